Source: an optimization exercise on an open RTL-to-GDS flow (aim: small area, a short achievable clock period and few clock cycles). Production flows keep margins and buffers that such runs may drop. The RTL was checked by simulation tests, not by an equivalence proof against the original design. The runs stand in the order in which they began. Some may have run side by side, so a run need not build on the results above it, and the first need not be the original design. Some runs may be left out. An edit can pass the tests and still lose a function that they never use. No activity file was given, so power comes from the tool's default toggle rates.

## flow/design.v

```verilog
module psl_ram #(
  parameter int unsigned Depth = 64,
  parameter int unsigned Width = 96,
  parameter int unsigned AddrW = (Depth > 1) ? $clog2(Depth) : 1
) (
  input  logic             clk_i,
  input  logic             we_i,
  input  logic [AddrW-1:0] waddr_i,
  input  logic [Width-1:0] wdata_i,
  input  logic             re_i,
  input  logic [AddrW-1:0] raddr_i,
  output logic [Width-1:0] rdata_o
);
  logic [Width-1:0] mem [Depth];
  logic [Width-1:0] rdata_q;
  always_ff @(posedge clk_i) begin
    if (we_i) begin
      mem[waddr_i] <= wdata_i;
    end
  end
  always_ff @(posedge clk_i) begin
    if (re_i) begin
      rdata_q <= mem[raddr_i];
    end
  end
  assign rdata_o = rdata_q;
endmodule
module positional_sequential_list (
  input  logic        clk_i,
  input  logic        rst_ni,
  input  logic        req_valid_i,
  output logic        req_ready_o,
  input  logic [1:0]  req_kind_i,
  input  logic [6:0]  req_position_i,
  input  logic [31:0] req_key_i,
  input  logic [63:0] req_payload_i,
  output logic        rsp_valid_o,
  input  logic        rsp_ready_i,
  output logic [1:0]  rsp_status_o,
  output logic [6:0]  rsp_found_position_o,
  output logic [31:0] rsp_record_key_o,
  output logic [63:0] rsp_record_payload_o,
  output logic [6:0]  rsp_count_o
);
  localparam int unsigned Capacity = 64;
  localparam int unsigned AddrW    = 6;
  localparam int unsigned CountW   = 7;
  localparam int unsigned PosW     = 7;
  localparam int unsigned CmpW     = 8;
  localparam int unsigned EntryW   = 96;
  localparam logic [1:0] KindGet    = 2'd0;
  localparam logic [1:0] KindInsert = 2'd1;
  localparam logic [1:0] KindDelete = 2'd2;
  localparam logic [1:0] KindSearch = 2'd3;
  localparam logic [1:0] StOk      = 2'd0;
  localparam logic [1:0] StRange   = 2'd1;
  localparam logic [1:0] StFull    = 2'd2;
  localparam logic [1:0] StMissing = 2'd3;
  localparam logic [2:0] SIdle     = 3'd0;
  localparam logic [2:0] SGetWait  = 3'd1;
  localparam logic [2:0] SInsShift = 3'd2;
  localparam logic [2:0] SInsPut   = 3'd3;
  localparam logic [2:0] SDelShift = 3'd4;
  localparam logic [2:0] SSearch   = 3'd5;
  localparam logic [2:0] SReply    = 3'd6;
  logic [2:0] state_q, state_d;
  logic [AddrW-1:0] addr_q, addr_d;
  logic [AddrW-1:0] lim_q, lim_d;
  logic [CountW-1:0] fill_q, fill_d;
  logic [1:0] status_q, status_d;
  logic [PosW-1:0] found_q, found_d;
  logic rec_ok_q, rec_ok_d;
  logic [31:0] key_q, key_d;
  logic [63:0] pay_q, pay_d;
  logic [1:0]  rsp_status_q, rsp_status_d;
  logic [6:0]  rsp_found_q, rsp_found_d;
  logic [31:0] rsp_key_q, rsp_key_d;
  logic [63:0] rsp_pay_q, rsp_pay_d;
  logic [6:0]  rsp_count_q, rsp_count_d;
  logic rsp_valid_q, rsp_valid_d;
  logic ram_we, ram_re;
  logic [AddrW-1:0] ram_waddr, ram_raddr;
  logic [EntryW-1:0] ram_wdata, ram_rdata;
  logic [31:0] rd_key;
  logic [63:0] rd_pay;
  logic [CmpW-1:0] pos_c, fill_c;
  logic [AddrW-1:0] pos_m1, fill_m1, addr_p1, addr_m1;
  logic [PosW-1:0] hit_pos;
  logic req_xfer, slot_free;
  psl_ram #(
    .Depth (Capacity),
    .Width (EntryW),
    .AddrW (AddrW)
  ) u_ram (
    .clk_i   (clk_i),
    .we_i    (ram_we),
    .waddr_i (ram_waddr),
    .wdata_i (ram_wdata),
    .re_i    (ram_re),
    .raddr_i (ram_raddr),
    .rdata_o (ram_rdata)
  );
  assign rd_key      = ram_rdata[95:64];
  assign rd_pay      = ram_rdata[63:0];
  assign req_ready_o = (state_q == SIdle);
  assign req_xfer    = req_valid_i && req_ready_o;
  assign slot_free   = !rsp_valid_q || rsp_ready_i;
  assign pos_c   = CmpW'(req_position_i);
  assign fill_c  = CmpW'(fill_q);
  assign pos_m1  = AddrW'(req_position_i - PosW'(1));
  assign fill_m1 = AddrW'(fill_q - CountW'(1));
  assign addr_p1 = addr_q + AddrW'(1);
  assign addr_m1 = addr_q - AddrW'(1);
  assign hit_pos = PosW'({1'b0, addr_q} + 7'd1);
  always_comb begin
    state_d      = state_q;
    addr_d       = addr_q;
    lim_d        = lim_q;
    fill_d       = fill_q;
    status_d     = status_q;
    found_d      = found_q;
    rec_ok_d     = rec_ok_q;
    key_d        = key_q;
    pay_d        = pay_q;
    rsp_status_d = rsp_status_q;
    rsp_found_d  = rsp_found_q;
    rsp_key_d    = rsp_key_q;
    rsp_pay_d    = rsp_pay_q;
    rsp_count_d  = rsp_count_q;
    rsp_valid_d  = rsp_valid_q;
    ram_we       = 1'b0;
    ram_re       = 1'b0;
    ram_waddr    = addr_p1;
    ram_raddr    = addr_q;
    ram_wdata    = ram_rdata;
    if (rsp_valid_q && rsp_ready_i) begin
      rsp_valid_d = 1'b0;
    end
    case (state_q)
      SIdle: begin
        if (req_xfer) begin
          key_d    = req_key_i;
          pay_d    = req_payload_i;
          status_d = StOk;
          found_d  = '0;
          rec_ok_d = 1'b0;
          lim_d    = pos_m1;
          state_d  = SReply;
          case (req_kind_i)
            KindGet: begin
              if (pos_c == '0 || pos_c > fill_c) begin
                status_d = StRange;
              end else begin
                ram_re    = 1'b1;
                ram_raddr = pos_m1;
                state_d   = SGetWait;
              end
            end
            KindInsert: begin
              if (pos_c == '0 || pos_c > fill_c + CmpW'(1)) begin
                status_d = StRange;
              end else if (fill_c >= CmpW'(Capacity)) begin
                status_d = StFull;
              end else if (pos_c == fill_c + CmpW'(1)) begin
                state_d = SInsPut;
              end else begin
                ram_re    = 1'b1;
                ram_raddr = fill_m1;
                addr_d    = fill_m1;
                state_d   = SInsShift;
              end
            end
            KindDelete: begin
              if (pos_c == '0 || pos_c > fill_c) begin
                status_d = StRange;
              end else if (pos_c == fill_c) begin
                fill_d = fill_q - CountW'(1);
              end else begin
                ram_re    = 1'b1;
                ram_raddr = AddrW'(req_position_i);
                addr_d    = AddrW'(req_position_i);
                state_d   = SDelShift;
              end
            end
            default: begin  
              if (fill_q == '0) begin
                status_d = StMissing;
              end else begin
                ram_re    = 1'b1;
                ram_raddr = '0;
                addr_d    = '0;
                state_d   = SSearch;
              end
            end
          endcase
        end
      end
      SGetWait: begin
        rec_ok_d = 1'b1;
        state_d  = SReply;
      end
      SInsShift: begin
        ram_we    = 1'b1;
        ram_waddr = addr_p1;
        ram_wdata = ram_rdata;
        if (addr_q == lim_q) begin
          state_d = SInsPut;
        end else begin
          ram_re    = 1'b1;
          ram_raddr = addr_m1;
          addr_d    = addr_m1;
        end
      end
      SInsPut: begin
        ram_we    = 1'b1;
        ram_waddr = lim_q;
        ram_wdata = {key_q, pay_q};
        fill_d    = fill_q + CountW'(1);
        state_d   = SReply;
      end
      SDelShift: begin
        ram_we    = 1'b1;
        ram_waddr = addr_m1;
        ram_wdata = ram_rdata;
        if (addr_q == fill_m1) begin
          fill_d  = fill_q - CountW'(1);
          state_d = SReply;
        end else begin
          ram_re    = 1'b1;
          ram_raddr = addr_p1;
          addr_d    = addr_p1;
        end
      end
      SSearch: begin
        if (rd_key == key_q) begin
          found_d = hit_pos;
          state_d = SReply;
        end else if (addr_q == fill_m1) begin
          status_d = StMissing;
          state_d  = SReply;
        end else begin
          ram_re    = 1'b1;
          ram_raddr = addr_p1;
          addr_d    = addr_p1;
        end
      end
      SReply: begin
        if (slot_free) begin
          rsp_status_d = status_q;
          rsp_found_d  = found_q;
          rsp_key_d    = rec_ok_q ? rd_key : '0;
          rsp_pay_d    = rec_ok_q ? rd_pay : '0;
          rsp_count_d  = PosW'(fill_q);
          rsp_valid_d  = 1'b1;
          state_d      = SIdle;
        end
      end
      default: state_d = SIdle;
    endcase
  end
  always_ff @(posedge clk_i or negedge rst_ni) begin
    if (!rst_ni) begin
      state_q     <= SIdle;
      fill_q      <= '0;
      rsp_valid_q <= 1'b0;
    end else begin
      state_q     <= state_d;
      fill_q      <= fill_d;
      rsp_valid_q <= rsp_valid_d;
    end
  end
  always_ff @(posedge clk_i) begin
    addr_q       <= addr_d;
    lim_q        <= lim_d;
    status_q     <= status_d;
    found_q      <= found_d;
    rec_ok_q     <= rec_ok_d;
    key_q        <= key_d;
    pay_q        <= pay_d;
    rsp_status_q <= rsp_status_d;
    rsp_found_q  <= rsp_found_d;
    rsp_key_q    <= rsp_key_d;
    rsp_pay_q    <= rsp_pay_d;
    rsp_count_q  <= rsp_count_d;
  end
  assign rsp_valid_o          = rsp_valid_q;
  assign rsp_status_o         = rsp_status_q;
  assign rsp_found_position_o = rsp_found_q;
  assign rsp_record_key_o     = rsp_key_q;
  assign rsp_record_payload_o = rsp_pay_q;
  assign rsp_count_o          = rsp_count_q;
endmodule
```

## flow/run.sh

```bash
#!/bin/bash
# synth_recipe.tcl (not shown) runs the flow's synth.tcl, then flattens the netlist and writes it again
# the make line also repeats each setting of config.mk as NAME=value (left out here)
make -C /OpenROAD-flow-scripts/flow DESIGN_CONFIG=/design/flow/config.mk WORK_HOME=/design/flow/orfs CLKGATE_MAP_FILE= SYNTH_SCRIPT=/design/flow/synth_recipe.tcl finish
```

## flow/config.mk

```make
export PLATFORM = sky130hd
export DESIGN_NAME = positional_sequential_list
export DESIGN_NICKNAME = positional_sequential_list
export VERILOG_FILES = /design/flow/design.v
export SDC_FILE = /design/flow/constraint.sdc
export NUM_CORES = 8
export LEC_CHECK = 0
export CAP_MARGIN = 20
export CORE_MARGIN = 2
export CORE_UTILIZATION = 45
export SLEW_MARGIN = 20
export SYNTH_MEMORY_MAX_BITS = 8192
```

## flow/constraint.sdc

```tcl
create_clock -name core_clock -period 10.0 [get_ports {clk_i}]
set_input_delay 2.0000 -clock core_clock [delete_from_list [all_inputs] [get_ports {clk_i}]]
set_output_delay 2.0000 -clock core_clock [all_outputs]
set_load 0.01 [all_outputs]
```

==> results.ini, run 1 <==
[status]
status=finished clean

[sta]
hold_viol=0
slew_headroom_pct=5.44
fmax_mhz=134
holdWs_ps=415
rsz0062_at_grt=false
worst_pin_slew_ps=1420
fin_skew_ps=101
finalMaxSlewViolations=0
setup_viol=0
tns_ps=0
finalCritPeriodShare_pct=74.7
period_needed_ps=7470

[logic_synthesis]
ys_ff_latch=6481
yosysMostFrequentCell=edfxtp_1
synth_nets=19200
synth-async-reset-ratio_pct=0.170
synth_cells=19000
synth-edff-count=6470
ys_seq_area_share_pct=76.2
synth_top_cells_by_area=edfxtp_1 76%, nand2_1 8.4%, nand3_1 5.3%
synth.avg_cell_area_sq_um=13.4
synth_area_leader_cell=edfxtp_1
yosys_warnings=2
yosys.area.top_type_share_pct=76.1
yosys_most_used_dff=edfxtp_1
syn_area_sq_um=255000
ys_types=83
synth_common_cells=6,470 x edfxtp_1, 5,690 x nand2_1, 2,706 x nand3_1

[detailed_routing]
drt_wl_total_mm=888
routed_via_density=6.24
via_count=171000
remaining_drc_errors=0
first_pass_iters=8
first_iter_violations=30100
antenna_left=0
wl_per_cell_um=32.5

[global_routing]
grt_max_degree=213
overflow=0
grt_pass1_wl_mm=1220
grt.total_usage_pct=30.1
grt_pass1_vias=155000
antenna_found_initial=31

[worst_setup_path]
required_ps=10910
crit_arrival_ps=8380
critPathLaunchType=primary input
r2r_end=u_ram.rdata_q[0]
crit_path_max_fanout=98
rr_worst_depth=13
cp-endpoint=u_ram.rdata_q[22]
end_kind=flop
r2r_start=key_q[8]
critPathLaunch=req_position_i[5]
critPathKind=in2reg
reg2reg_slack_ps=2620

[worst_hold_path]
hold_class=reg2reg
min-delay-start=status_q[1]

[cts]
postCtsResizedCells=0
max-clock-path-buffers=4
root_buffer=clkbuf_16
clk_latency_ps=1160
cts_setup_buffers=0
cts_hold_buf=0
path_clk_slew_ps=60
cts-buffers-inserted=664
cts_tree=built
htree_levels=6
cts_sinks=6481

[placement]
port_buffers=222
post-dp-hpwl_mm=444
gp_congestion=0.851

[run]
cap_violations=0

[floorplan]
dieArea_sq_um=573000
io_pins=223
die_y_um=757
coreArea_sq_um=565000
num_rows=276
start_util_pct=45.2
die_w_um=757

[finish]
area_growth_pct=13.4
drive_gt1_share_pct=7.97
final_net_count=19400

-- cells by family after synthesis --
| group | after synthesis | share of synthesized area [%] |
|---|---|---|
| buffers and inverters | 1253 | 2.07 |
| AOI/OAI and AO/OA | 1560 | 4.20 |
| muxes | 352 | 1.38 |
| and+or+nand+nor | 9303 | 15.8 |
| adders and majority gates | 24 | 0.118 |
| DFF | 6481 | 76.2 |
| xor gates and xnor gates | 71 | 0.249 |
-- area by class of cell --
class | instances | area, sq um
fillers | 47300 | 275000
diodes | 20 | 50.0
flip-flops and latches | 6481 | 195000
multi-input cells | 11300 | 56400
clock buffers | 859 | 17500
inverters | 25 | 101
repair buffers | 792 | 8560
well taps | 7506 | 9390
clock inverters | 332 | 3000
-- sequential cells by signal, summed over array words and instances, names as in the netlist, 32 cells and up --
register and cells:
key_q 32, rsp_key_q 32, rsp_pay_q 64, pay_q 64, u_ram.mem 6144, u_ram.rdata_q 96
-- worst min path at each step --
stage,end,cells after the start
final,rsp_status_q[1],0
after global routing,rsp_status_q[1],0
after detailed placement,rsp_status_q[1],0
after floorplan,rsp_found_q[0],0
after global placement,rsp_status_q[1],0
after CTS,rsp_status_q[1],0
-- layer usage --
layer / wire length [um] / GRT usage (%) / up-vias / share of wire, %
met5: 56 / 0 / - / 0.0063
met2: 396000 / 45.7 / 11800 / 45
met1: 343000 / 42.9 / 86300 / 39
met3: 114000 / 6.59 / 1774 / 13
met4: 35200 / 10.6 / 10 / 4.0
li1: - / - / 70700 / -
-- through the flow --
stage | instances | worst slack, ps | cell area [sq um] | utilization (%)
final | 27300 | 2530 | 290000 | 51.2
after global routing | 27300 | 2510 | 289000 | 51.2
after CTS | 27300 | 2770 | 289000 | 51.2
after detailed placement | 26100 | 1580 | 269000 | 47.6
after global placement | 26100 | 1590 | 269000 | 47.6
after floorplan | 19000 | 445 | 255000 | -
-- worst max-delay path, stage by stage --
cell             delay [ps]
clkdlybuf4s50_1         560
ha_1                    380
nand4_1                 160
or3_1                   440
o21a_1                  180
o21ai_0                 540
a21boi_0                180
o32ai_1                 680
buf_4                   300
and2_4                  550
buf_4                   470
nor2_4                  110
buf_12                  310
and3_1                  290
a31oi_1                 230
a31oi_1                 250
or4_1                   510
-- layout by cell type, fill, tap and decap left out, types with 142 or more instances in the layout --
cell,netlist,final
edfxtp_1,6470,6470
nand2_1,5690,5656
nand3_1,2706,2702
clkbuf_16,0,669
a31oi_1,501,501
buf_4,4,407
and3_1,395,395
mux2i_1,350,350
a21oi_1,255,254
clkdlybuf4s50_1,0,222
clkbuf_1,614,190
clkinv_1,3,160
buf_12,0,160
a211oi_1,147,147
a32oi_1,142,142
Testbench counts, summed over its fixed seeds: cycles 239,412.
Power of run 1 is left out: the tool's default activity adds up to more than one toggle a clock period on the data nets, which glitch-free logic cannot reach.
==> run 2, diff against run 1 <==
==> flow/design.v (replaced) <==
module psl_slot (
  input  logic        clk_i,
  input  logic        rst_ni,
  input  logic        ins_i,      
  input  logic        del_i,      
  input  logic        adv_i,      
  input  logic        srch_i,     
  input  logic        get_i,      
  input  logic        free_i,     
  input  logic [5:0]  q_i,        
  input  logic [31:0] key_i,      
  input  logic [63:0] pay_i,      
  input  logic        rdget_i,    
  input  logic [7:0]  mhi_i,      
  output logic        used_o,
  output logic [7:0]  zhi_no,     
  output logic [7:0]  zlo_no,     
  output logic [95:0] rd_no       
);
  logic [31:0] key_q;
  logic [63:0] pay_q;
  logic [5:0]  pos_q;
  logic        used_q;
  logic        vec_q;
  logic hit, match, ge, gt, cand;
  assign hit   = used_q && (pos_q == q_i);
  assign match = used_q && (key_q == key_i);
  assign ge    = (pos_q >= q_i);
  assign gt    = (pos_q > q_i);
  always_ff @(posedge clk_i) begin
    if (ins_i && free_i) begin
      key_q <= key_i;
      pay_q <= pay_i;
    end
    if (ins_i) begin
      if (free_i) pos_q <= q_i;
      else if (ge) pos_q <= pos_q + 6'd1;
    end else if (del_i) begin
      if (gt) pos_q <= pos_q - 6'd1;
    end
    if (adv_i) vec_q <= (srch_i && match) || (get_i && hit);
  end
  always_ff @(posedge clk_i or negedge rst_ni) begin
    if (!rst_ni) begin
      used_q <= 1'b0;
    end else if (ins_i && free_i) begin
      used_q <= 1'b1;
    end else if (del_i && hit) begin
      used_q <= 1'b0;
    end
  end
  assign used_o = used_q;
  assign cand   = vec_q && mhi_i[pos_q[5:3]];
  always_comb begin
    for (int v = 0; v < 8; v++) begin
      zhi_no[v] = !(match && pos_q[5:3] == 3'(v));
      zlo_no[v] = !(cand && pos_q[2:0] == 3'(v));
    end
  end
  assign rd_no = ~({key_q, pay_q} & {96{vec_q && rdget_i}});
endmodule
module psl_quad (
  input  logic        clk_i,
  input  logic        rst_ni,
  input  logic        ins_i,
  input  logic        del_i,
  input  logic        adv_i,
  input  logic        srch_i,
  input  logic        get_i,
  input  logic [3:0]  free_i,
  input  logic [5:0]  q_i,
  input  logic [31:0] key_i,
  input  logic [63:0] pay_i,
  input  logic        rdget_i,
  input  logic [7:0]  mhi_i,
  output logic [3:0]  used_o,
  output logic [7:0]  zhi_o,
  output logic [7:0]  zlo_o,
  output logic [95:0] rd_o
);
  logic [7:0]  zhi_n [4];
  logic [7:0]  zlo_n [4];
  logic [95:0] rd_n  [4];
  for (genvar j = 0; j < 4; j++) begin : g_s
    psl_slot u (
      .clk_i, .rst_ni, .ins_i, .del_i, .adv_i, .srch_i, .get_i,
      .free_i (free_i[j]),
      .q_i, .key_i, .pay_i, .rdget_i, .mhi_i,
      .used_o (used_o[j]),
      .zhi_no (zhi_n[j]),
      .zlo_no (zlo_n[j]),
      .rd_no  (rd_n[j])
    );
  end
  assign zhi_o = ~(zhi_n[0] & zhi_n[1] & zhi_n[2] & zhi_n[3]);
  assign zlo_o = ~(zlo_n[0] & zlo_n[1] & zlo_n[2] & zlo_n[3]);
  assign rd_o  = ~(rd_n[0] & rd_n[1] & rd_n[2] & rd_n[3]);
endmodule
module psl_hex (
  input  logic        clk_i,
  input  logic        rst_ni,
  input  logic        ins_i,
  input  logic        del_i,
  input  logic        adv_i,
  input  logic        srch_i,
  input  logic        get_i,
  input  logic [15:0] free_i,
  input  logic [5:0]  q_i,
  input  logic [31:0] key_i,
  input  logic [63:0] pay_i,
  input  logic        rdget_i,
  input  logic [7:0]  mhi_i,
  output logic [15:0] used_o,
  output logic [7:0]  zhi_no,
  output logic [7:0]  zlo_no,
  output logic [95:0] rd_no
);
  logic [7:0]  zhi [4];
  logic [7:0]  zlo [4];
  logic [95:0] rd  [4];
  for (genvar k = 0; k < 4; k++) begin : g_q
    psl_quad u (
      .clk_i, .rst_ni, .ins_i, .del_i, .adv_i, .srch_i, .get_i,
      .free_i (free_i[4*k +: 4]),
      .q_i, .key_i, .pay_i, .rdget_i, .mhi_i,
      .used_o (used_o[4*k +: 4]),
      .zhi_o  (zhi[k]),
      .zlo_o  (zlo[k]),
      .rd_o   (rd[k])
    );
  end
  assign zhi_no = ~(zhi[0] | zhi[1] | zhi[2] | zhi[3]);
  assign zlo_no = ~(zlo[0] | zlo[1] | zlo[2] | zlo[3]);
  assign rd_no  = ~(rd[0] | rd[1] | rd[2] | rd[3]);
endmodule
module positional_sequential_list (
  input  logic        clk_i,
  input  logic        rst_ni,
  input  logic        req_valid_i,
  output logic        req_ready_o,
  input  logic [1:0]  req_kind_i,
  input  logic [6:0]  req_position_i,
  input  logic [31:0] req_key_i,
  input  logic [63:0] req_payload_i,
  output logic        rsp_valid_o,
  input  logic        rsp_ready_i,
  output logic [1:0]  rsp_status_o,
  output logic [6:0]  rsp_found_position_o,
  output logic [31:0] rsp_record_key_o,
  output logic [63:0] rsp_record_payload_o,
  output logic [6:0]  rsp_count_o
);
  localparam int N = 64;
  localparam logic [1:0] KindGet    = 2'd0;
  localparam logic [1:0] KindInsert = 2'd1;
  localparam logic [1:0] KindDelete = 2'd2;
  localparam logic [1:0] KindSearch = 2'd3;
  localparam logic [1:0] StOk      = 2'd0;
  localparam logic [1:0] StRange   = 2'd1;
  localparam logic [1:0] StFull    = 2'd2;
  localparam logic [1:0] StMissing = 2'd3;
  logic [6:0] cnt_q;
  logic        r_valid_q;
  logic [1:0]  r_kind_q;
  logic [6:0]  r_q_q;
  logic        r_pzero_q;
  logic [31:0] r_key_q;
  logic [63:0] r_pay_q;
  logic        p_valid_q;
  logic        p_get_q;
  logic        p_search_q;
  logic [1:0]  p_status_q;
  logic [6:0]  p_cnt_q;
  logic        p_any_q;
  logic [7:0]  p_mhi_q;     
  logic [2:0]  p_mhib_q;    
  logic [3:0]  p_mhi1_q;    
  logic        o_valid_q, s_valid_q;
  logic [1:0]  o_status_q, s_status_q;
  logic [6:0]  o_found_q, s_found_q;
  logic [31:0] o_key_q, s_key_q;
  logic [63:0] o_pay_q, s_pay_q;
  logic [6:0]  o_cnt_q, s_cnt_q;
  logic adv, exec, ready_q;
  assign adv  = !s_valid_q;
  assign exec = adv && r_valid_q;
  assign req_ready_o = ready_q;
  logic q_lt_cnt, q_le_cnt, full;
  logic is_get, is_ins, is_del, is_search;
  logic ins_ok, del_ok, get_ok;
  logic [1:0] e1_status;
  logic [6:0] e1_cnt;
  logic [N-1:0] used, free;
  assign q_lt_cnt = (r_q_q < cnt_q);
  assign q_le_cnt = (r_q_q <= cnt_q);
  assign full     = cnt_q[6];
  assign is_get    = r_kind_q == KindGet;
  assign is_ins    = r_kind_q == KindInsert;
  assign is_del    = r_kind_q == KindDelete;
  assign is_search = r_kind_q == KindSearch;
  assign get_ok = is_get && !r_pzero_q && q_lt_cnt;
  assign del_ok = is_del && !r_pzero_q && q_lt_cnt;
  assign ins_ok = is_ins && !r_pzero_q && q_le_cnt && !full;
  always_comb begin
    if (is_search) e1_status = StOk;
    else if (r_pzero_q) e1_status = StRange;
    else if (is_ins) e1_status = !q_le_cnt ? StRange : full ? StFull : StOk;
    else e1_status = q_lt_cnt ? StOk : StRange;
  end
  assign e1_cnt = ins_ok ? cnt_q + 7'd1 : del_ok ? cnt_q - 7'd1 : cnt_q;
  always_comb begin
    logic seen;
    seen = 1'b0;
    for (int s = 0; s < N; s++) begin
      free[s] = !used[s] && !seen;
      seen = seen || !used[s];
    end
  end
  logic [7:0]  zhi_n [4];
  logic [7:0]  zlo_n [4];
  logic [95:0] rd_n  [4];
  logic [7:0]  zhi, zlo;
  logic [95:0] rd;
  logic [7:0]  mhi;
  logic [2:0]  mhib;
  logic [3:0]  mlo1;
  for (genvar h = 0; h < 4; h++) begin : g_h
    psl_hex u (
      .clk_i,
      .rst_ni,
      .ins_i   (exec && ins_ok),
      .del_i   (exec && del_ok),
      .adv_i   (adv),
      .srch_i  (is_search),
      .get_i   (get_ok),
      .free_i  (free[16*h +: 16]),
      .q_i     (r_q_q[5:0]),
      .key_i   (r_key_q),
      .pay_i   (r_pay_q),
      .rdget_i (p_get_q),
      .mhi_i   (p_mhi_q),
      .used_o  (used[16*h +: 16]),
      .zhi_no  (zhi_n[h]),
      .zlo_no  (zlo_n[h]),
      .rd_no   (rd_n[h])
    );
  end
  assign zhi = ~(zhi_n[0] & zhi_n[1] & zhi_n[2] & zhi_n[3]);
  assign zlo = ~(zlo_n[0] & zlo_n[1] & zlo_n[2] & zlo_n[3]);
  assign rd  = ~(rd_n[0] & rd_n[1] & rd_n[2] & rd_n[3]);
  logic [1:0]  e2_status;
  logic [6:0]  e2_found;
  logic        any;
  always_comb begin
    mhi  = '0;
    mhib = '0;
    for (int v = 7; v >= 0; v--) if (zhi[v]) begin
      mhi  = 8'(1) << v;
      mhib = 3'(v);
    end
    mlo1 = '0;
    for (int v = 7; v >= 0; v--) if (zlo[v]) mlo1 = 4'(v + 1);
  end
  assign any = p_any_q;
  assign e2_status = p_search_q ? (any ? StOk : StMissing) : p_status_q;
  always_comb begin
    e2_found = 7'd0;
    if (p_search_q && any) begin
      if (mlo1[3]) e2_found = {p_mhi1_q, 3'd0};
      else e2_found = {1'b0, p_mhib_q, mlo1[2:0]};
    end
  end
  always_ff @(posedge clk_i or negedge rst_ni) begin
    if (!rst_ni) begin
      cnt_q     <= '0;
      r_valid_q <= 1'b0;
      p_valid_q <= 1'b0;
    end else begin
      r_valid_q <= r_valid_d;
      if (adv) p_valid_q <= r_valid_q;
      if (exec) cnt_q <= e1_cnt;
    end
  end
  always_ff @(posedge clk_i) begin
    if (ready_q) begin
      r_kind_q  <= req_kind_i;
      r_q_q     <= req_position_i - 7'd1;
      r_pzero_q <= (req_position_i == 7'd0);
      r_key_q   <= req_key_i;
      r_pay_q   <= req_payload_i;
    end
    if (adv) begin
      p_get_q    <= get_ok;
      p_search_q <= is_search;
      p_status_q <= e1_status;
      p_cnt_q    <= e1_cnt;
      p_any_q    <= |zhi;
      p_mhi_q    <= mhi;
      p_mhib_q   <= mhib;
      p_mhi1_q   <= {1'b0, mhib} + 4'd1;
    end
  end
  logic e2_out, o_free;
  assign e2_out = adv && p_valid_q;
  assign o_free = !o_valid_q || rsp_ready_i;
  logic s_valid_d, r_valid_d;
  always_comb begin
    s_valid_d = s_valid_q;
    if (o_free) s_valid_d = 1'b0;
    else if (e2_out) s_valid_d = 1'b1;
    r_valid_d = ready_q ? req_valid_i : r_valid_q;
  end
  always_ff @(posedge clk_i or negedge rst_ni) begin
    if (!rst_ni) begin
      o_valid_q <= 1'b0;
      s_valid_q <= 1'b0;
      ready_q   <= 1'b1;
    end else begin
      if (o_free) o_valid_q <= s_valid_q || e2_out;
      s_valid_q <= s_valid_d;
      ready_q   <= !r_valid_d || !s_valid_d;
    end
  end
  always_ff @(posedge clk_i) begin
    if (o_free) begin
      if (s_valid_q) begin
        o_status_q <= s_status_q;
        o_found_q  <= s_found_q;
        o_key_q    <= s_key_q;
        o_pay_q    <= s_pay_q;
        o_cnt_q    <= s_cnt_q;
      end else begin
        o_status_q <= e2_status;
        o_found_q  <= e2_found;
        o_key_q    <= rd[95:64];
        o_pay_q    <= rd[63:0];
        o_cnt_q    <= p_cnt_q;
      end
    end
    if (!o_free && e2_out) begin
      s_status_q <= e2_status;
      s_found_q  <= e2_found;
      s_key_q    <= rd[95:64];
      s_pay_q    <= rd[63:0];
      s_cnt_q    <= p_cnt_q;
    end
  end
  assign rsp_valid_o          = o_valid_q;
  assign rsp_status_o         = o_status_q;
  assign rsp_found_position_o = o_found_q;
  assign rsp_record_key_o     = o_key_q;
  assign rsp_record_payload_o = o_pay_q;
  assign rsp_count_o          = o_cnt_q;
endmodule
--- a/flow/config.mk
+++ b/flow/config.mk
@@ -10,3 +10,5 @@
 export CORE_UTILIZATION = 45
+export SETUP_SLACK_MARGIN = 5
 export SLEW_MARGIN = 20
+export SYNTH_HIERARCHICAL = 1
 export SYNTH_MEMORY_MAX_BITS = 8192
==> run 2 against run 1 <==
Compared with the run above: still clean; first-iteration DRC count grew 14%; synthesized area is 28% higher; non-clock buffer count grew 160; sequential share of layout area decreased by 10 points; global-route usage grew 1.8 points; via count rose by 36%; count of clock-buffer cells in the layout increased by 71; wire length grew 37%; critical endpoint is now g_h[2].u.g_q[2].u.g_s[0].u.key_q[21].
==> results.ini, run 2 <==
[status]
status=finished clean

[power]
switching_share_pct=30.6
pwr-share-clk_pct=35.1
power_frac_seq_pct=44.9
cellInternalPower_mw=53.4
p_per_area_nw_per_um2=208
power_leakage_nw=125
comb_power_share_pct=20.0
vdd_drop_max_uv=204
switching_power_mw=23.6
finalPower_mw=77.0

[global_routing]
globalRouteMet3Util_pct=6.04  ; -0.55 points
overflow=0  ; unchanged
grt.total_usage_pct=31.9  ; +1.8 points
grt_max_degree=142  ; -33%
grt.busiest_layer=met2
antenna_found_initial=103  ; +230%
met2_usage_pct=46.4  ; +0.70 points
grt_pass1_vias=214000  ; +38%
grt_pass1_wl_mm=1670  ; +37%
grt_util_met1_pct=44.8  ; +1.9 points

[finish]
stdcell_count=38000  ; +39%
drive_gt1_share_pct=9.71  ; +1.7 points
layout_common_cells=7,204 x nand2_1, 6,949 x edfxtp_1, 2,354 x nand4_1
mostFrequentLayoutCell=nand2_1
nFillCells=62800  ; +33%
reg_top3=g_h.u.g_q.u.g_s.u.pay_q x4096, g_h.u.g_q.u.g_s.u.key_q x2048, g_h.u.g_q.u.g_s.u.pos_q x384
area_growth_pct=12.9
largest_register_ffs=4096  ; -33%
top_register=g_h.u.g_q.u.g_s.u.pay_q
final_net_count=28500  ; +47%
seqCellArea_sq_um=211000  ; +8.2%
multiInputGateArea_sq_um=107000  ; +90%

[sta]
fmax_mhz=197  ; +47%
finalMaxSlewViolations=0  ; unchanged
hold_viol=0  ; unchanged
tns_ps=0  ; unchanged
rsz0062_at_grt=true
finalCritPeriodShare_pct=50.8  ; -24 points
setup_viol=0  ; unchanged
fin_skew_ps=79.8  ; -20.7 ps
slew_headroom_pct=7.36  ; +1.9 points
worst_pin_slew_ps=1390  ; -28.8 ps
period_needed_ps=5080  ; -2400 ps

[detailed_routing]
wl_per_cell_um=32.1  ; -1.4%
antenna_left=0  ; unchanged
first_pass_iters=10  ; +2
drt_wl_total_mm=1220  ; +37%
remaining_drc_errors=0  ; unchanged
via_count=232000  ; +36%
first_iter_violations=34200  ; +14%
routed_via_density=6.11  ; -2.1%

[cts]
cts_hold_buf=0  ; unchanged
clk_latency_ps=1180  ; +20 ps
path_clk_slew_ps=60  ; about the same
cts-buffers-inserted=734  ; +11%
root_buffer=clkbuf_16
htree_levels=6  ; unchanged
cts_sinks=7025  ; +8.4%
max-clock-path-buffers=4  ; unchanged
cts_tree=built

[run]
cap_violations=0  ; unchanged

[worst_hold_path]
min-delay-start=p_cnt_q[1]
min_path_cells=0  ; unchanged
hold_class=reg2reg
whs_endpoint=s_cnt_q[1]

[logic_synthesis]
ys_ff_latch=7025  ; +8.4%
synth_cells=27000  ; +42%
synth-async-reset-ratio_pct=1.08  ; +0.91 points
ys_seq_area_share_pct=64.4  ; -12 points
synth_nets=27900  ; +46%
yosys_warnings=19  ; +17
synth_top_cells_by_area=edfxtp_1 64%, nand2_1 8.3%, nand4_1 4.5%
syn_area_sq_um=327000  ; +28%
synth_common_cells=7,208 x nand2_1, 6,949 x edfxtp_1, 2,354 x nand4_1
yosysMostFrequentCell=nand2_1
yosys.area.top_type_share_pct=63.8  ; -12 points
synth.avg_cell_area_sq_um=12.1  ; -9.6%
synth_area_leader_cell=edfxtp_1
ys_types=68  ; -18%
synth-edff-count=6949  ; +7.4%
yosys_most_used_dff=edfxtp_1

[placement]
port_buffers=222  ; unchanged
gp_congestion=0.995  ; +17%
dp_cells=36300  ; +39%
post-dp-hpwl_mm=804  ; +81%

[floorplan]
die_y_um=857  ; +13%
dieArea_sq_um=734000  ; +28%
start_util_pct=45.1  ; -0.095 points
num_rows=313  ; +13%
io_pins=223  ; unchanged
die_w_um=857  ; +13%
coreArea_sq_um=725000  ; +28%

[worst_setup_path]
r2r_start=r_q_q[0]
rr_worst_depth=12  ; -1
required_ps=10560  ; -350 ps
crit_chain=buf_16 -> inv_1 -> ha_1 -> nand3b_1 -> a21oi_2 -> o31ai_4 -> and2_4 -> buf_12 -> buf_4 -> nand2_1 -> clkinvlp_4 -> buf_16
end_kind=flop
slowest_delay_ps=500  ; -180 ps
crit_arrival_ps=5630  ; -2750 ps
critPathLaunchType=flop
reg2reg_slack_ps=4920  ; +2300 ps
critPathKind=reg2reg
cp_slowest_cell=a21oi_2
r2r_end=g_h[2].u.g_q[2].u.g_s[0].u.key_q[21]
cp_common_cell=buf_16
crit_path_max_fanout=85  ; -13%

run 2: changes by cell type in the layout (fill, tap and decap cells not counted), moves of 613 or more:
| cell | delta |
|---|---|
| nand4_1 | +2311 |
| inv_1 | +1347 |
| ha_1 | +820 |
| xnor2_1 | +1258 |
| nand3_1 | -2302 |
| nor2_1 | +613 |
| nand2_1 | +1548 |
run 2: power groups by stage:
stage | combinational (mW) | clock, mW | sequential (mW)
after floorplan | 6.62 | 0 | 36.0
after global placement | 14.8 | 0 | 35.2
after detailed placement | 14.9 | 0 | 35.2
after CTS | 15.0 | 27.2 | 34.6
after global routing | 15.8 | 28.4 | 34.6
final | 15.4 | 27.0 | 34.6
run 2: cell type report:
| type | instances | share of cell area (%) |
|---|---|---|
| Antenna cell | 214 | 0.145 |
| Clock buffer | 930 | 5.24 |
| Clock inverter | 413 | 1.08 |
| Inverter | 1433 | 1.52 |
| Multi-Input combinational cell | 17400 | 29.1 |
| Sequential cell | 7025 | 57.0 |
| Tap cell | 9607 | 3.26 |
| Timing Repair Buffer | 952 | 2.62 |
| Timing Repair inverter | 8 | 0.0122 |
run 2: through the flow:
step	hold slack [ps]	setup slack [ps]	utilization, %	instance area [sq um]
final	449	4920	50.9	369000
after global routing	459	4910	50.9	369000
after CTS	452	5000	50.7	367000
after detailed placement	438	3960	47.3	343000
after global placement	435	4000	47.3	343000
after floorplan	422	3740	-	327000
run 2: repair_timing:
| action | 4_1_cts | 5_1_grt |
|---|---|---|
| cloned | 8 | 5 |
| pin swaps | 13 | 19 |
| gates resized for setup | 67 | 91 |
| setup endpoints to repair | 5484 | 1632 |
| endpoints found under the hold margin | 0 | 0 |
| setup buffers | 66 | 71 |
run 2: layer usage:
| metal | vias to the layer above | share of wire [%] | wire [um] |
|---|---|---|---|
| li1 | 99900 | - | - |
| met5 | - | 0.012 | 150 |
| met3 | 1995 | 11 | 129000 |
| met4 | 22 | 7.1 | 86500 |
| met1 | 117000 | 40 | 487000 |
| met2 | 13600 | 42 | 516000 |
run 2: critical path: cells and delay by family (launching register included):
kind	cells	cell delay, ps
buffers and inverters	6	1670
AOI/OAI and AO/OA	2	630
DFF	1	420
adders and majority gates	1	200
and+or+nand+nor	3	820
run 2: per-module statistics from Yosys, one instance, submodules excluded:
module	times used	flip-flops and latches	area (sq um)
psl_hex	4	0	1400
psl_slot	64	104	4610
positional_sequential_list	1	369	15100
psl_quad	16	0	701
run 2: worst max path at each step:
stage	start	endpoint	slack, ps	cells past startpoint
6_report	r_q_q[0]	g_h[2].u.g_q[2].u.g_s[0].u.key_q[21]	4920	12
5_1_grt	r_key_q[22]	p_mhi1_q[2]	4910	15
4_1_cts	r_q_q[0]	g_h[0].u.g_q[0].u.g_s[0].u.pay_q[5]	5000	13
3_5_place_dp	p_mhi_q[4]	o_found_q[4]	3960	13
3_3_place_gp	r_q_q[2]	g_h[0].u.g_q[0].u.g_s[3].u.pay_q[19]	4000	11
2_1_floorplan	r_q_q[0]	g_h[0].u.g_q[0].u.g_s[0].u.key_q[0]	3740	10
run 2: cells by family (layout without fill, tap and decap cells):
family	count (synthesis)	after routing	share of synthesized area, %
AO/OA/AOI/OAI	1838	1838	3.70
XOR/XNOR	1744	1744	4.67
adder cells (fa/ha/maj)	844	844	3.23
buffers and inverters	2541	3736	3.00
flip-flops	7025	7025	64.4
multiplexers	367	367	1.65
other	0	214	0
AND/OR/NAND/NOR	12600	12600	19.4
Testbench counts for the RTL of run 2, summed over its fixed seeds: cycles 12,024.
==> run 3, diff against run 2 <==
--- a/flow/design.v
+++ b/flow/design.v
@@ -3,2 +3,6 @@
   input  logic        rst_ni,
+  input  logic        ld_i,       
+  input  logic        we_i,       
+  input  logic [31:0] kin_i,      
+  input  logic        kpatch_i,   
   input  logic        ins_i,      
@@ -8,3 +12,2 @@
   input  logic        get_i,      
-  input  logic        free_i,     
   input  logic [5:0]  q_i,        
@@ -14,3 +17,5 @@
   input  logic [7:0]  mhi_i,      
-  output logic        used_o,
+  output logic        used_o,     
+  output logic        hit_o,      
+  output logic        we_o,       
   output logic [7:0]  zhi_no,     
@@ -22,11 +27,22 @@
   logic [5:0]  pos_q;
-  logic        used_q;
+  logic        used_q, used_d;
   logic        vec_q;
+  logic        we_q;
+  logic        raw_q;
   logic hit, match, ge, gt, cand;
+  logic [5:0] step;
   assign hit   = used_q && (pos_q == q_i);
-  assign match = used_q && (key_q == key_i);
+  assign match = used_q && raw_q;
   assign ge    = (pos_q >= q_i);
   assign gt    = (pos_q > q_i);
+  always_comb begin
+    step[0] = 1'b1;
+    for (int i = 1; i < 6; i++) step[i] = step[i-1] && (pos_q[i-1] ^ del_i);
+  end
   always_ff @(posedge clk_i) begin
-    if (ins_i && free_i) begin
+    if (ld_i) begin
+      we_q  <= we_i;
+      raw_q <= (ins_i && we_q) ? kpatch_i : (key_q == kin_i);
+    end
+    if (we_q) begin
       key_q <= key_i;
@@ -34,21 +50,19 @@
     end
-    if (ins_i) begin
-      if (free_i) pos_q <= q_i;
-      else if (ge) pos_q <= pos_q + 6'd1;
-    end else if (del_i) begin
-      if (gt) pos_q <= pos_q - 6'd1;
-    end
-    if (adv_i) vec_q <= (srch_i && match) || (get_i && hit);
+    if (ins_i && we_q) pos_q <= q_i;
+    else if ((ins_i && ge) || (del_i && gt)) pos_q <= pos_q ^ step;
+    if (adv_i) vec_q <= (srch_i && cand) || (get_i && hit);
+  end
+  always_comb begin
+    used_d = used_q;
+    if (ins_i && we_q) used_d = 1'b1;
+    else if (del_i && hit) used_d = 1'b0;
   end
   always_ff @(posedge clk_i or negedge rst_ni) begin
-    if (!rst_ni) begin
-      used_q <= 1'b0;
-    end else if (ins_i && free_i) begin
-      used_q <= 1'b1;
-    end else if (del_i && hit) begin
-      used_q <= 1'b0;
-    end
+    if (!rst_ni) used_q <= 1'b0;
+    else used_q <= used_d;
   end
   assign used_o = used_q;
-  assign cand   = vec_q && mhi_i[pos_q[5:3]];
+  assign hit_o  = hit;
+  assign we_o   = we_q;
+  assign cand   = match && mhi_i[pos_q[5:3]];
   always_comb begin
@@ -56,3 +70,3 @@
       zhi_no[v] = !(match && pos_q[5:3] == 3'(v));
-      zlo_no[v] = !(cand && pos_q[2:0] == 3'(v));
+      zlo_no[v] = !(vec_q && pos_q[2:0] == 3'(v));
     end
@@ -64,2 +78,6 @@
   input  logic        rst_ni,
+  input  logic        ld_i,
+  input  logic [3:0]  we_i,
+  input  logic [31:0] kin_i,
+  input  logic        kpatch_i,
   input  logic        ins_i,
@@ -69,3 +87,2 @@
   input  logic        get_i,
-  input  logic [3:0]  free_i,
   input  logic [5:0]  q_i,
@@ -76,2 +93,4 @@
   output logic [3:0]  used_o,
+  output logic [3:0]  hit_o,
+  output logic [3:0]  we_o,
   output logic [7:0]  zhi_o,
@@ -85,6 +104,10 @@
     psl_slot u (
-      .clk_i, .rst_ni, .ins_i, .del_i, .adv_i, .srch_i, .get_i,
-      .free_i (free_i[j]),
+      .clk_i, .rst_ni, .ld_i,
+      .we_i   (we_i[j]),
+      .kin_i, .kpatch_i,
+      .ins_i, .del_i, .adv_i, .srch_i, .get_i,
       .q_i, .key_i, .pay_i, .rdget_i, .mhi_i,
       .used_o (used_o[j]),
+      .hit_o  (hit_o[j]),
+      .we_o   (we_o[j]),
       .zhi_no (zhi_n[j]),
@@ -101,2 +124,6 @@
   input  logic        rst_ni,
+  input  logic        ld_i,
+  input  logic [15:0] we_i,
+  input  logic [31:0] kin_i,
+  input  logic        kpatch_i,
   input  logic        ins_i,
@@ -106,3 +133,2 @@
   input  logic        get_i,
-  input  logic [15:0] free_i,
   input  logic [5:0]  q_i,
@@ -113,2 +139,4 @@
   output logic [15:0] used_o,
+  output logic [15:0] hit_o,
+  output logic [15:0] we_o,
   output logic [7:0]  zhi_no,
@@ -122,6 +150,10 @@
     psl_quad u (
-      .clk_i, .rst_ni, .ins_i, .del_i, .adv_i, .srch_i, .get_i,
-      .free_i (free_i[4*k +: 4]),
+      .clk_i, .rst_ni, .ld_i,
+      .we_i   (we_i[4*k +: 4]),
+      .kin_i, .kpatch_i,
+      .ins_i, .del_i, .adv_i, .srch_i, .get_i,
       .q_i, .key_i, .pay_i, .rdget_i, .mhi_i,
       .used_o (used_o[4*k +: 4]),
+      .hit_o  (hit_o[4*k +: 4]),
+      .we_o   (we_o[4*k +: 4]),
       .zhi_o  (zhi[k]),
@@ -163,5 +195,5 @@
   logic        r_valid_q;
-  logic [1:0]  r_kind_q;
+  logic        r_get_q, r_ins_q, r_del_q, r_search_q;
+  logic [1:0]  r_status_q;
   logic [6:0]  r_q_q;
-  logic        r_pzero_q;
   logic [31:0] r_key_q;
@@ -174,3 +206,2 @@
   logic        p_any_q;
-  logic [7:0]  p_mhi_q;     
   logic [2:0]  p_mhib_q;    
@@ -183,37 +214,61 @@
   logic [6:0]  o_cnt_q, s_cnt_q;
-  logic adv, exec, ready_q;
+  logic adv, exec, ready_q, ready_out_q, o_valid_out_q;
   assign adv  = !s_valid_q;
   assign exec = adv && r_valid_q;
-  assign req_ready_o = ready_q;
-  logic q_lt_cnt, q_le_cnt, full;
-  logic is_get, is_ins, is_del, is_search;
-  logic ins_ok, del_ok, get_ok;
-  logic [1:0] e1_status;
+  assign req_ready_o = ready_out_q;
+  logic ins_x, del_x;
   logic [6:0] e1_cnt;
-  logic [N-1:0] used, free;
-  assign q_lt_cnt = (r_q_q < cnt_q);
-  assign q_le_cnt = (r_q_q <= cnt_q);
-  assign full     = cnt_q[6];
-  assign is_get    = r_kind_q == KindGet;
-  assign is_ins    = r_kind_q == KindInsert;
-  assign is_del    = r_kind_q == KindDelete;
-  assign is_search = r_kind_q == KindSearch;
-  assign get_ok = is_get && !r_pzero_q && q_lt_cnt;
-  assign del_ok = is_del && !r_pzero_q && q_lt_cnt;
-  assign ins_ok = is_ins && !r_pzero_q && q_le_cnt && !full;
+  logic [N-1:0] used, hit, wev;
+  assign ins_x  = exec && r_ins_q;
+  assign del_x  = exec && r_del_q;
+  assign e1_cnt = ins_x ? cnt_q + 7'd1 : del_x ? cnt_q - 7'd1 : cnt_q;
+  logic       a_zero;
+  logic [6:0] a_q;
+  logic       lt_same, lt_inc, lt_dec, le_same, le_inc, le_dec, full_same, full_inc;
+  logic       a_lt, a_le, a_full;
+  logic       a_get, a_ins, a_del, a_search;
+  logic [1:0] a_status;
+  logic [N-1:0] free1, free2, a_free, a_we;
+  assign a_zero = (req_position_i == 7'd0);
+  assign a_q    = req_position_i - 7'd1;
+  assign lt_same   = ({1'b0, req_position_i} <= {1'b0, cnt_q});
+  assign lt_inc    = ({1'b0, req_position_i} <= {1'b0, cnt_q} + 8'd1);
+  assign lt_dec    = ({1'b0, req_position_i} + 8'd1 <= {1'b0, cnt_q});
+  assign le_same   = lt_inc;
+  assign le_inc    = ({1'b0, req_position_i} <= {1'b0, cnt_q} + 8'd2);
+  assign le_dec    = lt_same;
+  assign full_same = (cnt_q == 7'd64);
+  assign full_inc  = (cnt_q == 7'd63);
+  always_comb begin
+    if (ins_x) begin
+      a_lt = lt_inc; a_le = le_inc; a_full = full_inc;
+    end else if (del_x) begin
+      a_lt = lt_dec; a_le = le_dec; a_full = 1'b0;
+    end else begin
+      a_lt = lt_same; a_le = le_same; a_full = full_same;
+    end
+  end
+  assign a_search = req_kind_i == KindSearch;
+  assign a_get    = req_kind_i == KindGet    && !a_zero && a_lt;
+  assign a_del    = req_kind_i == KindDelete && !a_zero && a_lt;
+  assign a_ins    = req_kind_i == KindInsert && !a_zero && a_le && !a_full;
   always_comb begin
-    if (is_search) e1_status = StOk;
-    else if (r_pzero_q) e1_status = StRange;
-    else if (is_ins) e1_status = !q_le_cnt ? StRange : full ? StFull : StOk;
-    else e1_status = q_lt_cnt ? StOk : StRange;
+    if (a_search) a_status = StOk;
+    else if (a_zero) a_status = StRange;
+    else if (req_kind_i == KindInsert) a_status = !a_le ? StRange : a_full ? StFull : StOk;
+    else a_status = a_lt ? StOk : StRange;
   end
-  assign e1_cnt = ins_ok ? cnt_q + 7'd1 : del_ok ? cnt_q - 7'd1 : cnt_q;
   always_comb begin
-    logic seen;
-    seen = 1'b0;
+    logic seen1, seen2;
+    seen1 = 1'b0;
+    seen2 = 1'b0;
     for (int s = 0; s < N; s++) begin
-      free[s] = !used[s] && !seen;
-      seen = seen || !used[s];
+      free1[s] = !used[s] && !seen1;
+      free2[s] = !used[s] && !wev[s] && !seen2;
+      seen1 = seen1 || !used[s];
+      seen2 = seen2 || (!used[s] && !wev[s]);
     end
   end
+  assign a_free = ins_x ? free2 : (del_x && &used) ? hit : free1;
+  assign a_we = a_free & {N{req_valid_i && a_ins}};
   logic [7:0]  zhi_n [4];
@@ -225,2 +280,3 @@
   logic [2:0]  mhib;
+  logic [3:0]  mhi1;
   logic [3:0]  mlo1;
@@ -230,8 +286,11 @@
       .rst_ni,
-      .ins_i   (exec && ins_ok),
-      .del_i   (exec && del_ok),
+      .ld_i    (ready_q),
+      .we_i    (a_we[16*h +: 16]),
+      .kin_i   (req_key_i),
+      .kpatch_i(req_key_i == r_key_q),
+      .ins_i   (ins_x),
+      .del_i   (del_x),
       .adv_i   (adv),
-      .srch_i  (is_search),
-      .get_i   (get_ok),
-      .free_i  (free[16*h +: 16]),
+      .srch_i  (r_search_q),
+      .get_i   (r_get_q),
       .q_i     (r_q_q[5:0]),
@@ -240,4 +299,6 @@
       .rdget_i (p_get_q),
-      .mhi_i   (p_mhi_q),
+      .mhi_i   (mhi),
       .used_o  (used[16*h +: 16]),
+      .hit_o   (hit[16*h +: 16]),
+      .we_o    (wev[16*h +: 16]),
       .zhi_no  (zhi_n[h]),
@@ -252,3 +313,2 @@
   logic [6:0]  e2_found;
-  logic        any;
   always_comb begin
@@ -256,2 +316,3 @@
     mhib = '0;
+    mhi1 = '0;
     for (int v = 7; v >= 0; v--) if (zhi[v]) begin
@@ -259,2 +320,3 @@
       mhib = 3'(v);
+      mhi1 = 4'(v + 1);
     end
@@ -263,7 +325,6 @@
   end
-  assign any = p_any_q;
-  assign e2_status = p_search_q ? (any ? StOk : StMissing) : p_status_q;
+  assign e2_status = p_search_q ? (p_any_q ? StOk : StMissing) : p_status_q;
   always_comb begin
     e2_found = 7'd0;
-    if (p_search_q && any) begin
+    if (p_search_q && p_any_q) begin
       if (mlo1[3]) e2_found = {p_mhi1_q, 3'd0};
@@ -272,2 +333,12 @@
   end
+  logic e2_out, o_free;
+  logic s_valid_d, r_valid_d;
+  assign e2_out = adv && p_valid_q;
+  assign o_free = !o_valid_q || rsp_ready_i;
+  always_comb begin
+    s_valid_d = s_valid_q;
+    if (o_free) s_valid_d = 1'b0;
+    else if (e2_out) s_valid_d = 1'b1;
+    r_valid_d = ready_q ? req_valid_i : r_valid_q;
+  end
   always_ff @(posedge clk_i or negedge rst_ni) begin
@@ -277,2 +348,7 @@
       p_valid_q <= 1'b0;
+      o_valid_q <= 1'b0;
+      s_valid_q <= 1'b0;
+      ready_q   <= 1'b1;
+      ready_out_q   <= 1'b1;
+      o_valid_out_q <= 1'b0;
     end else begin
@@ -281,2 +357,7 @@
       if (exec) cnt_q <= e1_cnt;
+      if (o_free) o_valid_q <= s_valid_q || e2_out;
+      if (!o_valid_out_q || rsp_ready_i) o_valid_out_q <= s_valid_q || e2_out;
+      s_valid_q <= s_valid_d;
+      ready_q     <= !r_valid_d || !s_valid_d;
+      ready_out_q <= !(ready_out_q ? req_valid_i : r_valid_q) || !s_valid_d;
     end
@@ -285,38 +366,19 @@
     if (ready_q) begin
-      r_kind_q  <= req_kind_i;
-      r_q_q     <= req_position_i - 7'd1;
-      r_pzero_q <= (req_position_i == 7'd0);
-      r_key_q   <= req_key_i;
-      r_pay_q   <= req_payload_i;
+      r_get_q    <= a_get;
+      r_ins_q    <= a_ins;
+      r_del_q    <= a_del;
+      r_search_q <= a_search;
+      r_status_q <= a_status;
+      r_q_q      <= a_q;
+      r_key_q    <= req_key_i;
+      r_pay_q    <= req_payload_i;
     end
     if (adv) begin
-      p_get_q    <= get_ok;
-      p_search_q <= is_search;
-      p_status_q <= e1_status;
+      p_get_q    <= r_get_q;
+      p_search_q <= r_search_q;
+      p_status_q <= r_status_q;
       p_cnt_q    <= e1_cnt;
       p_any_q    <= |zhi;
-      p_mhi_q    <= mhi;
       p_mhib_q   <= mhib;
-      p_mhi1_q   <= {1'b0, mhib} + 4'd1;
-    end
-  end
-  logic e2_out, o_free;
-  assign e2_out = adv && p_valid_q;
-  assign o_free = !o_valid_q || rsp_ready_i;
-  logic s_valid_d, r_valid_d;
-  always_comb begin
-    s_valid_d = s_valid_q;
-    if (o_free) s_valid_d = 1'b0;
-    else if (e2_out) s_valid_d = 1'b1;
-    r_valid_d = ready_q ? req_valid_i : r_valid_q;
-  end
-  always_ff @(posedge clk_i or negedge rst_ni) begin
-    if (!rst_ni) begin
-      o_valid_q <= 1'b0;
-      s_valid_q <= 1'b0;
-      ready_q   <= 1'b1;
-    end else begin
-      if (o_free) o_valid_q <= s_valid_q || e2_out;
-      s_valid_q <= s_valid_d;
-      ready_q   <= !r_valid_d || !s_valid_d;
+      p_mhi1_q   <= mhi1;
     end
@@ -347,3 +409,3 @@
   end
-  assign rsp_valid_o          = o_valid_q;
+  assign rsp_valid_o          = o_valid_out_q;
   assign rsp_status_o         = o_status_q;
==> flow/flow/run.sh (new file) <==
#!/bin/bash
set -euo pipefail
bash standard.sh SETUP_SLACK_MARGIN=6 finish > make_finish.log 2>&1
==> flow/standard.sh (new file) <==
#!/bin/bash
# synth_recipe.tcl (not shown) runs the flow's synth.tcl, then flattens the netlist and writes it again
# the make line also repeats each setting of config.mk as NAME=value (left out here)
make -C /OpenROAD-flow-scripts/flow DESIGN_CONFIG=/design/flow/config.mk WORK_HOME=/design/flow/orfs CLKGATE_MAP_FILE= SYNTH_SCRIPT=/design/flow/synth_recipe.tcl "${@:-finish}"
--- a/flow/config.mk
+++ b/flow/config.mk
@@ -10,3 +10,2 @@
 export CORE_UTILIZATION = 45
-export SETUP_SLACK_MARGIN = 5
 export SLEW_MARGIN = 20
removed: flow/run.sh
==> run 3 against run 2 <==
Compared with the run above: core utilization is 0.19 points higher; first-iteration DRC count grew 6.4%; synthesized cell count fell by 2.6%; non-clock buffer count is 219 higher; critical path type unchanged; highest routed layer unchanged.
==> results.ini, run 3 <==
[logic_synthesis]
synth_area_leader_cell=edfxtp_1
yosys.area.top_type_share_pct=65.3  ; +1.5 points
synth-edff-count=7071  ; +1.8%
yosysMostFrequentCell=nand2_1
syn_area_sq_um=325000  ; -0.63%
yosys_warnings=19  ; unchanged
synth-async-reset-ratio_pct=1.09  ; +0.0092 points
synth.avg_cell_area_sq_um=12.4  ; +2.0%
synth_cells=26300  ; -2.6%
ys_types=72  ; +5.9%
synth_nets=26800  ; -4.0%
synth_top_cells_by_area=edfxtp_1 65%, nand2_1 8.6%, nand4_1 4.4%
synth_common_cells=7,417 x nand2_1, 7,071 x edfxtp_1, 2,308 x nand4_1
ys_ff_latch=7149  ; +1.8%
yosys_most_used_dff=edfxtp_1
ys_seq_area_share_pct=65.9  ; +1.6 points

[finish]
layout_common_cells=7,405 x nand2_1, 7,071 x edfxtp_1, 2,308 x nand4_1
largest_register_ffs=4096  ; unchanged
multiInputGateArea_sq_um=106000  ; -1.5%
final_net_count=27600  ; -3.2%
reg_top3=g_h.u.g_q.u.g_s.u.pay_q x4096, g_h.u.g_q.u.g_s.u.key_q x2048, g_h.u.g_q.u.g_s.u.pos_q x384
post-route-util_pct=51.1  ; +0.19 points
seqCellArea_sq_um=214000  ; +1.8%
top_register=g_h.u.g_q.u.g_s.u.pay_q
drive_gt1_share_pct=10.6  ; +0.90 points
mostFrequentLayoutCell=nand2_1
nFillCells=61800  ; -1.5%
area_growth_pct=13.3
fin_area_sq_um=368000  ; -0.28%
stdcell_count=37300  ; -1.8%

[global_routing]
grt.total_usage_pct=33.8  ; +1.9 points
grt_pass1_vias=214000  ; +0.082%
overflow=0  ; unchanged
antenna_found_initial=101  ; -1.9%
grt_pass1_wl_mm=1730  ; +3.5%
grt_max_degree=150  ; +5.6%

[placement]
post-place-ws_ps=4400  ; +436 ps
post_dp_cell_area_sq_um=341000  ; -0.62%
post-dp-hpwl_mm=812  ; +0.91%
port_buffers=222  ; unchanged
dp_cells=35600  ; -1.8%
gp_congestion=0.985  ; -0.99%

[floorplan]
dieArea_sq_um=729000  ; -0.63%
coreArea_sq_um=721000  ; -0.64%
die_w_um=854  ; -0.32%
num_rows=312  ; -0.32%
die_y_um=854  ; -0.32%
start_util_pct=45.1  ; about the same
io_pins=223  ; unchanged

[sta]
slew_headroom_pct=13.2  ; +5.8 points
holdWs_ps=417  ; -32.3 ps
setup_viol=0  ; unchanged
tns_ps=0  ; unchanged
finalCritPeriodShare_pct=42.2  ; -8.5 points
worst_pin_slew_ps=1300  ; -87.3 ps
rsz0062_at_grt=true
setup_ws_ps=5780  ; +853 ps
hold_viol=0  ; unchanged
finalMaxSlewViolations=0  ; unchanged
fmax_mhz=237  ; +20%
period_needed_ps=4220  ; -853 ps
fin_skew_ps=106  ; +26.1 ps

[worst_setup_path]
end_kind=flop
crit_arrival_ps=5140  ; -490 ps
critPathKind=reg2reg
slowest_delay_ps=600  ; +100 ps
crit_path_max_fanout=44  ; -48%
required_ps=10920  ; +360 ps
critPathLaunchType=flop
crit_chain=buf_6 -> and2_4 -> buf_4 -> buf_4 -> nand2_1 -> nand4_1 -> nor4_2 -> nand4_1 -> mux2_2
cp_slowest_cell=nor4_2
cp_top_family=simple AND/OR/NAND/NOR gates
cp.buffers_inverters=3  ; -3

[detailed_routing]
routed_via_density=6.22  ; +1.7%
first_pass_iters=6  ; -4
first_iter_violations=36400  ; +6.4%
remaining_drc_errors=0  ; unchanged
drt_wl_total_mm=1280  ; +4.8%
via_count=232000  ; -0.078%
wl_per_cell_um=34.2  ; +6.7%
antenna_left=0  ; unchanged

[worst_hold_path]
hold_class=reg2reg

[cts]
max-clock-path-buffers=4  ; unchanged
cts_tree=built
cts_sinks=7149  ; +1.8%
root_buffer=clkbuf_16
cts_hold_buf=0  ; unchanged
clk_latency_ps=1190  ; about the same
cts-buffers-inserted=751  ; +2.3%
htree_levels=6  ; unchanged
path_clk_slew_ps=60  ; about the same

[power]
switching_power_mw=30.2  ; +28%
vdd_drop_max_uv=224  ; +10%
finalPower_mw=89.7  ; +17%
power_leakage_nw=123  ; -2.0%
power_frac_seq_pct=44.5  ; -0.4 points
pwr-share-clk_pct=30.7  ; -4.4 points
comb_power_share_pct=24.8  ; +4.8 points
p_per_area_nw_per_um2=244  ; +17%
switching_share_pct=33.6  ; +3.0 points
cellInternalPower_mw=59.5  ; +11%

[run]
cap_violations=0  ; unchanged

[status]
status=finished clean

## run 3: worst reg2reg max path, stage by stage (launching register included)
cell      delay (ps)
edfxtp_1         430
buf_6            270
and2_4           560
buf_4            410
buf_4            510
nand2_1          170
nand4_1          130
nor4_2           600
nand4_1          460
mux2_2           420
## run 3: kinds of logic (layout without fill, tap and decap cells)
| logic type | Yosys count | count (layout) | share of synthesized area (%) |
|---|---|---|---|
| AND/OR/NAND/NOR | 12900 | 12900 | 19.5 |
| flip-flops | 7149 | 7149 | 65.9 |
| XOR/XNOR | 2556 | 2556 | 6.89 |
| buffers and inverters | 1669 | 3067 | 2.13 |
| AO/OA/AOI/OAI | 1293 | 1293 | 2.29 |
| adder cells (fa/ha/maj) | 419 | 419 | 1.61 |
| multiplexers | 306 | 306 | 1.65 |
| other | 0 | 61 | 0 |
## run 3: per-module statistics from Yosys, one instance, submodules excluded
module,flip-flops and latches,times used
psl_quad,0,16
psl_slot,106,64
psl_hex,0,4
positional_sequential_list,365,1
## run 3: worst paths after layout
check,from,cells after the start,slack (ps),to
hold / removal,r_status_q[1],0,420,p_status_q[1]
setup reg to reg,p_get_q,9,5780,o_pay_q[7]
setup / recovery,p_get_q,9,5780,o_pay_q[7]
hold reg to reg,r_status_q[1],0,420,p_status_q[1]
max in group asynchronous,rst_ni,2,8130,cnt_q[0]
min in group asynchronous,rst_ni,1,720,g_h[2].u.g_q[2].u.g_s[3].u.used_q
## run 3: power by group through the flow
stage	Clock, mW	Combinational (mW)	Sequential [mW]
after floorplan	0	9.23	41.3
after global placement	0	20.4	40.4
after detailed placement	0	20.6	40.5
after CTS	27.7	21.1	39.9
after global routing	28.9	22.7	40.2
final	27.6	22.3	39.9
## run 3: cell type report
class | instances | share of cell area, %
antenna | 61 | 0.0415
sequential | 7149 | 58.2
tap | 9577 | 3.26
timing repair buffer | 1171 | 2.76
multi-input combinational | 17500 | 28.7
inverter | 540 | 0.555
clock buffer | 950 | 5.38
clock inverter | 406 | 1.08
## run 3: layer usage
metal | share of wire, % | up-vias | track usage (%)
met5 | 0.017 | - | 0
met4 | 6.6 | 30 | 18.2
met3 | 12 | 2585 | 7.88
met2 | 43 | 15200 | 50.2
met1 | 38 | 117000 | 46.3
li1 | - | 97200 | -
## run 3: timing repair
item                                    4_1_cts  5_1_grt
setup buffers                               102      163
cloned                                        5       14
gates resized for setup                     253      100
pin swaps                                    78       48
endpoints found under the setup margin      578      149
Testbench counts for the RTL of run 3, summed over its fixed seeds: cycles 12,024.
==> run 4, diff against run 3 <==
--- a/flow/design.v
+++ b/flow/design.v
@@ -4,5 +4,4 @@
   input  logic        ld_i,       
+  input  logic        wr_i,       
   input  logic        we_i,       
-  input  logic [31:0] kin_i,      
-  input  logic        kpatch_i,   
   input  logic        ins_i,      
@@ -44,5 +43,5 @@
       we_q  <= we_i;
-      raw_q <= (ins_i && we_q) ? kpatch_i : (key_q == kin_i);
+      raw_q <= (key_q == key_i);
     end
-    if (we_q) begin
+    if (wr_i) begin
       key_q <= key_i;
@@ -79,5 +78,4 @@
   input  logic        ld_i,
+  input  logic [3:0]  wr_i,
   input  logic [3:0]  we_i,
-  input  logic [31:0] kin_i,
-  input  logic        kpatch_i,
   input  logic        ins_i,
@@ -105,4 +103,4 @@
       .clk_i, .rst_ni, .ld_i,
+      .wr_i   (wr_i[j]),
       .we_i   (we_i[j]),
-      .kin_i, .kpatch_i,
       .ins_i, .del_i, .adv_i, .srch_i, .get_i,
@@ -125,5 +123,4 @@
   input  logic        ld_i,
+  input  logic [15:0] wr_i,
   input  logic [15:0] we_i,
-  input  logic [31:0] kin_i,
-  input  logic        kpatch_i,
   input  logic        ins_i,
@@ -151,4 +148,4 @@
       .clk_i, .rst_ni, .ld_i,
+      .wr_i   (wr_i[4*k +: 4]),
       .we_i   (we_i[4*k +: 4]),
-      .kin_i, .kpatch_i,
       .ins_i, .del_i, .adv_i, .srch_i, .get_i,
@@ -198,4 +195,2 @@
   logic [6:0]  r_q_q;
-  logic [31:0] r_key_q;
-  logic [63:0] r_pay_q;
   logic        p_valid_q;
@@ -287,5 +282,4 @@
       .ld_i    (ready_q),
+      .wr_i    (a_free[16*h +: 16] & {16{ready_q}}),
       .we_i    (a_we[16*h +: 16]),
-      .kin_i   (req_key_i),
-      .kpatch_i(req_key_i == r_key_q),
       .ins_i   (ins_x),
@@ -296,4 +290,4 @@
       .q_i     (r_q_q[5:0]),
-      .key_i   (r_key_q),
-      .pay_i   (r_pay_q),
+      .key_i   (req_key_i),
+      .pay_i   (req_payload_i),
       .rdget_i (p_get_q),
@@ -372,4 +366,2 @@
       r_q_q      <= a_q;
-      r_key_q    <= req_key_i;
-      r_pay_q    <= req_payload_i;
     end
==> flow/flow/run.sh (replaced) <==
#!/bin/bash
set -euo pipefail
bash standard.sh SETUP_SLACK_MARGIN=6.5 finish > make_finish.log 2>&1
--- a/flow/config.mk
+++ b/flow/config.mk
@@ -9,3 +9,5 @@
 export CORE_MARGIN = 2
-export CORE_UTILIZATION = 45
+export CORE_UTILIZATION = 60
+export CTS_CLUSTER_DIAMETER = 100
+export CTS_CLUSTER_SIZE = 20
 export SLEW_MARGIN = 20
==> run 4 against run 3 <==
Compared with the run above: still clean; non-clock buffer count up 2352; critical path depth up 2; synthesized cell count up 0.43%; core utilization up 23 points; worst setup slack worse by 38 ps; combinational power up 15%; clock skew up 6.2 ps; fmax down 0.90%; final cell count down 1.9%; sequential cell count down 96; die area down 25%; largest cell class unchanged.
==> results.ini, run 4 <==
[status]
status=finished clean

[worst_setup_path]
crit_chain=buf_8 -> buf_16 -> buf_16 -> and2_4 -> buf_12 -> nand2_1 -> nand4_1 -> nor4_4 -> nand4_1 -> buf_4 -> mux2_4
critPathKind=reg2reg
r2r_end=o_pay_q[0]
crit_path_max_fanout=41  ; -6.8%
cp_slowest_cell=nor4_4
critPathLaunchType=flop
rr_worst_depth=11  ; +2
reg2reg_slack_ps=5740  ; -40 ps
required_ps=10860  ; -60 ps
cp_top_family=simple AND/OR/NAND/NOR gates
slowest_delay_ps=920  ; +320 ps
crit_arrival_ps=5120  ; -20 ps
end_kind=flop
cp.buffers_inverters=5  ; +2
r2r_start=p_get_q

[cts]
clk_latency_ps=1190  ; about the same
htree_levels=5  ; -1
path_clk_slew_ps=100  ; +40 ps
root_buffer=clkbuf_16
cts_tree=built
cts_sinks=7053  ; -1.3%
max-clock-path-buffers=4  ; unchanged
cts-buffers-inserted=398  ; -47%
cts_hold_buf=0  ; unchanged

[finish]
final_net_count=29700  ; +7.6%
mostFrequentLayoutCell=nand2_1
reg_top3=g_h.u.g_q.u.g_s.u.pay_q x4096, g_h.u.g_q.u.g_s.u.key_q x2048, g_h.u.g_q.u.g_s.u.pos_q x384
drive_gt1_share_pct=18.2  ; +7.6 points
area_growth_pct=23.7
largest_register_ffs=4096  ; unchanged
top_register=g_h.u.g_q.u.g_s.u.pay_q
fin_area_sq_um=401000  ; +8.9%
layout_common_cells=7,130 x nand2_1, 6,975 x edfxtp_1, 2,242 x xor2_1

[worst_hold_path]
hold_class=reg2reg
min-delay-start=r_status_q[1]
whs_endpoint=p_status_q[1]
min_path_cells=0  ; unchanged

[logic_synthesis]
synth_compound_area_share_pct=2.38  ; +0.089 points
yosys_warnings=19  ; unchanged
yosysMostFrequentCell=nand2_1
synth-edff-count=6975  ; -1.4%
synth_comb_area_leader=simple AND/OR/NAND/NOR gates
synth_area_leader_cell=edfxtp_1
ys_ff_latch=7053  ; -1.3%
synth_nets=26900  ; +0.42%
yosys.area.top_type_share_pct=64.6  ; -0.74 points
synthMuxAreaShare_pct=1.23  ; -0.42 points
synth_adder_area_share_pct=1.61  ; about the same
ys_seq_area_share_pct=65.2  ; -0.73 points
synth-async-reset-ratio_pct=1.11  ; +0.015 points
ys_types=78  ; +8.3%
synthXorXnorAreaFrac_pct=6.82  ; -0.070 points
syn_area_sq_um=324000  ; -0.23%
synthSimpleGateAreaFrac_pct=20.4  ; +0.85 points
synth_cells=26400  ; +0.43%
synth_common_cells=7,237 x nand2_1, 6,975 x edfxtp_1, 2,245 x xor2_1
yosys_most_used_dff=edfxtp_1
synth_top_cells_by_area=edfxtp_1 65%, nand2_1 8.4%, xor2_1 6.1%
synth.avg_cell_area_sq_um=12.3  ; -0.67%

[detailed_routing]
via_count=261000  ; +12%
first_pass_iters=14  ; +8
routed_via_density=7.12  ; +15%
remaining_drc_errors=0  ; unchanged
first_iter_violations=51100  ; +40%
antenna_left=0  ; unchanged
drt_wl_total_mm=1530  ; +20%
wl_per_cell_um=41.9  ; +23%

[sta]
hold_viol=0  ; unchanged
tns_ps=0  ; unchanged
fin_skew_ps=112  ; +6.19 ps
holdWs_ps=433  ; +16.1 ps
worst_pin_slew_ps=1330  ; +31.5 ps
period_needed_ps=4260  ; +38.2 ps
fmax_mhz=235  ; -0.90%
setup_viol=0  ; unchanged
finalCritPeriodShare_pct=42.6  ; +0.38 points
setup_ws_ps=5740  ; -38.2 ps
rsz0062_at_grt=true
finalMaxSlewViolations=0  ; unchanged
slew_headroom_pct=11.1  ; -2.1 points

[floorplan]
num_rows=270  ; -13%
die_w_um=739  ; -13%
die_y_um=739  ; -13%
dieArea_sq_um=546000  ; -25%
io_pins=223  ; unchanged
start_util_pct=60.1  ; +15 points
coreArea_sq_um=540000  ; -25%

[power]
power_leakage_nw=140  ; +14%
vdd_drop_max_uv=213  ; -4.8%
finalPower_mw=78.8  ; -12%
p_per_area_nw_per_um2=197  ; -19%

[global_routing]
antenna_found_initial=147  ; +46%
overflow=0  ; unchanged
grt.total_usage_pct=46.3  ; +12 points
grt_max_degree=139  ; -7.3%
grt_pass1_vias=216000  ; +0.62%
grt_pass1_wl_mm=1750  ; +0.92%

[placement]
post-place-ws_ps=3450  ; -948 ps
post-dp-hpwl_mm=741  ; -8.7%
post_dp_cell_area_sq_um=335000  ; -1.8%
port_buffers=222  ; unchanged
gp_congestion=0.990  ; +0.52%

[run]
cap_violations=0  ; unchanged

-- run 4: cell types whose count changed in the layout (fill, tap and decap cells not counted), moves of 153 or more --
cell       before   now
buf_8           3   176
clkbuf_16     767   940
nand2_1      7405  7130
xnor2_1      1496   277
nor4_4         99   275
buf_6          36   354
buf_12         48   614
a21oi_1       510   347
buf_4         879  1191
clkbuf_1      177    24
buf_16          4   450
nor4_1        235   426
clkinv_1      170     2
xor2_1       1060  2242
-- run 4: power by group --
part	total (mW)	switching, mW	internal, mW
combinational	25.7	16.7	8.93
sequential	35.9	1.51	34.3
clock	17.3	9.98	7.33
total	78.8	28.2	50.6
-- run 4: metal layers --
layer	wire (um)	vias to the layer above	track usage (%)
li1	-	102000	-
met1	483000	127000	62.2
met2	573000	25600	63.7
met3	311000	5897	16.6
met4	163000	130	30.2
met5	4700	-	0
-- run 4: final cells by class --
class / count / area, sq um
multi-input cells: 17700 / 112000
inverters: 487 / 1870
diodes: 146 / 365
clock inverters: 46 / 613
well taps: 7208 / 9020
clock buffers: 427 / 10200
fillers: 34200 / 138000
repair buffers: 3523 / 55900
flip-flops and latches: 7053 / 211000
-- run 4: per-module statistics from Yosys (local to each module, per instance) --
module                      cell area, sq um  cells inside  times used  flops+latches
positional_sequential_list             14800          1315           1            269
psl_hex                                 1400           112           4              0
psl_slot                                4570           357          64            106
psl_quad                                 701           112          16              0
-- run 4: cell families (layout without fill, tap and decap cells) --
kind of cell | Yosys count | in the layout
other | 0 | 146
flip-flops | 7053 | 7053
multiplexers | 304 | 304
buffers and inverters | 1677 | 4483
adder cells (fa/ha/maj) | 418 | 418
AO/OA/AOI/OAI | 1290 | 1290
XOR/XNOR | 2524 | 2524
AND/OR/NAND/NOR | 13100 | 13200
-- run 4: worst reg2reg max path: stages, from the launching register on --
cell      delay [ps]
edfxtp_1         400
buf_8            150
buf_16           140
buf_16           160
and2_4           270
buf_12           220
nand2_1          400
nand4_1          660
nor4_4           920
nand4_1          210
buf_4            210
mux2_4           300
-- run 4: through the flow --
stage	std cells	utilization, %
2_1_floorplan	26400	-
3_3_place_gp	33200	62.0
3_5_place_dp	33200	62.0
4_1_cts	34800	68.2
5_1_grt	36500	74.3
6_report	36600	74.3
-- run 4: worst max path at each step --
stage                                              from                               end  slack [ps]  cells after the start
floorplan                                   rsp_ready_i                        s_cnt_q[0]        3790                      2
global placement                           req_key_i[3]  g_h[3].u.g_q[3].u.g_s[3].u.raw_q        3440                      7
detailed placement                        req_key_i[21]  g_h[3].u.g_q[3].u.g_s[3].u.raw_q        3450                      7
CTS                                          o_pay_q[0]           rsp_record_payload_o[0]        6110                      1
global route        g_h[3].u.g_q[2].u.g_s[2].u.pos_q[3]  g_h[3].u.g_q[2].u.g_s[2].u.vec_q        5990                     14
finish                                          p_get_q                        o_pay_q[0]        5740                     11
-- run 4: timing repair --
action,in CTS,in global routing
resized for setup,2238,1692
setup buffers,830,963
gates cloned,264,740
pin swaps,370,560
endpoints found under the setup margin,7375,6237
Testbench counts for the RTL of run 4, summed over its fixed seeds: cycles 12,024.
==> run 5, diff against run 4 <==
--- a/flow/design.v
+++ b/flow/design.v
@@ -4,4 +4,5 @@
   input  logic        ld_i,       
-  input  logic        wr_i,       
   input  logic        we_i,       
+  input  logic [31:0] kin_i,      
+  input  logic        kpatch_i,   
   input  logic        ins_i,      
@@ -43,5 +44,5 @@
       we_q  <= we_i;
-      raw_q <= (key_q == key_i);
+      raw_q <= (ins_i && we_q) ? kpatch_i : (key_q == kin_i);
     end
-    if (wr_i) begin
+    if (we_q) begin
       key_q <= key_i;
@@ -78,4 +79,5 @@
   input  logic        ld_i,
-  input  logic [3:0]  wr_i,
   input  logic [3:0]  we_i,
+  input  logic [31:0] kin_i,
+  input  logic        kpatch_i,
   input  logic        ins_i,
@@ -103,4 +105,4 @@
       .clk_i, .rst_ni, .ld_i,
-      .wr_i   (wr_i[j]),
       .we_i   (we_i[j]),
+      .kin_i, .kpatch_i,
       .ins_i, .del_i, .adv_i, .srch_i, .get_i,
@@ -123,4 +125,5 @@
   input  logic        ld_i,
-  input  logic [15:0] wr_i,
   input  logic [15:0] we_i,
+  input  logic [31:0] kin_i,
+  input  logic        kpatch_i,
   input  logic        ins_i,
@@ -148,4 +151,4 @@
       .clk_i, .rst_ni, .ld_i,
-      .wr_i   (wr_i[4*k +: 4]),
       .we_i   (we_i[4*k +: 4]),
+      .kin_i, .kpatch_i,
       .ins_i, .del_i, .adv_i, .srch_i, .get_i,
@@ -195,2 +198,4 @@
   logic [6:0]  r_q_q;
+  logic [31:0] r_key_q;
+  logic [63:0] r_pay_q;
   logic        p_valid_q;
@@ -282,4 +287,5 @@
       .ld_i    (ready_q),
-      .wr_i    (a_free[16*h +: 16] & {16{ready_q}}),
       .we_i    (a_we[16*h +: 16]),
+      .kin_i   (req_key_i),
+      .kpatch_i(req_key_i == r_key_q),
       .ins_i   (ins_x),
@@ -290,4 +296,4 @@
       .q_i     (r_q_q[5:0]),
-      .key_i   (req_key_i),
-      .pay_i   (req_payload_i),
+      .key_i   (r_key_q),
+      .pay_i   (r_pay_q),
       .rdget_i (p_get_q),
@@ -366,2 +372,4 @@
       r_q_q      <= a_q;
+      r_key_q    <= req_key_i;
+      r_pay_q    <= req_payload_i;
     end
==> flow/flow/run.sh (replaced) <==
#!/bin/bash
# Layout flow: the standard flow (standard.sh, which runs ORFS) unchanged, except
#  - before global placement (after the pins are placed) the register driving each
#    output port is put next to that port's pin and held there for global placement
#    only (place_outregs.tcl, unfix.tcl); everything else is placed by ORFS as usual.
# Each ORFS step writes its full log under orfs/logs/; make's own output goes to
# make_finish.log in this folder.
set -euo pipefail
here=$(pwd)
bash standard.sh SETUP_SLACK_MARGIN=6.5 \
  PRE_GLOBAL_PLACE_TCL="$here/flow/place_outregs.tcl" \
  POST_GLOBAL_PLACE_TCL="$here/flow/unfix.tcl" \
  finish > make_finish.log 2>&1
==> flow/flow/place_outregs.tcl (new file) <==
# put the register driving each output port next to the port's pin
set block [ord::get_db_block]
set core [$block getCoreArea]
set cx0 [$core xMin]; set cy0 [$core yMin]; set cx1 [$core xMax]; set cy1 [$core yMax]
set rows [$block getRows]
set nrows [llength $rows]
set site_w 460
set row_h 2720
array unset ::po_occ
array set ::po_occ {}
foreach inst [$block getInsts] {
  if {[$inst isFixed]} {
    set bb [$inst getBBox]
    set ri [expr {([$bb yMin] - $cy0) / $row_h}]
    lappend ::po_occ($ri) [list [$bb xMin] [$bb xMax]]
  }
}
proc ::po_fits {ri x w} {
  if {![info exists ::po_occ($ri)]} { return 1 }
  foreach iv $::po_occ($ri) {
    if {$x < [lindex $iv 1] && $x + $w > [lindex $iv 0]} { return 0 }
  }
  return 1
}
set nplaced 0
foreach bt [$block getBTerms] {
  if {[$bt getIoType] != "OUTPUT"} continue
  set net [$bt getNet]
  set drv ""
  foreach it [$net getITerms] { if {[$it isOutputSignal]} { set drv [$it getInst] } }
  if {$drv == "" || ![[$drv getMaster] isSequential]} continue
  set bb [lindex [$bt getBPins] 0]
  set pb [$bb getBBox]
  set px [expr {([$pb xMin] + [$pb xMax]) / 2}]
  set py [expr {([$pb yMin] + [$pb yMax]) / 2}]
  set w [[$drv getMaster] getWidth]
  set tx [expr {max($cx0, min($cx1 - $w, $px - $w / 2))}]
  set tri [expr {max(0, min($nrows - 1, ($py - $cy0) / $row_h))}]
  # search outward for a free spot
  set done 0
  for {set d 0} {$d < 60 && !$done} {incr d} {
    foreach dr [list 0 1 -1 2 -2] {
      set ri [expr {$tri + $dr}]
      if {$ri < 0 || $ri >= $nrows} continue
      foreach sgn {1 -1} {
        set x [expr {$cx0 + (($tx - $cx0) / $site_w + $sgn * $d) * $site_w}]
        if {$x < $cx0 || $x + $w > $cx1} continue
        if {[::po_fits $ri $x $w]} {
          $drv setOrient [[lindex $rows $ri] getOrient]
          $drv setLocation $x [expr {$cy0 + $ri * $row_h}]
          $drv setPlacementStatus FIRM
          lappend ::po_occ($ri) [list $x [expr {$x + $w}]]
          set done 1
          incr nplaced
          break
        }
      }
      if {$done} break
    }
  }
}
puts "place_outregs: placed $nplaced output registers"
==> flow/flow/unfix.tcl (new file) <==
# release the registers place_outregs.tcl fixed for global placement
foreach inst [[ord::get_db_block] getInsts] {
  if {[$inst getPlacementStatus] == "FIRM"} { $inst setPlacementStatus PLACED }
}
==> run 5 against run 4 <==
Compared with the run above: wire length decreased by 19%; final cell count is 6.0% lower; critical path type unchanged; synthesized area up 0.24%; sequential share of layout area grew 7.1 points; global-route usage fell by 2.9 points; highest routed layer unchanged.
==> results.ini, run 5 <==
[status]
status=finished clean

[sta]
tns_ps=0  ; unchanged
finalCritPeriodShare_pct=41.1  ; -1.5 points
finalMaxSlewViolations=0  ; unchanged
fin_skew_ps=106  ; -6.06 ps
period_needed_ps=4110  ; -147 ps
fmax_mhz=243  ; +3.6%
setup_viol=0  ; unchanged
rsz0062_at_grt=true
slew_headroom_pct=17.3  ; +6.3 points
hold_viol=0  ; unchanged
worst_pin_slew_ps=1240  ; -93.8 ps

[power]
p_per_area_nw_per_um2=225  ; +15%
power_leakage_nw=119  ; -15%
vdd_drop_max_uv=204  ; -4.6%

[worst_hold_path]
hold_class=reg2reg
min_path_cells=0  ; unchanged
whs_endpoint=p_status_q[0]
min-delay-start=r_status_q[0]

[finish]
mostFrequentLayoutCell=nand2_1
drive_gt1_share_pct=10.7  ; -7.6 points
reg_top3=g_h.u.g_q.u.g_s.u.pay_q x4096, g_h.u.g_q.u.g_s.u.key_q x2048, g_h.u.g_q.u.g_s.u.pos_q x384
stdcell_count=34400  ; -6.0%
final_net_count=27600  ; -7.3%
layout_common_cells=7,388 x nand2_1, 7,071 x edfxtp_1, 2,308 x nand4_1
area_growth_pct=10.2
largest_register_ffs=4096  ; unchanged
top_register=g_h.u.g_q.u.g_s.u.pay_q

[global_routing]
grt_pass1_vias=212000  ; -1.7%
grt.total_usage_pct=43.4  ; -2.9 points
grt_max_degree=119  ; -14%
overflow=0  ; unchanged
grt_pass1_wl_mm=1660  ; -4.9%
antenna_found_initial=97  ; -34%

[logic_synthesis]
ys_seq_area_share_pct=65.9  ; +0.73 points
synth_cells=26300  ; -0.43%
synth_top_cells_by_area=edfxtp_1 65%, nand2_1 8.6%, nand4_1 4.4%
synth_nets=26800  ; -0.42%
synth-async-reset-ratio_pct=1.09  ; -0.015 points
synth.avg_cell_area_sq_um=12.4  ; +0.67%
syn_area_sq_um=325000  ; +0.24%
yosys.area.top_type_share_pct=65.3  ; +0.74 points
yosys_most_used_dff=edfxtp_1
ys_ff_latch=7149  ; +1.4%
synth_area_leader_cell=edfxtp_1
synth_common_cells=7,417 x nand2_1, 7,071 x edfxtp_1, 2,308 x nand4_1
yosysMostFrequentCell=nand2_1
ys_types=72  ; -7.7%
synth-edff-count=7071  ; +1.4%
yosys_warnings=19  ; unchanged

[worst_setup_path]
reg2reg_slack_ps=5890  ; +150 ps
cp_slowest_cell=nor4_4
required_ps=10900  ; +40 ps
r2r_end=g_h[1].u.g_q[0].u.g_s[3].u.vec_q
critPathLaunch=g_h[1].u.g_q[1].u.g_s[2].u.raw_q
crit_chain=buf_6 -> and3_4 -> nand2_2 -> nand4_1 -> nor4_4 -> nand4_1 -> buf_6 -> nor3_4 -> nor3b_4 -> buf_12 -> buf_12 -> mux4_2 -> mux2_4 -> a32oi_1 -> nor2b_1
r2r_start=g_h[1].u.g_q[1].u.g_s[2].u.raw_q
crit_arrival_ps=5010  ; -110 ps
cp.buffers_inverters=4  ; -1
crit_path_max_fanout=13  ; -68%
slowest_delay_ps=630  ; -290 ps
critPathLaunchType=flop
rr_worst_depth=15  ; +4
critPathKind=reg2reg
cp_top_family=simple AND/OR/NAND/NOR gates
end_kind=flop

[cts]
cts_tree=built
path_clk_slew_ps=90  ; about the same
cts-buffers-inserted=401  ; +0.75%
root_buffer=clkbuf_16
htree_levels=5  ; unchanged
cts_sinks=7149  ; +1.4%
max-clock-path-buffers=4  ; unchanged
clk_latency_ps=1120  ; -70 ps

[detailed_routing]
remaining_drc_errors=0  ; unchanged
routed_via_density=6.76  ; -5.0%
drt_wl_total_mm=1240  ; -19%
via_count=233000  ; -11%
first_iter_violations=39500  ; -23%
wl_per_cell_um=35.9  ; -14%
antenna_left=0  ; unchanged
first_pass_iters=9  ; -5

[placement]
post-dp-hpwl_mm=759  ; +2.4%
port_buffers=222  ; unchanged
dp_cells=33200  ; +0.078%

[floorplan]
die_y_um=740  ; +0.12%
start_util_pct=60.2  ; +0.066 points
dieArea_sq_um=548000  ; +0.23%
num_rows=270  ; unchanged
die_w_um=740  ; +0.12%
coreArea_sq_um=540000  ; +0.13%
io_pins=223  ; unchanged

[run]
cap_violations=0  ; unchanged

[run 5: power breakdown]
group / switching (mW) / internal (mW) / leakage, nW / total [mW]
logic: 16.3 / 7.33 / 47.3 / 23.7
registers: 2.02 / 37.7 / 66.2 / 39.7
clock network: 9.81 / 7.49 / 5.37 / 17.3
total: 28.1 / 52.5 / 119 / 80.7
[run 5: area by class of cell]
type	instances	area, sq um
Timing Repair inverter	1	8.76
Tap cell	7208	9020
Inverter	540	2050
Clock buffer	447	10400
Multi-Input combinational cell	17500	107000
Clock inverter	43	656
Timing Repair Buffer	1419	14300
Sequential cell	7149	214000
Antenna cell	113	283
Fill cell	39900	182000
[run 5: cell families (layout without fill, tap and decap cells)]
kind of cell / Yosys count / in the layout / share of synthesized area, %
other cells: 0 / 113 / 0
fa+ha+maj: 419 / 419 / 1.61
buf+inv: 1669 / 2450 / 2.13
mux: 306 / 306 / 1.65
flops: 7149 / 7149 / 65.9
xor+xnor: 2556 / 2556 / 6.89
simple gates: 12900 / 12900 / 19.5
compound gates: 1293 / 1293 / 2.29
[run 5: how the worst max path moves through the flow]
stage	endpoint	cells after the start
after global routing	g_h[1].u.g_q[0].u.g_s[3].u.vec_q	15
after detailed placement	g_h[3].u.g_q[3].u.g_s[3].u.raw_q	8
after global placement	g_h[0].u.g_q[0].u.g_s[1].u.raw_q	8
after floorplan	s_cnt_q[0]	2
final	g_h[1].u.g_q[0].u.g_s[3].u.vec_q	15
after CTS	g_h[1].u.g_q[2].u.g_s[2].u.vec_q	17
[run 5: layer usage]
metal	global-route usage [%]	wire, um	up-vias
met5	0	600	-
met4	28.7	103000	52
met3	12.3	181000	2995
met2	61.2	513000	17800
met1	59.2	439000	115000
li1	-	-	96600
[run 5: per-module statistics from Yosys (local to each module, per instance)]
| module | cell area (sq um) | cells |
|---|---|---|
| psl_slot | 4540 | 354 |
| psl_quad | 701 | 112 |
| positional_sequential_list | 17800 | 1393 |
| psl_hex | 1400 | 112 |
[run 5: worst register-to-register path, stage by stage (launching register included)]
cell and delay [ps]:
edfxtp_1 560, buf_6 200, and3_4 180, nand2_2 70, nand4_1 230, nor4_4 640, nand4_1 190, buf_6 200
nor3_4 210, nor3b_4 320, buf_12 210, buf_12 180, mux4_2 280, mux2_4 140, a32oi_1 80, nor2b_1 230
[run 5: stage by stage]
step           hold WS (ps)  cell area, sq um  setup slack [ps]  utilization (%)  power, mW
4_1_cts                 427            354000              6130             65.5       78.8
6_report                431            358000              5890             66.3       80.7
5_1_grt                 427            358000              6010             66.3       82.1
3_5_place_dp            407            337000              4360             62.5       60.3
2_1_floorplan           400            325000              3790                -       50.5
3_3_place_gp            406            337000              4390             62.4       60.0
[run 5: timing repair]
item | CTS | global route
gates resized for setup | 1002 | 375
setup endpoints to repair | 1013 | 602
hold buffers | 0 | 0
setup buffers | 335 | 167
pin swaps | 159 | 138
cloned | 55 | 49
Testbench counts for the RTL of run 5, summed over its fixed seeds: cycles 12,024.
==> run 6, diff against run 5 <==
--- a/flow/design.v
+++ b/flow/design.v
@@ -15,3 +15,2 @@
   input  logic [63:0] pay_i,      
-  input  logic        rdget_i,    
   input  logic [7:0]  mhi_i,      
@@ -28,3 +27,5 @@
   logic        used_q, used_d;
-  logic        vec_q;
+  logic        srch_q;     
+  logic        sel_q;      
+  logic        sel2_q;     
   logic        we_q;
@@ -46,3 +47,3 @@
     end
-    if (we_q) begin
+    if (ins_i && we_q) begin
       key_q <= key_i;
@@ -52,3 +53,7 @@
     else if ((ins_i && ge) || (del_i && gt)) pos_q <= pos_q ^ step;
-    if (adv_i) vec_q <= (srch_i && cand) || (get_i && hit);
+    if (adv_i) begin
+      srch_q <= srch_i && match;
+      sel_q  <= get_i && hit;
+      sel2_q <= sel_q;
+    end
   end
@@ -66,3 +71,3 @@
   assign we_o   = we_q;
-  assign cand   = match && mhi_i[pos_q[5:3]];
+  assign cand   = srch_q && mhi_i[pos_q[5:3]];
   always_comb begin
@@ -70,6 +75,6 @@
       zhi_no[v] = !(match && pos_q[5:3] == 3'(v));
-      zlo_no[v] = !(vec_q && pos_q[2:0] == 3'(v));
+      zlo_no[v] = !(cand && pos_q[2:0] == 3'(v));
     end
   end
-  assign rd_no = ~({key_q, pay_q} & {96{vec_q && rdget_i}});
+  assign rd_no = ~({key_q, pay_q} & {96{sel2_q}});
 endmodule
@@ -90,3 +95,2 @@
   input  logic [63:0] pay_i,
-  input  logic        rdget_i,
   input  logic [7:0]  mhi_i,
@@ -108,3 +112,3 @@
       .ins_i, .del_i, .adv_i, .srch_i, .get_i,
-      .q_i, .key_i, .pay_i, .rdget_i, .mhi_i,
+      .q_i, .key_i, .pay_i, .mhi_i,
       .used_o (used_o[j]),
@@ -136,3 +140,2 @@
   input  logic [63:0] pay_i,
-  input  logic        rdget_i,
   input  logic [7:0]  mhi_i,
@@ -154,3 +157,3 @@
       .ins_i, .del_i, .adv_i, .srch_i, .get_i,
-      .q_i, .key_i, .pay_i, .rdget_i, .mhi_i,
+      .q_i, .key_i, .pay_i, .mhi_i,
       .used_o (used_o[4*k +: 4]),
@@ -201,3 +204,2 @@
   logic        p_valid_q;
-  logic        p_get_q;
   logic        p_search_q;
@@ -206,4 +208,13 @@
   logic        p_any_q;
+  logic [7:0]  p_mhi_q;     
   logic [2:0]  p_mhib_q;    
   logic [3:0]  p_mhi1_q;    
+  logic        p2_valid_q;
+  logic        p2_search_q;
+  logic [1:0]  p2_status_q;
+  logic [6:0]  p2_cnt_q;
+  logic        p2_any_q;
+  logic [2:0]  p2_mhib_q;
+  logic [3:0]  p2_mhi1_q;
+  logic [7:0]  p2_zlo_q;
   logic        o_valid_q, s_valid_q;
@@ -214,6 +225,6 @@
   logic [6:0]  o_cnt_q, s_cnt_q;
-  logic adv, exec, ready_q, ready_out_q, o_valid_out_q;
+  logic adv, exec, ready_q, nready_out_q, o_valid_out_q;
   assign adv  = !s_valid_q;
   assign exec = adv && r_valid_q;
-  assign req_ready_o = ready_out_q;
+  assign req_ready_o = !nready_out_q;
   logic ins_x, del_x;
@@ -298,4 +309,3 @@
       .pay_i   (r_pay_q),
-      .rdget_i (p_get_q),
-      .mhi_i   (mhi),
+      .mhi_i   (p_mhi_q),
       .used_o  (used[16*h +: 16]),
@@ -311,4 +321,4 @@
   assign rd  = ~(rd_n[0] & rd_n[1] & rd_n[2] & rd_n[3]);
-  logic [1:0]  e2_status;
-  logic [6:0]  e2_found;
+  logic [1:0]  e3_status;
+  logic [6:0]  e3_found;
   always_comb begin
@@ -323,15 +333,15 @@
     mlo1 = '0;
-    for (int v = 7; v >= 0; v--) if (zlo[v]) mlo1 = 4'(v + 1);
+    for (int v = 7; v >= 0; v--) if (p2_zlo_q[v]) mlo1 = 4'(v + 1);
   end
-  assign e2_status = p_search_q ? (p_any_q ? StOk : StMissing) : p_status_q;
+  assign e3_status = p2_search_q ? (p2_any_q ? StOk : StMissing) : p2_status_q;
   always_comb begin
-    e2_found = 7'd0;
-    if (p_search_q && p_any_q) begin
-      if (mlo1[3]) e2_found = {p_mhi1_q, 3'd0};
-      else e2_found = {1'b0, p_mhib_q, mlo1[2:0]};
+    e3_found = 7'd0;
+    if (p2_search_q && p2_any_q) begin
+      if (mlo1[3]) e3_found = {p2_mhi1_q, 3'd0};
+      else e3_found = {1'b0, p2_mhib_q, mlo1[2:0]};
     end
   end
-  logic e2_out, o_free;
+  logic e3_out, o_free;
   logic s_valid_d, r_valid_d;
-  assign e2_out = adv && p_valid_q;
+  assign e3_out = adv && p2_valid_q;
   assign o_free = !o_valid_q || rsp_ready_i;
@@ -340,3 +350,3 @@
     if (o_free) s_valid_d = 1'b0;
-    else if (e2_out) s_valid_d = 1'b1;
+    else if (e3_out) s_valid_d = 1'b1;
     r_valid_d = ready_q ? req_valid_i : r_valid_q;
@@ -348,2 +358,3 @@
       p_valid_q <= 1'b0;
+      p2_valid_q <= 1'b0;
       o_valid_q <= 1'b0;
@@ -351,3 +362,3 @@
       ready_q   <= 1'b1;
-      ready_out_q   <= 1'b1;
+      nready_out_q  <= 1'b0;
       o_valid_out_q <= 1'b0;
@@ -355,9 +366,12 @@
       r_valid_q <= r_valid_d;
-      if (adv) p_valid_q <= r_valid_q;
+      if (adv) begin
+        p_valid_q  <= r_valid_q;
+        p2_valid_q <= p_valid_q;
+      end
       if (exec) cnt_q <= e1_cnt;
-      if (o_free) o_valid_q <= s_valid_q || e2_out;
-      if (!o_valid_out_q || rsp_ready_i) o_valid_out_q <= s_valid_q || e2_out;
+      if (o_free) o_valid_q <= s_valid_q || e3_out;
+      if (!o_valid_out_q || rsp_ready_i) o_valid_out_q <= s_valid_q || e3_out;
       s_valid_q <= s_valid_d;
       ready_q     <= !r_valid_d || !s_valid_d;
-      ready_out_q <= !(ready_out_q ? req_valid_i : r_valid_q) || !s_valid_d;
+      nready_out_q <= (nready_out_q ? r_valid_q : req_valid_i) && s_valid_d;
     end
@@ -376,3 +390,2 @@
     if (adv) begin
-      p_get_q    <= r_get_q;
       p_search_q <= r_search_q;
@@ -381,4 +394,12 @@
       p_any_q    <= |zhi;
+      p_mhi_q    <= mhi;
       p_mhib_q   <= mhib;
       p_mhi1_q   <= mhi1;
+      p2_search_q <= p_search_q;
+      p2_status_q <= p_status_q;
+      p2_cnt_q    <= p_cnt_q;
+      p2_any_q    <= p_any_q;
+      p2_mhib_q   <= p_mhib_q;
+      p2_mhi1_q   <= p_mhi1_q;
+      p2_zlo_q    <= zlo;
     end
@@ -394,15 +415,15 @@
       end else begin
-        o_status_q <= e2_status;
-        o_found_q  <= e2_found;
+        o_status_q <= e3_status;
+        o_found_q  <= e3_found;
         o_key_q    <= rd[95:64];
         o_pay_q    <= rd[63:0];
-        o_cnt_q    <= p_cnt_q;
+        o_cnt_q    <= p2_cnt_q;
       end
     end
-    if (!o_free && e2_out) begin
-      s_status_q <= e2_status;
-      s_found_q  <= e2_found;
+    if (!o_free && e3_out) begin
+      s_status_q <= e3_status;
+      s_found_q  <= e3_found;
       s_key_q    <= rd[95:64];
       s_pay_q    <= rd[63:0];
-      s_cnt_q    <= p_cnt_q;
+      s_cnt_q    <= p2_cnt_q;
     end
==> run 6 against run 5 <==
Compared with the run above: largest cell class unchanged; still clean; hold slack got worse by 18 ps; core utilization decreased by 0.92 points; clock power about the same; total power increased by 7.7%; highest routed layer unchanged; final cell count decreased by 0.76%; sequential power decreased by 2%; via count decreased by 1.6%.
==> results.ini, run 6 <==
[finish]
mostFrequentLayoutCell=nand2_1
layout_common_cells=7,593 x nand2_1, 7,231 x edfxtp_1, 2,244 x nand4_1
stdcell_count=34200  ; -0.76%
reg_top3=g_h.u.g_q.u.g_s.u.pay_q x4096, g_h.u.g_q.u.g_s.u.key_q x2048, g_h.u.g_q.u.g_s.u.pos_q x384
drive_gt1_share_pct=10.3  ; -0.36 points
largest_register_ffs=4096  ; unchanged
fin_area_sq_um=358000  ; about the same
area_growth_pct=8.66
final_net_count=27300  ; -0.91%
top_register=g_h.u.g_q.u.g_s.u.pay_q

[worst_setup_path]
cp.buffers_inverters=1  ; -3
crit_arrival_ps=1870  ; -3140 ps
crit_path_max_fanout=1  ; -12
critPathKind=reg2out
r2r_start=g_h[1].u.g_q[1].u.g_s[0].u.sel2_q
crit_chain=buf_2
required_ps=8000  ; -2900 ps
end_kind=output pin
slowest_delay_ps=590  ; -40 ps
critPathLaunch=o_pay_q[63]
cp_top_family=flip-flops
cp_slowest_cell=edfxtp_1
critPathLaunchType=flop

[sta]
finalMaxSlewViolations=0  ; unchanged
period_needed_ps=3870  ; -247 ps
fin_skew_ps=75.0  ; -31.0 ps
tns_ps=0  ; unchanged
rsz0062_at_grt=true
finalCritPeriodShare_pct=38.7  ; -2.5 points
slew_headroom_pct=19.8  ; +2.4 points
hold_viol=0  ; unchanged
fmax_mhz=259  ; +6.4%
setup_viol=0  ; unchanged
worst_pin_slew_ps=1200  ; -36.2 ps

[global_routing]
met2_usage_pct=60.4  ; -0.77 points
grt.busiest_layer=met2
globalRouteMet3Util_pct=11.9  ; -0.33 points
grt_pass1_vias=210000  ; -0.82%
antenna_found_initial=73  ; -25%
overflow=0  ; unchanged
grt.total_usage_pct=42.3  ; -1.2 points
grt_pass1_wl_mm=1650  ; -0.78%
grt_util_met1_pct=58.7  ; -0.43 points
grt_max_degree=102  ; -14%

[worst_hold_path]
hold_class=reg2reg
min-delay-start=g_h[2].u.g_q[1].u.g_s[2].u.sel_q

[floorplan]
start_util_pct=60.2  ; about the same
coreArea_sq_um=548000  ; +1.4%
die_y_um=745  ; +0.72%
io_pins=223  ; unchanged
dieArea_sq_um=556000  ; +1.4%
num_rows=272  ; +0.74%
die_w_um=745  ; +0.72%

[cts]
htree_levels=5  ; unchanged
cts_tree=built
cts_hold_buf=0  ; unchanged
clk_latency_ps=1100  ; -20 ps
path_clk_slew_ps=90  ; about the same
cts-buffers-inserted=410  ; +2.2%
cts_sinks=7310  ; +2.3%
root_buffer=clkbuf_16
max-clock-path-buffers=4  ; unchanged

[placement]
dp_cells=33500  ; +0.84%
post_dp_cell_area_sq_um=343000  ; +1.7%
port_buffers=222  ; unchanged
post-dp-hpwl_mm=770  ; +1.4%

[logic_synthesis]
synthMuxAreaShare_pct=1.48  ; -0.17 points
synth_common_cells=7,624 x nand2_1, 7,231 x edfxtp_1, 2,244 x nand4_1
synthXorXnorAreaFrac_pct=6.79  ; -0.099 points
synth_adder_area_share_pct=1.59  ; -0.027 points
yosys_most_used_dff=edfxtp_1
synth_area_leader_cell=edfxtp_1
yosys.area.top_type_share_pct=65.9  ; +0.52 points
ys_types=80  ; +11%
syn_area_sq_um=330000  ; +1.5%
synth_nets=27000  ; +0.85%
synthSimpleGateAreaFrac_pct=19.3  ; -0.17 points
synth.avg_cell_area_sq_um=12.4  ; +0.58%
synth_top_cells_by_area=edfxtp_1 66%, nand2_1 8.7%, nand4_1 4.3%
ys_ff_latch=7310  ; +2.3%
synth_cells=26500  ; +0.87%
synth-async-reset-ratio_pct=1.08  ; -0.010 points
ys_seq_area_share_pct=66.5  ; +0.52 points
yosysMostFrequentCell=nand2_1
synth_comb_area_leader=simple AND/OR/NAND/NOR gates
yosys_warnings=19  ; unchanged
synth-edff-count=7231  ; +2.3%
synth_compound_area_share_pct=2.23  ; -0.053 points

[detailed_routing]
wl_per_cell_um=35.5  ; -1.2%
antenna_left=0  ; unchanged
first_iter_violations=35900  ; -8.9%
via_count=229000  ; -1.6%
drt_wl_total_mm=1210  ; -2.0%
first_pass_iters=10  ; +1
remaining_drc_errors=0  ; unchanged
routed_via_density=6.70  ; -0.88%

[power]
power_leakage_nw=118  ; -0.94%
p_per_area_nw_per_um2=242  ; +7.7%
vdd_drop_max_uv=300  ; +47%

[run]
cap_violations=0  ; unchanged

[status]
status=finished clean

run 6: area by class of cell:
cell class                      count  area (sq um)
Sequential cell                  7310        219000
Fill cell                       40600        190000
Multi-Input combinational cell  17500        107000
Clock buffer                      475         10700
Tap cell                         7261          9080
Timing Repair Buffer              889          8610
Inverter                          605          3380
Clock inverter                     41           514
Timing Repair inverter             19           166
Antenna cell                       33          82.6
run 6: per-layer routing:
layer  vias up  share of wire (%)  routed length (um)
li1      96000                  -                   -
met1    114000                 37              443000
met2     16400                 42              507000
met3      2611                 14              175000
met4        36                7.1               86300
met5         -              0.038                 462
run 6: repair_timing:
action,CTS,global route
hold endpoints to repair,0,0
gates resized for setup,818,233
endpoints found under the setup margin,6276,1756
gates cloned,20,22
pin swaps,44,46
setup buffers,53,28
run 6: kinds of logic after synthesis:
family                     after synthesis
and+or+nand+nor                      13000
DFF                                   7310
xor gates and xnor gates              2556
buffers and inverters                 1668
AOI/OAI and AO/OA                     1285
adders and majority gates              418
muxes                                  306
run 6: modules after synthesis, one instance, submodules excluded:
module                      cells inside  flip-flops and latches  cell area, sq um
psl_hex                              112                       0              1400
psl_quad                             112                       0               701
psl_slot                             357                     108              4600
positional_sequential_list          1429                     398             18800
run 6: path summary, 6_finish.rpt:
kind	slack, ps	to	cells past startpoint
max reg2reg	6240	o_key_q[22]	7
min reg2reg	410	g_h[2].u.g_q[1].u.g_s[2].u.sel2_q	0
min in group asynchronous	940	g_h[3].u.g_q[3].u.g_s[1].u.used_q	1
max	6130	rsp_record_payload_o[63]	1
min	410	g_h[2].u.g_q[1].u.g_s[2].u.sel2_q	0
max in group asynchronous	7120	g_h[2].u.g_q[2].u.g_s[0].u.used_q	3
run 6: power breakdown:
part	internal [mW]	switching [mW]
Sequential	37.0	2.03
Combinational	7.48	22.8
Clock	7.61	9.91
Total	52.1	34.8
run 6: per-stage QoR:
| step | setup WS [ps] | utilization (%) | hold WS [ps] | power, mW |
|---|---|---|---|---|
| after floorplan | 3780 | - | 400 | 54.1 |
| after global placement | 4520 | 62.6 | 401 | 67.3 |
| after detailed placement | 4650 | 62.6 | 405 | 67.7 |
| after CTS | 6080 | 65.1 | 416 | 85.3 |
| after global routing | 6160 | 65.4 | 427 | 88.7 |
| final | 6130 | 65.4 | 413 | 86.9 |
Testbench counts for the RTL of run 6, summed over its fixed seeds: cycles 12,032.
==> run 7, diff against run 6 <==
--- a/flow/config.mk
+++ b/flow/config.mk
@@ -9,3 +9,3 @@
 export CORE_MARGIN = 2
-export CORE_UTILIZATION = 60
+export CORE_UTILIZATION = 55
 export CTS_CLUSTER_DIAMETER = 100
==> run 7 against run 6 <==
Compared with the run above: final cell count up 2.5%; still clean on timing, DRC and antenna; non-clock buffer count up 60; clock power about the same; total power up 0.65%; count of clock-buffer cells in the layout down 11; via count about the same; cell area up 0.46%; clock skew about the same; wire length up 4.2%.
==> results.ini, run 7 <==
[logic_synthesis]
yosysMostFrequentCell=nand2_1
synthSimpleGateAreaFrac_pct=19.3  ; unchanged
synthMuxAreaShare_pct=1.48  ; unchanged
synth_adder_area_share_pct=1.59  ; unchanged
ys_types=80  ; unchanged
yosys.area.top_type_share_pct=65.9  ; unchanged
ys_ff_latch=7310  ; unchanged
syn_area_sq_um=330000  ; unchanged
synth.avg_cell_area_sq_um=12.4  ; unchanged
synthXorXnorAreaFrac_pct=6.79  ; unchanged
synth_cells=26500  ; unchanged
synth_area_leader_cell=edfxtp_1
ys_seq_area_share_pct=66.5  ; unchanged
yosys_most_used_dff=edfxtp_1
synth-edff-count=7231  ; unchanged
yosys_warnings=19  ; unchanged
synth_top_cells_by_area=edfxtp_1 66%, nand2_1 8.7%, nand4_1 4.3%
synth_comb_area_leader=simple AND/OR/NAND/NOR gates
synth_nets=27000  ; unchanged
synth_compound_area_share_pct=2.23  ; unchanged
synth-async-reset-ratio_pct=1.08  ; unchanged
synth_common_cells=7,624 x nand2_1, 7,231 x edfxtp_1, 2,244 x nand4_1

[sta]
tns_ps=0  ; unchanged
period_needed_ps=3780  ; -83.1 ps
fmax_mhz=264  ; +2.2%
fin_skew_ps=74.6  ; -0.478 ps
worst_pin_slew_ps=1300  ; +95.9 ps
finalMaxSlewViolations=0  ; unchanged
setup_viol=0  ; unchanged
rsz0062_at_grt=true
hold_viol=0  ; unchanged
setup_ws_ps=6220  ; +83.1 ps
finalCritPeriodShare_pct=37.8  ; -0.83 points
slew_headroom_pct=12.6  ; -7.2 points

[floorplan]
start_util_pct=55.2  ; -5.0 points
die_y_um=778  ; +4.4%
num_rows=284  ; +4.4%
coreArea_sq_um=598000  ; +9.1%
io_pins=223  ; unchanged
dieArea_sq_um=606000  ; +9.0%
die_w_um=778  ; +4.4%

[global_routing]
grt.total_usage_pct=40.7  ; -1.5 points
overflow=0  ; unchanged
grt_pass1_vias=211000  ; +0.19%
grt_pass1_wl_mm=1710  ; +3.9%
grt_max_degree=167  ; +64%
antenna_found_initial=121  ; +66%

[detailed_routing]
drt_wl_total_mm=1260  ; +4.2%
via_count=229000  ; +0.088%
routed_via_density=6.54  ; -2.3%
first_iter_violations=34900  ; -3.0%
first_pass_iters=9  ; -1
wl_per_cell_um=36.1  ; +1.7%
antenna_left=0  ; unchanged
remaining_drc_errors=0  ; unchanged

[cts]
cts_sinks=7310  ; unchanged
max-clock-path-buffers=4  ; unchanged
clk_latency_ps=1100  ; about the same
cts_tree=built
cts-buffers-inserted=412  ; +0.49%
cts_hold_buf=0  ; unchanged
root_buffer=clkbuf_16
htree_levels=5  ; unchanged
path_clk_slew_ps=90  ; about the same

[worst_setup_path]
r2r_start=g_h[3].u.g_q[2].u.g_s[0].u.sel2_q
critPathLaunch=o_pay_q[60]
end_kind=output pin
required_ps=8000  ; about the same
cp_slowest_cell=edfxtp_1
cp-endpoint=rsp_record_payload_o[60]
crit_chain=buf_6
crit_path_max_fanout=1  ; unchanged
cp.depth=1  ; unchanged
crit_arrival_ps=1780  ; -90 ps
reg2reg_slack_ps=6280  ; +40 ps
r2r_end=o_pay_q[59]
critPathLaunchType=flop
rr_worst_depth=9  ; +2
cp.buffers_inverters=1  ; unchanged
cp_top_family=flip-flops
slowest_delay_ps=550  ; -40 ps
critPathKind=reg2out

[finish]
top_register=g_h.u.g_q.u.g_s.u.pay_q
drive_gt1_share_pct=10.6  ; +0.26 points
mostFrequentLayoutCell=nand2_1
area_growth_pct=9.16
final_net_count=27400  ; +0.26%
post-route-util_pct=60.2  ; -5.2 points
nFillCells=47500  ; +17%
reg_top3=g_h.u.g_q.u.g_s.u.pay_q x4096, g_h.u.g_q.u.g_s.u.key_q x2048, g_h.u.g_q.u.g_s.u.pos_q x384
layout_common_cells=7,584 x nand2_1, 7,231 x edfxtp_1, 2,244 x nand4_1
largest_register_ffs=4096  ; unchanged

[placement]
port_buffers=222  ; unchanged
post-place-ws_ps=4240  ; -411 ps
post-dp-hpwl_mm=807  ; +4.8%

[power]
vdd_drop_max_uv=268  ; -11%
p_per_area_nw_per_um2=243  ; +0.19%
power_leakage_nw=118  ; +0.34%
finalPower_mw=87.4  ; +0.65%

[status]
status=finished clean

[run]
cap_violations=0  ; unchanged

[worst_hold_path]
hold_class=reg2reg

## run 7: changes by cell type in the layout (fill, tap and decap cells not counted), moves of 12 or more
cell,previous run,this run
nor4_2,391,424
diode_2,33,67
buf_4,479,543
buf_8,29,43
nor4_4,135,100
inv_12,3,15
buf_6,102,70
buf_12,63,79
## run 7: area by class of cell
cell class                      count  area (sq um)  share of cell area [%]
Antenna cell                       67           168                  0.0466
Clock buffer                      464         10600                    2.95
Clock inverter                     50           857                   0.238
Inverter                          605          3390                   0.941
Multi-Input combinational cell  17500        106000                    29.5
Sequential cell                  7310        219000                    60.9
Tap cell                         8008         10000                    2.78
Timing Repair Buffer              949          9190                    2.55
Timing Repair inverter             30           263                  0.0730
## run 7: cell families after synthesis
| family | after synthesis |
|---|---|
| simple gates | 13000 |
| flops | 7310 |
| xor+xnor | 2556 |
| buf+inv | 1668 |
| compound gates | 1285 |
| fa+ha+maj | 418 |
| mux | 306 |
## run 7: worst min path at each step
stage                                                start                           endpoint  depth (start not counted)
after detailed placement  g_h[1].u.g_q[3].u.g_s[2].u.sel_q  g_h[1].u.g_q[3].u.g_s[2].u.sel2_q                          0
after global routing      g_h[1].u.g_q[0].u.g_s[3].u.sel_q  g_h[1].u.g_q[0].u.g_s[3].u.sel2_q                          0
after CTS                 g_h[1].u.g_q[0].u.g_s[3].u.sel_q  g_h[1].u.g_q[0].u.g_s[3].u.sel2_q                          0
after global placement                          p_search_q                        p2_search_q                          0
final                     g_h[0].u.g_q[3].u.g_s[0].u.sel_q  g_h[0].u.g_q[3].u.g_s[0].u.sel2_q                          0
after floorplan           g_h[0].u.g_q[0].u.g_s[0].u.sel_q  g_h[0].u.g_q[0].u.g_s[0].u.sel2_q                          0
## run 7: routing by layer
layer | vias up | GRT usage (%) | share of wire [%]
li1 | 96200 | - | -
met5 | - | 0.110 | 0.025
met3 | 2527 | 9.19 | 12
met2 | 15000 | 60.1 | 43
met1 | 115000 | 56.8 | 38
met4 | 42 | 21.6 | 6.7
## run 7: per-stage QoR
| step | hold slack, ps | instance area [sq um] | cells |
|---|---|---|---|
| after CTS | 372 | 359000 | 34900 |
| after global placement | 401 | 345000 | 34300 |
| after detailed placement | 405 | 345000 | 34300 |
| final | 387 | 360000 | 35000 |
| after global routing | 368 | 360000 | 35000 |
| after floorplan | 400 | 331000 | 26500 |
## run 7: repair_timing
action,CTS,global route
setup buffers,55,8
pin swaps,48,20
gates resized for setup,906,216
endpoints found under the setup margin,6322,1262
cloned,33,8
hold endpoints to repair,0,0
## run 7: power by group
part,internal [mW],switching [mW]
registers,37.0,1.86
clock network,7.65,10.1
logic,7.42,23.4
total,52.1,35.4
## run 7: modules after synthesis (local to each module, per instance)
module | area (sq um) | cells inside
psl_slot | 4600 | 357
psl_hex | 1400 | 112
psl_quad | 701 | 112
positional_sequential_list | 18800 | 1429
==> run 8, diff against run 7 <==
--- a/flow/config.mk
+++ b/flow/config.mk
@@ -9,3 +9,3 @@
 export CORE_MARGIN = 2
-export CORE_UTILIZATION = 55
+export CORE_UTILIZATION = 50
 export CTS_CLUSTER_DIAMETER = 100
==> run 8 against run 7 <==
Compared with the run above: clock power hardly changed; register-to-register slack improved by 90 ps; cell area is essentially flat; first-iteration DRC count shrank 2.4%; sequential cell count stayed put; critical path type unchanged; critical endpoint is now rsp_record_payload_o[59].
==> results.ini, run 8 <==
[status]
status=finished clean

[detailed_routing]
drt_wl_total_mm=1230  ; -2.5%
via_count=225000  ; -1.6%
first_iter_violations=34000  ; -2.4%
wl_per_cell_um=34.5  ; -4.4%
first_pass_iters=6  ; -3
antenna_left=0  ; unchanged
routed_via_density=6.31  ; -3.6%
remaining_drc_errors=0  ; unchanged

[finish]
final_net_count=27400  ; -0.018%
top_register=g_h.u.g_q.u.g_s.u.pay_q
reg_top3=g_h.u.g_q.u.g_s.u.pay_q x4096, g_h.u.g_q.u.g_s.u.key_q x2048, g_h.u.g_q.u.g_s.u.pos_q x384
post-route-util_pct=54.8  ; -5.5 points
nFillCells=54800  ; +15%
drive_gt1_share_pct=10.5  ; -0.067 points
stdcell_count=35700  ; +2.0%
seqCellArea_sq_um=219000  ; about the same
area_growth_pct=9.21  ; about the same
largest_register_ffs=4096  ; unchanged
multiInputGateArea_sq_um=106000  ; about the same
layout_common_cells=7,599 x nand2_1, 7,231 x edfxtp_1, 2,244 x nand4_1
fin_area_sq_um=360000  ; about the same
mostFrequentLayoutCell=nand2_1

[logic_synthesis]
synth_cells=26500  ; unchanged
synth-edff-count=7231  ; unchanged
ys_seq_area_share_pct=66.5  ; unchanged
synth_top_cells_by_area=edfxtp_1 66%, nand2_1 8.7%, nand4_1 4.3%
synth-async-reset-ratio_pct=1.08  ; unchanged
yosys.area.top_type_share_pct=65.9  ; unchanged
ys_types=80  ; unchanged
synth.avg_cell_area_sq_um=12.4  ; unchanged
synth_area_leader_cell=edfxtp_1
synth_common_cells=7,624 x nand2_1, 7,231 x edfxtp_1, 2,244 x nand4_1
yosys_warnings=19  ; unchanged
yosysMostFrequentCell=nand2_1
ys_ff_latch=7310  ; unchanged
syn_area_sq_um=330000  ; unchanged
yosys_most_used_dff=edfxtp_1
synth_nets=27000  ; unchanged

[worst_setup_path]
cp_slowest_cell=edfxtp_1
crit_arrival_ps=1870  ; +90 ps
slowest_delay_ps=590  ; +40 ps
cp_top_family=flip-flops
required_ps=8000  ; about the same
end_kind=output pin
cp.buffers_inverters=1  ; unchanged
critPathLaunchType=flop
critPathKind=reg2out
cp.depth=1  ; unchanged
crit_chain=buf_6
rr_worst_depth=8  ; -1
crit_path_max_fanout=1  ; unchanged

[cts]
max-clock-path-buffers=4  ; unchanged
root_buffer=clkbuf_16
path_clk_slew_ps=90  ; about the same
htree_levels=5  ; unchanged
cts_tree=built
cts-buffers-inserted=414  ; +0.49%
cts_sinks=7310  ; unchanged
clk_latency_ps=1120  ; +20 ps

[placement]
dp_cells=35000  ; +2.0%
post-dp-hpwl_mm=803  ; -0.56%
port_buffers=222  ; unchanged
post_dp_cell_area_sq_um=345000  ; +0.20%

[floorplan]
num_rows=298  ; +4.9%
io_pins=223  ; unchanged
die_y_um=816  ; +4.9%
coreArea_sq_um=658000  ; +10%
die_w_um=816  ; +4.9%
start_util_pct=50.1  ; -5.0 points
dieArea_sq_um=666000  ; +9.9%

[sta]
rsz0062_at_grt=true
fmax_mhz=258  ; -2.2%
worst_pin_slew_ps=1270  ; -32.7 ps
period_needed_ps=3870  ; +86.5 ps
finalCritPeriodShare_pct=38.7  ; +0.87 points
fin_skew_ps=75.3  ; +0.778 ps
finalMaxSlewViolations=0  ; unchanged
setup_viol=0  ; unchanged
tns_ps=0  ; unchanged
hold_viol=0  ; unchanged
slew_headroom_pct=14.8  ; +2.2 points

[power]
p_per_area_nw_per_um2=242  ; -0.36%
vdd_drop_max_uv=245  ; -8.4%
power_leakage_nw=118  ; -0.54%

[run]
cap_violations=0  ; unchanged

[worst_hold_path]
hold_class=reg2reg
min_path_cells=0  ; unchanged

[global_routing]
grt_pass1_wl_mm=1680  ; -1.7%
grt_max_degree=130  ; -22%
overflow=0  ; unchanged
grt.total_usage_pct=35.9  ; -4.8 points
antenna_found_initial=80  ; -34%
grt_pass1_vias=208000  ; -1.3%

run 8: cell counts after synthesis:
Identical to the previous run, type by type.
run 8: worst paths after layout:
path                                                         from                           endpoint  slack, ps
worst min-delay path             g_h[0].u.g_q[3].u.g_s[1].u.sel_q  g_h[0].u.g_q[3].u.g_s[1].u.sel2_q        420
worst max-delay path                                  o_pay_q[59]           rsp_record_payload_o[59]       6130
worst min register to register   g_h[0].u.g_q[3].u.g_s[1].u.sel_q  g_h[0].u.g_q[3].u.g_s[1].u.sel2_q        420
max in group asynchronous                                  rst_ni                           cnt_q[0]       7350
min in group asynchronous                                  rst_ni  g_h[3].u.g_q[3].u.g_s[0].u.used_q        990
worst max register to register  g_h[0].u.g_q[0].u.g_s[3].u.sel2_q                         o_pay_q[5]       6370
run 8: per-layer routing:
| metal | vias up | share of wire, % | track usage, % |
|---|---|---|---|
| met5 | - | 0.016 | 0 |
| met3 | 1929 | 12 | 7.71 |
| met4 | 25 | 6.3 | 18.1 |
| li1 | 96100 | - | - |
| met1 | 114000 | 39 | 50.8 |
| met2 | 13300 | 43 | 52.8 |
run 8: metrics by stage:
stage / total power, mW / setup WS [ps] / hold WS [ps]
global placement: 68.1 / 4380 / 402
global route: 89.3 / 6140 / 408
CTS: 86.2 / 6050 / 418
detailed placement: 68.3 / 4390 / 405
floorplan: 54.1 / 3780 / 400
finish: 87.2 / 6130 / 416
run 8: final cells by class:
cell class,count,share of cell area [%]
Clock inverter,49,0.196
Tap cell,8700,3.02
Timing Repair inverter,7,0.0170
Clock buffer,482,2.97
Sequential cell,7310,60.8
Multi-Input combinational cell,17500,29.5
Timing Repair Buffer,964,2.49
Antenna cell,75,0.0521
Inverter,605,0.869
run 8: Yosys stat by module (local to each module, per instance):
module / flops+latches / cells inside
positional_sequential_list: 398 / 1429
psl_slot: 108 / 357
psl_hex: 0 / 112
psl_quad: 0 / 112
run 8: logic make-up after synthesis:
group                      Yosys count  synth area share [%]
and+or+nand+nor                  13000                  19.3
adders and majority gates          418                  1.59
DFF                               7310                  66.5
AOI/OAI and AO/OA                 1285                  2.23
muxes                              306                  1.48
xor gates and xnor gates          2556                  6.79
buffers and inverters             1668                  2.12
run 8: power by group:
group	internal (mW)	switching, mW	total (mW)
logic	7.42	23.0	30.4
registers	37.0	1.95	38.9
clock network	7.67	10.2	17.8
total	52.1	35.1	87.2
run 8: timing repair:
| action | 4_1_cts | 5_1_grt |
|---|---|---|
| hold buffers | 0 | 0 |
| pin swaps | 78 | 21 |
| resized for setup | 833 | 237 |
| setup buffers | 66 | 23 |
| cloned | 9 | 6 |
| setup endpoints to repair | 5035 | 1618 |
==> run 9, diff against run 8 <==
--- a/flow/design.v
+++ b/flow/design.v
@@ -12,2 +12,3 @@
   input  logic        get_i,      
+  input  logic        pget_i,     
   input  logic [5:0]  q_i,        
@@ -27,4 +28,3 @@
   logic        used_q, used_d;
-  logic        srch_q;     
-  logic        sel_q;      
+  logic        vec_q;      
   logic        sel2_q;     
@@ -54,5 +54,4 @@
     if (adv_i) begin
-      srch_q <= srch_i && match;
-      sel_q  <= get_i && hit;
-      sel2_q <= sel_q;
+      vec_q  <= (srch_i && match) || (get_i && hit);
+      sel2_q <= vec_q && pget_i;
     end
@@ -71,3 +70,3 @@
   assign we_o   = we_q;
-  assign cand   = srch_q && mhi_i[pos_q[5:3]];
+  assign cand   = vec_q && mhi_i[pos_q[5:3]];
   always_comb begin
@@ -92,2 +91,3 @@
   input  logic        get_i,
+  input  logic        pget_i,
   input  logic [5:0]  q_i,
@@ -111,3 +111,3 @@
       .kin_i, .kpatch_i,
-      .ins_i, .del_i, .adv_i, .srch_i, .get_i,
+      .ins_i, .del_i, .adv_i, .srch_i, .get_i, .pget_i,
       .q_i, .key_i, .pay_i, .mhi_i,
@@ -137,2 +137,3 @@
   input  logic        get_i,
+  input  logic        pget_i,
   input  logic [5:0]  q_i,
@@ -156,3 +157,3 @@
       .kin_i, .kpatch_i,
-      .ins_i, .del_i, .adv_i, .srch_i, .get_i,
+      .ins_i, .del_i, .adv_i, .srch_i, .get_i, .pget_i,
       .q_i, .key_i, .pay_i, .mhi_i,
@@ -205,2 +206,3 @@
   logic        p_search_q;
+  logic        p_get_q;
   logic [1:0]  p_status_q;
@@ -306,2 +308,3 @@
       .get_i   (r_get_q),
+      .pget_i  (p_get_q),
       .q_i     (r_q_q[5:0]),
@@ -391,2 +394,3 @@
       p_search_q <= r_search_q;
+      p_get_q    <= r_get_q;
       p_status_q <= r_status_q;
--- a/flow/config.mk
+++ b/flow/config.mk
@@ -9,3 +9,3 @@
 export CORE_MARGIN = 2
-export CORE_UTILIZATION = 50
+export CORE_UTILIZATION = 55
 export CTS_CLUSTER_DIAMETER = 100
==> run 9 against run 8 <==
Compared with the run above: still clean; clock power about the same; non-clock buffer count increased by 54; global-route usage increased by 2.7 points; fmax increased by 4.3%; combinational power decreased by 5%; sequential cell count decreased by 63; highest routed layer unchanged.
==> results.ini, run 9 <==
[sta]
slew_headroom_pct=15.9  ; +1.2 points
setup_viol=0  ; unchanged
fmax_mhz=270  ; +4.3%
period_needed_ps=3710  ; -160 ps
fin_skew_ps=76.3  ; +0.948 ps
hold_viol=0  ; unchanged
worst_pin_slew_ps=1260  ; -5.74 ps
rsz0062_at_grt=true
tns_ps=0  ; unchanged
finalCritPeriodShare_pct=37.1  ; -1.6 points
finalMaxSlewViolations=0  ; unchanged

[worst_setup_path]
slowest_delay_ps=470  ; -120 ps
critPathKind=reg2out
crit_chain=buf_6
end_kind=output pin
cp_top_family=flip-flops
crit_path_max_fanout=1  ; unchanged
cp.buffers_inverters=1  ; unchanged
required_ps=8000  ; about the same
critPathLaunchType=flop
cp_slowest_cell=edfxtp_1
crit_arrival_ps=1710  ; -160 ps

[logic_synthesis]
synth_compound_area_share_pct=2.93  ; +0.69 points
synth_adder_area_share_pct=1.57  ; -0.011 points
yosys_warnings=19  ; unchanged
synth_common_cells=7,434 x nand2_1, 7,168 x edfxtp_1, 2,314 x nand4_1
yosys_most_used_dff=edfxtp_1
synthSimpleGateAreaFrac_pct=19.9  ; +0.54 points
synth_comb_area_leader=simple AND/OR/NAND/NOR gates
synthMuxAreaShare_pct=1.20  ; -0.28 points
synthXorXnorAreaFrac_pct=6.57  ; -0.21 points
synth-async-reset-ratio_pct=1.09  ; +0.0094 points
ys_ff_latch=7247  ; -0.86%
synth.avg_cell_area_sq_um=12.4  ; -0.55%
synth_nets=27400  ; +1.2%
synth_cells=26900  ; +1.3%
yosysMostFrequentCell=nand2_1
ys_seq_area_share_pct=65.4  ; -1.0 points
synth_area_leader_cell=edfxtp_1
syn_area_sq_um=332000  ; +0.72%
yosys.area.top_type_share_pct=64.8  ; -1.0 points
ys_types=77  ; -3.8%
synth_top_cells_by_area=edfxtp_1 65%, nand2_1 8.4%, xnor2_1 4.8%
synth-edff-count=7168  ; -0.87%

[global_routing]
grt_pass1_wl_mm=1660  ; -1.3%
grt.total_usage_pct=38.6  ; +2.7 points
grt_max_degree=118  ; -9.2%
antenna_found_initial=90  ; +13%
grt_pass1_vias=209000  ; +0.65%
overflow=0  ; unchanged

[finish]
layout_common_cells=7,396 x nand2_1, 7,168 x edfxtp_1, 2,314 x nand4_1
reg_top3=g_h.u.g_q.u.g_s.u.pay_q x4096, g_h.u.g_q.u.g_s.u.key_q x2048, g_h.u.g_q.u.g_s.u.pos_q x384
stdcell_count=35400  ; -0.97%
mostFrequentLayoutCell=nand2_1
seqCellArea_sq_um=217000  ; -0.86%
nFillCells=48300  ; -12%
area_growth_pct=8.60
largest_register_ffs=4096  ; unchanged
fin_area_sq_um=361000  ; +0.15%
top_register=g_h.u.g_q.u.g_s.u.pay_q
multiInputGateArea_sq_um=109000  ; +2.5%
final_net_count=27800  ; +1.5%
drive_gt1_share_pct=10.6  ; +0.093 points

[cts]
cts_tree=built
max-clock-path-buffers=4  ; unchanged
path_clk_slew_ps=90  ; about the same
cts_hold_buf=0  ; unchanged
cts_sinks=7247  ; -0.86%
root_buffer=clkbuf_16
cts-buffers-inserted=410  ; -0.97%
clk_latency_ps=1100  ; -20 ps
htree_levels=5  ; unchanged

[floorplan]
die_w_um=781  ; -4.3%
start_util_pct=55.2  ; +5.0 points
io_pins=223  ; unchanged
dieArea_sq_um=610000  ; -8.4%
die_y_um=781  ; -4.3%
coreArea_sq_um=602000  ; -8.5%
num_rows=285  ; -4.4%

[detailed_routing]
routed_via_density=6.45  ; +2.2%
remaining_drc_errors=0  ; unchanged
first_pass_iters=8  ; +2
antenna_left=0  ; unchanged
first_iter_violations=32700  ; -3.9%
wl_per_cell_um=34.3  ; -0.51%
via_count=228000  ; +1.2%
drt_wl_total_mm=1210  ; -1.5%

[placement]
dp_cells=34700  ; -0.94%
post-dp-hpwl_mm=776  ; -3.3%
port_buffers=222  ; unchanged
post_dp_cell_area_sq_um=345000  ; -0.24%

[power]
power_leakage_nw=117  ; -0.89%
vdd_drop_max_uv=179  ; -27%
cellInternalPower_mw=51.6  ; -0.84%
switching_share_pct=39.5  ; -0.78 points
switching_power_mw=33.7  ; -4.0%
comb_power_share_pct=34.0  ; -0.9 points
power_frac_seq_pct=45.3  ; +0.6 points
finalPower_mw=85.3  ; -2.1%
p_per_area_nw_per_um2=237  ; -2.3%
pwr-share-clk_pct=20.7  ; +0.2 points

[worst_hold_path]
hold_class=reg2reg

[status]
status=finished clean

[run]
cap_violations=0  ; unchanged

==> run 9: cell types whose count changed after synthesis, moves of 128 or more <==
cell / previous run / this run
nand3_2: 131 / 2
mux4_2: 128 / 0
o21ai_0: 156 / 417
o21ai_1: 195 / 0
nand2_1: 7624 / 7434
or3_1: 12 / 270
nand2b_1: 6 / 264
or3_2: 0 / 128
nor2_2: 129 / 0
mux2i_1: 4 / 132
xor2_1: 1060 / 676
xnor2_1: 1496 / 1817
buf_6: 67 / 256
==> run 9: timing repair <==
item,4_1_cts,5_1_grt
setup buffers,50,88
gates cloned,30,10
pin swaps,46,27
endpoints found under the setup margin,7098,1190
resized for setup,959,221
==> run 9: cells by family (layout without fill, tap and decap cells) <==
group / count (synthesis) / count (layout)
AOI/OAI and AO/OA: 1548 / 1548
xor gates and xnor gates: 2493 / 2493
adders and majority gates: 418 / 418
buffers and inverters: 1616 / 2081
DFF: 7247 / 7247
muxes: 370 / 370
other: 0 / 27
and+or+nand+nor: 13200 / 13200
==> run 9: worst paths after layout <==
kind                                                    from                                end  slack (ps)  cells after the start
setup / recovery                                  o_key_q[9]                rsp_record_key_o[9]        6290                      1
hold / removal                                    p_cnt_q[4]                        p2_cnt_q[4]         420                      0
setup reg to reg           g_h[1].u.g_q[1].u.g_s[2].u.sel2_q                        o_pay_q[28]        6310                      7
hold reg to reg                                   p_cnt_q[4]                        p2_cnt_q[4]         420                      0
max in group asynchronous                             rst_ni                           cnt_q[2]        7560                      2
min in group asynchronous                             rst_ni  g_h[2].u.g_q[2].u.g_s[3].u.used_q        1000                      1
==> run 9: per-layer routing <==
layer  vias up  global-route usage, %  part of all wire, %
li1      97900                      -                    -
met1    115000                   55.6                   40
met2     13300                   56.8                   43
met3      2058                   7.19                   11
met4        20                   18.8                  6.4
met5         -                      0                0.010
==> run 9: worst register-to-register path, stage by stage (launching register included) <==
cell and delay (ps):
edfxtp_1 740, buf_4 460, buf_4 420, nand2_1 150
nand4_1 110, nor4_2 740, nand4_1 440, mux2_2 430
==> run 9: cell type report <==
type,count,share of cell area (%)
sequential,7247,60.2
multi-input combinational,18000,30.2
clock buffer,437,2.89
tap,8036,2.79
timing repair buffer,1018,2.63
inverter,548,0.886
clock inverter,53,0.261
timing repair inverter,25,0.0614
antenna,27,0.0187
==> run 9: power by group through the flow <==
stage               logic, mW  registers (mW)  clock network [mW]
floorplan                14.5            39.0                   0
global placement         27.0            39.3                   0
detailed placement       27.3            39.3                   0
CTS                      28.0            38.6                17.8
global route             30.0            38.8                18.8
finish                   29.0            38.6                17.7
==> run 9: modules after synthesis, one instance, submodules excluded <==
module | area (sq um) | flops+latches | cells
psl_quad | 701 | 0 | 112
psl_slot | 4630 | 107 | 362
positional_sequential_list | 18800 | 399 | 1447
psl_hex | 1400 | 0 | 112
==> run 9: through the flow <==
step	util [%]	hold slack (ps)	setup slack, ps
after floorplan	-	400	3780
after global placement	57.2	402	4500
after detailed placement	57.2	405	4540
after CTS	59.6	421	6210
after global routing	59.9	420	6260
final	59.9	421	6290
Testbench counts for the RTL of run 9, summed over its fixed seeds: cycles 12,032.
==> run 10, diff against run 9 <==
--- a/flow/design.v
+++ b/flow/design.v
@@ -12,3 +12,2 @@
   input  logic        get_i,      
-  input  logic        pget_i,     
   input  logic [5:0]  q_i,        
@@ -28,3 +27,4 @@
   logic        used_q, used_d;
-  logic        vec_q;      
+  logic        srch_q;     
+  logic        sel_q;      
   logic        sel2_q;     
@@ -54,4 +54,5 @@
     if (adv_i) begin
-      vec_q  <= (srch_i && match) || (get_i && hit);
-      sel2_q <= vec_q && pget_i;
+      srch_q <= srch_i && match;
+      sel_q  <= get_i && hit;
+      sel2_q <= sel_q;
     end
@@ -70,3 +71,3 @@
   assign we_o   = we_q;
-  assign cand   = vec_q && mhi_i[pos_q[5:3]];
+  assign cand   = srch_q && mhi_i[pos_q[5:3]];
   always_comb begin
@@ -91,3 +92,2 @@
   input  logic        get_i,
-  input  logic        pget_i,
   input  logic [5:0]  q_i,
@@ -111,3 +111,3 @@
       .kin_i, .kpatch_i,
-      .ins_i, .del_i, .adv_i, .srch_i, .get_i, .pget_i,
+      .ins_i, .del_i, .adv_i, .srch_i, .get_i,
       .q_i, .key_i, .pay_i, .mhi_i,
@@ -137,3 +137,2 @@
   input  logic        get_i,
-  input  logic        pget_i,
   input  logic [5:0]  q_i,
@@ -157,3 +156,3 @@
       .kin_i, .kpatch_i,
-      .ins_i, .del_i, .adv_i, .srch_i, .get_i, .pget_i,
+      .ins_i, .del_i, .adv_i, .srch_i, .get_i,
       .q_i, .key_i, .pay_i, .mhi_i,
@@ -206,3 +205,2 @@
   logic        p_search_q;
-  logic        p_get_q;
   logic [1:0]  p_status_q;
@@ -308,3 +306,2 @@
       .get_i   (r_get_q),
-      .pget_i  (p_get_q),
       .q_i     (r_q_q[5:0]),
@@ -394,3 +391,2 @@
       p_search_q <= r_search_q;
-      p_get_q    <= r_get_q;
       p_status_q <= r_status_q;
--- a/flow/flow/run.sh
+++ b/flow/flow/run.sh
@@ -9,3 +9,3 @@
 here=$(pwd)
-bash standard.sh SETUP_SLACK_MARGIN=6.5 \
+bash standard.sh SETUP_SLACK_MARGIN=6.2 \
   PRE_GLOBAL_PLACE_TCL="$here/flow/place_outregs.tcl" \
==> run 10 against run 9 <==
Compared with the run above: still clean; wire length up 0.80%; final cell count down 1.4%; synthesized cell count down 1.3%; die area down 0.71%; clock skew up 20 ps; critical path type is now reg2reg.
==> results.ini, run 10 <==
[status]
status=finished clean

[detailed_routing]
via_count=227000  ; -0.62%
remaining_drc_errors=0  ; unchanged
routed_via_density=6.50  ; +0.81%
first_iter_violations=34000  ; +3.9%
drt_wl_total_mm=1220  ; +0.80%
wl_per_cell_um=35.1  ; +2.3%
first_pass_iters=8  ; unchanged
antenna_left=0  ; unchanged

[logic_synthesis]
synth.avg_cell_area_sq_um=12.4  ; +0.56%
synth_area_leader_cell=edfxtp_1
yosys_most_used_dff=edfxtp_1
synth_common_cells=7,624 x nand2_1, 7,231 x edfxtp_1, 2,244 x nand4_1
synth_cells=26500  ; -1.3%
syn_area_sq_um=330000  ; -0.71%
synth-edff-count=7231  ; +0.88%
synth-async-reset-ratio_pct=1.08  ; -0.0094 points
ys_types=80  ; +3.9%
yosys.area.top_type_share_pct=65.9  ; +1.0 points
ys_seq_area_share_pct=66.5  ; +1.0 points
yosysMostFrequentCell=nand2_1
ys_ff_latch=7310  ; +0.87%
synth_top_cells_by_area=edfxtp_1 66%, nand2_1 8.7%, nand4_1 4.3%
yosys_warnings=19  ; unchanged
synth_nets=27000  ; -1.2%

[floorplan]
die_y_um=778  ; -0.35%
start_util_pct=55.2  ; about the same
coreArea_sq_um=598000  ; -0.71%
io_pins=223  ; unchanged
num_rows=284  ; -0.35%
dieArea_sq_um=606000  ; -0.71%
die_w_um=778  ; -0.35%

[global_routing]
antenna_found_initial=93  ; +3.3%
grt_max_degree=156  ; +32%
overflow=0  ; unchanged
grt.total_usage_pct=39.6  ; +0.97 points
grt_pass1_wl_mm=1680  ; +0.93%
grt_pass1_vias=209000  ; -0.23%

[cts]
root_buffer=clkbuf_16
cts_sinks=7310  ; +0.87%
cts_hold_buf=0  ; unchanged
cts_tree=built
max-clock-path-buffers=4  ; unchanged
path_clk_slew_ps=90  ; about the same
htree_levels=5  ; unchanged
cts-buffers-inserted=412  ; +0.49%
clk_latency_ps=1090  ; about the same

[sta]
slew_headroom_pct=15.2  ; -0.76 points
setup_viol=0  ; unchanged
fin_skew_ps=96.2  ; +19.9 ps
hold_viol=0  ; unchanged
period_needed_ps=4050  ; +337 ps
worst_pin_slew_ps=1260  ; +0.919 ps
tns_ps=0  ; unchanged
finalCritPeriodShare_pct=40.5  ; +3.4 points
rsz0062_at_grt=true
finalMaxSlewViolations=0  ; unchanged
fmax_mhz=247  ; -8.3%

[worst_setup_path]
rr_worst_depth=7  ; unchanged
crit_arrival_ps=4850  ; +3140 ps
r2r_end=o_key_q[22]
cp_top_family=simple AND/OR/NAND/NOR gates
cp_slowest_cell=buf_4
cp.buffers_inverters=2  ; +1
r2r_start=g_h[1].u.g_q[1].u.g_s[2].u.sel2_q
end_kind=flop
required_ps=10800  ; +2800 ps
reg2reg_slack_ps=5950  ; -360 ps
slowest_delay_ps=640  ; +170 ps
critPathKind=reg2reg
cp_common_cell=nand4_1
crit_chain=buf_12 -> buf_4 -> nand2_1 -> nand4_1 -> nor4_4 -> nand4_1 -> mux2_2
crit_path_max_fanout=55  ; +54
critPathLaunchType=flop

[finish]
top_register=g_h.u.g_q.u.g_s.u.pay_q
layout_common_cells=7,591 x nand2_1, 7,231 x edfxtp_1, 2,244 x nand4_1
final_net_count=27300  ; -1.9%
mostFrequentLayoutCell=nand2_1
stdcell_count=34900  ; -1.4%
area_growth_pct=8.49  ; about the same
largest_register_ffs=4096  ; unchanged
fin_area_sq_um=358000  ; -0.81%
drive_gt1_share_pct=9.60  ; -1.0 points
reg_top3=g_h.u.g_q.u.g_s.u.pay_q x4096, g_h.u.g_q.u.g_s.u.key_q x2048, g_h.u.g_q.u.g_s.u.pos_q x384

[power]
vdd_drop_max_uv=229  ; +28%
p_per_area_nw_per_um2=241  ; +2.1%
comb_power_share_pct=34.3  ; +0.3 points
pwr-share-clk_pct=20.6  ; about the same
power_leakage_nw=117  ; +0.55%
power_frac_seq_pct=45.1  ; -0.2 points
cellInternalPower_mw=51.8  ; +0.32%
switching_share_pct=40.0  ; +0.56 points
switching_power_mw=34.6  ; +2.7%
finalPower_mw=86.4  ; +1.3%

[placement]
post-dp-hpwl_mm=782  ; +0.71%
dp_cells=34300  ; -1.2%
port_buffers=222  ; unchanged
post_dp_cell_area_sq_um=344000  ; -0.22%

[run]
cap_violations=0  ; unchanged

[worst_hold_path]
min_path_cells=0  ; unchanged
min-delay-start=g_h[1].u.g_q[3].u.g_s[2].u.sel_q
whs_endpoint=g_h[1].u.g_q[3].u.g_s[2].u.sel2_q
hold_class=reg2reg

run 10: changes by cell type in the layout (fill, tap and decap cells not counted), sizes merged, moves of 72 or more:
cell    change
mux4      +128
or3       -385
nand2b    -259
nand2     +254
a21oi     -133
nor2      +253
or4       -126
xnor2     -321
mux2i     -128
buf       -276
xor2      +384
nor3b      +72
o21ai     -130
nand3     +183
run 10: worst max-delay path by stage:
stage | endpoint | from | cells past startpoint
2_1_floorplan | s_cnt_q[0] | rsp_ready_i | 2
3_3_place_gp | g_h[1].u.g_q[2].u.g_s[1].u.we_q | req_position_i[0] | 10
3_5_place_dp | g_h[1].u.g_q[3].u.g_s[0].u.we_q | req_position_i[2] | 9
4_1_cts | g_h[0].u.g_q[0].u.g_s[2].u.pay_q[43] | s_valid_q | 8
5_1_grt | g_h[1].u.g_q[0].u.g_s[2].u.pos_q[3] | s_valid_q | 8
6_report | o_key_q[22] | g_h[1].u.g_q[1].u.g_s[2].u.sel2_q | 7
run 10: stage by stage:
stage | setup slack (ps) | utilization, % | hold WS [ps]
after CTS | 6180 | 59.7 | 392
after global placement | 4590 | 57.5 | 401
after floorplan | 3780 | - | 400
after global routing | 6110 | 59.8 | 402
final | 5950 | 59.9 | 398
after detailed placement | 4570 | 57.5 | 405
run 10: routing by layer:
metal	GRT usage, %	up-vias	share of wire, %
li1	-	95800	-
met1	56.6	114000	39
met2	57.4	14600	43
met3	9.25	1992	13
met4	19.0	46	5.9
met5	0.102	-	0.030
run 10: modules after synthesis, one instance, submodules excluded:
module	cell area [sq um]	times used	cells
positional_sequential_list	18800	1	1429
psl_quad	701	16	112
psl_hex	1400	4	112
psl_slot	4600	64	357
run 10: power groups by stage:
stage | registers, mW | logic (mW) | clock network (mW)
after global routing | 39.1 | 30.4 | 18.9
after detailed placement | 39.6 | 28.3 | 0
after floorplan | 39.3 | 14.7 | 0
after CTS | 38.9 | 28.6 | 17.9
after global placement | 39.6 | 28.0 | 0
final | 39.0 | 29.6 | 17.8
run 10: cell families after synthesis:
kind of cell	after synthesis	share of synthesized area [%]
XOR/XNOR	2556	6.79
buffers and inverters	1668	2.12
AND/OR/NAND/NOR	13000	19.3
adder cells (fa/ha/maj)	418	1.59
AO/OA/AOI/OAI	1285	2.23
flip-flops	7310	66.5
multiplexers	306	1.48
run 10: what timing repair did:
action                     in CTS  in global routing
setup endpoints to repair    4262               1533
resized for setup             458                 90
setup buffers                  30                  6
pin swaps                      26                  7
cloned                         11                  4
run 10: layout make-up:
cell class	count	area [sq um]
Clock buffer	466	10600
Timing Repair Buffer	848	7890
Sequential cell	7310	219000
Inverter	605	3320
Timing Repair inverter	13	114
Tap cell	8008	10000
Fill cell	47500	240000
Multi-Input combinational cell	17500	106000
Clock inverter	49	842
Antenna cell	47	118
Testbench counts for the RTL of run 10, summed over its fixed seeds: cycles 12,032.
==> run 11, diff against run 10 <==
--- a/flow/flow/run.sh
+++ b/flow/flow/run.sh
@@ -9,3 +9,3 @@
 here=$(pwd)
-bash standard.sh SETUP_SLACK_MARGIN=6.2 \
+bash standard.sh SETUP_SLACK_MARGIN=6.5 \
   PRE_GLOBAL_PLACE_TCL="$here/flow/place_outregs.tcl" \
--- a/flow/config.mk
+++ b/flow/config.mk
@@ -7,3 +7,3 @@
 export LEC_CHECK = 0
-export CAP_MARGIN = 20
+export CAP_MARGIN = 10
 export CORE_MARGIN = 2
@@ -12,3 +12,3 @@
 export CTS_CLUSTER_SIZE = 20
-export SLEW_MARGIN = 20
+export SLEW_MARGIN = 10
 export SYNTH_HIERARCHICAL = 1
==> run 11 against run 10 <==
Compared with the run above: clock power about the same; final cell count increased by 0.45%; sequential power about the same; hold slack improved by 11 ps; wire length increased by 3.6%; global-route usage increased by 1.2 points; largest power group unchanged; highest routed layer unchanged.
==> results.ini, run 11 <==
[status]
status=finished clean

[worst_setup_path]
slowest_delay_ps=540  ; -100 ps
cp-endpoint=rsp_record_payload_o[60]
crit_path_max_fanout=1  ; -98%
rr_worst_depth=9  ; +2
cp.buffers_inverters=1  ; -1
critPathKind=reg2out
cp_slowest_cell=edfxtp_1
cp.depth=1  ; -6
end_kind=output pin
reg2reg_slack_ps=6360  ; +410 ps
required_ps=8000  ; -2800 ps
cp_top_family=flip-flops
crit_chain=buf_6
crit_arrival_ps=1790  ; -3060 ps
r2r_end=o_pay_q[11]
r2r_start=g_h[1].u.g_q[1].u.g_s[1].u.sel2_q
critPathLaunch=o_pay_q[60]
critPathLaunchType=flop

[sta]
slew_headroom_pct=8.61  ; -6.6 points
tns_ps=0  ; unchanged
setup_viol=0  ; unchanged
fmax_mhz=264  ; +6.7%
hold_viol=0  ; unchanged
finalCritPeriodShare_pct=37.9  ; -2.6 points
finalMaxSlewViolations=0  ; unchanged
fin_skew_ps=98.8  ; +2.63 ps
period_needed_ps=3790  ; -256 ps
worst_pin_slew_ps=1360  ; +96.3 ps
rsz0062_at_grt=true

[logic_synthesis]
synth.avg_cell_area_sq_um=12.4  ; unchanged
synth_common_cells=7,624 x nand2_1, 7,231 x edfxtp_1, 2,244 x nand4_1
synth_area_leader_cell=edfxtp_1
synth-async-reset-ratio_pct=1.08  ; unchanged
synthMuxAreaShare_pct=1.48  ; unchanged
yosys_most_used_dff=edfxtp_1
synthXorXnorAreaFrac_pct=6.79  ; unchanged
yosys.area.top_type_share_pct=65.9  ; unchanged
synth-edff-count=7231  ; unchanged
ys_ff_latch=7310  ; unchanged
synthSimpleGateAreaFrac_pct=19.3  ; unchanged
yosysMostFrequentCell=nand2_1
yosys_warnings=19  ; unchanged
ys_seq_area_share_pct=66.5  ; unchanged
ys_types=80  ; unchanged
synth_adder_area_share_pct=1.59  ; unchanged
synth_cells=26500  ; unchanged
synth_comb_area_leader=simple AND/OR/NAND/NOR gates
synth_compound_area_share_pct=2.23  ; unchanged
synth_nets=27000  ; unchanged
syn_area_sq_um=330000  ; unchanged
synth_top_cells_by_area=edfxtp_1 66%, nand2_1 8.7%, nand4_1 4.3%

[global_routing]
grt_max_degree=167  ; +7.1%
overflow=0  ; unchanged
grt.total_usage_pct=40.8  ; +1.2 points
grt_pass1_wl_mm=1710  ; +2.1%
antenna_found_initial=95  ; +2.2%
grt_pass1_vias=210000  ; +0.78%

[power]
switching_power_mw=35.4  ; +2.4%
finalPower_mw=87.4  ; +1.2%
pwr-share-clk_pct=20.3  ; -0.3 points
comb_power_share_pct=35.3  ; +1.0 points
power_frac_seq_pct=44.4  ; -0.7 points
p_per_area_nw_per_um2=243  ; +0.55%
cellInternalPower_mw=52.0  ; +0.42%
power_leakage_nw=118  ; +1.0%
switching_share_pct=40.5  ; +0.46 points
vdd_drop_max_uv=294  ; +28%

[finish]
top_register=g_h.u.g_q.u.g_s.u.pay_q
largest_register_ffs=4096  ; unchanged
drive_gt1_share_pct=10.6  ; +1.0 points
layout_common_cells=7,582 x nand2_1, 7,231 x edfxtp_1, 2,244 x nand4_1
final_net_count=27400  ; +0.46%
mostFrequentLayoutCell=nand2_1
reg_top3=g_h.u.g_q.u.g_s.u.pay_q x4096, g_h.u.g_q.u.g_s.u.key_q x2048, g_h.u.g_q.u.g_s.u.pos_q x384
area_growth_pct=9.19

[floorplan]
die_w_um=778  ; unchanged
start_util_pct=55.2  ; unchanged
io_pins=223  ; unchanged
num_rows=284  ; unchanged
dieArea_sq_um=606000  ; unchanged
die_y_um=778  ; unchanged
coreArea_sq_um=598000  ; unchanged

[cts]
path_clk_slew_ps=90  ; about the same
htree_levels=5  ; unchanged
cts_tree=built
root_buffer=clkbuf_16
cts-buffers-inserted=412  ; unchanged
clk_latency_ps=1100  ; about the same
cts_sinks=7310  ; unchanged
max-clock-path-buffers=4  ; unchanged

[detailed_routing]
first_pass_iters=7  ; -1
drt_wl_total_mm=1270  ; +3.6%
wl_per_cell_um=36.2  ; +3.2%
routed_via_density=6.54  ; +0.61%
remaining_drc_errors=0  ; unchanged
antenna_left=0  ; unchanged
first_iter_violations=34300  ; +1.1%
via_count=229000  ; +1.1%

[placement]
port_buffers=222  ; unchanged
post-dp-hpwl_mm=807  ; +3.2%

[run]
cap_violations=0  ; unchanged

[worst_hold_path]
hold_class=reg2reg

-- run 11: cell count changes in the layout (fill, tap and decap cells not counted), moves of 34 or more --
cell and change:
dlygate4sd2_1 -51, buf_2 +106, clkdlybuf4s15_1 -60, a31oi_2 -34, buf_12 +37
-- run 11: worst min path at each step --
| stage | startpoint | to | slack [ps] | cells past startpoint |
|---|---|---|---|---|
| final | g_h[3].u.g_q[1].u.g_s[1].u.sel_q | g_h[3].u.g_q[1].u.g_s[1].u.sel2_q | 410 | 0 |
| after global routing | g_h[1].u.g_q[3].u.g_s[1].u.sel_q | g_h[1].u.g_q[3].u.g_s[1].u.sel2_q | 420 | 0 |
| after CTS | g_h[3].u.g_q[1].u.g_s[1].u.sel_q | g_h[3].u.g_q[1].u.g_s[1].u.sel2_q | 410 | 0 |
| after detailed placement | g_h[1].u.g_q[3].u.g_s[2].u.sel_q | g_h[1].u.g_q[3].u.g_s[2].u.sel2_q | 400 | 0 |
| after global placement | p_search_q | p2_search_q | 400 | 0 |
| after floorplan | g_h[0].u.g_q[0].u.g_s[0].u.sel_q | g_h[0].u.g_q[0].u.g_s[0].u.sel2_q | 400 | 0 |
-- run 11: layout make-up --
| class | count | area, sq um |
|---|---|---|
| multi-input combinational | 17500 | 106000 |
| sequential | 7310 | 219000 |
| fill | 47500 | 238000 |
| tap | 8008 | 10000 |
| clock buffer | 480 | 10600 |
| timing repair inverter | 32 | 283 |
| timing repair buffer | 954 | 9320 |
| clock inverter | 48 | 659 |
| inverter | 605 | 3360 |
| antenna | 66 | 165 |
-- run 11: what timing repair did --
action,in CTS,in global routing
hold buffers,0,0
resized for setup,941,218
setup endpoints to repair,6236,1224
pin swaps,58,18
gates cloned,34,12
setup buffers,60,5
-- run 11: modules after synthesis (local to each module, per instance) --
| module | copies in the design | cell area [sq um] |
|---|---|---|
| positional_sequential_list | 1 | 18800 |
| psl_hex | 4 | 1400 |
| psl_quad | 16 | 701 |
| psl_slot | 64 | 4600 |
-- run 11: per-layer routing --
layer	wire [um]	up-vias	GRT usage, %
li1	-	96200	-
met1	478000	116000	56.9
met2	549000	15000	60.3
met3	161000	2404	9.61
met4	80100	22	20.3
met5	149	-	0
-- run 11: metrics by stage --
step	instance area, sq um	hold slack (ps)	utilization (%)	instances	setup WS (ps)
after CTS	359000	405	60.0	35000	6140
after floorplan	331000	400	-	26500	3780
after global routing	360000	417	60.2	35000	6210
final	360000	409	60.2	35000	6210
after detailed placement	345000	405	57.7	34300	4230
after global placement	345000	401	57.7	34300	4230
-- run 11: logic make-up after synthesis --
logic type / after synthesis
adders and majority gates: 418
muxes: 306
buffers and inverters: 1668
DFF: 7310
and+or+nand+nor: 13000
xor gates and xnor gates: 2556
AOI/OAI and AO/OA: 1285
-- run 11: power by group through the flow --
stage               clock, mW  sequential [mW]  combinational, mW
floorplan                   0             39.3               14.8
global placement            0             39.6               28.7
detailed placement          0             39.6               28.9
CTS                      17.8             38.8               29.7
global route             18.8             39.0               31.6
finish                   17.7             38.9               30.8

==> separate check: timing with driven ports <==
How much do the figures lean on ideal ports? The routed layouts below were timed once more, with nothing changed but the port constraints. Step 1, drivers: a clkbuf_16 drives clk_i and a buf_2 each remaining input, both assumed. Step 2 adds t to the input delays and takes it off the output delays; t is the mean of the earliest and latest rising clock arrival at the registers after step 1. Input paths then give back, and output paths get back, about the clock's delay inside the block. Three values: ideal ports, drivers, drivers and shift; two values: the first two.
run	shift t [ns]	setup slack, ns	hold slack, ns	worst setup path after step 2	worst slew at a driven data input, ns
run 1	1.242	2.529 / 2.622 / 1.396	0.415 / 0.415 / 0.415	input to register	0.08
run 2	1.300	4.925 / 4.925 / 4.925	0.449 / 0.449 / 0.449	register to register	0.14
run 3	1.297	5.778 / 5.745 / 4.716	0.417 / 0.417 / 0.417	input to register	0.16
run 4	1.284	5.739 / 5.739 / 4.992	0.433 / 0.433 / 0.433	input to register	0.45
run 5	1.214	5.887 / 5.887 / 5.255	0.431 / 0.431 / 0.431	input to register	0.11
run 6	1.220	6.134 / 5.977 / 5.281	0.413 / 0.413 / 0.413	input to register	0.10
run 7	1.216	6.217 / 6.063 / 5.304	0.387 / 0.387 / 0.387	input to register	0.16
run 8	1.227	6.130 / 5.987 / 5.306	0.416 / 0.416 / 0.416	input to register	0.10
run 9	1.202	6.290 / 6.152 / 5.390	0.421 / 0.421 / 0.421	input to register	0.15
run 10	1.191	5.954 / 5.954 / 5.048	0.398 / 0.398 / 0.398	input to register	0.16
run 11	1.198	6.209 / 6.059 / 5.304	0.409 / 0.409 / 0.409	input to register	0.15
After both steps every run listed still meets setup and hold. The setup slack of run 1, which loses most, moves by +0.093 ns with the drivers and by -1.133 ns with both steps.
